This design comes from an exercise in tuning for small area, a short achievable clock period and few clock cycles per item on the open sky130 flow, not from production work.
At most, simulation tests tie the RTL to the original design; equivalence was not proved.
Order is by start time. A run may have started before the one above it ended, and the first run may already hold edits.
Some runs may be left out. An edit can pass the tests and still lose a function that they never use.
For runs 1 to 7, 9, 10, 12, 13 and 15, only the layout was checked, not whether the RTL still works.

## config.mk

```make
export PLATFORM = sky130hd
export DESIGN_NAME = one_shot_timer_queue_top
export DESIGN_NICKNAME = one_shot_timer_queue_top
export VERILOG_FILES = /design/flow/design.v
export SDC_FILE = /design/flow/constraint.sdc
export NUM_CORES = 4
export LEC_CHECK = 0
export CAP_MARGIN = 30
export CORE_MARGIN = 2
export CORE_UTILIZATION = 40
export SETUP_SLACK_MARGIN = 5
export SLEW_MARGIN = 20
```

## constraint.sdc

```tcl
create_clock -name core_clock -period 10.0 [get_ports {clk}]
set_input_delay 2.0000 -clock core_clock [delete_from_list [all_inputs] [get_ports {clk}]]
set_output_delay 2.0000 -clock core_clock [all_outputs]
set_load 0.01 [all_outputs]
```

## design.v

```verilog
package otq_pkg;
    localparam int NUM_TIMERS = 16;
    localparam int ID_WIDTH   = 16;
    localparam int DLY_WIDTH  = 16;
    localparam logic [1:0] ACT_ADD    = 2'd0;
    localparam logic [1:0] ACT_CANCEL = 2'd1;
    localparam logic [1:0] ACT_TICK   = 2'd2;
    localparam logic [2:0] KIND_ADDED     = 3'd0;
    localparam logic [2:0] KIND_FULL      = 3'd1;
    localparam logic [2:0] KIND_CANCELLED = 3'd2;
    localparam logic [2:0] KIND_NOTFOUND  = 3'd3;
    localparam logic [2:0] KIND_EXPIRED   = 3'd4;
endpackage
module one_shot_timer_queue_top (
    input  logic          clk,
    input  logic          rst_n,
    input  logic          start,
    output logic          busy,
    input  logic [33:0]   req,
    output logic          result_valid,
    output logic [19:0]   rsp
);
    localparam int N = otq_pkg::NUM_TIMERS;
    logic        rv_reg;
    logic [1:0]  ract_reg;
    logic [15:0] rdly_reg;
    logic [15:0] rcid_reg;
    logic        busy_reg;
    logic        drn_reg;           
    logic [15:0] nx_reg;            
    logic [15:0] nid_reg;           
    logic        res_reg;
    logic [19:0] rsp_reg;
    logic [N-1:0] valid_reg;
    logic [N-1:0] z_reg;
    logic [N-1:0] dn_reg;           
    logic [15:0]  exp_reg [N];
    logic [15:0]  id_reg  [N];
    logic [N-1:0] q_reg   [N];      
    logic [N-1:0] r_reg;            
    assign busy         = busy_reg;
    assign result_valid = res_reg;
    assign rsp          = rsp_reg;
    logic exec, do_add, do_cancel, do_tick, do_exp;
    assign exec      = rv_reg & ~drn_reg;
    assign do_add    = exec & (ract_reg == otq_pkg::ACT_ADD);
    assign do_cancel = exec & (ract_reg == otq_pkg::ACT_CANCEL);
    assign do_tick   = exec & (ract_reg == otq_pkg::ACT_TICK);
    assign do_exp    = do_tick | drn_reg;
    logic [15:0]  key;
    logic [N-1:0] id_eq, id_lt;
    assign key = (ract_reg == otq_pkg::ACT_ADD) ? nid_reg : rcid_reg;
    logic [N-1:0] free, fs;
    logic         full;
    assign free = ~valid_reg;
    assign full = ~|free;
    logic [N-1:0] cm, cs;
    logic         found;
    assign cm    = valid_reg & id_eq;
    assign found = |cm;
    always_comb
    begin
        for (int i = 0; i < N; i++)
        begin
            fs[i] = free[i];
            cs[i] = cm[i];
            for (int k = 0; k < i; k++)
            begin
                if (free[k]) fs[i] = 1'b0;
                if (cm[k])   cs[i] = 1'b0;
            end
        end
    end
    logic [N-1:0] due, win;
    logic         any_due, more;
    logic [15:0]  win_id;
    assign due     = dn_reg & valid_reg;
    assign any_due = |due;
    always_comb
    begin
        for (int i = 0; i < N; i++)
        begin
            win[i] = due[i];
            for (int j = 0; j < N; j++)
            begin
                if (j < i && due[j] && q_reg[j][i])  win[i] = 1'b0;
                if (j > i && due[j] && !q_reg[i][j]) win[i] = 1'b0;
            end
        end
    end
    always_comb
    begin
        logic seen;
        seen = 1'b0;
        more = 1'b0;
        for (int i = 0; i < N; i++)
        begin
            if (due[i] && seen) more = 1'b1;
            if (due[i])         seen = 1'b1;
        end
    end
    always_comb
    begin
        win_id = '0;
        for (int i = 0; i < N; i++)
            win_id = win_id | ({16{win[i]}} & id_reg[i]);
    end
    logic [15:0] new_exp;
    logic        new_z, new_dn;
    assign new_exp = nx_reg + rdly_reg - 16'd1;
    assign new_z   = (rdly_reg == 16'd0);
    assign new_dn  = (rdly_reg[15:1] == 15'd0);
    logic [N-1:0] wr;              
    logic [N-1:0] clr;             
    assign wr  = do_add ? fs : '0;
    assign clr = (do_cancel ? cs : '0) | (do_exp ? win : '0);
    logic nid_inc, nid_max;
    assign nid_inc = do_add & ~full;
    assign nid_max = (nid_reg == 16'hFFFF);
    logic        dn_upd;
    logic [15:0] dn_time;
    assign dn_upd  = do_exp & ~more;
    assign dn_time = drn_reg ? nx_reg : nx_reg + 16'd1;
    logic [N-1:0] nb_hi, nb_lo;
    always_comb
    begin
        for (int k = 0; k < N; k++)
        begin
            nb_hi[k] = (new_z & ~z_reg[k]) | ((new_z == z_reg[k]) & (id_lt[k] | id_eq[k]));
            nb_lo[k] = (new_z & ~z_reg[k]) | ((new_z == z_reg[k]) & id_lt[k]);
        end
    end
    for (genvar i = 0; i < N; i++)
    begin : g_slot
        assign id_eq[i] = (key == id_reg[i]);
        assign id_lt[i] = r_reg[i] & ~id_eq[i];
        always_ff @(posedge clk)
        begin
            if (wr[i])
                r_reg[i] <= nid_max;
            else if (nid_inc)
                r_reg[i] <= nid_max | id_lt[i];
        end
        always_ff @(posedge clk or negedge rst_n)
        begin
            if (!rst_n)
                valid_reg[i] <= 1'b0;
            else if (wr[i])
                valid_reg[i] <= 1'b1;
            else if (clr[i])
                valid_reg[i] <= 1'b0;
        end
        always_ff @(posedge clk)
        begin
            if (wr[i])
            begin
                exp_reg[i] <= new_exp;
                id_reg[i]  <= nid_reg;
                z_reg[i]   <= new_z;
            end
            if (wr[i])
                dn_reg[i] <= new_dn;
            else if (dn_upd)
                dn_reg[i] <= (exp_reg[i] == dn_time);
        end
        for (genvar j = i + 1; j < N; j++)
        begin : g_pair
            always_ff @(posedge clk)
            begin
                if (wr[i])
                    q_reg[i][j] <= nb_hi[j];
                else if (wr[j])
                    q_reg[i][j] <= ~nb_lo[i];
            end
        end
    end
    logic drn_next, rv_next;
    assign drn_next = do_exp & more;
    assign rv_next  = busy_reg ? rv_reg : start;
    always_ff @(posedge clk or negedge rst_n)
    begin
        if (!rst_n)
        begin
            rv_reg   <= 1'b0;
            busy_reg <= 1'b0;
            drn_reg  <= 1'b0;
            nx_reg   <= 16'd1;
            nid_reg  <= 16'd0;
            res_reg  <= 1'b0;
        end
        else
        begin
            rv_reg   <= rv_next;
            busy_reg <= drn_next & rv_next;
            drn_reg  <= drn_next;
            if (do_tick)
                nx_reg <= nx_reg + 16'd1;
            if (nid_inc)
                nid_reg <= nid_reg + 16'd1;
            res_reg  <= do_add | do_cancel | (do_exp & any_due);
        end
    end
    always_ff @(posedge clk)
    begin
        if (!busy_reg)
        begin
            ract_reg <= req[33:32];
            rdly_reg <= req[31:16];
            rcid_reg <= req[15:0];
        end
    end
    always_ff @(posedge clk)
    begin
        if (drn_reg || ract_reg == otq_pkg::ACT_TICK)
            rsp_reg <= {otq_pkg::KIND_EXPIRED, win_id, ~more};
        else if (ract_reg == otq_pkg::ACT_ADD)
            rsp_reg <= full ? {otq_pkg::KIND_FULL, 16'd0, 1'b1}
                            : {otq_pkg::KIND_ADDED, nid_reg, 1'b1};
        else
            rsp_reg <= {found ? otq_pkg::KIND_CANCELLED : otq_pkg::KIND_NOTFOUND,
                        rcid_reg, 1'b1};
    end
endmodule
```

## run.sh

```bash
#!/bin/bash
# synth_recipe.tcl (not shown) runs the flow's synth.tcl, then flattens the netlist and writes it again
# the make line also repeats each setting of config.mk as NAME=value (left out here)
make -C /OpenROAD-flow-scripts/flow DESIGN_CONFIG=/design/flow/config.mk WORK_HOME=/design/flow/orfs CLKGATE_MAP_FILE= SYNTH_SCRIPT=/design/flow/synth_recipe.tcl finish
```

==> impl_metrics.yaml, run 1 <==
floorplan:
  die_y_um: 321
  die_x_um: 321
  rows: 116
  io_pins: 59
  dieArea_um2: 103000
  start_util_pct: 40.3
  core-area_um2: 100000
final_layout:
  instances_no_fill: 4871
  multi_input_area_um2: 15900
  ff_latch_area_um2: 23100
  layout_common_cells: "714 x edfxtp_1, 276 x nand2_1, 259 x xnor2_1, 246 x xor2_1, 177 x o21ai_0"
  fin_area_um2: 46200
  fillers: 9094
  nNetsFinal: 3583
  final_common_cell: "edfxtp_1"
  drive_gt1_share_pct: 10.7
  synthToLayoutAreaGrowth_pct: 14.6
routing:
  wl_per_cell_um: 36.7
  vias: 32456
  drtPass1Iterations: 9
  ant_nets: 0
  wirelength_mm: 179
  drt_iter0_markers: 6068
  drc: 0
  viasPerCell: 6.66
sta:
  fin_crit_ns: 5.06
  maxSlewViolCount: 0
  setup_ws_ns: 4.94
  maxSlewHeadroom_pct: 24.1
  fin_setup_tns_ns: 0
  setup_viol: 0
  worstMarginPinSlew_ns: 1.14
  skew_ns: 0.0676
  final_hold_viol_count: 0
  grt_setup_unrepaired: "no"
  timing.fmax_mhz: 197
  finalCritPeriodShare_pct: 50.6
yosys:
  yosysSeqAreaShare_pct: 57.5
  avgSynthCellArea_um2: 11.8
  syn-cell-area_um2: 40300
  ys_warn_count: 4
  synth_cell_types: 95
  syn_inst: 3417
  synth_edf_count: 714
  ys_ff_latch: 786
  synth_nets: 3502
  async_flop_share_pct: 6.62
  ys.flop_type: "edfxtp_1"
critical_path:
  cpMaxStageDelayCell: "mux2i_4"
  end_kind: "flip-flop"
  crit_arrival_ns: 5.59
  critPathMaxFanout: 54
  start_kind: "flip-flop"
  reg2reg_depth: 9
  critPathRequiredTime_ns: 10.53
  crit_chain: "or2_4, buf_4, buf_6, mux2i_4, xnor2_1, nor3_1, nand2_1, a311o_1, o21ai_0"
  crit_type: "reg -> reg"
  critPathMaxStageDelay_ns: 0.76
clock_network:
  cts_inserted_buffers: 89
  clockRootBuffer: "clkbuf_16"
  cts_tree: "done"
  cts_setup_buffers: 0
  cts.sinks: 786
  cts_buffer_depth: 3
  cts.htree.levels: 3
  clk_latency_ns: 0.72
  cts.clk_slew.worst_paths_ns: 0.06
global_routing:
  grt_pass1_wl_mm: 245
  use_met1_pct: 48.0
  grt_max_degree: 55
  grt_pass1_vias: 30141
  top_usage_layer: "met2"
  antenna_found_initial: 10
  grt_use_met2_pct: 48.3
  grt_overflow_total: 0
  grt_use_met3_pct: 9.53
  grtUsageTotal_pct: 34.2
outcome:
  outcome: "no timing/DRC/antenna violations"
place:
  place_congestion: 1.04
  dp_hpwl_mm: 123
  dp.cells: 4700
  place_ws_ns: 5.10
  place_area_um2: 43000
  port_buffers: 58
worst_hold_path:
  hold_path_depth: 1
  hp-class: "reg -> reg"
flow_run:
  drv_cap: 0
[synthesized netlist by cell type (13+ instances only)]
| library cell | instances | share of area [%] |
|---|---|---|
| nor4_1 | 64 | 0.99 |
| a21oi_1 | 93 | 1.2 |
| ha_1 | 47 | 1.5 |
| a31oi_1 | 14 | 0.22 |
| edfxtp_1 | 714 | 53 |
| and3_1 | 16 | 0.25 |
| nor2_1 | 96 | 0.89 |
| nand2_1 | 276 | 2.6 |
| a311o_1 | 13 | 0.32 |
| nand3_1 | 58 | 0.72 |
| o2111ai_1 | 27 | 0.59 |
| xnor2_1 | 278 | 6.0 |
| xor2_1 | 248 | 5.4 |
| nand4_1 | 81 | 1.3 |
| a221oi_1 | 51 | 1.1 |
| a222oi_1 | 16 | 0.40 |
| o221ai_1 | 32 | 0.70 |
| o2bb2ai_1 | 14 | 0.30 |
| a22o_1 | 35 | 0.76 |
| buf_2 | 44 | 0.55 |
| dfrtp_1 | 51 | 3.2 |
| nor2b_1 | 18 | 0.28 |
| o21ai_0 | 177 | 2.2 |
| or3_1 | 15 | 0.23 |
| inv_1 | 177 | 1.6 |
| dfxtp_1 | 20 | 0.99 |
| and2_1 | 17 | 0.26 |
| nand2b_1 | 49 | 0.76 |
| nor3_1 | 36 | 0.45 |
| o22ai_1 | 106 | 1.6 |
| clkbuf_1 | 142 | 1.3 |
| a22oi_1 | 107 | 2.0 |
| a2111oi_0 | 14 | 0.30 |
| a211oi_1 | 16 | 0.30 |
| o21ai_1 | 28 | 0.35 |
| o211ai_1 | 19 | 0.35 |
[critical path: cells and delay by family (launching register included)]
family,cells,cell delay [ns]
flip-flops,1,0.67
multiplexers,1,0.76
buffers and inverters,2,1.09
AO/OA/AOI/OAI,2,0.61
XOR/XNOR,1,0.14
AND/OR/NAND/NOR,3,1.57
[timing repair]
| item | in CTS | in global routing |
|---|---|---|
| setup endpoints to repair | 0 | 50 |
| gates resized for setup | 0 | 1 |
| hold buffers | 0 | 0 |
[routing by layer]
| metal | part of all wire [%] | up-vias | routed length, um |
|---|---|---|---|
| met3 | 13 | 603 | 23900 |
| met2 | 41 | 2606 | 72900 |
| li1 | - | 13098 | - |
| met1 | 40 | 16145 | 71000 |
| met4 | 6.0 | 4 | 10800 |
| met5 | 0.016 | - | 28 |
[logic make-up after synthesis]
kind of cell | share of synthesized area [%]
flops | 57.5
xor+xnor | 11.5
fa+ha+maj | 1.53
mux | 0.553
simple gates | 10.0
buf+inv | 3.92
compound gates | 15.0
[path summary, 6_finish.rpt]
| path | startpoint | to | slack (ns) |
|---|---|---|---|
| hold / removal | nx_reg[8] | nx_reg[8] | 0.53 |
| max in group asynchronous | rst_n | valid_reg[13] | 7.87 |
| min in group asynchronous | rst_n | nid_reg[6] | 1.43 |
| setup reg to reg | ract_reg[1] | q_reg[12][13] | 4.94 |
| setup / recovery | ract_reg[1] | q_reg[12][13] | 4.94 |
| hold reg to reg | nx_reg[8] | nx_reg[8] | 0.53 |
[cell type report]
cell class	count	area share (%)
Sequential cell	786	50.1
Multi-Input combinational cell	2241	34.4
Clock buffer	123	5.34
Timing Repair Buffer	195	3.82
Tap cell	1298	3.52
Inverter	185	1.50
Clock inverter	41	1.29
Antenna cell	2	0.0108
[metrics by stage]
step / hold slack (ns) / utilization (%)
final: 0.528 / 46.2
after global routing: 0.537 / 46.2
after CTS: 0.522 / 46.1
after detailed placement: 0.509 / 43.0
after global placement: 0.511 / 42.8
after floorplan: 0.478 / -
Power of run 1 is not shown: the default activity estimate is doubtful for this run.
==> run 2, diff against run 1 <==
--- a/config.mk
+++ b/config.mk
@@ -9,4 +9,4 @@
 export CORE_MARGIN = 2
 export CORE_UTILIZATION = 40
-export SETUP_SLACK_MARGIN = 5
+export SETUP_SLACK_MARGIN = 0
 export SLEW_MARGIN = 20
==> run 2 against run 1 <==
  * Non-clock buffer count unchanged
  * Design area hardly changed
  * Utilization hardly changed
  * Synthesized area unchanged
  * Register-to-register slack got worse by 0.23 ns
==> impl_metrics.yaml, run 2 <==
critical_path:
  r2r-start: "ract_reg[1]"
  r2r_setup_slack_ns: 4.71
  start_kind: "flip-flop"
  end_kind: "flip-flop"
  reg2reg_depth: 9
  crit_family: "simple AND/OR/NAND/NOR gates"
  crit_chain: "or2_4, buf_4, buf_4, mux2i_4, xnor2_1, nor3_1, nand2_1, a311o_1, o21ai_0"
  crit_type: "reg -> reg"
  cpMaxStageDelayCell: "mux2i_4"
  critical_path_buf_inv_count: 2
  critPathMaxFanout: 54
  reg2reg_to: "q_reg[12][13]"
  crit_path_frequent_cell: "buf_4"
  critPathLaunch: "ract_reg[1]"
  critPathCapture: "q_reg[12][13]"
  crit_arrival_ns: 5.81
  cp_num_cells: 9
  critPathMaxStageDelay_ns: 0.78
  critPathRequiredTime_ns: 10.52
yosys:
  synth_nets: 3502
  syn_inst: 3417
  ys.flop_type: "edfxtp_1"
  ys_ff_latch: 786
  async_flop_share_pct: 6.62
  avgSynthCellArea_um2: 11.8
  synth_top_area_share_pct: 53.2
  synthTopCellsByArea: "edfxtp_1 53%, xnor2_1 6.0%, xor2_1 5.4%"
  ys_warn_count: 4
  synth_area_leader_cell: "edfxtp_1"
  synth_edf_count: 714
  yosysMostFrequentCell: "edfxtp_1"
  syn-cell-area_um2: 40300
  ys_top_cells_by_count: "714 x edfxtp_1, 278 x xnor2_1, 276 x nand2_1"
  yosysSeqAreaShare_pct: 57.5
  synth_cell_types: 95
final_layout:
  layout_common_cells: "714 x edfxtp_1, 276 x nand2_1, 259 x xnor2_1, 246 x xor2_1, 177 x o21ai_0"
  ff_latch_area_um2: 23100
  drive_gt1_share_pct: 10.7
  final_common_cell: "edfxtp_1"
  fin_util_pct: 46.2
  multi_input_area_um2: 15900
  nNetsFinal: 3583
  synthToLayoutAreaGrowth_pct: 14.6
  fillers: 9091
sta:
  skew_ns: 0.0621
  maxSlewHeadroom_pct: 24.1
  finalCritPeriodShare_pct: 52.9
  timing.fmax_mhz: 189
  maxSlewViolCount: 0
  fin_crit_ns: 5.29
  fin_setup_tns_ns: 0
  worstMarginPinSlew_ns: 1.14
  setup_viol: 0
  final_hold_viol_count: 0
  grt_setup_unrepaired: "no"
global_routing:
  antenna_found_initial: 10
  grt_pass1_wl_mm: 245
  grt_pass1_vias: 30141
  grt_overflow_total: 0
  grtUsageTotal_pct: 34.2
  grt_max_degree: 55
floorplan:
  io_pins: 59
  start_util_pct: 40.3
  die_x_um: 321
  die_y_um: 321
  core-area_um2: 100000
  rows: 116
  dieArea_um2: 103000
routing:
  vias: 32422
  wl_per_cell_um: 36.8
  drtPass1Iterations: 6
  drt_iter0_markers: 6010
  ant_nets: 0
  viasPerCell: 6.66
  drc: 0
  wirelength_mm: 179
place:
  dp_hpwl_mm: 123
  port_buffers: 58
  place_congestion: 1.04
flow_run:
  drv_cap: 0
clock_network:
  cts_setup_buffers: 0
  cts_tree: "done"
  cts.sinks: 786
  cts_resized: 0
  cts_buffer_depth: 3
  cts_inserted_buffers: 89
  cts.clk_slew.worst_paths_ns: 0.06
  cts_hold_buf: 0
  clockRootBuffer: "clkbuf_16"
  clk_latency_ns: 0.72
  cts.htree.levels: 3
outcome:
  outcome: "no timing/DRC/antenna violations"
worst_hold_path:
  hp-class: "reg -> reg"
==> run 2: worst register-to-register path, delay by kind of cell, from the launching register on <==
kind	cells	cell delay (ns)
flops	1	0.67
simple gates	3	1.59
mux	1	0.81
xor+xnor	1	0.16
buf+inv	2	1.29
compound gates	2	0.60
==> run 2: logic make-up (layout without fill, tap and decap cells) <==
group / Yosys count / after routing / synth area share [%]
multiplexers: 14 / 14 / 0.553
XOR/XNOR: 527 / 527 / 11.5
AND/OR/NAND/NOR: 790 / 790 / 10.0
adder cells (fa/ha/maj): 49 / 49 / 1.53
buffers and inverters: 390 / 544 / 3.92
other: 0 / 2 / 0
flip-flops: 786 / 786 / 57.5
AO/OA/AOI/OAI: 861 / 861 / 15.0
==> run 2: routing by layer <==
layer  part of all wire [%]  global-route usage, %  vias up
met4                    5.9                   17.1        4
met5                  0.016                      0        -
met1                     40                   48.0    16158
met3                     13                   9.53      579
met2                     41                   48.3     2587
li1                       -                      -    13094
==> run 2: worst min path at each step <==
stage | from | endpoint | slack (ns) | cells after the start
2_1_floorplan | nx_reg[8] | nx_reg[8] | 0.48 | 1
3_3_place_gp | nx_reg[8] | nx_reg[8] | 0.51 | 1
3_5_place_dp | nx_reg[8] | nx_reg[8] | 0.51 | 1
4_1_cts | nx_reg[8] | nx_reg[8] | 0.52 | 1
5_1_grt | nx_reg[8] | nx_reg[8] | 0.54 | 1
6_report | nx_reg[8] | nx_reg[8] | 0.53 | 1
==> run 2: final cells by class <==
class                      instances  area share [%]
tap                             1298            3.52
antenna                            2          0.0108
clock inverter                    41            1.29
timing repair buffer             195            3.81
sequential                       786            50.1
inverter                         185            1.50
clock buffer                     123            5.34
multi-input combinational       2241            34.4
==> run 2: through the flow <==
step	cells	setup slack [ns]	instance area [um^2]	hold slack [ns]
global placement	4685	5.23	42800	0.511
finish	4871	4.71	46200	0.528
floorplan	3417	6.45	40300	0.478
CTS	4864	5.06	46100	0.522
global route	4869	4.81	46200	0.537
detailed placement	4700	5.10	43000	0.509
Power of run 2 is not shown: the default activity estimate is doubtful for this run.
==> run 3, diff against run 2 <==
--- a/design.v
+++ b/design.v
@@ -22,8 +22,7 @@
 );
     localparam int N = otq_pkg::NUM_TIMERS;
-    logic        rv_reg;
-    logic [1:0]  ract_reg;
+    logic        add_reg, cancel_reg, tick_reg;
     logic [15:0] rdly_reg;
-    logic [15:0] rcid_reg;
+    logic [15:0] key_reg;
     logic        busy_reg;
     logic        drn_reg;           
@@ -35,20 +34,18 @@
     logic [N-1:0] z_reg;
     logic [N-1:0] dn_reg;           
+    logic [N-1:0] r_reg;            
     logic [15:0]  exp_reg [N];
     logic [15:0]  id_reg  [N];
     logic [N-1:0] q_reg   [N];      
-    logic [N-1:0] r_reg;            
     assign busy         = busy_reg;
     assign result_valid = res_reg;
     assign rsp          = rsp_reg;
-    logic exec, do_add, do_cancel, do_tick, do_exp;
-    assign exec      = rv_reg & ~drn_reg;
-    assign do_add    = exec & (ract_reg == otq_pkg::ACT_ADD);
-    assign do_cancel = exec & (ract_reg == otq_pkg::ACT_CANCEL);
-    assign do_tick   = exec & (ract_reg == otq_pkg::ACT_TICK);
+    logic hold, do_add, do_cancel, do_tick, do_exp;
+    assign hold      = drn_reg & (add_reg | cancel_reg | tick_reg);
+    assign do_add    = add_reg & ~drn_reg;
+    assign do_cancel = cancel_reg & ~drn_reg;
+    assign do_tick   = tick_reg & ~drn_reg;
     assign do_exp    = do_tick | drn_reg;
-    logic [15:0]  key;
     logic [N-1:0] id_eq, id_lt;
-    assign key = (ract_reg == otq_pkg::ACT_ADD) ? nid_reg : rcid_reg;
     logic [N-1:0] free, fs;
     logic         full;
@@ -115,7 +112,9 @@
     assign wr  = do_add ? fs : '0;
     assign clr = (do_cancel ? cs : '0) | (do_exp ? win : '0);
-    logic nid_inc, nid_max;
-    assign nid_inc = do_add & ~full;
-    assign nid_max = (nid_reg == 16'hFFFF);
+    logic        nid_inc, nid_max;
+    logic [15:0] nid_next;
+    assign nid_inc  = do_add & ~full;
+    assign nid_max  = (nid_reg == 16'hFFFF);
+    assign nid_next = nid_inc ? nid_reg + 16'd1 : nid_reg;
     logic        dn_upd;
     logic [15:0] dn_time;
@@ -133,13 +132,6 @@
     for (genvar i = 0; i < N; i++)
     begin : g_slot
-        assign id_eq[i] = (key == id_reg[i]);
+        assign id_eq[i] = (key_reg == id_reg[i]);
         assign id_lt[i] = r_reg[i] & ~id_eq[i];
-        always_ff @(posedge clk)
-        begin
-            if (wr[i])
-                r_reg[i] <= nid_max;
-            else if (nid_inc)
-                r_reg[i] <= nid_max | id_lt[i];
-        end
         always_ff @(posedge clk or negedge rst_n)
         begin
@@ -163,4 +155,8 @@
             else if (dn_upd)
                 dn_reg[i] <= (exp_reg[i] == dn_time);
+            if (wr[i])
+                r_reg[i] <= nid_max;
+            else if (nid_inc)
+                r_reg[i] <= nid_max | id_lt[i];
         end
         for (genvar j = i + 1; j < N; j++)
@@ -175,27 +171,32 @@
         end
     end
-    logic drn_next, rv_next;
+    logic drn_next;
     assign drn_next = do_exp & more;
-    assign rv_next  = busy_reg ? rv_reg : start;
     always_ff @(posedge clk or negedge rst_n)
     begin
         if (!rst_n)
         begin
-            rv_reg   <= 1'b0;
-            busy_reg <= 1'b0;
-            drn_reg  <= 1'b0;
-            nx_reg   <= 16'd1;
-            nid_reg  <= 16'd0;
-            res_reg  <= 1'b0;
+            add_reg    <= 1'b0;
+            cancel_reg <= 1'b0;
+            tick_reg   <= 1'b0;
+            busy_reg   <= 1'b0;
+            drn_reg    <= 1'b0;
+            nx_reg     <= 16'd1;
+            nid_reg    <= 16'd0;
+            res_reg    <= 1'b0;
         end
         else
         begin
-            rv_reg   <= rv_next;
-            busy_reg <= drn_next & rv_next;
+            if (!hold)
+            begin
+                add_reg    <= start & (req[33:32] == otq_pkg::ACT_ADD);
+                cancel_reg <= start & (req[33:32] == otq_pkg::ACT_CANCEL);
+                tick_reg   <= start & (req[33:32] == otq_pkg::ACT_TICK);
+            end
+            busy_reg <= drn_next & (hold | (start & (req[33:32] != 2'd3)));
             drn_reg  <= drn_next;
             if (do_tick)
                 nx_reg <= nx_reg + 16'd1;
-            if (nid_inc)
-                nid_reg <= nid_reg + 16'd1;
+            nid_reg  <= nid_next;
             res_reg  <= do_add | do_cancel | (do_exp & any_due);
         end
@@ -203,21 +204,20 @@
     always_ff @(posedge clk)
     begin
-        if (!busy_reg)
-        begin
-            ract_reg <= req[33:32];
+        if (!hold)
+        begin
             rdly_reg <= req[31:16];
-            rcid_reg <= req[15:0];
+            key_reg  <= (req[33:32] == otq_pkg::ACT_ADD) ? nid_next : req[15:0];
         end
     end
     always_ff @(posedge clk)
     begin
-        if (drn_reg || ract_reg == otq_pkg::ACT_TICK)
+        if (do_exp)
             rsp_reg <= {otq_pkg::KIND_EXPIRED, win_id, ~more};
-        else if (ract_reg == otq_pkg::ACT_ADD)
+        else if (add_reg)
             rsp_reg <= full ? {otq_pkg::KIND_FULL, 16'd0, 1'b1}
-                            : {otq_pkg::KIND_ADDED, nid_reg, 1'b1};
+                            : {otq_pkg::KIND_ADDED, key_reg, 1'b1};
         else
             rsp_reg <= {found ? otq_pkg::KIND_CANCELLED : otq_pkg::KIND_NOTFOUND,
-                        rcid_reg, 1'b1};
+                        key_reg, 1'b1};
     end
 endmodule
==> flow/run.sh (new file) <==
#!/bin/bash
# Standard layout, with timing repair aimed 5 ns below the clock period.
set -euo pipefail
bash standard.sh SETUP_SLACK_MARGIN=5 finish > make.log 2>&1
==> standard.sh (new file) <==
#!/bin/bash
# synth_recipe.tcl (not shown) runs the flow's synth.tcl, then flattens the netlist and writes it again
# the make line also repeats each setting of config.mk as NAME=value (left out here)
make -C /OpenROAD-flow-scripts/flow DESIGN_CONFIG=/design/flow/config.mk WORK_HOME=/design/flow/orfs CLKGATE_MAP_FILE= SYNTH_SCRIPT=/design/flow/synth_recipe.tcl "${@:-finish}"
--- a/config.mk
+++ b/config.mk
@@ -9,4 +9,3 @@
 export CORE_MARGIN = 2
 export CORE_UTILIZATION = 40
-export SETUP_SLACK_MARGIN = 0
 export SLEW_MARGIN = 20
removed: run.sh
==> run 3 against run 2 <==
  * Utilization is 0.28 points lower
  * Sequential share of layout area is 1.1 points higher
  * Die area is 1.5% lower
  * Register-to-register slack better by 0.75 ns
  * Clock skew is 0.013 ns lower
  * First-iteration DRC count is 20% lower
  * Still clean on timing, DRC and antenna
  * Hold slack better by 0.016 ns
  * Critical endpoint is now dn_reg[5]
  * Worst setup slack better by 0.75 ns
  * Synthesized area is 1.5% lower
==> impl_metrics.yaml, run 3 <==
sta:
  timing.fmax_mhz: 220
  final_hold_viol_count: 0
  timing.hold.ws_ns: 0.544
  maxSlewViolCount: 0
  maxSlewHeadroom_pct: 19.2
  grt_setup_unrepaired: "no"
  skew_ns: 0.0490
  fin_crit_ns: 4.54
  worstMarginPinSlew_ns: 1.20
  setup_viol: 0
  finalCritPeriodShare_pct: 45.4
  fin_setup_tns_ns: 0
yosys:
  synth_edf_count: 712
  ys_ff_latch: 786
  yosysMostFrequentCell: "edfxtp_1"
  syn_inst: 3350
  yosysSeqAreaShare_pct: 58.3
  synthTopCellsByArea: "edfxtp_1 54%, xnor2_1 7.2%, xor2_1 5.0%"
  synth_cell_types: 83
  synth_top_area_share_pct: 53.9
  ys.flop_type: "edfxtp_1"
  synth_nets: 3435
  ys_top_cells_by_count: "712 x edfxtp_1, 327 x xnor2_1, 261 x nand2_1"
  ys_warn_count: 4
  synth_area_leader_cell: "edfxtp_1"
  avgSynthCellArea_um2: 11.8
  syn-cell-area_um2: 39700
  async_flop_share_pct: 6.87
critical_path:
  crit_family: "simple AND/OR/NAND/NOR gates"
  start_kind: "flip-flop"
  r2r-start: "drn_reg"
  crit_type: "reg -> reg"
  critical_path_buf_inv_count: 3
  critPathLaunch: "drn_reg"
  critPathRequiredTime_ns: 10.48
  reg2reg_depth: 10
  r2r_setup_slack_ns: 5.46
  crit_chain: "buf_4, nand2b_1, buf_4, or4_1, buf_4, o311ai_1, a2111oi_0, nand4_1, or4_1, o32ai_1"
  reg2reg_to: "dn_reg[5]"
  critPathMaxFanout: 23
  critPathMaxStageDelay_ns: 0.80
  crit_path_frequent_cell: "buf_4"
  crit_arrival_ns: 5.02
  end_kind: "flip-flop"
  cpMaxStageDelayCell: "a2111oi_0"
  critPathCapture: "dn_reg[5]"
  cp_num_cells: 10
clock_network:
  cts.sinks: 786
  cts_resized: 0
  cts_buffer_depth: 3
  cts.clk_slew.worst_paths_ns: 0.06
  clockRootBuffer: "clkbuf_16"
  cts_setup_buffers: 0
  cts.htree.levels: 3
  clk_latency_ns: 0.69
  cts_inserted_buffers: 88
  cts_tree: "done"
  cts_hold_buf: 0
global_routing:
  grt_pass1_vias: 28096
  grt_overflow_total: 0
  antenna_found_initial: 3
  grt_pass1_wl_mm: 210
  grtUsageTotal_pct: 28.6
  grt_max_degree: 48
flow_run:
  drv_cap: 0
outcome:
  outcome: "no timing/DRC/antenna violations"
routing:
  wirelength_mm: 148
  drc: 0
  drtPass1Iterations: 6
  ant_nets: 0
  drt_iter0_markers: 4781
  vias: 29909
  viasPerCell: 6.30
  wl_per_cell_um: 31.1
floorplan:
  die_x_um: 319
  rows: 115
  dieArea_um2: 102000
  die_y_um: 319
  start_util_pct: 40.3
  io_pins: 59
  core-area_um2: 98400
final_layout:
  nNetsFinal: 3474
  synthToLayoutAreaGrowth_pct: 13.8
  layout_common_cells: "712 x edfxtp_1, 322 x xnor2_1, 261 x nand2_1, 225 x xor2_1, 207 x nand3_1"
  drive_gt1_share_pct: 10.1
  instances_no_fill: 4750
  final_common_cell: "edfxtp_1"
worst_hold_path:
  hp-class: "reg -> reg"
  min_from: "nx_reg[14]"
place:
  place_congestion: 0.975
  port_buffers: 58
  dp.cells: 4576
  dp_hpwl_mm: 99.6
==> run 3: cell count changes in the layout (fill, tap and decap cells not counted), sizes merged, moves of 20 or more <==
| cell | delta |
|---|---|
| a22o | -20 |
| xor2 | -21 |
| nand3b | +90 |
| o22ai | -101 |
| inv | -68 |
| o2111ai | +36 |
| nand4 | +40 |
| nand2b | -32 |
| xnor2 | +54 |
| o221ai | -29 |
| nand3 | +149 |
| a21oi | -27 |
| a221oi | -31 |
==> run 3: worst min-delay path by stage <==
stage	end	slack, ns	cells after the start
2_1_floorplan	cancel_reg	0.49	2
3_5_place_dp	nx_reg[14]	0.53	1
4_1_cts	nx_reg[14]	0.54	1
3_3_place_gp	nx_reg[14]	0.53	1
5_1_grt	nx_reg[14]	0.56	1
6_report	nx_reg[14]	0.54	1
==> run 3: layout make-up <==
type / count / area, um^2
clock buffers: 123 / 2480
well taps: 1287 / 1610
inverters: 110 / 415
clock inverters: 40 / 514
repair buffers: 183 / 1600
flip-flops and latches: 786 / 23100
fillers: 9045 / 53200
diodes: 1 / 2.50
multi-input cells: 2220 / 15400
==> run 3: cells by family (layout without fill, tap and decap cells) <==
group,Yosys count,count (layout),share of synthesized area [%]
flops,786,786,58.3
mux,21,21,0.618
simple gates,969,969,12.9
compound gates,618,618,10.4
other cells,0,1,0
buf+inv,344,456,3.43
fa+ha+maj,48,48,1.53
xor+xnor,564,564,12.8
==> run 3: layer usage <==
layer	vias to the layer above	routed length [um]	track usage, %	part of all wire [%]
met4	2	6950	11.9	4.7
met5	-	9	0	0.0061
met1	14814	60200	41.0	41
met3	380	17400	6.03	12
met2	2103	63300	42.0	43
li1	12610	-	-	-
==> run 3: stage by stage <==
step	utilization (%)	worst slack, ns	cell area (um^2)
after floorplan	-	6.40	39700
after global placement	42.6	5.22	41900
after detailed placement	42.7	5.41	42100
after CTS	45.8	5.38	45000
after global routing	45.9	5.20	45200
final	45.9	5.46	45200
Power of run 3 is not shown: the default activity estimate is doubtful for this run.
==> run 4, diff against run 3 <==
==> flow/run.sh (replaced) <==
#!/bin/bash
# Standard layout, with timing repair aimed 7 ns below the clock period.
set -euo pipefail
bash standard.sh SETUP_SLACK_MARGIN=7 finish > make.log 2>&1
==> run 4 against run 3 <==
  * Wire length up 5.6%
  * Non-clock buffer count increased by 211
  * Die area did not move
  * Register-to-register slack gained 1.4 ns
  * Utilization is 3.4 points higher
  * Global-route usage up 1.1 points
  * Final cell count up 4.5%
  * Highest routed layer unchanged
==> impl_metrics.yaml, run 4 <==
routing:
  wirelength_mm: 156
  vias: 31611
  drc: 0
  drt_iter0_markers: 4828
  viasPerCell: 6.37
  wl_per_cell_um: 31.5
  drtPass1Iterations: 7
  ant_nets: 0
yosys:
  synth_cell_types: 83
  yosysMostFrequentCell: "edfxtp_1"
  yosysSeqAreaShare_pct: 58.3
  synth_nets: 3435
  synthTopCellsByArea: "edfxtp_1 54%, xnor2_1 7.2%, xor2_1 5.0%"
  ys_ff_latch: 786
  syn_inst: 3350
  ys_warn_count: 4
  synth_edf_count: 712
  synth_top_area_share_pct: 53.9
  synth_area_leader_cell: "edfxtp_1"
  avgSynthCellArea_um2: 11.8
  async_flop_share_pct: 6.87
  ys_top_cells_by_count: "712 x edfxtp_1, 327 x xnor2_1, 261 x nand2_1"
  syn-cell-area_um2: 39700
  ys.flop_type: "edfxtp_1"
place:
  place_area_um2: 42200
  place_ws_ns: 5.37
  dp_hpwl_mm: 99.5
  port_buffers: 58
  place_congestion: 0.968
sta:
  final_hold_viol_count: 0
  worstMarginPinSlew_ns: 1.01
  finalCritPeriodShare_pct: 31.6
  timing.hold.ws_ns: 0.538
  maxSlewHeadroom_pct: 32.9
  setup_ws_ns: 6.84
  fin_crit_ns: 3.16
  fin_setup_tns_ns: 0
  setup_viol: 0
  skew_ns: 0.0268
  grt_setup_unrepaired: "yes"
  timing.fmax_mhz: 316
  maxSlewViolCount: 0
global_routing:
  grt_pass1_vias: 29819
  grtUsageTotal_pct: 29.7
  antenna_found_initial: 5
  grt_overflow_total: 0
  grt_pass1_wl_mm: 218
  grt_max_degree: 55
floorplan:
  dieArea_um2: 102000
  die_y_um: 319
  die_x_um: 319
  start_util_pct: 40.3
  core-area_um2: 98400
  io_pins: 59
  rows: 115
clock_network:
  cts_inserted_buffers: 87
  cts.clk_slew.worst_paths_ns: 0.07
  cts.sinks: 786
  clk_latency_ns: 0.67
  clockRootBuffer: "clkbuf_16"
  cts.htree.levels: 3
  cts_buffer_depth: 3
  cts_tree: "done"
final_layout:
  nNetsFinal: 3687
  drive_gt1_share_pct: 21.2
  fin_area_um2: 48500
  synthToLayoutAreaGrowth_pct: 22.2
  final_common_cell: "edfxtp_1"
  layout_common_cells: "712 x edfxtp_1, 315 x xnor2_1, 267 x buf_4, 248 x nand2_1, 219 x xor2_1"
critical_path:
  start_kind: "flip-flop"
  crit_arrival_ns: 3.65
  crit_type: "reg -> reg"
  critPathMaxFanout: 6
  crit_chain: "buf_4, buf_4, and4b_4, xnor2_4, xor2_1, o211ai_1, or4_1, or4_1, o32ai_2"
  cpMaxStageDelayCell: "dfstp_2"
  critPathRequiredTime_ns: 10.49
  end_kind: "flip-flop"
  critPathMaxStageDelay_ns: 0.56
worst_hold_path:
  hp-class: "reg -> reg"
flow_run:
  drv_cap: 0
outcome:
  outcome: "no timing/DRC/antenna violations"
[run 4: per-stage QoR]
| step | util (%) | instances |
|---|---|---|
| CTS | 48.0 | 4898 |
| detailed placement | 42.9 | 4584 |
| global route | 49.3 | 4961 |
| floorplan | - | 3350 |
| global placement | 42.7 | 4574 |
| finish | 49.3 | 4962 |
[run 4: cells by family (layout without fill, tap and decap cells)]
kind of cell | count (synthesis) | after routing | synth area share [%]
flip-flops | 786 | 786 | 58.3
AO/OA/AOI/OAI | 618 | 618 | 10.4
multiplexers | 21 | 21 | 0.618
AND/OR/NAND/NOR | 969 | 972 | 12.9
XOR/XNOR | 564 | 564 | 12.8
buffers and inverters | 344 | 665 | 3.43
other | 0 | 1 | 0
adder cells (fa/ha/maj) | 48 | 48 | 1.53
[run 4: path summary, 6_finish.rpt]
check | start | to | slack [ns] | cells after the start
max in group asynchronous | rst_n | valid_reg[2] | 8.20 | 2
max | nx_reg[0] | dn_reg[10] | 6.84 | 9
min | nx_reg[14] | nx_reg[14] | 0.54 | 1
max reg2reg | nx_reg[0] | dn_reg[10] | 6.84 | 9
min reg2reg | nx_reg[14] | nx_reg[14] | 0.54 | 1
min in group asynchronous | rst_n | nid_reg[7] | 1.19 | 1
[run 4: routing by layer]
metal / track usage [%] / up-vias / wire (um)
li1: - / 13060 / -
met1: 40.7 / 15652 / 60100
met2: 44.5 / 2387 / 68100
met3: 6.66 / 508 / 19400
met4: 14.2 / 4 / 8580
met5: 0 / - / 21
[run 4: layout make-up]
cell class	instances	area (um^2)
clock inverters	43	378
flip-flops and latches	786	23200
multi-input cells	2223	16700
diodes	1	2.50
well taps	1287	1610
fillers	8702	49900
inverters	110	454
repair buffers	394	3750
clock buffers	118	2430
[run 4: repair_timing]
action,in CTS,in global routing
endpoints found under the setup margin,747,257
pin swaps,49,65
hold buffers,0,0
gates resized for setup,315,132
setup buffers,144,59
gates cloned,9,3
[run 4: critical path, delay by kind of cell, from the launching register on]
family                 cells  cell delay [ns]
AND/OR/NAND/NOR            3             1.33
XOR/XNOR                   2             0.40
AO/OA/AOI/OAI              2             0.42
buffers and inverters      2             0.25
flip-flops                 1             0.56
Power of run 4 is not shown: the default activity estimate is doubtful for this run.
==> run 5, diff against run 4 <==
--- a/design.v
+++ b/design.v
@@ -23,9 +23,11 @@
     localparam int N = otq_pkg::NUM_TIMERS;
     logic        add_reg, cancel_reg, tick_reg;
-    logic [15:0] rdly_reg;
+    logic [15:0] rdm2_reg;          
+    logic        rz_reg;            
+    logic        rdn_reg;           
     logic [15:0] key_reg;
     logic        busy_reg;
     logic        drn_reg;           
-    logic [15:0] nx_reg;            
+    logic [15:0] now_reg;           
     logic [15:0] nid_reg;           
     logic        res_reg;
@@ -35,5 +37,5 @@
     logic [N-1:0] dn_reg;           
     logic [N-1:0] r_reg;            
-    logic [15:0]  exp_reg [N];
+    logic [15:0]  ex2_reg [N];      
     logic [15:0]  id_reg  [N];
     logic [N-1:0] q_reg   [N];      
@@ -105,7 +107,7 @@
     logic [15:0] new_exp;
     logic        new_z, new_dn;
-    assign new_exp = nx_reg + rdly_reg - 16'd1;
-    assign new_z   = (rdly_reg == 16'd0);
-    assign new_dn  = (rdly_reg[15:1] == 15'd0);
+    assign new_exp = now_reg + rdm2_reg;
+    assign new_z   = rz_reg;
+    assign new_dn  = rdn_reg;
     logic [N-1:0] wr;              
     logic [N-1:0] clr;             
@@ -118,7 +120,5 @@
     assign nid_next = nid_inc ? nid_reg + 16'd1 : nid_reg;
     logic        dn_upd;
-    logic [15:0] dn_time;
     assign dn_upd  = do_exp & ~more;
-    assign dn_time = drn_reg ? nx_reg : nx_reg + 16'd1;
     logic [N-1:0] nb_hi, nb_lo;
     always_comb
@@ -147,5 +147,5 @@
             if (wr[i])
             begin
-                exp_reg[i] <= new_exp;
+                ex2_reg[i] <= new_exp;
                 id_reg[i]  <= nid_reg;
                 z_reg[i]   <= new_z;
@@ -154,5 +154,5 @@
                 dn_reg[i] <= new_dn;
             else if (dn_upd)
-                dn_reg[i] <= (exp_reg[i] == dn_time);
+                dn_reg[i] <= (ex2_reg[i] == now_reg);
             if (wr[i])
                 r_reg[i] <= nid_max;
@@ -182,5 +182,5 @@
             busy_reg   <= 1'b0;
             drn_reg    <= 1'b0;
-            nx_reg     <= 16'd1;
+            now_reg    <= 16'd0;
             nid_reg    <= 16'd0;
             res_reg    <= 1'b0;
@@ -196,6 +196,6 @@
             busy_reg <= drn_next & (hold | (start & (req[33:32] != 2'd3)));
             drn_reg  <= drn_next;
-            if (do_tick)
-                nx_reg <= nx_reg + 16'd1;
+            if (dn_upd)
+                now_reg <= now_reg + 16'd1;
             nid_reg  <= nid_next;
             res_reg  <= do_add | do_cancel | (do_exp & any_due);
@@ -206,5 +206,7 @@
         if (!hold)
         begin
-            rdly_reg <= req[31:16];
+            rdm2_reg <= req[31:16] - 16'd2;
+            rz_reg   <= (req[31:16] == 16'd0);
+            rdn_reg  <= (req[31:17] == 15'd0);
             key_reg  <= (req[33:32] == otq_pkg::ACT_ADD) ? nid_next : req[15:0];
         end
==> flow/run.sh (replaced) <==
#!/bin/bash
# The standard layout, with timing repair aimed 7 ns below the clock period.
set -euo pipefail
bash standard.sh SETUP_SLACK_MARGIN=7 finish > make.log 2>&1
==> run 5 against run 4 <==
  * Worst setup slack worse by 0.10 ns
  * Wire length is 10% lower
  * Highest routed layer is now met4
  * Die area is 4.2% lower
  * Critical path depth shrank 8
  * Critical path type is now reg -> out
  * First-iteration DRC count down 11%
  * Clock skew fell by 0.0053 ns
  * Synthesized area is 4.2% lower
  * Hold slack better by 0.053 ns
  * Still clean
  * Largest cell class unchanged
  * Critical endpoint is now result_valid
  * Maximum frequency fell by 3.1%
  * Flip-flop and latch count increased by 2
  * Final cell count down 8.6%
==> impl_metrics.yaml, run 5 <==
global_routing:
  grtUsageTotal_pct: 28.0
  grt_overflow_total: 0
  grt_pass1_wl_mm: 196
  grt_pass1_vias: 26328
  grt_max_degree: 55
  antenna_found_initial: 1
yosys:
  yosysSeqAreaShare_pct: 61.0
  synth_top_area_share_pct: 56.4
  ys.flop_type: "edfxtp_1"
  async_flop_share_pct: 6.85
  synth_simple_gate_area_share_pct: 12.9
  synth_cell_types: 73
  ys_top_cells_by_count: "714 x edfxtp_1, 459 x xor2_1, 281 x nand2_1"
  synth_area_leader_cell: "edfxtp_1"
  synthAdderAreaFrac_pct: 1.22
  synth_nets: 3116
  ys_warn_count: 4
  synthTopCellsByArea: "edfxtp_1 56%, xor2_1 11%, dfrtp_1 3.6%"
  ys_ff_latch: 788
  synth_comb_area_leader: "XOR/XNOR gates"
  synth-compound-area-share_pct: 8.22
  yosysMostFrequentCell: "edfxtp_1"
  synth_edf_count: 714
  avgSynthCellArea_um2: 12.5
  syn_inst: 3044
  synth_xor_area_share_pct: 13.0
  muxShareOfSynthArea_pct: 0.385
  syn-cell-area_um2: 38000
critical_path:
  critical_path_buf_inv_count: 1
  critPathRequiredTime_ns: 8.00
  cpMaxStageDelayCell: "dfrtp_2"
  crit_type: "reg -> out"
  crit_family: "flip-flops"
  critPathMaxStageDelay_ns: 0.47
  r2r_setup_slack_ns: 6.97
  crit_arrival_ns: 1.26
  start_kind: "flip-flop"
  critPathMaxFanout: 1
  end_kind: "output port"
  crit_chain: "buf_6"
outcome:
  outcome: "no timing/DRC/antenna violations"
final_layout:
  multi_input_area_um2: 14300
  synthToLayoutAreaGrowth_pct: 17.8
  final_common_cell: "edfxtp_1"
  layout_common_cells: "714 x edfxtp_1, 457 x xor2_1, 266 x nand2_1, 170 x nand3_1, 163 x o21ai_0"
  drive_gt1_share_pct: 15.9
  ff_latch_area_um2: 23200
  diodes: 0
  nNetsFinal: 3269
  fillers: 8423
  fin_area_um2: 44800
floorplan:
  io_pins: 59
  die_x_um: 312
  rows: 113
  dieArea_um2: 97500
  die_y_um: 312
  start_util_pct: 40.2
  core-area_um2: 94600
sta:
  final_hold_viol_count: 0
  setup_viol: 0
  skew_ns: 0.0215
  timing.fmax_mhz: 306
  setup_ws_ns: 6.74
  grt_setup_unrepaired: "yes"
  worstMarginPinSlew_ns: 1.08
  maxSlewViolCount: 0
  fin_setup_tns_ns: 0
  finalCritPeriodShare_pct: 32.6
  fin_crit_ns: 3.26
  maxSlewHeadroom_pct: 28.0
clock_network:
  cts.clk_slew.worst_paths_ns: 0.06
  cts_buffer_depth: 3
  clk_latency_ns: 0.66
  cts_hold_buf: 0
  cts_tree: "done"
  cts.sinks: 788
  cts_inserted_buffers: 86
  clockRootBuffer: "clkbuf_16"
  cts.htree.levels: 3
flow_run:
  drv_cap: 0
routing:
  vias: 27827
  drc: 0
  viasPerCell: 6.14
  drtPass1Iterations: 8
  wirelength_mm: 140
  wl_per_cell_um: 30.9
  drt_iter0_markers: 4307
  ant_nets: 0
place:
  place_area_um2: 40400
  place_ws_ns: 5.63
  dp_hpwl_mm: 87.3
  port_buffers: 58
  place_congestion: 0.990
worst_hold_path:
  hp-class: "reg -> reg"
==> run 5: path summary, 6_finish.rpt <==
kind                       startpoint            end  cells past startpoint
hold / removal               r_reg[0]       r_reg[0]                      2
max in group asynchronous       rst_n  valid_reg[10]                      2
hold reg to reg              r_reg[0]       r_reg[0]                      2
setup reg to reg           dn_reg[11]     rsp_reg[2]                      9
setup / recovery              res_reg   result_valid                      1
min in group asynchronous       rst_n    nid_reg[12]                      2
==> run 5: cells by family after synthesis <==
kind of cell | after synthesis
compound gates | 463
fa+ha+maj | 37
simple gates | 913
xor+xnor | 566
flops | 788
buf+inv | 264
mux | 13
==> run 5: layout make-up <==
| cell class | count | share of cell area (%) |
|---|---|---|
| Sequential cell | 788 | 51.9 |
| Multi-Input combinational cell | 1997 | 32.0 |
| Timing Repair Buffer | 260 | 5.41 |
| Clock buffer | 117 | 5.36 |
| Tap cell | 1265 | 3.54 |
| Clock inverter | 44 | 1.01 |
| Inverter | 61 | 0.707 |
| Timing Repair inverter | 3 | 0.0503 |
==> run 5: metal layers <==
metal / wire [um] / share of wire (%) / up-vias / global-route usage [%]
met5: 0 / 0 / - / 0
met4: 6470 / 4.6 / 0 / 12.3
met3: 17700 / 13 / 353 / 7.54
met2: 61900 / 44 / 1923 / 42.1
met1: 54000 / 39 / 13857 / 38.0
li1: - / - / 11694 / -
==> run 5: timing repair <==
item,4_1_cts,5_1_grt
gates resized for setup,184,75
pin swaps,13,11
setup buffers,65,28
cloned,6,5
endpoints found under the setup margin,712,465
endpoints found under the hold margin,0,0
==> run 5: tightest hold or removal path: stages (launching register included) <==
cell and delay (ns):
edfxtp_1 0.35, nand3b_1 0.08, nand2_1 0.06
==> run 5: metrics by stage <==
stage / instances / utilization, % / hold WS (ns)
6_report: 4535 / 47.3 / 0.592
3_3_place_gp: 4257 / 42.5 / 0.574
3_5_place_dp: 4266 / 42.7 / 0.574
2_1_floorplan: 3044 / - / 0.498
5_1_grt: 4535 / 47.3 / 0.622
4_1_cts: 4498 / 46.6 / 0.592
Power of run 5 is not shown: the default activity estimate is doubtful for this run.
==> run 6, diff against run 5 <==
--- a/config.mk
+++ b/config.mk
@@ -8,4 +8,6 @@
 export CAP_MARGIN = 30
 export CORE_MARGIN = 2
-export CORE_UTILIZATION = 40
+export CORE_UTILIZATION = 60
+export CTS_CLUSTER_DIAMETER = 80
+export CTS_CLUSTER_SIZE = 25
 export SLEW_MARGIN = 20
==> run 6 against run 5 <==
  * Highest routed layer is now met5
  * Still clean on timing, DRC and antenna
  * Design area fell by 6.1%
  * Wire length up 0.60%
  * Synthesized cell count unchanged
  * Sequential share of layout area increased by 3.4 points
  * Register-to-register slack worse by 0.06 ns
==> impl_metrics.yaml, run 6 <==
critical_path:
  crit_type: "reg -> out"
  cpMaxStageDelayCell: "dfrtp_1"
  critPathMaxFanout: 1
  end_kind: "output port"
  crit_family: "flip-flops"
  critPathMaxStageDelay_ns: 0.37
  crit_arrival_ns: 1.13
  r2r-start: "dn_reg[5]"
  reg2reg_to: "rsp_reg[2]"
  crit_chain: "buf_2"
  critPathRequiredTime_ns: 8.00
  start_kind: "flip-flop"
  critical_path_buf_inv_count: 1
  r2r_setup_slack_ns: 6.91
  reg2reg_depth: 8
final_layout:
  drive_gt1_share_pct: 12.5
  ff_latch_area_um2: 23200
  synthToLayoutAreaGrowth_pct: 10.6
  final_common_cell: "edfxtp_1"
  layout_common_cells: "714 x edfxtp_1, 457 x xor2_1, 267 x nand2_1, 170 x nand3_1, 166 x o21ai_0"
  multi_input_area_um2: 14100
  nNetsFinal: 3184
  fillers: 4595
sta:
  maxSlewHeadroom_pct: 28.4
  grt_setup_unrepaired: "yes"
  skew_ns: 0.0332
  finalCritPeriodShare_pct: 31.3
  final_hold_viol_count: 0
  timing.hold.ws_ns: 0.622
  setup_viol: 0
  maxSlewViolCount: 0
  timing.fmax_mhz: 319
  fin_crit_ns: 3.13
  fin_setup_tns_ns: 0
  setup_ws_ns: 6.87
  worstMarginPinSlew_ns: 1.07
yosys:
  yosysMostFrequentCell: "edfxtp_1"
  synth_nets: 3116
  synth_area_leader_cell: "edfxtp_1"
  synth_comb_area_leader: "XOR/XNOR gates"
  yosysSeqAreaShare_pct: 61.0
  synth-compound-area-share_pct: 8.22
  synthTopCellsByArea: "edfxtp_1 56%, xor2_1 11%, dfrtp_1 3.6%"
  synthAdderAreaFrac_pct: 1.22
  ys_ff_latch: 788
  synth_top_area_share_pct: 56.4
  avgSynthCellArea_um2: 12.5
  muxShareOfSynthArea_pct: 0.385
  ys_top_cells_by_count: "714 x edfxtp_1, 459 x xor2_1, 281 x nand2_1"
  synth_cell_types: 73
  synth_simple_gate_area_share_pct: 12.9
  synth_xor_area_share_pct: 13.0
  syn-cell-area_um2: 38000
  async_flop_share_pct: 6.85
  synth_edf_count: 714
  ys_warn_count: 4
  syn_inst: 3044
  ys.flop_type: "edfxtp_1"
routing:
  ant_nets: 0
  drtPass1Iterations: 8
  drc: 0
  viasPerCell: 7.06
  wirelength_mm: 141
  drt_iter0_markers: 4810
  vias: 28208
  wl_per_cell_um: 35.3
global_routing:
  grtUsageTotal_pct: 42.6
  grt_max_degree: 55
  grt_overflow_total: 0
  grt_pass1_vias: 26900
  grt_pass1_wl_mm: 198
  antenna_found_initial: 10
clock_network:
  cts.htree.levels: 2
  cts.sinks: 788
  clk_latency_ns: 0.65
  clockRootBuffer: "clkbuf_16"
  cts.clk_slew.worst_paths_ns: 0.11
  cts_buffer_depth: 3
  cts_inserted_buffers: 42
  cts_tree: "done"
flow_run:
  drv_cap: 0
outcome:
  outcome: "no timing/DRC/antenna violations"
worst_hold_path:
  min_from: "r_reg[1]"
  hp-class: "reg -> reg"
  hold_path_depth: 2
  hold_end: "r_reg[1]"
place:
  dp_hpwl_mm: 92.1
  port_buffers: 58
  place_congestion: 1.03
  place_ws_ns: 5.57
floorplan:
  die_y_um: 256
  die_x_um: 256
  rows: 92
  io_pins: 59
  start_util_pct: 60.5
  core-area_um2: 62900
  dieArea_um2: 65400
-- run 6: worst reg2reg max path, delay by kind of cell (launching register included) --
kind | cells | cell delay, ns
simple gates | 3 | 0.77
flops | 1 | 0.60
compound gates | 4 | 1.35
buf+inv | 1 | 0.26
-- run 6: worst max path at each step --
stage,from,to,slack [ns],cells past startpoint
2_1_floorplan,req[22],rdm2_reg[12],6.86,6
3_3_place_gp,valid_reg[5],q_reg[12][14],5.72,8
3_5_place_dp,valid_reg[5],q_reg[12][14],5.57,8
4_1_cts,busy_reg,busy,6.86,1
5_1_grt,busy_reg,busy,6.84,1
6_report,busy_reg,busy,6.87,1
-- run 6: area by class of cell --
| cell class | count | area share (%) |
|---|---|---|
| Tap cell | 846 | 2.52 |
| Clock buffer | 64 | 2.75 |
| Inverter | 61 | 0.661 |
| Multi-Input combinational cell | 1995 | 33.6 |
| Timing Repair Buffer | 222 | 4.69 |
| Antenna cell | 1 | 0.00595 |
| Clock inverter | 14 | 0.438 |
| Sequential cell | 788 | 55.3 |
| Timing Repair inverter | 2 | 0.0357 |
-- run 6: logic make-up after synthesis --
family | count (synthesis)
buffers and inverters | 264
adder cells (fa/ha/maj) | 37
AO/OA/AOI/OAI | 463
AND/OR/NAND/NOR | 913
XOR/XNOR | 566
flip-flops | 788
multiplexers | 13
-- run 6: layer usage --
layer  up-vias  part of all wire [%]  track usage [%]
met2      2489                    42             60.9
met1     13819                    36             58.7
li1      11440                     -                -
met5         -                  0.13             1.02
met3       444                    17             15.7
met4        16                   4.9             17.8
-- run 6: repair_timing --
action,in CTS,in global routing
pin swaps,11,11
setup buffers,30,12
resized for setup,184,59
hold buffers,0,0
setup endpoints to repair,671,276
gates cloned,4,1
-- run 6: metrics by stage --
| step | std cells | util (%) | cell area (um^2) |
|---|---|---|---|
| finish | 3993 | 66.9 | 42000 |
| global route | 3992 | 66.9 | 42000 |
| CTS | 3974 | 66.2 | 41600 |
| detailed placement | 3862 | 63.3 | 39800 |
| global placement | 3859 | 63.2 | 39700 |
| floorplan | 3044 | - | 38100 |
Power of run 6 is not shown: the default activity estimate is doubtful for this run.
==> run 7, diff against run 6 <==
--- a/config.mk
+++ b/config.mk
@@ -9,5 +9,3 @@
 export CORE_MARGIN = 2
 export CORE_UTILIZATION = 60
-export CTS_CLUSTER_DIAMETER = 80
-export CTS_CLUSTER_SIZE = 25
 export SLEW_MARGIN = 20
==> run 7 against run 6 <==
  * Still clean on timing, DRC and antenna
  * Sequential share of layout area shrank 2.0 points
  * Utilization up 2.5 points
  * Hold slack got worse by 0.017 ns
  * Synthesized area unchanged
  * Critical path depth did not move
  * First-iteration DRC count is 10% higher
  * Design area increased by 3.8%
  * Wire length rose by 2.7%
  * Register-to-register slack is essentially flat
  * Global-route usage up 1.1 points
  * Critical endpoint unchanged
  * Largest cell class unchanged
  * Highest routed layer unchanged
==> impl_metrics.yaml, run 7 <==
outcome:
  outcome: "no timing/DRC/antenna violations"
yosys:
  synth_area_leader_cell: "edfxtp_1"
  ys.flop_type: "edfxtp_1"
  syn_inst: 3044
  ys_warn_count: 4
  ys_top_cells_by_count: "714 x edfxtp_1, 459 x xor2_1, 281 x nand2_1"
  ys_ff_latch: 788
  yosysSeqAreaShare_pct: 61.0
  synth_edf_count: 714
  syn-cell-area_um2: 38000
  yosysMostFrequentCell: "edfxtp_1"
  synth_top_area_share_pct: 56.4
  synth_cell_types: 73
  avgSynthCellArea_um2: 12.5
  synthTopCellsByArea: "edfxtp_1 56%, xor2_1 11%, dfrtp_1 3.6%"
  async_flop_share_pct: 6.85
  synth_nets: 3116
clock_network:
  cts.clk_slew.worst_paths_ns: 0.06
  clockRootBuffer: "clkbuf_16"
  cts_tree: "done"
  cts_inserted_buffers: 83
  cts.htree.levels: 3
  cts.sinks: 788
  cts_buffer_depth: 3
  clk_latency_ns: 0.67
sta:
  fin_setup_tns_ns: 0
  maxSlewHeadroom_pct: 24.3
  maxSlewViolCount: 0
  setup_viol: 0
  finalCritPeriodShare_pct: 31.4
  grt_setup_unrepaired: "yes"
  skew_ns: 0.0466
  setup_ws_ns: 6.86
  worstMarginPinSlew_ns: 1.14
  final_hold_viol_count: 0
  fin_crit_ns: 3.14
  timing.fmax_mhz: 319
worst_hold_path:
  min_from: "r_reg[1]"
  hp-class: "reg -> reg"
global_routing:
  grtUsageTotal_pct: 43.7
  grt_overflow_total: 0
  antenna_found_initial: 9
  grt_pass1_vias: 27821
  grt_max_degree: 55
  grt_pass1_wl_mm: 203
routing:
  topRoutingLayerUsed: "met5"
  dr_wl_met2_mm: 61.7
  wl_per_cell_um: 35.5
  wirelength_mm: 145
  viasPerCell: 7.12
  drtPass1Iterations: 10
  drt_iter0_markers: 5315
  drc: 0
  drt-met1-wl_mm: 51.6
  vias: 29004
  dr_wl_met3_mm: 23.9
  ant_nets: 0
final_layout:
  final_common_cell: "edfxtp_1"
  instances_no_fill: 4074
  ff_latch_area_um2: 23200
  drive_gt1_share_pct: 14.4
  multi_input_area_um2: 14200
  fillers: 4389
  layout_common_cells: "714 x edfxtp_1, 457 x xor2_1, 265 x nand2_1, 170 x nand3_1, 165 x o21ai_0"
  nNetsFinal: 3228
  synthToLayoutAreaGrowth_pct: 14.7
critical_path:
  critPathMaxStageDelay_ns: 0.35
  critPathLaunch: "busy_reg"
  crit_type: "reg -> out"
  end_kind: "output port"
  crit_chain: "buf_2"
  start_kind: "flip-flop"
  critical_path_buf_inv_count: 1
  r2r-start: "valid_reg[3]"
  critPathMaxFanout: 1
  crit_family: "flip-flops"
  critPathRequiredTime_ns: 8.00
  cpMaxStageDelayCell: "dfrtp_1"
  crit_arrival_ns: 1.14
place:
  place_ws_ns: 5.57
  port_buffers: 58
  place_congestion: 1.03
  dp.cells: 3862
  dp_hpwl_mm: 92.1
floorplan:
  dieArea_um2: 65400
  start_util_pct: 60.5
  io_pins: 59
  die_x_um: 256
  core-area_um2: 62900
  rows: 92
  die_y_um: 256
flow_run:
  drv_cap: 0
[run 7: cell counts after synthesis]
Identical to the previous run, type by type.
[run 7: per-stage QoR]
| step | hold slack [ns] | cell area (um^2) | utilization, % |
|---|---|---|---|
| 4_1_cts | 0.608 | 43100 | 68.6 |
| 3_5_place_dp | 0.593 | 39800 | 63.3 |
| 2_1_floorplan | 0.498 | 38100 | - |
| 5_1_grt | 0.615 | 43600 | 69.4 |
| 6_report | 0.604 | 43600 | 69.4 |
| 3_3_place_gp | 0.576 | 39700 | 63.2 |
[run 7: layout make-up]
cell class	instances	area share (%)
diodes	1	0.00574
clock buffers	110	5.18
clock inverters	46	1.40
well taps	846	2.43
flip-flops and latches	788	53.3
repair buffers	223	4.52
repair inverters	2	0.0344
inverters	61	0.643
multi-input cells	1997	32.5
[run 7: cells by family after synthesis]
| kind of cell | after synthesis | share of synthesized area [%] |
|---|---|---|
| and+or+nand+nor | 913 | 12.9 |
| DFF | 788 | 61.0 |
| xor gates and xnor gates | 566 | 13.0 |
| buffers and inverters | 264 | 3.23 |
| AOI/OAI and AO/OA | 463 | 8.22 |
| muxes | 13 | 0.385 |
| adders and majority gates | 37 | 1.22 |
[run 7: per-layer routing]
metal / up-vias / GRT usage (%)
met3: 483 / 15.2
li1: 11583 / -
met1: 14259 / 60.0
met5: - / 1.02
met2: 2667 / 63.3
met4: 12 / 18.5
[run 7: worst paths after layout]
kind,end,slack [ns],depth (start not counted)
max in group asynchronous,valid_reg[5],8.11,2
min in group asynchronous,nid_reg[14],1.24,1
setup / recovery,busy,6.86,1
hold reg to reg,r_reg[1],0.60,2
setup reg to reg,now_reg[1],6.92,7
hold / removal,r_reg[1],0.60,2
[run 7: worst register-to-register path: stages, from the launching register on]
cell and delay (ns):
dfrtp_1 0.40, buf_8 0.20, a222oi_1 0.75, nand3_1 0.19, a21oi_2 0.22, o21ai_4 0.13, or4_4 0.72, mux2_4 0.38
[run 7: repair_timing]
action,4_1_cts,5_1_grt
endpoints found under the hold margin,0,0
setup endpoints to repair,665,319
resized for setup,181,63
hold buffers,0,0
pin swaps,10,19
setup buffers,25,18
cloned,5,2
Power of run 7 is not shown: the default activity estimate is doubtful for this run.
==> run 8, diff against run 7 <==
--- a/design.v
+++ b/design.v
@@ -121,5 +121,5 @@
     logic        dn_upd;
     assign dn_upd  = do_exp & ~more;
-    logic [N-1:0] nb_hi, nb_lo;
+    logic [N-1:0] nb_hi, nb_lo, above, qa;
     always_comb
     begin
@@ -128,4 +128,8 @@
             nb_hi[k] = (new_z & ~z_reg[k]) | ((new_z == z_reg[k]) & (id_lt[k] | id_eq[k]));
             nb_lo[k] = (new_z & ~z_reg[k]) | ((new_z == z_reg[k]) & id_lt[k]);
+            above[k] = 1'b0;
+            for (int m = 0; m < k; m++)
+                if (fs[m]) above[k] = 1'b1;
+            qa[k] = fs[k] ? 1'b0 : (above[k] ? ~nb_hi[k] : nb_lo[k]);
         end
     end
@@ -164,8 +168,6 @@
             always_ff @(posedge clk)
             begin
-                if (wr[i])
-                    q_reg[i][j] <= nb_hi[j];
-                else if (wr[j])
-                    q_reg[i][j] <= ~nb_lo[i];
+                if (wr[i] || wr[j])
+                    q_reg[i][j] <= ~(qa[i] | qa[j]);
             end
         end
--- a/config.mk
+++ b/config.mk
@@ -9,3 +9,5 @@
 export CORE_MARGIN = 2
 export CORE_UTILIZATION = 60
+export CTS_CLUSTER_DIAMETER = 80
+export CTS_CLUSTER_SIZE = 25
 export SLEW_MARGIN = 20
==> run 8 against run 7 <==
  * Critical path type is now reg -> reg
  * Wire length fell by 6.5%
  * Largest cell class unchanged
  * Flip-flop and latch count did not move
  * Highest routed layer unchanged
  * Design area fell by 2.6%
==> impl_metrics.yaml, run 8 <==
outcome:
  outcome: "no timing/DRC/antenna violations"
routing:
  wirelength_mm: 135
  viasPerCell: 6.99
  ant_nets: 0
  drt_iter0_markers: 4888
  drc: 0
  drtPass1Iterations: 8
  vias: 28043
  wl_per_cell_um: 33.7
floorplan:
  die_y_um: 255
  die_x_um: 255
  core-area_um2: 61800
  io_pins: 59
  start_util_pct: 60.9
  rows: 91
  dieArea_um2: 64800
sta:
  grt_setup_unrepaired: "yes"
  worstMarginPinSlew_ns: 1.06
  maxSlewHeadroom_pct: 29.5
  finalCritPeriodShare_pct: 32.1
  timing.fmax_mhz: 311
  fin_crit_ns: 3.21
  skew_ns: 0.0388
  fin_setup_tns_ns: 0
  setup_viol: 0
  maxSlewViolCount: 0
  timing.hold.ws_ns: 0.620
  final_hold_viol_count: 0
yosys:
  yosysSeqAreaShare_pct: 61.6
  ys.flop_type: "edfxtp_1"
  synth_edf_count: 714
  ys_ff_latch: 788
  avgSynthCellArea_um2: 12.3
  ys_top_cells_by_count: "714 x edfxtp_1, 410 x xnor2_1, 276 x nand2_1"
  synth_area_leader_cell: "edfxtp_1"
  synthTopCellsByArea: "edfxtp_1 57%, xnor2_1 9.5%, xor2_1 3.6%"
  async_flop_share_pct: 6.85
  syn_inst: 3059
  yosysMostFrequentCell: "edfxtp_1"
  synth_top_area_share_pct: 56.9
  synth_cell_types: 68
  ys_warn_count: 4
  syn-cell-area_um2: 37700
  synth_nets: 3131
critical_path:
  cp_num_cells: 10
  reg2reg_to: "now_reg[1]"
  crit_chain: "buf_8, a222oi_1, buf_4, nand2b_4, or4_1, a211o_1, or3_4, buf_12, buf_6, mux2_2"
  end_kind: "flip-flop"
  crit_arrival_ns: 3.74
  cpMaxStageDelayCell: "or4_1"
  critPathMaxStageDelay_ns: 0.50
  critPathRequiredTime_ns: 10.52
  crit_family: "simple AND/OR/NAND/NOR gates"
  r2r-start: "valid_reg[0]"
  r2r_setup_slack_ns: 6.79
  crit_type: "reg -> reg"
  reg2reg_depth: 10
  critPathCapture: "now_reg[1]"
  critPathMaxFanout: 17
  start_kind: "flip-flop"
  critical_path_buf_inv_count: 4
  critPathLaunch: "valid_reg[0]"
final_layout:
  drive_gt1_share_pct: 14.2
  nNetsFinal: 3217
  multi_input_area_um2: 14200
  synthToLayoutAreaGrowth_pct: 12.8
  ff_latch_area_um2: 23200
  fillers: 4437
  layout_common_cells: "714 x edfxtp_1, 396 x xnor2_1, 263 x nand2_1, 169 x nand3_1, 156 x xor2_1"
  final_common_cell: "edfxtp_1"
global_routing:
  grtUsageTotal_pct: 41.8
  grt_overflow_total: 0
  antenna_found_initial: 2
  grt_pass1_wl_mm: 190
  grt_pass1_vias: 26414
  grt_max_degree: 55
clock_network:
  clockRootBuffer: "clkbuf_16"
  cts.sinks: 788
  clk_latency_ns: 0.64
  cts_buffer_depth: 3
  cts.clk_slew.worst_paths_ns: 0.10
  cts_tree: "done"
  cts.htree.levels: 2
  cts_inserted_buffers: 40
  cts_hold_buf: 0
place:
  place_congestion: 1.00
  port_buffers: 58
  dp_hpwl_mm: 87.6
worst_hold_path:
  hp-class: "reg -> reg"
flow_run:
  drv_cap: 0
## run 8: cell count changes after synthesis, sizes merged, moves of 32 or more
cell,delta
clkbuf,+32
nor4,-50
nand4,+56
xor2,-303
nor2,+99
xnor2,+303
o21ai,-101
## run 8: tightest hold or removal path, cell delays in order, from the launching register on
cell and delay (ns):
dfrtp_1 0.45, nand2_1 0.09, nand2_1 0.05
## run 8: per-stage QoR
| step | area, um^2 | instances | util [%] | worst slack, ns |
|---|---|---|---|---|
| final | 42500 | 4014 | 68.7 | 6.79 |
| after global placement | 39700 | 3862 | 64.1 | 6.04 |
| after CTS | 42000 | 3991 | 67.9 | 6.84 |
| after floorplan | 37700 | 3059 | - | 6.64 |
| after detailed placement | 39800 | 3874 | 64.4 | 6.03 |
| after global routing | 42500 | 4013 | 68.7 | 6.74 |
## run 8: routing by layer
layer	GRT usage (%)	part of all wire (%)	vias to the layer above
met3	12.3	15	372
met2	63.0	44	2334
met5	0	0.017	-
met1	58.8	37	13916
met4	13.2	4.0	4
li1	-	-	11417
## run 8: logic make-up (layout without fill, tap and decap cells)
family          count (synthesis)  in the layout  synth area share, %
compound gates                345            345                 6.71
simple gates                 1022           1022                 13.9
mux                            17             17                0.508
other cells                     0              1                    0
xor+xnor                      566            566                 13.2
buf+inv                       284            401                 2.94
flops                         788            788                 61.6
fa+ha+maj                      37             37                 1.24
## run 8: cell type report
cell class	instances	share of cell area (%)
flip-flops and latches	788	54.7
multi-input cells	1987	33.5
repair buffers	248	5.59
clock buffers	60	2.61
well taps	837	2.47
inverters	77	0.733
clock inverters	13	0.368
repair inverters	3	0.0530
diodes	1	0.00589
## run 8: worst min path at each step
stage / from / end / slack [ns] / cells past startpoint
after floorplan: tick_reg / tick_reg / 0.48 / 2
after global placement: tick_reg / tick_reg / 0.57 / 2
after detailed placement: r_reg[4] / r_reg[4] / 0.59 / 2
after CTS: r_reg[4] / r_reg[4] / 0.62 / 2
after global routing: tick_reg / tick_reg / 0.65 / 2
final: tick_reg / tick_reg / 0.62 / 2
## run 8: what timing repair did
action,in CTS,in global routing
setup endpoints to repair,782,355
gates cloned,9,2
gates resized for setup,243,70
setup buffers,35,17
pin swaps,33,17
Testbench counts for the RTL of run 8, summed over its fixed seeds: cycles 8,095, requests 8,008.
Power of run 8 is not shown: the default activity estimate is doubtful for this run.
==> run 9, diff against run 8 <==
--- a/design.v
+++ b/design.v
@@ -34,5 +34,4 @@
     logic [19:0] rsp_reg;
     logic [N-1:0] valid_reg;
-    logic [N-1:0] z_reg;
     logic [N-1:0] dn_reg;           
     logic [N-1:0] r_reg;            
@@ -110,4 +109,8 @@
     assign new_z   = rz_reg;
     assign new_dn  = rdn_reg;
+    logic [N-1:0] z;               
+    always_comb
+        for (int k = 0; k < N; k++)
+            z[k] = dn_reg[k] & (ex2_reg[k][0] == now_reg[0]);
     logic [N-1:0] wr;              
     logic [N-1:0] clr;             
@@ -126,6 +129,6 @@
         for (int k = 0; k < N; k++)
         begin
-            nb_hi[k] = (new_z & ~z_reg[k]) | ((new_z == z_reg[k]) & (id_lt[k] | id_eq[k]));
-            nb_lo[k] = (new_z & ~z_reg[k]) | ((new_z == z_reg[k]) & id_lt[k]);
+            nb_hi[k] = (new_z & ~z[k]) | ((new_z == z[k]) & (id_lt[k] | id_eq[k]));
+            nb_lo[k] = (new_z & ~z[k]) | ((new_z == z[k]) & id_lt[k]);
             above[k] = 1'b0;
             for (int m = 0; m < k; m++)
@@ -153,5 +156,4 @@
                 ex2_reg[i] <= new_exp;
                 id_reg[i]  <= nid_reg;
-                z_reg[i]   <= new_z;
             end
             if (wr[i])
--- a/config.mk
+++ b/config.mk
@@ -8,5 +8,5 @@
 export CAP_MARGIN = 30
 export CORE_MARGIN = 2
-export CORE_UTILIZATION = 60
+export CORE_UTILIZATION = 70
 export CTS_CLUSTER_DIAMETER = 80
 export CTS_CLUSTER_SIZE = 25
==> run 9 against run 8 <==
  * Still clean on timing, DRC and antenna
  * Via count grew 5.9%
  * Wire length increased by 5.0%
  * Flip-flop and latch count shrank 16
  * Clock-buffer cell count unchanged
  * Worst setup slack worse by 0.053 ns
  * Clock skew down 0.00066 ns
  * Die area is 15% lower
  * Utilization rose by 11 points
  * Non-clock buffer count rose by 30
  * Synthesized area is 0.58% lower
  * Largest cell class unchanged
  * Highest routed layer unchanged
==> impl_metrics.yaml, run 9 <==
outcome:
  outcome: "no timing/DRC/antenna violations"
final_layout:
  nNetsFinal: 3212
  layout_common_cells: "698 x edfxtp_1, 425 x xnor2_1, 276 x nand2_1, 171 x buf_4, 153 x nand3_1"
  final_common_cell: "edfxtp_1"
  synthToLayoutAreaGrowth_pct: 12.5
  drive_gt1_share_pct: 14.9
  fillers: 2941
routing:
  vias: 29701
  wl_per_cell_um: 36.8
  topRoutingLayerUsed: "met5"
  dr_wl_met2_mm: 59.3
  drc: 0
  drt_iter0_markers: 6038
  dr_wl_met3_mm: 26.5
  ant_nets: 0
  drt-met1-wl_mm: 44.7
  drtPass1Iterations: 10
  viasPerCell: 7.69
  wirelength_mm: 142
yosys:
  synth_top_area_share_pct: 56.0
  synth_nets: 3093
  yosysSeqAreaShare_pct: 60.7
  yosysMostFrequentCell: "edfxtp_1"
  synth_area_leader_cell: "edfxtp_1"
  async_flop_share_pct: 6.99
  ys.flop_type: "edfxtp_1"
  avgSynthCellArea_um2: 12.4
  synthTopCellsByArea: "edfxtp_1 56%, xnor2_1 10%, dfrtp_1 3.6%"
  synth_edf_count: 698
  ys_top_cells_by_count: "698 x edfxtp_1, 433 x xnor2_1, 289 x nand2_1"
  ys_ff_latch: 772
  syn-cell-area_um2: 37400
  syn_inst: 3021
  ys_warn_count: 4
  synth_cell_types: 78
place:
  place_congestion: 1.04
  port_buffers: 58
  dp_hpwl_mm: 86.8
floorplan:
  core-area_um2: 52800
  die_x_um: 235
  die_y_um: 235
  io_pins: 59
  start_util_pct: 71.0
  rows: 84
  dieArea_um2: 55400
sta:
  finalCritPeriodShare_pct: 32.7
  maxSlewHeadroom_pct: 23.1
  maxSlewViolCount: 0
  skew_ns: 0.0382
  fin_crit_ns: 3.27
  setup_viol: 0
  grt_setup_unrepaired: "yes"
  fin_setup_tns_ns: 0
  timing.fmax_mhz: 306
  worstMarginPinSlew_ns: 1.15
  timing.hold.ws_ns: 0.562
  final_hold_viol_count: 0
critical_path:
  reg2reg_depth: 9
  start_kind: "flip-flop"
  reg2reg_to: "ex2_reg[7][10]"
  critPathMaxFanout: 20
  end_kind: "flip-flop"
  crit_type: "reg -> reg"
  r2r_setup_slack_ns: 6.73
  crit_arrival_ns: 3.63
  critPathRequiredTime_ns: 10.37
  r2r-start: "now_reg[6]"
clock_network:
  cts_tree: "done"
  clk_latency_ns: 0.63
  cts.clk_slew.worst_paths_ns: 0.10
  cts_inserted_buffers: 39
  clockRootBuffer: "clkbuf_16"
  cts.htree.levels: 2
  cts.sinks: 772
  cts_buffer_depth: 3
global_routing:
  grt_pass1_vias: 27921
  grt_max_degree: 56
  grtUsageTotal_pct: 48.6
  grt_overflow_total: 0
  grt_pass1_wl_mm: 192
  antenna_found_initial: 6
worst_hold_path:
  min_from: "nid_reg[6]"
  hp-class: "reg -> reg"
  hold_path_depth: 1
  hold_end: "nid_reg[6]"
flow_run:
  drv_cap: 0
==> run 9: cell count changes after synthesis, sizes merged, moves of 20 or more <==
cell / before / now
clkbuf: 168 / 104
buf: 39 / 96
a21oi: 24 / 57
o21ai: 66 / 40
xnor2: 410 / 433
xor2: 156 / 133
inv: 76 / 56
==> run 9: cell families after synthesis <==
| family | count (synthesis) | synth area share (%) |
|---|---|---|
| flops | 772 | 60.7 |
| fa+ha+maj | 37 | 1.24 |
| xor+xnor | 566 | 13.2 |
| simple gates | 1008 | 14.1 |
| buf+inv | 256 | 3.00 |
| compound gates | 363 | 7.23 |
| mux | 19 | 0.571 |
==> run 9: worst max-delay path by stage <==
stage | depth (start not counted) | start | slack, ns | end
floorplan | 11 | now_reg[1] | 7.00 | ex2_reg[0][14]
global placement | 6 | valid_reg[4] | 6.08 | dn_reg[9]
detailed placement | 6 | valid_reg[4] | 5.87 | dn_reg[9]
CTS | 1 | rsp_reg[1] | 6.82 | rsp[1]
global route | 13 | now_reg[0] | 6.77 | ex2_reg[8][10]
finish | 9 | now_reg[6] | 6.73 | ex2_reg[7][10]
==> run 9: metal layers <==
layer,up-vias,GRT usage [%]
met5,-,0
met4,4,27.3
met3,890,19.9
met2,3263,70.0
met1,14143,63.0
li1,11401,-
==> run 9: layout make-up <==
| class | instances | area (um^2) | area share, % |
|---|---|---|---|
| sequential | 772 | 22800 | 54.0 |
| multi-input combinational | 1993 | 14500 | 34.4 |
| timing repair buffer | 278 | 2590 | 6.14 |
| clock buffer | 60 | 1080 | 2.58 |
| tap | 688 | 861 | 2.04 |
| inverter | 56 | 229 | 0.544 |
| clock inverter | 10 | 98.8 | 0.235 |
| antenna | 6 | 15.0 | 0.0356 |
==> run 9: stage by stage <==
stage / std cells / worst slack (ns) / util [%] / instance area (um^2)
after floorplan: 3021 / 7.00 / - / 37500
after global placement: 3688 / 6.08 / 74.2 / 39200
after detailed placement: 3694 / 5.87 / 74.4 / 39200
after CTS: 3812 / 6.82 / 78.2 / 41200
after global routing: 3859 / 6.77 / 79.8 / 42100
final: 3863 / 6.73 / 79.8 / 42100
==> run 9: timing repair <==
action / CTS / global route
endpoints found under the setup margin: 681 / 455
cloned: 2 / 5
pin swaps: 20 / 24
setup buffers: 46 / 39
hold buffers: 0 / 0
endpoints found under the hold margin: 0 / 0
resized for setup: 191 / 98
==> run 9: critical path: stages (launching register included) <==
cell and delay (ns):
dfrtp_1 0.34, buf_4 0.44, ha_1 0.42, a21oi_1 0.45, a21oi_2 0.14, buf_4 0.19, a2111oi_4 0.45, xnor2_2 0.23
buf_4 0.19, buf_6 0.14
Power of run 9 is not shown: the default activity estimate is doubtful for this run.
==> run 10, diff against run 9 <==
--- a/config.mk
+++ b/config.mk
@@ -8,5 +8,5 @@
 export CAP_MARGIN = 30
 export CORE_MARGIN = 2
-export CORE_UTILIZATION = 70
+export CORE_UTILIZATION = 60
 export CTS_CLUSTER_DIAMETER = 80
 export CTS_CLUSTER_SIZE = 25
==> run 10 against run 9 <==
  * Still clean
  * Register-to-register slack better by 0.15 ns
  * Clock skew is 0.00089 ns lower
  * Hold slack better by 0.028 ns
  * Maximum frequency is 2.3% higher
  * Clock-buffer cell count stayed put
  * Flip-flop and latch count stayed put
  * Critical path type is now reg -> out
  * Critical endpoint is now result_valid
  * Highest routed layer unchanged
==> impl_metrics.yaml, run 10 <==
final_layout:
  final_common_cell: "edfxtp_1"
  drive_gt1_share_pct: 15.2
  layout_common_cells: "698 x edfxtp_1, 421 x xnor2_1, 277 x nand2_1, 165 x buf_4, 153 x nand3_1"
  synthToLayoutAreaGrowth_pct: 13.5
  nNetsFinal: 3211
floorplan:
  io_pins: 59
  dieArea_um2: 64400
  rows: 91
  core-area_um2: 61700
  die_y_um: 254
  die_x_um: 254
  start_util_pct: 60.7
critical_path:
  critPathMaxFanout: 1
  cpMaxStageDelayCell: "dfrtp_1"
  crit_arrival_ns: 1.19
  critPathMaxStageDelay_ns: 0.42
  start_kind: "flip-flop"
  crit_type: "reg -> out"
  crit_family: "flip-flops"
  critPathRequiredTime_ns: 8.00
  end_kind: "output port"
  critical_path_buf_inv_count: 1
  crit_chain: "buf_2"
sta:
  skew_ns: 0.0373
  worstMarginPinSlew_ns: 1.12
  finalCritPeriodShare_pct: 31.9
  maxSlewHeadroom_pct: 25.5
  fin_crit_ns: 3.19
  setup_viol: 0
  timing.fmax_mhz: 313
  maxSlewViolCount: 0
  fin_setup_tns_ns: 0
  final_hold_viol_count: 0
  grt_setup_unrepaired: "yes"
  timing.hold.ws_ns: 0.589
global_routing:
  grt_overflow_total: 0
  grtUsageTotal_pct: 43.3
  grt_pass1_wl_mm: 195
  grt_pass1_vias: 26481
  antenna_found_initial: 8
  grt_max_degree: 56
yosys:
  synth_area_leader_cell: "edfxtp_1"
  synthTopCellsByArea: "edfxtp_1 56%, xnor2_1 10%, dfrtp_1 3.6%"
  synth_top_area_share_pct: 56.0
  syn_inst: 3021
  synth_nets: 3093
  avgSynthCellArea_um2: 12.4
  yosysMostFrequentCell: "edfxtp_1"
  synth_edf_count: 698
  ys_top_cells_by_count: "698 x edfxtp_1, 433 x xnor2_1, 289 x nand2_1"
  ys.flop_type: "edfxtp_1"
  synth_cell_types: 78
  ys_ff_latch: 772
  async_flop_share_pct: 6.99
  ys_warn_count: 4
  yosysSeqAreaShare_pct: 60.7
  syn-cell-area_um2: 37400
flow_run:
  drv_cap: 0
place:
  dp_hpwl_mm: 91.6
  place_congestion: 0.993
  port_buffers: 58
routing:
  viasPerCell: 7.04
  drc: 0
  ant_nets: 0
  vias: 28234
  drtPass1Iterations: 6
  drt_iter0_markers: 4934
  wirelength_mm: 140
  wl_per_cell_um: 34.9
outcome:
  outcome: "no timing/DRC/antenna violations"
clock_network:
  cts.sinks: 772
  cts_hold_buf: 0
  cts.htree.levels: 2
  cts_inserted_buffers: 41
  cts_buffer_depth: 3
  clk_latency_ns: 0.63
  cts.clk_slew.worst_paths_ns: 0.10
  clockRootBuffer: "clkbuf_16"
  cts_tree: "done"
worst_hold_path:
  hp-class: "reg -> reg"
## run 10: area by class of cell
cell class | count | area, um^2
repair buffers | 275 | 2550
inverters | 56 | 243
flip-flops and latches | 772 | 22800
clock buffers | 60 | 1120
well taps | 837 | 1050
fillers | 4398 | 19200
clock inverters | 15 | 139
multi-input cells | 1993 | 14600
diodes | 3 | 7.51
## run 10: cell families (layout without fill, tap and decap cells)
logic type,after synthesis,after routing,synth area share [%]
xor+xnor,566,566,13.2
simple gates,1008,1008,14.1
compound gates,363,363,7.23
fa+ha+maj,37,37,1.24
buf+inv,256,406,3.00
flops,772,772,60.7
mux,19,19,0.571
other cells,0,3,0
## run 10: timing repair
action                     CTS  global route
pin swaps                   24            30
gates cloned                 1             5
setup buffers               58            28
gates resized for setup    215            95
setup endpoints to repair  845           550
## run 10: through the flow
| step | instance area [um^2] | std cells | setup slack, ns | utilization (%) |
|---|---|---|---|---|
| 3_3_place_gp | 39300 | 3828 | 5.88 | 63.7 |
| 2_1_floorplan | 37500 | 3021 | 7.00 | - |
| 4_1_cts | 41600 | 3970 | 6.80 | 67.4 |
| 6_report | 42500 | 4011 | 6.81 | 68.8 |
| 3_5_place_dp | 39400 | 3836 | 5.77 | 63.9 |
| 5_1_grt | 42500 | 4008 | 6.79 | 68.8 |
## run 10: routing by layer
metal / GRT usage [%] / wire length (um) / vias to the layer above
met5: 0 / 23 / -
met2: 61.7 / 59300 / 2409
li1: - / - / 11400
met4: 16.9 / 6490 / 4
met3: 15.6 / 22600 / 386
met1: 60.7 / 51700 / 14035
## run 10: worst paths after layout
check | start | cells after the start | slack [ns] | end
min | tick_reg | 2 | 0.59 | tick_reg
min in group asynchronous | rst_n | 1 | 1.50 | valid_reg[14]
max in group asynchronous | rst_n | 1 | 7.76 | valid_reg[3]
min reg2reg | tick_reg | 2 | 0.59 | tick_reg
max reg2reg | now_reg[0] | 16 | 6.88 | ex2_reg[5][8]
max | res_reg | 1 | 6.81 | result_valid
## run 10: worst register-to-register path, cell delays in order, from the launching register on
cell      delay, ns
dfrtp_2        0.41
buf_12         0.12
ha_4           0.14
inv_2          0.04
fa_2           0.40
nor2b_2        0.15
o31a_1         0.18
o211ai_1       0.14
buf_4          0.17
buf_4          0.13
buf_4          0.12
buf_4          0.12
buf_4          0.13
nand2_2        0.06
a21oi_2        0.07
xnor2_2        0.34
buf_6          0.23
Power of run 10 is not shown: the default activity estimate is doubtful for this run.
==> run 11, diff against run 10 <==
--- a/design.v
+++ b/design.v
@@ -73,5 +73,5 @@
     logic         any_due, more;
     logic [15:0]  win_id;
-    assign due     = dn_reg & valid_reg;
+    assign due     = dn_reg;
     assign any_due = |due;
     always_comb
@@ -144,4 +144,15 @@
         begin
             if (!rst_n)
+                dn_reg[i] <= 1'b0;
+            else if (wr[i])
+                dn_reg[i] <= new_dn;
+            else if (clr[i])
+                dn_reg[i] <= 1'b0;
+            else if (dn_upd)
+                dn_reg[i] <= valid_reg[i] & (ex2_reg[i] == now_reg);
+        end
+        always_ff @(posedge clk or negedge rst_n)
+        begin
+            if (!rst_n)
                 valid_reg[i] <= 1'b0;
             else if (wr[i])
@@ -157,8 +168,4 @@
                 id_reg[i]  <= nid_reg;
             end
-            if (wr[i])
-                dn_reg[i] <= new_dn;
-            else if (dn_upd)
-                dn_reg[i] <= (ex2_reg[i] == now_reg);
             if (wr[i])
                 r_reg[i] <= nid_max;
--- a/config.mk
+++ b/config.mk
@@ -8,5 +8,5 @@
 export CAP_MARGIN = 30
 export CORE_MARGIN = 2
-export CORE_UTILIZATION = 60
+export CORE_UTILIZATION = 65
 export CTS_CLUSTER_DIAMETER = 80
 export CTS_CLUSTER_SIZE = 25
==> run 11 against run 10 <==
  * Via count decreased by 1.9%
  * Hold slack improved by 0.0051 ns
  * Critical path type unchanged
  * Still clean on timing, DRC and antenna
  * Clock skew decreased by 0.0020 ns
  * Synthesized area decreased by 1.2%
  * Utilization increased by 5.1 points
  * First-iteration DRC count increased by 3.5%
  * Critical endpoint unchanged
  * Wire length decreased by 5.9%
==> impl_metrics.yaml, run 11 <==
outcome:
  outcome: "no timing/DRC/antenna violations"
critical_path:
  crit_chain: "buf_2"
  cpMaxStageDelayCell: "dfrtp_1"
  crit_family: "flip-flops"
  end_kind: "output port"
  critPathMaxFanout: 1
  critical_path_buf_inv_count: 1
  start_kind: "flip-flop"
  crit_type: "reg -> out"
  crit_arrival_ns: 1.23
  critPathMaxStageDelay_ns: 0.45
  critPathRequiredTime_ns: 8.00
clock_network:
  clockRootBuffer: "clkbuf_16"
  cts_buffer_depth: 3
  cts_tree: "done"
  cts.sinks: 772
  cts.clk_slew.worst_paths_ns: 0.10
  cts_inserted_buffers: 41
  cts.htree.levels: 2
  clk_latency_ns: 0.63
floorplan:
  die_x_um: 243
  start_util_pct: 65.7
  core-area_um2: 56300
  io_pins: 59
  rows: 87
  die_y_um: 243
  dieArea_um2: 58800
sta:
  maxSlewHeadroom_pct: 29.9
  finalCritPeriodShare_pct: 32.3
  final_hold_viol_count: 0
  fin_crit_ns: 3.23
  worstMarginPinSlew_ns: 1.04
  fin_setup_tns_ns: 0
  timing.fmax_mhz: 309
  setup_viol: 0
  skew_ns: 0.0353
  grt_setup_unrepaired: "yes"
  maxSlewViolCount: 0
routing:
  drc: 0
  vias: 27688
  viasPerCell: 7.17
  wirelength_mm: 132
  drtPass1Iterations: 11
  ant_nets: 0
  wl_per_cell_um: 34.2
  drt_iter0_markers: 5107
yosys:
  syn_inst: 2953
  synth_nets: 3025
  ys_top_cells_by_count: "682 x edfxtp_1, 524 x xnor2_1, 286 x nand2_1"
  avgSynthCellArea_um2: 12.5
  synth_top_area_share_pct: 55.4
  synthTopCellsByArea: "edfxtp_1 55%, xnor2_1 12%, dfrtp_1 4.7%"
  async_flop_share_pct: 9.07
  ys.flop_type: "edfxtp_1"
  ys_warn_count: 4
  synth_edf_count: 682
  ys_ff_latch: 772
  syn-cell-area_um2: 37000
  synth_area_leader_cell: "edfxtp_1"
  synth_cell_types: 71
  yosysMostFrequentCell: "edfxtp_1"
  yosysSeqAreaShare_pct: 61.2
global_routing:
  grt_overflow_total: 0
  grt_pass1_vias: 26072
  grt_pass1_wl_mm: 184
  grtUsageTotal_pct: 44.0
  grt_max_degree: 51
  antenna_found_initial: 7
final_layout:
  drive_gt1_share_pct: 14.8
  final_common_cell: "edfxtp_1"
  layout_common_cells: "682 x edfxtp_1, 511 x xnor2_1, 282 x nand2_1, 161 x buf_4, 159 x nor2_1"
  nNetsFinal: 3143
  fin_util_pct: 74.0
  fin_area_um2: 41600
  synthToLayoutAreaGrowth_pct: 12.6
place:
  place_congestion: 1.03
  place_area_um2: 38800
  dp_hpwl_mm: 85.9
  port_buffers: 58
flow_run:
  drv_cap: 0
worst_hold_path:
  hp-class: "reg -> reg"
==> run 11: final timing paths <==
path	from	endpoint	slack, ns	cells after the start
max	res_reg	result_valid	6.77	1
max reg2reg	dn_reg[15]	rsp_reg[11]	6.89	10
min reg2reg	r_reg[0]	r_reg[0]	0.59	2
min	r_reg[0]	r_reg[0]	0.59	2
min in group asynchronous	rst_n	nid_reg[1]	1.28	1
max in group asynchronous	rst_n	dn_reg[5]	7.53	2
==> run 11: kinds of logic after synthesis <==
group | after synthesis | synth area share [%]
and+or+nand+nor | 920 | 12.7
AOI/OAI and AO/OA | 405 | 8.06
DFF | 772 | 61.2
buffers and inverters | 233 | 2.80
xor gates and xnor gates | 567 | 13.4
adders and majority gates | 37 | 1.26
muxes | 19 | 0.579
==> run 11: repair_timing <==
| item | in CTS | in global routing |
|---|---|---|
| resized for setup | 198 | 99 |
| setup buffers | 50 | 33 |
| hold buffers | 0 | 0 |
| cloned | 0 | 3 |
| setup endpoints to repair | 611 | 319 |
| pin swaps | 7 | 28 |
==> run 11: area by class of cell <==
type | count | area (um^2)
diodes | 2 | 5.00
well taps | 756 | 946
inverters | 51 | 228
clock inverters | 15 | 215
fillers | 3676 | 14600
repair buffers | 257 | 2330
clock buffers | 61 | 1120
multi-input cells | 1948 | 14100
flip-flops and latches | 772 | 22700
==> run 11: routing by layer <==
layer | up-vias | routed length [um] | global-route usage (%)
li1 | 11078 | - | -
met1 | 13406 | 47000 | 61.7
met2 | 2634 | 54700 | 61.4
met3 | 556 | 22200 | 15.6
met4 | 14 | 7980 | 20.7
met5 | - | 109 | 0.327
==> run 11: through the flow <==
| stage | setup slack, ns | hold WS [ns] | cells |
|---|---|---|---|
| 3_5_place_dp | 6.11 | 0.564 | 3696 |
| 5_1_grt | 6.79 | 0.629 | 3860 |
| 6_report | 6.77 | 0.595 | 3862 |
| 4_1_cts | 6.77 | 0.591 | 3822 |
| 2_1_floorplan | 6.95 | 0.482 | 2953 |
| 3_3_place_gp | 6.30 | 0.549 | 3689 |
Testbench counts for the RTL of run 11, summed over its fixed seeds: cycles 8,095, requests 8,008.
Power of run 11 is not shown: the default activity estimate is doubtful for this run.
==> run 12, diff against run 11 <==
==> design.v (replaced) <==
package otq_pkg;
    localparam int NUM_TIMERS = 16;
    localparam int ID_WIDTH   = 16;
    localparam int DLY_WIDTH  = 16;
    localparam logic [1:0] ACT_ADD    = 2'd0;
    localparam logic [1:0] ACT_CANCEL = 2'd1;
    localparam logic [1:0] ACT_TICK   = 2'd2;
    localparam logic [2:0] KIND_ADDED     = 3'd0;
    localparam logic [2:0] KIND_FULL      = 3'd1;
    localparam logic [2:0] KIND_CANCELLED = 3'd2;
    localparam logic [2:0] KIND_NOTFOUND  = 3'd3;
    localparam logic [2:0] KIND_EXPIRED   = 3'd4;
endpackage
module one_shot_timer_queue_top (
    input  logic          clk,
    input  logic          rst_n,
    input  logic          start,
    output logic          busy,
    input  logic [33:0]   req,
    output logic          result_valid,
    output logic [19:0]   rsp
);
    localparam int N = otq_pkg::NUM_TIMERS;
    logic        add_reg, cancel_reg, tick_reg;
    logic [15:0] rdm2_reg;          
    logic        rdn_reg;           
    logic [15:0] key_reg;
    logic        busy_reg;
    logic        drn_reg;           
    logic [15:0] now_reg;           
    logic [15:0] nid_reg;           
    logic        res_reg;
    logic [19:0] rsp_reg;
    logic [N-1:0] pend_reg;         
    logic         bv_reg;           
    logic [N-1:0] bsel_reg;         
    logic [16:0]  bkey_reg;         
    logic [N-1:0] valid_reg;
    logic [N-1:0] dn_reg;           
    logic [15:0]  ex2_reg [N];      
    logic [15:0]  id_reg  [N];
    assign busy         = busy_reg;
    assign result_valid = res_reg;
    assign rsp          = rsp_reg;
    logic hold, do_add, do_cancel, do_tick, do_exp;
    assign hold      = drn_reg & (add_reg | cancel_reg | tick_reg);
    assign do_add    = add_reg & ~drn_reg;
    assign do_cancel = cancel_reg & ~drn_reg;
    assign do_tick   = tick_reg & ~drn_reg;
    assign do_exp    = do_tick | drn_reg;
    logic [N-1:0] free, fs;
    logic         full;
    assign free = ~valid_reg;
    assign full = ~|free;
    logic [N-1:0] id_eq, cm, cs;
    logic         found;
    assign cm    = valid_reg & id_eq;
    assign found = |cm;
    logic [N-1:0] cand, js;
    logic [N-1:0] z;
    assign cand = drn_reg ? pend_reg : dn_reg;
    always_comb
    begin
        for (int i = 0; i < N; i++)
        begin
            fs[i] = free[i];
            cs[i] = cm[i];
            js[i] = cand[i];
            for (int k = 0; k < i; k++)
            begin
                if (free[k]) fs[i] = 1'b0;
                if (cm[k])   cs[i] = 1'b0;
                if (cand[k]) js[i] = 1'b0;
            end
            z[i] = dn_reg[i] & (ex2_reg[i][0] == now_reg[0]);
        end
    end
    logic [16:0] jkey;
    always_comb
    begin
        jkey = '0;
        for (int i = 0; i < N; i++)
            jkey = jkey | ({17{js[i]}} & {~z[i], id_reg[i]});
    end
    logic         jbetter, round_end, any_due, more, tick_end;
    logic [N-1:0] wsel, rest;
    logic [16:0]  wkey;
    assign jbetter   = ~bv_reg | (jkey < bkey_reg);
    assign wsel      = jbetter ? js : bsel_reg;
    assign wkey      = jbetter ? jkey : bkey_reg;
    assign rest      = cand & ~js;
    assign round_end = ~|rest;
    assign any_due   = |dn_reg;
    always_comb
    begin
        logic seen;
        seen = 1'b0;
        more = 1'b0;
        for (int i = 0; i < N; i++)
        begin
            if (dn_reg[i] && seen) more = 1'b1;
            if (dn_reg[i])         seen = 1'b1;
        end
    end
    logic issue;
    assign issue    = do_exp & any_due & round_end;
    assign tick_end = do_exp & (~any_due | (round_end & ~more));
    logic [15:0] new_exp;
    assign new_exp = now_reg + rdm2_reg;
    logic [N-1:0] wr;              
    logic [N-1:0] clr;             
    assign wr  = do_add ? fs : '0;
    assign clr = (do_cancel ? cs : '0) | (issue ? wsel : '0);
    logic        nid_inc;
    logic [15:0] nid_next;
    assign nid_inc  = do_add & ~full;
    assign nid_next = nid_inc ? nid_reg + 16'd1 : nid_reg;
    for (genvar i = 0; i < N; i++)
    begin : g_slot
        assign id_eq[i] = (key_reg == id_reg[i]);
        always_ff @(posedge clk or negedge rst_n)
        begin
            if (!rst_n)
                dn_reg[i] <= 1'b0;
            else if (wr[i])
                dn_reg[i] <= rdn_reg;
            else if (clr[i])
                dn_reg[i] <= 1'b0;
            else if (tick_end)
                dn_reg[i] <= valid_reg[i] & (ex2_reg[i] == now_reg);
        end
        always_ff @(posedge clk or negedge rst_n)
        begin
            if (!rst_n)
                valid_reg[i] <= 1'b0;
            else if (wr[i])
                valid_reg[i] <= 1'b1;
            else if (clr[i])
                valid_reg[i] <= 1'b0;
        end
        always_ff @(posedge clk)
        begin
            if (wr[i])
            begin
                ex2_reg[i] <= new_exp;
                id_reg[i]  <= nid_reg;
            end
        end
    end
    always_ff @(posedge clk)
    begin
        if (do_exp)
        begin
            pend_reg <= round_end ? (dn_reg & ~wsel) : rest;
            bv_reg   <= ~round_end;
            bsel_reg <= wsel;
            bkey_reg <= wkey;
        end
    end
    logic drn_next;
    assign drn_next = do_exp & ~tick_end;
    always_ff @(posedge clk or negedge rst_n)
    begin
        if (!rst_n)
        begin
            add_reg    <= 1'b0;
            cancel_reg <= 1'b0;
            tick_reg   <= 1'b0;
            busy_reg   <= 1'b0;
            drn_reg    <= 1'b0;
            now_reg    <= 16'd0;
            nid_reg    <= 16'd0;
            res_reg    <= 1'b0;
        end
        else
        begin
            if (!hold)
            begin
                add_reg    <= start & (req[33:32] == otq_pkg::ACT_ADD);
                cancel_reg <= start & (req[33:32] == otq_pkg::ACT_CANCEL);
                tick_reg   <= start & (req[33:32] == otq_pkg::ACT_TICK);
            end
            busy_reg <= drn_next & (hold | (start & (req[33:32] != 2'd3)));
            drn_reg  <= drn_next;
            if (tick_end)
                now_reg <= now_reg + 16'd1;
            nid_reg  <= nid_next;
            res_reg  <= do_add | do_cancel | issue;
        end
    end
    always_ff @(posedge clk)
    begin
        if (!hold)
        begin
            rdm2_reg <= req[31:16] - 16'd2;
            rdn_reg  <= (req[31:17] == 15'd0);
            key_reg  <= (req[33:32] == otq_pkg::ACT_ADD) ? nid_next : req[15:0];
        end
    end
    always_ff @(posedge clk)
    begin
        if (do_exp)
            rsp_reg <= {otq_pkg::KIND_EXPIRED, wkey[15:0], ~more};
        else if (add_reg)
            rsp_reg <= full ? {otq_pkg::KIND_FULL, 16'd0, 1'b1}
                            : {otq_pkg::KIND_ADDED, key_reg, 1'b1};
        else
            rsp_reg <= {found ? otq_pkg::KIND_CANCELLED : otq_pkg::KIND_NOTFOUND,
                        key_reg, 1'b1};
    end
endmodule
--- a/config.mk
+++ b/config.mk
@@ -8,5 +8,5 @@
 export CAP_MARGIN = 30
 export CORE_MARGIN = 2
-export CORE_UTILIZATION = 65
+export CORE_UTILIZATION = 60
 export CTS_CLUSTER_DIAMETER = 80
 export CTS_CLUSTER_SIZE = 25
==> run 12 against run 11 <==
  * Wire length is 23% lower
  * Utilization is 1.4 points lower
  * Flip-flop and latch count is 87 lower
  * Highest routed layer is now met4
  * Synthesized cell count is 16% lower
  * Register-to-register slack worse by 2.3 ns
  * Via count is 18% lower
  * Global-route usage is 8.2 points lower
  * Die area is 4.7% lower
  * Sequential share of layout area is 3.1 points lower
  * Hold slack better by 0.0080 ns
==> impl_metrics.yaml, run 12 <==
routing:
  drt_iter0_markers: 3545
  wirelength_mm: 101
  drc: 0
  ant_nets: 0
  viasPerCell: 6.63
  vias: 22825
  wl_per_cell_um: 29.4
  drtPass1Iterations: 9
clock_network:
  cts.htree.levels: 2
  cts.sinks: 685
  cts_tree: "done"
  cts_hold_buf: 0
  cts_inserted_buffers: 37
  cts_buffer_depth: 3
  clk_latency_ns: 0.61
  cts.clk_slew.worst_paths_ns: 0.10
  clockRootBuffer: "clkbuf_16"
yosys:
  yosysMostFrequentCell: "edfxtp_1"
  ys_top_cells_by_count: "595 x edfxtp_1, 365 x xnor2_1, 201 x xor2_1"
  ys_ff_latch: 685
  ys.flop_type: "edfxtp_1"
  synth_nets: 2565
  synthTopCellsByArea: "edfxtp_1 55%, xnor2_1 9.8%, xor2_1 5.4%"
  synth_cell_types: 73
  syn-cell-area_um2: 32500
  async_flop_share_pct: 10.2
  syn_inst: 2493
  synth_top_area_share_pct: 54.9
  ys_warn_count: 3
  synth_area_leader_cell: "edfxtp_1"
  avgSynthCellArea_um2: 13.0
  synth_edf_count: 595
  yosysSeqAreaShare_pct: 61.6
sta:
  fin_setup_tns_ns: 0
  setup_ws_ns: 4.62
  final_hold_viol_count: 0
  skew_ns: 0.0379
  timing.fmax_mhz: 186
  maxSlewViolCount: 0
  finalCritPeriodShare_pct: 53.8
  fin_crit_ns: 5.38
  worstMarginPinSlew_ns: 1.11
  grt_setup_unrepaired: "yes"
  setup_viol: 0
  maxSlewHeadroom_pct: 26.1
critical_path:
  crit_arrival_ns: 5.86
  crit_chain: "buf_12, or3b_4, a222oi_1, buf_4, buf_6, buf_6, and3_4, buf_6, a222oi_1, and4_4, nand3_4, ha_2, a21o_1, a21o_1, a21oi_2, nor2_1, or4b_4, o21a_4, buf_12, buf_16, buf_12, mux2i_4, o32a_1, a22o_1"
  critPathRequiredTime_ns: 10.48
  critical_path_buf_inv_count: 8
  start_kind: "flip-flop"
  r2r-start: "drn_reg"
  reg2reg_to: "dn_reg[13]"
  r2r_setup_slack_ns: 4.62
  reg2reg_depth: 24
  end_kind: "flip-flop"
  critPathCapture: "dn_reg[13]"
  crit_family: "compound AO/OA/AOI/OAI gates"
  cp_num_cells: 24
  critPathMaxFanout: 8
  cpMaxStageDelayCell: "dfrtp_4"
  critPathLaunch: "drn_reg"
  critPathMaxStageDelay_ns: 0.53
  crit_type: "reg -> reg"
outcome:
  outcome: "no timing/DRC/antenna violations"
global_routing:
  antenna_found_initial: 2
  grt_pass1_wl_mm: 146
  grt_max_degree: 70
  top_usage_layer: "met2"
  grt_use_met2_pct: 54.8
  use_met1_pct: 53.2
  grt_overflow_total: 0
  grt_use_met3_pct: 5.71
  grt_pass1_vias: 22021
  grtUsageTotal_pct: 35.7
final_layout:
  final_common_cell: "edfxtp_1"
  layout_common_cells: "595 x edfxtp_1, 359 x xnor2_1, 199 x xor2_1, 153 x nand2_1, 148 x buf_4"
  drive_gt1_share_pct: 21.9
  nNetsFinal: 2792
  diodes: 0
  fin_util_pct: 72.6
  synthToLayoutAreaGrowth_pct: 19.8
floorplan:
  dieArea_um2: 56100
  rows: 85
  die_y_um: 237
  die_x_um: 237
  core-area_um2: 53700
  io_pins: 59
  start_util_pct: 60.5
place:
  place_congestion: 0.920
  port_buffers: 58
  place_ws_ns: 3.33
  dp_hpwl_mm: 62.3
worst_hold_path:
  hp-class: "reg -> reg"
  min_from: "bsel_reg[9]"
  hold_path_depth: 2
flow_run:
  drv_cap: 0
[run 12: worst min path at each step]
stage	to	slack [ns]
after detailed placement	bsel_reg[0]	0.56
after floorplan	cancel_reg	0.49
final	bsel_reg[9]	0.60
after global placement	cancel_reg	0.56
after CTS	bsel_reg[10]	0.59
after global routing	bsel_reg[9]	0.60
[run 12: worst register-to-register path, delay by kind of cell, from the launching register on]
family / cells / cell delay, ns
mux: 1 / 0.18
buf+inv: 8 / 1.15
flops: 1 / 0.53
fa+ha+maj: 1 / 0.21
compound gates: 8 / 1.65
simple gates: 6 / 1.54
[run 12: metrics by stage]
step	cell area, um^2	hold slack, ns	cells
3_5_place_dp	34500	0.564	3193
3_3_place_gp	34400	0.556	3186
5_1_grt	39000	0.602	3442
2_1_floorplan	33000	0.493	2493
6_report	39000	0.603	3442
4_1_cts	38000	0.593	3404
[run 12: final cells by class]
| class | count | area, um^2 |
|---|---|---|
| fill | 3583 | 14700 |
| clock inverter | 14 | 148 |
| inverter | 65 | 248 |
| multi-input combinational | 1613 | 13200 |
| tap | 696 | 871 |
| clock buffer | 51 | 978 |
| timing repair buffer | 318 | 3480 |
| sequential | 685 | 20000 |
[run 12: repair_timing]
item / in CTS / in global routing
pin swaps: 69 / 62
endpoints found under the setup margin: 550 / 412
gates cloned: 17 / 3
setup buffers: 129 / 33
resized for setup: 338 / 119
hold endpoints to repair: 0 / 0
[run 12: kinds of logic after synthesis]
| family | synth area share, % |
|---|---|
| xor+xnor | 15.2 |
| flops | 61.6 |
| compound gates | 6.38 |
| mux | 2.59 |
| buf+inv | 2.42 |
| simple gates | 10.4 |
| fa+ha+maj | 1.43 |
[run 12: metal layers]
layer,share of wire [%],wire (um)
met3,11,10900
met2,45,45900
met4,3.3,3300
met1,41,41100
met5,0,0
Power of run 12 is not shown: the default activity estimate is doubtful for this run.
==> run 13, diff against run 12 <==
--- a/design.v
+++ b/design.v
@@ -32,4 +32,5 @@
     logic        res_reg;
     logic [19:0] rsp_reg;
+    logic [N-1:0] jsel_reg;         
     logic [N-1:0] pend_reg;         
     logic         bv_reg;           
@@ -43,4 +44,29 @@
     assign result_valid = res_reg;
     assign rsp          = rsp_reg;
+    function automatic logic [N-1:0] lowest(input logic [N-1:0] v);
+        logic seen;
+        seen = 1'b0;
+        for (int i = 0; i < N; i++)
+        begin
+            lowest[i] = v[i] & ~seen;
+            seen      = seen | v[i];
+        end
+    endfunction
+    function automatic logic key_lt(input logic [16:0] a, input logic [16:0] b);
+        logic [4:0] glt, geq;
+        logic [19:0] aa, bb;
+        logic lt, eq;
+        aa = {3'b000, a};
+        bb = {3'b000, b};
+        for (int g = 0; g < 5; g++)
+        begin
+            glt[g] = aa[4*g +: 4] < bb[4*g +: 4];
+            geq[g] = aa[4*g +: 4] == bb[4*g +: 4];
+        end
+        lt = glt[0];
+        for (int g = 1; g < 5; g++)
+            lt = glt[g] | (geq[g] & lt);
+        key_lt = lt;
+    endfunction
     logic hold, do_add, do_cancel, do_tick, do_exp;
     assign hold      = drn_reg & (add_reg | cancel_reg | tick_reg);
@@ -53,27 +79,10 @@
     assign free = ~valid_reg;
     assign full = ~|free;
+    assign fs   = lowest(free);
     logic [N-1:0] id_eq, cm, cs;
     logic         found;
     assign cm    = valid_reg & id_eq;
     assign found = |cm;
-    logic [N-1:0] cand, js;
-    logic [N-1:0] z;
-    assign cand = drn_reg ? pend_reg : dn_reg;
-    always_comb
-    begin
-        for (int i = 0; i < N; i++)
-        begin
-            fs[i] = free[i];
-            cs[i] = cm[i];
-            js[i] = cand[i];
-            for (int k = 0; k < i; k++)
-            begin
-                if (free[k]) fs[i] = 1'b0;
-                if (cm[k])   cs[i] = 1'b0;
-                if (cand[k]) js[i] = 1'b0;
-            end
-            z[i] = dn_reg[i] & (ex2_reg[i][0] == now_reg[0]);
-        end
-    end
+    assign cs    = lowest(cm);
     logic [16:0] jkey;
     always_comb
@@ -81,14 +90,14 @@
         jkey = '0;
         for (int i = 0; i < N; i++)
-            jkey = jkey | ({17{js[i]}} & {~z[i], id_reg[i]});
-    end
-    logic         jbetter, round_end, any_due, more, tick_end;
-    logic [N-1:0] wsel, rest;
+            jkey = jkey | ({17{jsel_reg[i]}} &
+                           {ex2_reg[i][0] != now_reg[0], id_reg[i]});
+    end
+    logic         jbetter, round_end, any_due, more, tick_end, issue;
+    logic [N-1:0] wsel;
     logic [16:0]  wkey;
-    assign jbetter   = ~bv_reg | (jkey < bkey_reg);
-    assign wsel      = jbetter ? js : bsel_reg;
+    assign jbetter   = ~bv_reg | key_lt(jkey, bkey_reg);
+    assign wsel      = jbetter ? jsel_reg : bsel_reg;
     assign wkey      = jbetter ? jkey : bkey_reg;
-    assign rest      = cand & ~js;
-    assign round_end = ~|rest;
+    assign round_end = ~|pend_reg;
     assign any_due   = |dn_reg;
     always_comb
@@ -103,7 +112,6 @@
         end
     end
-    logic issue;
     assign issue    = do_exp & any_due & round_end;
-    assign tick_end = do_exp & (~any_due | (round_end & ~more));
+    assign tick_end = do_exp & ~(any_due & more);
     logic [15:0] new_exp;
     assign new_exp = now_reg + rdm2_reg;
@@ -116,7 +124,9 @@
     assign nid_inc  = do_add & ~full;
     assign nid_next = nid_inc ? nid_reg + 16'd1 : nid_reg;
+    logic [N-1:0] ex_eq;
     for (genvar i = 0; i < N; i++)
     begin : g_slot
         assign id_eq[i] = (key_reg == id_reg[i]);
+        assign ex_eq[i] = (ex2_reg[i] == now_reg);
         always_ff @(posedge clk or negedge rst_n)
         begin
@@ -128,5 +138,5 @@
                 dn_reg[i] <= 1'b0;
             else if (tick_end)
-                dn_reg[i] <= valid_reg[i] & (ex2_reg[i] == now_reg);
+                dn_reg[i] <= valid_reg[i] & ex_eq[i];
         end
         always_ff @(posedge clk or negedge rst_n)
@@ -148,13 +158,38 @@
         end
     end
+    logic [N-1:0] l1, l2, nset, nj, pj;
+    assign l1 = lowest(dn_reg);
+    assign l2 = lowest(dn_reg & ~l1);
+    assign pj = lowest(pend_reg);
+    always_comb
+    begin
+        if (do_exp && !round_end)
+        begin
+            nset = pend_reg;
+            nj   = pj;
+        end
+        else if (do_exp && !tick_end)
+        begin
+            nset = dn_reg & ~wsel;
+            nj   = |(wsel & l1) ? l2 : l1;
+        end
+        else if (tick_end)
+        begin
+            nset = valid_reg & ex_eq;
+            nj   = lowest(nset);
+        end
+        else
+        begin
+            nset = (dn_reg & ~clr) | (wr & {N{rdn_reg}});
+            nj   = lowest(nset);
+        end
+    end
     always_ff @(posedge clk)
     begin
-        if (do_exp)
-        begin
-            pend_reg <= round_end ? (dn_reg & ~wsel) : rest;
-            bv_reg   <= ~round_end;
-            bsel_reg <= wsel;
-            bkey_reg <= wkey;
-        end
+        jsel_reg <= nj;
+        pend_reg <= nset & ~nj;
+        bv_reg   <= do_exp & ~round_end;
+        bsel_reg <= wsel;
+        bkey_reg <= wkey;
     end
     logic drn_next;
==> run 13 against run 12 <==
  * Still clean on timing, DRC and antenna
  * Sequential share of layout area down 4.7 points
  * Clock-buffer cell count up 4
  * Design area up 9.4%
  * Synthesized cell count up 18%
  * Global-route usage up 10 points
  * Worst setup slack better by 0.53 ns
  * Via count up 26%
  * Synthesized area up 7.2%
  * Critical path type unchanged
  * Critical endpoint is now jsel_reg[12]
  * Largest cell class unchanged
  * Highest routed layer is now met5
==> impl_metrics.yaml, run 13 <==
critical_path:
  crit_family: "compound AO/OA/AOI/OAI gates"
  critPathMaxStageDelay_ns: 0.44
  crit_type: "reg -> reg"
  critPathRequiredTime_ns: 10.51
  crit_chain: "buf_12, a22o_1, a221oi_4, nand4_1, ha_1, o21ai_2, a21oi_2, o32ai_4, buf_4, or2_4, o2111ai_4, nand3_4, a221o_1, nor3_4, buf_12, buf_12, mux2_4, a31oi_4, o21ai_2, a32o_1"
  crit_path_frequent_cell: "buf_12"
  r2r_setup_slack_ns: 5.15
  reg2reg_depth: 20
  crit_arrival_ns: 5.36
  critPathMaxFanout: 20
  start_kind: "flip-flop"
  end_kind: "flip-flop"
  critical_path_buf_inv_count: 4
  cp_num_cells: 20
  cpMaxStageDelayCell: "ha_1"
final_layout:
  fillers: 3621
  layout_common_cells: "546 x edfxtp_1, 279 x xor2_1, 273 x xnor2_1, 245 x nand2_1, 189 x buf_4"
  drive_gt1_share_pct: 24.5
  fin_area_um2: 42700
  nNetsFinal: 3268
  final_common_cell: "edfxtp_1"
  synthToLayoutAreaGrowth_pct: 22.3
global_routing:
  grtUsageTotal_pct: 45.9
  grt_pass1_vias: 27283
  antenna_found_initial: 9
  grt_max_degree: 47
  grt_pass1_wl_mm: 195
  grt_overflow_total: 0
floorplan:
  io_pins: 59
  die_x_um: 245
  core-area_um2: 57600
  rows: 88
  die_y_um: 245
  start_util_pct: 60.5
  dieArea_um2: 60100
yosys:
  synth_edf_count: 546
  synth_cell_types: 99
  synthTopCellsByArea: "edfxtp_1 47%, xor2_1 7.2%, xnor2_1 7.1%"
  ys_ff_latch: 701
  ys.flop_type: "edfxtp_1"
  syn_inst: 2952
  avgSynthCellArea_um2: 11.8
  yosysMostFrequentCell: "edfxtp_1"
  yosysSeqAreaShare_pct: 56.9
  ys_warn_count: 3
  ys_top_cells_by_count: "546 x edfxtp_1, 285 x xor2_1, 282 x xnor2_1"
  async_flop_share_pct: 9.99
  syn-cell-area_um2: 34900
  synth_area_leader_cell: "edfxtp_1"
  synth_nets: 3024
  synth_top_area_share_pct: 47.0
routing:
  wl_per_cell_um: 35.7
  drt_iter0_markers: 4661
  drtPass1Iterations: 7
  wirelength_mm: 143
  ant_nets: 0
  vias: 28848
  drc: 0
  viasPerCell: 7.21
clock_network:
  cts_buffer_depth: 3
  cts.htree.levels: 2
  cts.clk_slew.worst_paths_ns: 0.10
  cts_inserted_buffers: 41
  cts_tree: "done"
  clk_latency_ns: 0.65
  clockRootBuffer: "clkbuf_16"
  cts.sinks: 701
worst_hold_path:
  hold_path_depth: 2
  hp-class: "reg -> reg"
place:
  place_area_um2: 37000
  port_buffers: 58
  place_congestion: 1.07
  dp_hpwl_mm: 90.5
sta:
  fin_crit_ns: 4.85
  setup_viol: 0
  finalCritPeriodShare_pct: 48.5
  skew_ns: 0.0471
  fin_setup_tns_ns: 0
  final_hold_viol_count: 0
  maxSlewHeadroom_pct: 26.2
  maxSlewViolCount: 0
  timing.fmax_mhz: 206
  worstMarginPinSlew_ns: 1.10
  grt_setup_unrepaired: "yes"
outcome:
  outcome: "no timing/DRC/antenna violations"
flow_run:
  drv_cap: 0
run 13: cell types whose count changed in the layout (fill, tap and decap cells not counted), moves of 19 or more:
cell / previous run / this run
a22o_1: 5 / 57
mux2_2: 42 / 2
edfxtp_1: 595 / 546
xor2_1: 199 / 279
nand2_1: 153 / 245
a222oi_1: 33 / 0
xnor2_1: 359 / 273
a21oi_1: 12 / 48
dfxtp_1: 12 / 72
buf_4: 148 / 189
a221oi_2: 5 / 24
run 13: path summary, 6_finish.rpt:
check,start,end
min in group asynchronous,rst_n,now_reg[2]
max in group asynchronous,rst_n,dn_reg[0]
setup / recovery,jsel_reg[10],jsel_reg[12]
hold reg to reg,bkey_reg[13],bkey_reg[13]
setup reg to reg,jsel_reg[10],jsel_reg[12]
hold / removal,bkey_reg[13],bkey_reg[13]
run 13: cell families after synthesis:
group	count (synthesis)	synth area share, %
AND/OR/NAND/NOR	914	14.0
flip-flops	701	56.9
XOR/XNOR	567	14.2
AO/OA/AOI/OAI	478	10.1
buffers and inverters	242	3.03
adder cells (fa/ha/maj)	37	1.33
multiplexers	12	0.359
other	1	0.0108
run 13: tightest hold or removal path: cells and delay by family, from the launching register on:
| kind | cells | cell delay (ns) |
|---|---|---|
| flip-flops | 1 | 0.32 |
| buffers and inverters | 1 | 0.08 |
| AO/OA/AOI/OAI | 1 | 0.08 |
run 13: cell type report:
type	instances	area [um^2]	share of cell area, %
inverters	79	338	0.792
multi-input cells	2012	16400	38.5
diodes	6	15.0	0.0352
flip-flops and latches	701	19900	46.7
clock buffers	55	1110	2.60
clock inverters	20	280	0.657
repair buffers	361	3630	8.52
well taps	765	957	2.24
run 13: per-stage QoR:
stage                     utilization [%]  instances  setup slack (ns)  hold WS, ns
after CTS                            71.6       3933              5.41        0.500
after global routing                 74.0       3994              5.09        0.517
after global placement               64.1       3699              3.86        0.476
after detailed placement             64.3       3706              3.74        0.479
final                                74.1       3999              5.15        0.517
after floorplan                         -       2952              5.90        0.449
run 13: layer usage:
metal	wire length, um	vias up	GRT usage [%]
li1	-	11457	-
met1	49000	14070	60.2
met2	59900	2726	66.0
met3	24100	587	19.0
met4	9620	8	22.2
met5	82	-	0
run 13: what timing repair did:
item / CTS / global route
resized for setup: 458 / 192
pin swaps: 125 / 107
setup endpoints to repair: 458 / 409
hold buffers: 0 / 0
setup buffers: 140 / 54
cloned: 12 / 3
Power of run 13 is not shown: the default activity estimate is doubtful for this run.
==> run 14, diff against run 13 <==
==> design.v: back to that of run 11 <==
==> run 14 against run 13 <==
  * Still clean on timing, DRC and antenna
  * Via count is 6.8% lower
  * Die area grew 6.0%
  * Clock skew down 0.018 ns
  * Register-to-register slack gained 1.8 ns
  * Non-clock buffer count fell by 115
  * Synthesized area grew 6.1%
  * Worst setup slack better by 1.6 ns
  * Design area decreased by 2.3%
  * Global-route usage fell by 5.2 points
  * Critical endpoint is now result_valid
  * Highest routed layer unchanged
==> impl_metrics.yaml, run 14 <==
outcome:
  outcome: "no timing/DRC/antenna violations"
final_layout:
  synthToLayoutAreaGrowth_pct: 12.7
  nNetsFinal: 3132
  fin_util_pct: 67.9
  layout_common_cells: "682 x edfxtp_1, 495 x xnor2_1, 282 x nand2_1, 158 x nor2_1, 147 x buf_4"
  final_common_cell: "edfxtp_1"
  fillers: 4391
  drive_gt1_share_pct: 14.6
critical_path:
  crit_family: "flip-flops"
  crit_arrival_ns: 1.21
  critical_path_buf_inv_count: 1
  crit_type: "reg -> out"
  critPathMaxFanout: 1
  reg2reg_depth: 9
  end_kind: "output port"
  cp_num_cells: 1
  crit_chain: "buf_2"
  critPathMaxStageDelay_ns: 0.44
  cpMaxStageDelayCell: "dfrtp_1"
  start_kind: "flip-flop"
  critPathRequiredTime_ns: 8.00
clock_network:
  clockRootBuffer: "clkbuf_16"
  cts.clk_slew.worst_paths_ns: 0.09
  cts_inserted_buffers: 41
  cts.sinks: 772
  cts_buffer_depth: 3
  cts.htree.levels: 2
  cts_hold_buf: 0
  clk_latency_ns: 0.63
  cts_tree: "done"
yosys:
  synthTopCellsByArea: "edfxtp_1 55%, xnor2_1 12%, dfrtp_1 4.7%"
  ys_warn_count: 4
  yosysSeqAreaShare_pct: 61.2
  async_flop_share_pct: 9.07
  syn-cell-area_um2: 37000
  synth_cell_types: 71
  synth_top_area_share_pct: 55.4
  synth_nets: 3025
  ys_ff_latch: 772
  ys_top_cells_by_count: "682 x edfxtp_1, 524 x xnor2_1, 286 x nand2_1"
  synth_area_leader_cell: "edfxtp_1"
  syn_inst: 2953
  ys.flop_type: "edfxtp_1"
  synth_edf_count: 682
  yosysMostFrequentCell: "edfxtp_1"
  avgSynthCellArea_um2: 12.5
place:
  port_buffers: 58
  dp_hpwl_mm: 85.5
  place_congestion: 1.01
  place_ws_ns: 6.13
sta:
  finalCritPeriodShare_pct: 32.1
  maxSlewViolCount: 0
  worstMarginPinSlew_ns: 0.895
  grt_setup_unrepaired: "yes"
  skew_ns: 0.0287
  setup_ws_ns: 6.79
  final_hold_viol_count: 0
  maxSlewHeadroom_pct: 39.9
  timing.fmax_mhz: 311
  setup_viol: 0
  fin_crit_ns: 3.21
  fin_setup_tns_ns: 0
global_routing:
  grtUsageTotal_pct: 40.7
  antenna_found_initial: 4
  grt_overflow_total: 0
  grt_pass1_vias: 25374
  grt_max_degree: 50
  grt_pass1_wl_mm: 183
floorplan:
  rows: 91
  io_pins: 59
  die_x_um: 252
  start_util_pct: 60.3
  die_y_um: 252
  dieArea_um2: 63600
  core-area_um2: 61400
routing:
  drt_iter0_markers: 4555
  ant_nets: 0
  wl_per_cell_um: 33.9
  drc: 0
  viasPerCell: 6.93
  wirelength_mm: 132
  drtPass1Iterations: 8
  vias: 26899
worst_hold_path:
  hp-class: "reg -> reg"
  hold_path_depth: 2
flow_run:
  drv_cap: 0
## run 14: per-layer routing
metal  vias up  wire [um]  track usage, %
li1      11047          -               -
met1     13302      49400            57.2
met2      2155      56100            59.6
met5         -         30               0
met3       391      20500            14.2
met4         4       5810            13.5
## run 14: worst paths after layout
check,from,end,slack (ns)
worst max-delay path,res_reg,result_valid,6.79
worst min-delay path,cancel_reg,cancel_reg,0.60
worst max register to register,key_reg[1],dn_reg[0],6.91
worst min register to register,cancel_reg,cancel_reg,0.60
max in group asynchronous,rst_n,dn_reg[5],7.52
min in group asynchronous,rst_n,nid_reg[6],1.27
## run 14: layout make-up
cell class                      instances  area [um^2]  share of cell area (%)
Tap cell                              790          988                    2.37
Multi-Input combinational cell       1948        14300                    34.2
Sequential cell                       772        22700                    54.4
Clock inverter                         17          178                   0.426
Antenna cell                            1         2.50                 0.00601
Clock buffer                           59         1160                    2.78
Inverter                               51          209                   0.502
Timing Repair Buffer                  246         2200                    5.28
## run 14: cells by family after synthesis
family	count (synthesis)	share of synthesized area, %
xor+xnor	567	13.4
buf+inv	233	2.80
fa+ha+maj	37	1.26
mux	19	0.579
compound gates	405	8.06
simple gates	920	12.7
flops	772	61.2
## run 14: stage by stage
stage,hold WS (ns),instances,instance area (um^2)
3_3_place_gp,0.554,3722,38800
5_1_grt,0.629,3883,41700
3_5_place_dp,0.578,3726,38800
4_1_cts,0.610,3846,40800
2_1_floorplan,0.482,2953,37100
6_report,0.603,3884,41700
## run 14: tightest hold or removal path: stages, from the launching register on
cell and delay [ns]:
dfrtp_1 0.44, nand2_1 0.07, o21ai_0 0.06
## run 14: timing repair
item	in CTS	in global routing
setup endpoints to repair	652	436
resized for setup	190	111
pin swaps	12	28
gates cloned	1	1
setup buffers	43	32
Testbench counts for the RTL of run 14, summed over its fixed seeds: cycles 8,095, requests 8,008.
Power of run 14 is not shown: the default activity estimate is doubtful for this run.
==> run 15, diff against run 14 <==
==> design.v (replaced) <==
package otq_pkg;
    localparam int NUM_TIMERS = 16;
    localparam int ID_WIDTH   = 16;
    localparam int DLY_WIDTH  = 16;
    localparam logic [1:0] ACT_ADD    = 2'd0;
    localparam logic [1:0] ACT_CANCEL = 2'd1;
    localparam logic [1:0] ACT_TICK   = 2'd2;
    localparam logic [2:0] KIND_ADDED     = 3'd0;
    localparam logic [2:0] KIND_FULL      = 3'd1;
    localparam logic [2:0] KIND_CANCELLED = 3'd2;
    localparam logic [2:0] KIND_NOTFOUND  = 3'd3;
    localparam logic [2:0] KIND_EXPIRED   = 3'd4;
endpackage
module one_shot_timer_queue_top (
    input  logic          clk,
    input  logic          rst_n,
    input  logic          start,
    output logic          busy,
    input  logic [33:0]   req,
    output logic          result_valid,
    output logic [19:0]   rsp
);
    localparam int N = otq_pkg::NUM_TIMERS;
    logic        add_reg, cancel_reg, tick_reg;
    logic [15:0] rdm2_reg;          
    logic        rdn_reg;           
    logic [15:0] key_reg;
    logic        busy_reg;
    logic        drn_reg;           
    logic [15:0] now_reg;           
    logic [15:0] nid_reg;           
    logic        res_reg;
    logic [19:0] rsp_reg;
    logic [N-1:0] jsel_reg;         
    logic [N-1:0] pend_reg;         
    logic         bv_reg;           
    logic [N-1:0] bsel_reg;         
    logic [16:0]  bkey_reg;         
    logic [N-1:0] valid_reg;
    logic [N-1:0] dn_reg;           
    logic [15:0]  ex2_reg [N];      
    logic [15:0]  id_reg  [N];
    assign busy         = busy_reg;
    assign result_valid = res_reg;
    assign rsp          = rsp_reg;
    function automatic logic [N-1:0] lowest(input logic [N-1:0] v);
        logic seen;
        seen = 1'b0;
        for (int i = 0; i < N; i++)
        begin
            lowest[i] = v[i] & ~seen;
            seen      = seen | v[i];
        end
    endfunction
    function automatic logic key_lt(input logic [16:0] a, input logic [16:0] b);
        logic [4:0] glt, geq;
        logic [19:0] aa, bb;
        logic lt, eq;
        aa = {3'b000, a};
        bb = {3'b000, b};
        for (int g = 0; g < 5; g++)
        begin
            glt[g] = aa[4*g +: 4] < bb[4*g +: 4];
            geq[g] = aa[4*g +: 4] == bb[4*g +: 4];
        end
        lt = glt[0];
        for (int g = 1; g < 5; g++)
            lt = glt[g] | (geq[g] & lt);
        key_lt = lt;
    endfunction
    logic hold, do_add, do_cancel, do_tick, do_exp;
    assign hold      = drn_reg & (add_reg | cancel_reg | tick_reg);
    assign do_add    = add_reg & ~drn_reg;
    assign do_cancel = cancel_reg & ~drn_reg;
    assign do_tick   = tick_reg & ~drn_reg;
    assign do_exp    = do_tick | drn_reg;
    logic [N-1:0] free, fs;
    logic         full;
    assign free = ~valid_reg;
    assign full = ~|free;
    assign fs   = lowest(free);
    logic [N-1:0] id_eq, cm, cs;
    logic         found;
    assign cm    = valid_reg & id_eq;
    assign found = |cm;
    assign cs    = lowest(cm);
    logic [16:0] jkey;
    always_comb
    begin
        jkey = '0;
        for (int i = 0; i < N; i++)
            jkey = jkey | ({17{jsel_reg[i]}} &
                           {ex2_reg[i][0] != now_reg[0], id_reg[i]});
    end
    logic         jbetter, round_end, any_due, more, tick_end, issue;
    logic [N-1:0] wsel;
    logic [16:0]  wkey;
    assign jbetter   = ~bv_reg | key_lt(jkey, bkey_reg);
    assign wsel      = jbetter ? jsel_reg : bsel_reg;
    assign wkey      = jbetter ? jkey : bkey_reg;
    assign round_end = ~|pend_reg;
    assign any_due   = |dn_reg;
    always_comb
    begin
        logic seen;
        seen = 1'b0;
        more = 1'b0;
        for (int i = 0; i < N; i++)
        begin
            if (dn_reg[i] && seen) more = 1'b1;
            if (dn_reg[i])         seen = 1'b1;
        end
    end
    assign issue    = do_exp & any_due & round_end;
    assign tick_end = do_exp & ~(any_due & more);
    logic [15:0] new_exp;
    assign new_exp = now_reg + rdm2_reg;
    logic [N-1:0] wr;              
    logic [N-1:0] clr;             
    assign wr  = do_add ? fs : '0;
    assign clr = (do_cancel ? cs : '0) | (issue ? wsel : '0);
    logic        nid_inc;
    logic [15:0] nid_next;
    assign nid_inc  = do_add & ~full;
    assign nid_next = nid_inc ? nid_reg + 16'd1 : nid_reg;
    logic [N-1:0] ex_eq;
    for (genvar i = 0; i < N; i++)
    begin : g_slot
        assign id_eq[i] = (key_reg == id_reg[i]);
        assign ex_eq[i] = (ex2_reg[i] == now_reg);
        always_ff @(posedge clk or negedge rst_n)
        begin
            if (!rst_n)
                dn_reg[i] <= 1'b0;
            else if (wr[i])
                dn_reg[i] <= rdn_reg;
            else if (clr[i])
                dn_reg[i] <= 1'b0;
            else if (tick_end)
                dn_reg[i] <= valid_reg[i] & ex_eq[i];
        end
        always_ff @(posedge clk or negedge rst_n)
        begin
            if (!rst_n)
                valid_reg[i] <= 1'b0;
            else if (wr[i])
                valid_reg[i] <= 1'b1;
            else if (clr[i])
                valid_reg[i] <= 1'b0;
        end
        always_ff @(posedge clk)
        begin
            if (wr[i])
            begin
                ex2_reg[i] <= new_exp;
                id_reg[i]  <= nid_reg;
            end
        end
    end
    logic [N-1:0] l1, l2, pj, oset, oj;
    logic [N-1:0] nset1, nj1, nset0, nj0, nj, pend_next;
    assign l1 = lowest(dn_reg);
    assign l2 = lowest(dn_reg & ~l1);
    assign pj = lowest(pend_reg);
    always_comb
    begin
        if (tick_end)
            oset = valid_reg & ex_eq;       
        else
            oset = (dn_reg & ~(do_cancel ? cs : '0)) | (wr & {N{rdn_reg}});
        oj = lowest(oset);
    end
    always_comb
    begin
        if (do_exp && !round_end)
        begin
            nset1 = pend_reg;
            nj1   = pj;
            nset0 = pend_reg;
            nj0   = pj;
        end
        else if (do_exp && !tick_end)
        begin
            nset1 = dn_reg & ~jsel_reg;
            nj1   = |(jsel_reg & l1) ? l2 : l1;
            nset0 = dn_reg & ~bsel_reg;
            nj0   = |(bsel_reg & l1) ? l2 : l1;
        end
        else
        begin
            nset1 = oset;
            nj1   = oj;
            nset0 = oset;
            nj0   = oj;
        end
    end
    assign nj        = jbetter ? nj1 : nj0;
    assign pend_next = jbetter ? (nset1 & ~nj1) : (nset0 & ~nj0);
    always_ff @(posedge clk)
    begin
        jsel_reg <= nj;
        pend_reg <= pend_next;
        bv_reg   <= do_exp & ~round_end;
        bsel_reg <= wsel;
        bkey_reg <= wkey;
    end
    logic drn_next;
    assign drn_next = do_exp & ~tick_end;
    always_ff @(posedge clk or negedge rst_n)
    begin
        if (!rst_n)
        begin
            add_reg    <= 1'b0;
            cancel_reg <= 1'b0;
            tick_reg   <= 1'b0;
            busy_reg   <= 1'b0;
            drn_reg    <= 1'b0;
            now_reg    <= 16'd0;
            nid_reg    <= 16'd0;
            res_reg    <= 1'b0;
        end
        else
        begin
            if (!hold)
            begin
                add_reg    <= start & (req[33:32] == otq_pkg::ACT_ADD);
                cancel_reg <= start & (req[33:32] == otq_pkg::ACT_CANCEL);
                tick_reg   <= start & (req[33:32] == otq_pkg::ACT_TICK);
            end
            busy_reg <= drn_next & (hold | (start & (req[33:32] != 2'd3)));
            drn_reg  <= drn_next;
            if (tick_end)
                now_reg <= now_reg + 16'd1;
            nid_reg  <= nid_next;
            res_reg  <= do_add | do_cancel | issue;
        end
    end
    always_ff @(posedge clk)
    begin
        if (!hold)
        begin
            rdm2_reg <= req[31:16] - 16'd2;
            rdn_reg  <= (req[31:17] == 15'd0);
            key_reg  <= (req[33:32] == otq_pkg::ACT_ADD) ? nid_next : req[15:0];
        end
    end
    always_ff @(posedge clk)
    begin
        if (do_exp)
            rsp_reg <= {otq_pkg::KIND_EXPIRED, wkey[15:0], ~more};
        else if (add_reg)
            rsp_reg <= full ? {otq_pkg::KIND_FULL, 16'd0, 1'b1}
                            : {otq_pkg::KIND_ADDED, key_reg, 1'b1};
        else
            rsp_reg <= {found ? otq_pkg::KIND_CANCELLED : otq_pkg::KIND_NOTFOUND,
                        key_reg, 1'b1};
    end
endmodule
==> run 15 against run 14 <==
  * Die area is 5.4% lower
  * Maximum frequency is 24% lower
  * Design area is 2.5% higher
  * Sequential share of layout area is 7.8 points lower
  * Utilization is 6.2 points higher
  * Hold slack worse by 0.096 ns
  * Flip-flop and latch count is 71 lower
  * Register-to-register slack worse by 1.1 ns
  * First-iteration DRC count is 4.0% higher
  * Critical path type is now reg -> reg
  * Largest cell class unchanged
==> impl_metrics.yaml, run 15 <==
outcome:
  outcome: "no timing/DRC/antenna violations"
floorplan:
  rows: 88
  io_pins: 59
  dieArea_um2: 60200
  start_util_pct: 60.7
  core-area_um2: 57600
  die_y_um: 245
  die_x_um: 245
critical_path:
  crit_path_frequent_cell: "a22o_1"
  crit_arrival_ns: 4.75
  critPathLaunch: "jsel_reg[6]"
  start_kind: "flip-flop"
  reg2reg_depth: 17
  end_kind: "flip-flop"
  critPathRequiredTime_ns: 10.54
  crit_family: "simple AND/OR/NAND/NOR gates"
  critPathMaxFanout: 19
  cpMaxStageDelayCell: "or4b_4"
  reg2reg_to: "dn_reg[7]"
  r2r_setup_slack_ns: 5.80
  crit_chain: "buf_8, a22o_1, a221oi_2, nand4_1, ha_1, and4b_1, nand3_2, or4b_4, o221ai_2, o21ai_2, and3_4, buf_16, mux2_2, a221o_1, inv_1, a22o_1, o31a_1"
  r2r-start: "jsel_reg[6]"
  critical_path_buf_inv_count: 3
  cp_num_cells: 17
  critPathCapture: "dn_reg[7]"
  critPathMaxStageDelay_ns: 0.50
  crit_type: "reg -> reg"
global_routing:
  grt_pass1_vias: 26951
  grt_overflow_total: 0
  grtUsageTotal_pct: 45.0
  grt_max_degree: 58
  grt_pass1_wl_mm: 193
  antenna_found_initial: 4
sta:
  skew_ns: 0.0635
  finalCritPeriodShare_pct: 42.0
  final_hold_viol_count: 0
  worstMarginPinSlew_ns: 1.08
  grt_setup_unrepaired: "yes"
  setup_viol: 0
  fin_setup_tns_ns: 0
  maxSlewViolCount: 0
  maxSlewHeadroom_pct: 28.3
  fin_crit_ns: 4.20
  timing.fmax_mhz: 238
  setup_ws_ns: 5.80
clock_network:
  cts.htree.levels: 2
  cts_buffer_depth: 3
  cts.sinks: 701
  cts.clk_slew.worst_paths_ns: 0.10
  clk_latency_ns: 0.66
  cts_hold_buf: 0
  cts_inserted_buffers: 40
  clockRootBuffer: "clkbuf_16"
  cts_tree: "done"
yosys:
  syn-cell-area_um2: 34900
  synth_nets: 3040
  avgSynthCellArea_um2: 11.8
  yosysMostFrequentCell: "edfxtp_1"
  syn_inst: 2968
  yosysSeqAreaShare_pct: 56.8
  synthTopCellsByArea: "edfxtp_1 47%, xnor2_1 9.2%, dfrtp_1 5.0%"
  synth_area_leader_cell: "edfxtp_1"
  synth_edf_count: 546
  ys.flop_type: "edfxtp_1"
  ys_ff_latch: 701
  async_flop_share_pct: 9.99
  ys_warn_count: 3
  synth_cell_types: 96
  ys_top_cells_by_count: "546 x edfxtp_1, 369 x xnor2_1, 225 x nand2_1"
  synth_top_area_share_pct: 46.9
final_layout:
  final_common_cell: "edfxtp_1"
  fin_util_pct: 74.1
  instances_no_fill: 4044
  layout_common_cells: "546 x edfxtp_1, 357 x xnor2_1, 211 x buf_4, 206 x nand2_1, 194 x xor2_1"
  synthToLayoutAreaGrowth_pct: 22.2
  drive_gt1_share_pct: 24.0
  nNetsFinal: 3316
worst_hold_path:
  hp-class: "reg -> reg"
place:
  dp_hpwl_mm: 89.1
  place_congestion: 0.983
  port_buffers: 58
  place_ws_ns: 4.85
  dp.cells: 3730
routing:
  drtPass1Iterations: 9
  vias: 29318
  viasPerCell: 7.25
  wirelength_mm: 143
  ant_nets: 0
  wl_per_cell_um: 35.5
  drt_iter0_markers: 4739
  drc: 0
flow_run:
  drv_cap: 0
## run 15: worst min-delay path by stage
stage / start / to / slack [ns] / depth (start not counted)
6_report: bkey_reg[15] / bkey_reg[15] / 0.51 / 2
2_1_floorplan: bkey_reg[7] / bkey_reg[7] / 0.45 / 2
3_5_place_dp: bkey_reg[2] / bkey_reg[2] / 0.47 / 2
3_3_place_gp: pend_reg[5] / pend_reg[5] / 0.48 / 2
4_1_cts: bkey_reg[2] / bkey_reg[2] / 0.49 / 2
5_1_grt: pend_reg[5] / pend_reg[5] / 0.52 / 2
## run 15: cell type report
| cell class | instances | area, um^2 |
|---|---|---|
| sequential | 701 | 19900 |
| multi-input combinational | 2021 | 16100 |
| fill | 3565 | 14900 |
| timing repair buffer | 396 | 4040 |
| clock buffer | 53 | 1050 |
| tap | 765 | 957 |
| inverter | 82 | 345 |
| clock inverter | 20 | 211 |
| timing repair inverter | 2 | 60.1 |
| antenna | 4 | 10.0 |
## run 15: cells by family (layout without fill, tap and decap cells)
family	Yosys count	in the layout	share of synthesized area (%)
other	1	5	0.0107
multiplexers	23	23	0.705
flip-flops	701	701	56.8
XOR/XNOR	575	575	14.5
AND/OR/NAND/NOR	858	860	13.0
AO/OA/AOI/OAI	526	526	10.7
adder cells (fa/ha/maj)	36	36	1.30
buffers and inverters	248	553	2.91
## run 15: stage by stage
stage | hold slack (ns) | instance area [um^2]
finish | 0.507 | 42700
global route | 0.522 | 42700
CTS | 0.494 | 41200
detailed placement | 0.473 | 37100
global placement | 0.479 | 37000
floorplan | 0.449 | 35600
## run 15: worst reg2reg max path, cell delays in order, from the launching register on
cell,delay (ns)
dfxtp_1,0.34
buf_8,0.21
a22o_1,0.28
a221oi_2,0.20
nand4_1,0.29
ha_1,0.42
and4b_1,0.24
nand3_2,0.11
or4b_4,0.50
o221ai_2,0.18
o21ai_2,0.08
and3_4,0.19
buf_16,0.17
mux2_2,0.29
a221o_1,0.33
inv_1,0.07
a22o_1,0.12
o31a_1,0.13
## run 15: what timing repair did
action                     in CTS  in global routing
setup buffers                 161                 54
setup endpoints to repair     382                375
cloned                         12                  6
resized for setup             401                204
pin swaps                      81                 68
## run 15: routing by layer
| metal | vias to the layer above | wire, um | global-route usage, % | part of all wire, % |
|---|---|---|---|---|
| li1 | 11596 | - | - | - |
| met3 | 671 | 23900 | 14.6 | 17 |
| met5 | - | 0 | 0 | 0 |
| met2 | 2906 | 59800 | 65.0 | 42 |
| met4 | 0 | 10500 | 20.4 | 7.3 |
| met1 | 14145 | 49200 | 62.1 | 34 |
Power of run 15 is not shown: the default activity estimate is doubtful for this run.
==> run 16, diff against run 15 <==
==> design.v: back to that of run 11 <==
==> flow/run.sh (replaced) <==
#!/bin/bash
# The standard layout, with timing repair aimed 7.5 ns below the clock period.
set -euo pipefail
bash standard.sh SETUP_SLACK_MARGIN=7.5 finish > make.log 2>&1
==> run 16 against run 15 <==
  * Wire length up 12%
  * Non-clock buffer count up 181
  * Sequential share of layout area down 1.1 points
  * Critical endpoint is now result_valid
==> impl_metrics.yaml, run 16 <==
floorplan:
  start_util_pct: 60.3
  dieArea_um2: 63600
  rows: 91
  core-area_um2: 61400
  die_x_um: 252
  io_pins: 59
  die_y_um: 252
critical_path:
  critPathMaxFanout: 1
  crit_family: "flip-flops"
  critPathLaunch: "res_reg"
  critPathRequiredTime_ns: 8.00
  crit_chain: "buf_2"
  start_kind: "flip-flop"
  r2r-start: "dn_reg[0]"
  crit_arrival_ns: 1.17
  critical_path_buf_inv_count: 1
  cpMaxStageDelayCell: "dfrtp_1"
  critPathMaxStageDelay_ns: 0.37
  end_kind: "output port"
  crit_type: "reg -> out"
sta:
  finalCritPeriodShare_pct: 31.7
  maxSlewViolCount: 0
  maxSlewHeadroom_pct: 22.9
  worstMarginPinSlew_ns: 1.16
  setup_viol: 0
  fin_setup_tns_ns: 0
  final_hold_viol_count: 0
  timing.fmax_mhz: 316
  fin_crit_ns: 3.17
  grt_setup_unrepaired: "yes"
  skew_ns: 0.0374
final_layout:
  layout_common_cells: "682 x edfxtp_1, 407 x xnor2_1, 264 x nand2_1, 259 x buf_4, 136 x nand4_1"
  final_common_cell: "edfxtp_1"
  drive_gt1_share_pct: 37.0
  synthToLayoutAreaGrowth_pct: 34.9
  instances_no_fill: 4232
  nNetsFinal: 3480
place:
  place_congestion: 0.972
  dp_hpwl_mm: 85.5
  port_buffers: 58
  dp.cells: 3720
global_routing:
  grt_max_degree: 49
  antenna_found_initial: 6
  grt_pass1_vias: 28064
  grt_pass1_wl_mm: 208
  grt_overflow_total: 0
  grtUsageTotal_pct: 46.9
yosys:
  yosysSeqAreaShare_pct: 61.2
  async_flop_share_pct: 9.07
  ys_warn_count: 4
  yosysMostFrequentCell: "edfxtp_1"
  synthTopCellsByArea: "edfxtp_1 55%, xnor2_1 12%, dfrtp_1 4.7%"
  synth_top_area_share_pct: 55.4
  syn-cell-area_um2: 37000
  ys_top_cells_by_count: "682 x edfxtp_1, 524 x xnor2_1, 286 x nand2_1"
  ys_ff_latch: 772
  avgSynthCellArea_um2: 12.5
  ys.flop_type: "edfxtp_1"
  synth_edf_count: 682
  synth_area_leader_cell: "edfxtp_1"
  synth_nets: 3025
  synth_cell_types: 71
  syn_inst: 2953
worst_hold_path:
  hp-class: "reg -> reg"
  min_from: "cancel_reg"
clock_network:
  cts.clk_slew.worst_paths_ns: 0.10
  cts_buffer_depth: 3
  cts.sinks: 772
  cts.htree.levels: 2
  cts_tree: "done"
  cts_inserted_buffers: 42
  clk_latency_ns: 0.67
  clockRootBuffer: "clkbuf_16"
routing:
  vias: 31099
  drt_iter0_markers: 5158
  wl_per_cell_um: 37.8
  drtPass1Iterations: 21
  wirelength_mm: 160
  drc: 0
  viasPerCell: 7.35
  ant_nets: 0
flow_run:
  drv_cap: 0
outcome:
  outcome: "no timing/DRC/antenna violations"
run 16: cell count changes after synthesis, moves of 39 or more:
cell      delta
edfxtp_1   +136
a21oi_1     -60
dfxtp_1     -65
nor4_1      -50
nand4_1     +39
a22oi_1     +56
nand2_1     +61
xor2_1     -157
nand2b_1    +46
xnor2_1    +155
run 16: routing by layer:
metal / track usage (%) / wire length, um / part of all wire (%)
met1: 62.4 / 53300 / 33
met2: 66.2 / 65500 / 41
met3: 20.1 / 29000 / 18
met4: 22.3 / 12400 / 7.7
met5: 0 / 102 / 0.064
run 16: path summary, 6_finish.rpt:
check | endpoint | slack (ns) | depth (start not counted)
max in group asynchronous | now_reg[1] | 7.80 | 2
min in group asynchronous | nid_reg[14] | 1.25 | 1
hold / removal | cancel_reg | 0.59 | 2
setup / recovery | result_valid | 6.83 | 1
hold reg to reg | cancel_reg | 0.59 | 2
setup reg to reg | now_reg[11] | 6.87 | 9
run 16: through the flow:
stage / utilization [%] / worst slack [ns] / instance area [um^2] / hold slack, ns
4_1_cts: 76.3 / 6.86 / 46800 / 0.600
6_report: 81.3 / 6.83 / 49900 / 0.593
2_1_floorplan: - / 6.95 / 37300 / 0.513
5_1_grt: 81.3 / 6.76 / 49900 / 0.623
3_3_place_gp: 63.3 / 6.02 / 38900 / 0.541
3_5_place_dp: 63.6 / 6.01 / 39000 / 0.571
run 16: repair_timing:
item / CTS / global route
setup endpoints to repair: 1056 / 702
pin swaps: 252 / 251
hold buffers: 0 / 0
setup buffers: 286 / 105
gates cloned: 39 / 4
resized for setup: 902 / 444
run 16: final cells by class:
class,count,area (um^2)
inverters,51,268
fillers,3229,11500
multi-input cells,1958,17800
well taps,790,988
clock buffers,58,1140
repair buffers,577,6700
diodes,2,5.00
repair inverters,6,45.0
flip-flops and latches,772,22700
clock inverters,18,206
run 16: logic make-up (layout without fill, tap and decap cells):
family,after synthesis,count (layout),share of synthesized area (%)
AND/OR/NAND/NOR,920,925,12.7
flip-flops,772,772,61.2
XOR/XNOR,567,567,13.4
AO/OA/AOI/OAI,405,410,8.06
buffers and inverters,233,710,2.80
adder cells (fa/ha/maj),37,37,1.26
multiplexers,19,19,0.579
other,0,2,0
Testbench counts for the RTL of run 16, summed over its fixed seeds: cycles 8,095, requests 8,008.
Power of run 16 is not shown: the default activity estimate is doubtful for this run.
==> run 17, diff against run 16 <==
==> flow/run.sh (replaced) <==
#!/bin/bash
# The standard layout, with timing repair aimed 7 ns below the clock period.
set -euo pipefail
bash standard.sh SETUP_SLACK_MARGIN=7 finish > make.log 2>&1
--- a/config.mk
+++ b/config.mk
@@ -8,5 +8,5 @@
 export CAP_MARGIN = 30
 export CORE_MARGIN = 2
-export CORE_UTILIZATION = 60
+export CORE_UTILIZATION = 55
 export CTS_CLUSTER_DIAMETER = 80
 export CTS_CLUSTER_SIZE = 25
==> run 17 against run 16 <==
  * Still clean
  * Flip-flop and latch count is the same
  * Global-route usage down 8.1 points
  * Critical path depth is the same
  * Hold slack gained 0.013 ns
  * Wire length shrank 14%
  * Design area down 15%
  * Largest cell class unchanged
  * Highest routed layer unchanged
==> impl_metrics.yaml, run 17 <==
clock_network:
  cts.sinks: 772
  cts.htree.levels: 2
  cts_buffer_depth: 3
  cts.clk_slew.worst_paths_ns: 0.10
  clk_latency_ns: 0.63
  cts_tree: "done"
  clockRootBuffer: "clkbuf_16"
  cts_inserted_buffers: 42
floorplan:
  rows: 95
  die_x_um: 263
  dieArea_um2: 69300
  io_pins: 59
  core-area_um2: 66900
  start_util_pct: 55.3
  die_y_um: 263
final_layout:
  multi_input_area_um2: 14300
  fillers: 5193
  synthToLayoutAreaGrowth_pct: 14.6
  final_common_cell: "edfxtp_1"
  diodes: 0
  drive_gt1_share_pct: 16.3
  nNetsFinal: 3178
  layout_common_cells: "682 x edfxtp_1, 505 x xnor2_1, 283 x nand2_1, 173 x buf_4, 159 x nor2_1"
  fin_area_um2: 42400
  ff_latch_area_um2: 22700
place:
  place_congestion: 1.05
  dp_hpwl_mm: 89.7
  place_area_um2: 39100
  port_buffers: 58
yosys:
  yosysSeqAreaShare_pct: 61.2
  synth_area_leader_cell: "edfxtp_1"
  synth_cell_types: 71
  async_flop_share_pct: 9.07
  syn_inst: 2953
  yosysMostFrequentCell: "edfxtp_1"
  synth_edf_count: 682
  ys_ff_latch: 772
  ys.flop_type: "edfxtp_1"
  avgSynthCellArea_um2: 12.5
  synth_nets: 3025
  synthTopCellsByArea: "edfxtp_1 55%, xnor2_1 12%, dfrtp_1 4.7%"
  ys_warn_count: 4
  syn-cell-area_um2: 37000
  synth_top_area_share_pct: 55.4
  ys_top_cells_by_count: "682 x edfxtp_1, 524 x xnor2_1, 286 x nand2_1"
sta:
  timing.fmax_mhz: 313
  grt_setup_unrepaired: "yes"
  finalCritPeriodShare_pct: 31.9
  fin_crit_ns: 3.19
  skew_ns: 0.0395
  maxSlewViolCount: 0
  maxSlewHeadroom_pct: 32.8
  final_hold_viol_count: 0
  setup_viol: 0
  fin_setup_tns_ns: 0
  worstMarginPinSlew_ns: 0.998
global_routing:
  grt_pass1_wl_mm: 190
  grt_pass1_vias: 25730
  grt_max_degree: 59
  grtUsageTotal_pct: 38.8
  grt_overflow_total: 0
  antenna_found_initial: 5
critical_path:
  r2r-start: "id_reg[3][10]"
  crit_family: "flip-flops"
  crit_chain: "buf_2"
  critPathRequiredTime_ns: 8.00
  critPathMaxStageDelay_ns: 0.41
  start_kind: "flip-flop"
  critPathLaunch: "res_reg"
  critical_path_buf_inv_count: 1
  crit_arrival_ns: 1.19
  end_kind: "output port"
  crit_type: "reg -> out"
  cpMaxStageDelayCell: "dfrtp_1"
  critPathMaxFanout: 1
flow_run:
  drv_cap: 0
routing:
  drt_iter0_markers: 4518
  viasPerCell: 6.77
  vias: 27156
  wirelength_mm: 137
  drc: 0
  ant_nets: 0
  drtPass1Iterations: 7
  wl_per_cell_um: 34.2
outcome:
  outcome: "no timing/DRC/antenna violations"
worst_hold_path:
  min_from: "cancel_reg"
  hp-class: "reg -> reg"
run 17: cell counts after synthesis:
No cell type changed its count.
run 17: cell families (layout without fill, tap and decap cells):
kind of cell / count (synthesis) / after routing / synth area share [%]
multiplexers: 19 / 19 / 0.579
AO/OA/AOI/OAI: 405 / 407 / 8.06
XOR/XNOR: 567 / 567 / 13.4
adder cells (fa/ha/maj): 37 / 37 / 1.26
buffers and inverters: 233 / 417 / 2.80
flip-flops: 772 / 772 / 61.2
AND/OR/NAND/NOR: 920 / 920 / 12.7
run 17: layout make-up:
cell class,instances,share of cell area (%)
multi-input combinational,1950,33.7
timing repair buffer,289,6.55
inverter,51,0.508
clock buffer,57,2.71
sequential,772,53.5
tap,873,2.58
clock inverter,20,0.516
run 17: through the flow:
stage               utilization (%)  std cells  hold slack [ns]  setup slack, ns
floorplan                         -       2953            0.482             6.95
global placement               58.1       3807            0.571             6.04
detailed placement             58.4       3822            0.582             5.93
CTS                            62.2       3972            0.606             6.79
global route                   63.4       4012            0.644             6.77
finish                         63.4       4012            0.606             6.81
run 17: worst reg2reg max path: cells and delay by family, from the launching register on:
kind	cells	cell delay (ns)
flip-flops	1	0.51
AND/OR/NAND/NOR	4	0.93
XOR/XNOR	1	0.24
buffers and inverters	1	0.16
multiplexers	1	0.32
AO/OA/AOI/OAI	2	0.90
run 17: layer usage:
metal / vias up / GRT usage, % / wire length, um
li1: 11157 / - / -
met5: - / 0 / 84
met1: 13567 / 55.4 / 53800
met4: 8 / 13.2 / 5560
met3: 359 / 12.5 / 19400
met2: 2065 / 56.1 / 58500
run 17: worst paths after layout:
path / depth (start not counted) / slack (ns) / to
max: 1 / 6.81 / result_valid
min in group asynchronous: 1 / 1.21 / nid_reg[13]
min: 2 / 0.61 / cancel_reg
max reg2reg: 9 / 6.83 / dn_reg[12]
min reg2reg: 2 / 0.61 / cancel_reg
max in group asynchronous: 3 / 7.90 / dn_reg[4]
run 17: repair_timing:
| item | 4_1_cts | 5_1_grt |
|---|---|---|
| setup buffers | 71 | 36 |
| hold buffers | 0 | 0 |
| endpoints found under the setup margin | 626 | 351 |
| pin swaps | 33 | 33 |
| resized for setup | 241 | 95 |
| cloned | 2 | 2 |
Power of run 17 is not shown: the default activity estimate is doubtful for this run.
==> run 18, diff against run 17 <==
==> flow/run.sh (replaced) <==
#!/bin/bash
# The standard layout, with timing repair aimed 6.8 ns below the clock period.
set -euo pipefail
bash standard.sh SETUP_SLACK_MARGIN=6.8 finish > make.log 2>&1
--- a/config.mk
+++ b/config.mk
@@ -8,5 +8,5 @@
 export CAP_MARGIN = 30
 export CORE_MARGIN = 2
-export CORE_UTILIZATION = 55
+export CORE_UTILIZATION = 60
 export CTS_CLUSTER_DIAMETER = 80
 export CTS_CLUSTER_SIZE = 25
==> run 18 against run 17 <==
  * Synthesized area is the same
  * Maximum frequency shrank 2.9%
  * Sequential share of layout area grew 1.5 points
==> impl_metrics.yaml, run 18 <==
floorplan:
  core-area_um2: 61400
  start_util_pct: 60.3
  io_pins: 59
  rows: 91
  dieArea_um2: 63600
  die_y_um: 252
  die_x_um: 252
sta:
  skew_ns: 0.0349
  final_hold_viol_count: 0
  grt_setup_unrepaired: "yes"
  timing.hold.ws_ns: 0.584
  fin_setup_tns_ns: 0
  maxSlewHeadroom_pct: 28.6
  maxSlewViolCount: 0
  timing.fmax_mhz: 304
  fin_crit_ns: 3.29
  setup_viol: 0
  finalCritPeriodShare_pct: 32.9
  worstMarginPinSlew_ns: 1.06
critical_path:
  crit_family: "simple AND/OR/NAND/NOR gates"
  crit_type: "reg -> reg"
  cpMaxStageDelayCell: "edfxtp_1"
  end_kind: "flip-flop"
  critical_path_buf_inv_count: 0
  critPathRequiredTime_ns: 10.55
  crit_chain: "xnor2_1, nand4_1, nor4_4, a222oi_1, and4_2, and4_1, a21oi_1, a22o_1"
  crit_arrival_ns: 3.84
  critPathMaxFanout: 8
  start_kind: "flip-flop"
  critPathMaxStageDelay_ns: 0.63
global_routing:
  grtUsageTotal_pct: 41.7
  antenna_found_initial: 3
  top_usage_layer: "met1"
  grt_overflow_total: 0
  grt_pass1_vias: 25546
  grt_pass1_wl_mm: 187
  use_met1_pct: 60.1
  grt_use_met3_pct: 13.8
  grt_max_degree: 50
  grt_use_met2_pct: 59.4
yosys:
  yosysMostFrequentCell: "edfxtp_1"
  avgSynthCellArea_um2: 12.5
  async_flop_share_pct: 9.07
  synthTopCellsByArea: "edfxtp_1 55%, xnor2_1 12%, dfrtp_1 4.7%"
  synth_edf_count: 682
  synth_cell_types: 71
  ys_ff_latch: 772
  syn-cell-area_um2: 37000
  ys_top_cells_by_count: "682 x edfxtp_1, 524 x xnor2_1, 286 x nand2_1"
  ys.flop_type: "edfxtp_1"
  synth_nets: 3025
  syn_inst: 2953
  synth_top_area_share_pct: 55.4
  synth_area_leader_cell: "edfxtp_1"
  ys_warn_count: 4
  yosysSeqAreaShare_pct: 61.2
routing:
  drtPass1Iterations: 6
  vias: 27090
  wirelength_mm: 134
  drc: 0
  ant_nets: 0
  wl_per_cell_um: 34.6
  viasPerCell: 7.01
  drt_iter0_markers: 4413
clock_network:
  clockRootBuffer: "clkbuf_16"
  cts_buffer_depth: 3
  clk_latency_ns: 0.63
  cts.sinks: 772
  cts.htree.levels: 2
  cts_inserted_buffers: 42
  cts_tree: "done"
  cts.clk_slew.worst_paths_ns: 0.10
  cts_hold_buf: 0
final_layout:
  layout_common_cells: "682 x edfxtp_1, 510 x xnor2_1, 284 x nand2_1, 160 x nor2_1"
  fin_util_pct: 67.2
  nNetsFinal: 3113
  drive_gt1_share_pct: 12.4
  final_common_cell: "edfxtp_1"
  synthToLayoutAreaGrowth_pct: 11.5
  fin_area_um2: 41200
flow_run:
  drv_cap: 0
outcome:
  outcome: "no timing/DRC/antenna violations"
place:
  place_congestion: 1.01
  dp_hpwl_mm: 88.6
  port_buffers: 58
  place_area_um2: 38900
worst_hold_path:
  hp-class: "reg -> reg"
[run 18: cell count changes in the layout (fill, tap and decap cells not counted), sizes merged]
cell,change
clkdlybuf4s50,+5
bufbuf,-1
o21ai,-1
clkinvlp,+2
inv,-4
dlygate4sd2,+1
o32ai,-1
buf,-79
clkbuf,+6
dlymetal6s2s,-5
clkdlybuf4s15,+10
clkinv,+2
diode,+1
[run 18: final timing paths]
kind	end	from	slack, ns	cells past startpoint
max	dn_reg[9]	key_reg[13]	6.71	8
min reg2reg	tick_reg	tick_reg	0.58	2
min	tick_reg	tick_reg	0.58	2
max in group asynchronous	dn_reg[3]	rst_n	7.56	2
max reg2reg	dn_reg[9]	key_reg[13]	6.71	8
min in group asynchronous	nid_reg[15]	rst_n	1.27	1
[run 18: cells by family after synthesis]
logic type,synth area share (%)
AO/OA/AOI/OAI,8.06
adder cells (fa/ha/maj),1.26
flip-flops,61.2
multiplexers,0.579
buffers and inverters,2.80
AND/OR/NAND/NOR,12.7
XOR/XNOR,13.4
[run 18: per-layer routing]
metal / up-vias / wire length (um)
li1: 11012 / -
met1: 13441 / 50400
met2: 2302 / 56700
met3: 333 / 21500
met4: 2 / 5170
met5: - / 13
[run 18: final cells by class]
| cell class | instances | area [um^2] |
|---|---|---|
| inverters | 51 | 214 |
| diodes | 1 | 2.50 |
| fillers | 4561 | 20200 |
| well taps | 790 | 988 |
| flip-flops and latches | 772 | 22700 |
| clock buffers | 57 | 1130 |
| repair buffers | 226 | 2030 |
| clock inverters | 20 | 219 |
| multi-input cells | 1948 | 14000 |
[run 18: worst register-to-register path: stages (launching register included)]
cell and delay, ns:
edfxtp_1 0.63, xnor2_1 0.57, nand4_1 0.31, nor4_4 0.55
a222oi_1 0.28, and4_2 0.32, and4_1 0.23, a21oi_1 0.17
a22o_1 0.15
[run 18: per-stage QoR]
stage | setup slack (ns) | std cells
after global routing | 6.77 | 3864
after detailed placement | 5.81 | 3727
after global placement | 5.78 | 3718
after CTS | 6.80 | 3840
final | 6.71 | 3865
after floorplan | 6.80 | 2953
[run 18: what timing repair did]
action                     4_1_cts  5_1_grt
setup endpoints to repair      496      266
pin swaps                        4        6
gates resized for setup        125       54
cloned                           0        0
setup buffers                   36       22
Power of run 18 is not shown: the default activity estimate is doubtful for this run.
==> run 19, diff against run 18 <==
==> flow/run.sh (replaced) <==
#!/bin/bash
# The standard layout, with timing repair aimed 6.6 ns below the clock period.
set -euo pipefail
bash standard.sh SETUP_SLACK_MARGIN=6.6 finish > make.log 2>&1
==> run 19 against run 18 <==
  * Design area down 1.4%
  * Worst setup slack worse by 0.16 ns
  * Register-to-register slack worse by 0.16 ns
  * Wire length down 0.70%
  * Final cell count down 0.34%
==> impl_metrics.yaml, run 19 <==
sta:
  maxSlewHeadroom_pct: 19.3
  final_hold_viol_count: 0
  skew_ns: 0.0421
  grt_setup_unrepaired: "yes"
  fin_setup_tns_ns: 0
  fin_crit_ns: 3.45
  timing.fmax_mhz: 290
  worstMarginPinSlew_ns: 1.20
  finalCritPeriodShare_pct: 34.5
  setup_viol: 0
  maxSlewViolCount: 0
critical_path:
  reg2reg_depth: 8
  r2r_setup_slack_ns: 6.55
  critPathLaunch: "dn_reg[5]"
  critPathMaxFanout: 22
  reg2reg_to: "rsp_reg[14]"
  r2r-start: "dn_reg[5]"
  critical_path_buf_inv_count: 1
  crit_family: "compound AO/OA/AOI/OAI gates"
  critPathMaxStageDelay_ns: 0.67
  crit_type: "reg -> reg"
  cp_num_cells: 8
  crit_arrival_ns: 3.95
  critPathRequiredTime_ns: 10.50
  cpMaxStageDelayCell: "dfrtp_1"
  crit_chain: "nor2b_1, a2111oi_1, o2111ai_1, nor4_4, buf_4, a221oi_1, and4_1, o21ai_2"
  end_kind: "flip-flop"
  start_kind: "flip-flop"
  critPathCapture: "rsp_reg[14]"
clock_network:
  cts_tree: "done"
  cts.sinks: 772
  cts.htree.levels: 2
  clk_latency_ns: 0.63
  cts_inserted_buffers: 41
  clockRootBuffer: "clkbuf_16"
  cts_hold_buf: 0
  cts_buffer_depth: 3
  cts.clk_slew.worst_paths_ns: 0.10
global_routing:
  grt_max_degree: 50
  grtUsageTotal_pct: 41.7
  grt_pass1_wl_mm: 187
  grt_pass1_vias: 25576
  grt_overflow_total: 0
  antenna_found_initial: 7
routing:
  drc: 0
  vias: 27005
  drtPass1Iterations: 6
  ant_nets: 0
  drt_iter0_markers: 4646
  viasPerCell: 7.01
  wl_per_cell_um: 34.5
  wirelength_mm: 133
yosys:
  syn-cell-area_um2: 37000
  ys.flop_type: "edfxtp_1"
  ys_ff_latch: 772
  yosysSeqAreaShare_pct: 61.2
  synth_simple_gate_area_share_pct: 12.7
  synthAdderAreaFrac_pct: 1.26
  ys_warn_count: 4
  synth_comb_area_leader: "XOR/XNOR gates"
  async_flop_share_pct: 9.07
  synth_area_leader_cell: "edfxtp_1"
  synth_cell_types: 71
  ys_top_cells_by_count: "682 x edfxtp_1, 524 x xnor2_1, 286 x nand2_1"
  synth_edf_count: 682
  yosysMostFrequentCell: "edfxtp_1"
  synth-compound-area-share_pct: 8.06
  syn_inst: 2953
  avgSynthCellArea_um2: 12.5
  muxShareOfSynthArea_pct: 0.579
  synth_top_area_share_pct: 55.4
  synth_xor_area_share_pct: 13.4
  synthTopCellsByArea: "edfxtp_1 55%, xnor2_1 12%, dfrtp_1 4.7%"
  synth_nets: 3025
floorplan:
  start_util_pct: 60.3
  die_x_um: 252
  io_pins: 59
  dieArea_um2: 63600
  core-area_um2: 61400
  die_y_um: 252
  rows: 91
final_layout:
  final_common_cell: "edfxtp_1"
  drive_gt1_share_pct: 10.3
  nNetsFinal: 3098
  synthToLayoutAreaGrowth_pct: 9.89
  layout_common_cells: "682 x edfxtp_1, 513 x xnor2_1, 284 x nand2_1, 163 x nor2_1, 136 x nand4_1"
place:
  dp_hpwl_mm: 87.8
  port_buffers: 58
  place_congestion: 1.02
flow_run:
  drv_cap: 0
worst_hold_path:
  hp-class: "reg -> reg"
outcome:
  outcome: "no timing/DRC/antenna violations"
## run 19: cell types whose count changed in the layout (fill, tap and decap cells not counted), moves of 4 or more
cell / previous run / this run
clkinv_4: 6 / 2
clkbuf_2: 5 / 1
nor4_1: 22 / 33
buf_12: 8 / 3
buf_2: 7 / 3
clkdlybuf4s15_1: 7 / 0
dfrtp_4: 4 / 0
dfrtp_1: 58 / 62
dlygate4sd2_1: 1 / 22
clkinvlp_4: 8 / 2
nor4_4: 23 / 15
## run 19: final cells by class
type | count | area, um^2
multi-input combinational | 1948 | 13700
timing repair buffer | 212 | 1790
sequential | 772 | 22600
inverter | 51 | 201
tap | 790 | 988
clock inverter | 17 | 168
fill | 4597 | 20700
clock buffer | 59 | 1150
antenna | 3 | 7.51
## run 19: through the flow
| step | worst slack, ns | util (%) | instances | hold WS (ns) | instance area, um^2 |
|---|---|---|---|---|---|
| finish | 6.55 | 66.2 | 3852 | 0.599 | 40600 |
| floorplan | 6.61 | - | 2953 | 0.482 | 37000 |
| detailed placement | 6.10 | 63.2 | 3730 | 0.569 | 38800 |
| CTS | 6.60 | 65.9 | 3835 | 0.596 | 40400 |
| global route | 6.53 | 66.2 | 3850 | 0.643 | 40600 |
| global placement | 6.01 | 63.1 | 3726 | 0.559 | 38700 |
## run 19: worst min-delay path by stage
stage	from	end	depth (start not counted)
after floorplan	tick_reg	tick_reg	2
after global placement	tick_reg	tick_reg	2
final	tick_reg	tick_reg	2
after detailed placement	tick_reg	tick_reg	2
after global routing	tick_reg	tick_reg	2
after CTS	tick_reg	tick_reg	2
## run 19: worst register-to-register path, delay by kind of cell, from the launching register on
family | cells | cell delay, ns
and+or+nand+nor | 3 | 0.78
DFF | 1 | 0.67
AOI/OAI and AO/OA | 4 | 1.42
buffers and inverters | 1 | 0.46
## run 19: repair_timing
action | in CTS | in global routing
setup buffers | 29 | 6
endpoints found under the setup margin | 295 | 91
gates resized for setup | 51 | 20
pin swaps | 1 | 3
## run 19: metal layers
layer  track usage (%)  share of wire, %
met1              59.0                38
met2              59.5                42
met5              1.24              0.10
met3              14.8                16
met4              15.4               4.3
## run 19: cell families (layout without fill, tap and decap cells)
group                      after synthesis  after routing
and+or+nand+nor                        920            920
DFF                                    772            772
xor gates and xnor gates               567            567
AOI/OAI and AO/OA                      405            405
buffers and inverters                  233            339
adders and majority gates               37             37
muxes                                   19             19
other                                    0              3
Power of run 19 is not shown: the default activity estimate is doubtful for this run.
==> run 20, diff against run 19 <==
==> flow/run.sh (replaced) <==
#!/bin/bash
# The standard layout, with timing repair aimed 7 ns below the clock period.
set -euo pipefail
bash standard.sh SETUP_SLACK_MARGIN=7 finish > make.log 2>&1
--- a/config.mk
+++ b/config.mk
@@ -9,5 +9,5 @@
 export CORE_MARGIN = 2
 export CORE_UTILIZATION = 60
-export CTS_CLUSTER_DIAMETER = 80
-export CTS_CLUSTER_SIZE = 25
+export CTS_CLUSTER_DIAMETER = 60
+export CTS_CLUSTER_SIZE = 20
 export SLEW_MARGIN = 20
==> run 20 against run 19 <==
  * Clock skew decreased by 0.0096 ns
  * Maximum frequency up 6.2%
  * Design area increased by 3.5%
  * Critical endpoint is now result_valid
  * Utilization increased by 2.3 points
  * Clock-buffer cell count increased by 12
  * Synthesized area did not move
  * Largest cell class unchanged
  * Global-route usage down 0.70 points
  * Critical path depth shrank 7
  * Synthesized cell count is the same
  * Flip-flop and latch count is the same
  * Via count increased by 0.14%
  * Worst setup slack improved by 0.20 ns
==> impl_metrics.yaml, run 20 <==
sta:
  skew_ns: 0.0325
  timing.fmax_mhz: 308
  worstMarginPinSlew_ns: 1.17
  final_hold_viol_count: 0
  setup_viol: 0
  fin_setup_tns_ns: 0
  maxSlewHeadroom_pct: 21.2
  fin_crit_ns: 3.25
  grt_setup_unrepaired: "yes"
  finalCritPeriodShare_pct: 32.5
  maxSlewViolCount: 0
clock_network:
  clockRootBuffer: "clkbuf_16"
  cts_tree: "done"
  cts.sinks: 772
  clk_latency_ns: 0.66
  cts.htree.levels: 2
  cts_buffer_depth: 3
  cts.clk_slew.worst_paths_ns: 0.08
  cts_inserted_buffers: 54
worst_hold_path:
  hold_path_depth: 2
  hp-class: "reg -> reg"
  min_from: "cancel_reg"
  hold_end: "cancel_reg"
yosys:
  ys.flop_type: "edfxtp_1"
  synth_area_leader_cell: "edfxtp_1"
  synth_edf_count: 682
  synth_top_area_share_pct: 55.4
  syn_inst: 2953
  avgSynthCellArea_um2: 12.5
  ys_top_cells_by_count: "682 x edfxtp_1, 524 x xnor2_1, 286 x nand2_1"
  yosysMostFrequentCell: "edfxtp_1"
  syn-cell-area_um2: 37000
  async_flop_share_pct: 9.07
  synth_cell_types: 71
  ys_ff_latch: 772
  synth_nets: 3025
  synthTopCellsByArea: "edfxtp_1 55%, xnor2_1 12%, dfrtp_1 4.7%"
  ys_warn_count: 4
  yosysSeqAreaShare_pct: 61.2
global_routing:
  grt_use_met3_pct: 14.0
  grt_pass1_wl_mm: 185
  top_usage_layer: "met2"
  grt_use_met2_pct: 59.2
  grtUsageTotal_pct: 41.0
  grt_max_degree: 50
  grt_pass1_vias: 25625
  grt_overflow_total: 0
  use_met1_pct: 57.7
  antenna_found_initial: 7
critical_path:
  critPathRequiredTime_ns: 8.00
  critPathMaxStageDelay_ns: 0.44
  critPathMaxFanout: 1
  reg2reg_depth: 9
  crit_chain: "buf_2"
  cpMaxStageDelayCell: "dfrtp_1"
  r2r-start: "key_reg[1]"
  r2r_setup_slack_ns: 6.95
  crit_arrival_ns: 1.25
  reg2reg_to: "dn_reg[0]"
  end_kind: "output port"
  crit_family: "flip-flops"
  start_kind: "flip-flop"
  critical_path_buf_inv_count: 1
  crit_type: "reg -> out"
routing:
  drtPass1Iterations: 5
  ant_nets: 0
  drc: 0
  wirelength_mm: 132
  wl_per_cell_um: 33.7
  viasPerCell: 6.92
  vias: 27042
  drt_iter0_markers: 4260
place:
  port_buffers: 58
  dp_hpwl_mm: 85.5
  place_area_um2: 38800
  place_congestion: 1.01
outcome:
  outcome: "no timing/DRC/antenna violations"
final_layout:
  synthToLayoutAreaGrowth_pct: 13.8
  ff_latch_area_um2: 22700
  drive_gt1_share_pct: 14.9
  nNetsFinal: 3141
  multi_input_area_um2: 14200
  fin_util_pct: 68.6
  fin_area_um2: 42100
  final_common_cell: "edfxtp_1"
  fillers: 4358
  layout_common_cells: "682 x edfxtp_1, 498 x xnor2_1, 282 x nand2_1, 158 x nor2_1, 145 x buf_4"
floorplan:
  rows: 91
  core-area_um2: 61400
  die_x_um: 252
  die_y_um: 252
  start_util_pct: 60.3
  io_pins: 59
  dieArea_um2: 63600
flow_run:
  drv_cap: 0
run 20: changes by cell type in the layout (fill, tap and decap cells not counted), moves of 6 or more:
cell           previous run  this run
buf_2                     3        16
clkbuf_16                43        55
xnor2_2                  11        22
buf_6                    10        30
dfrtp_4                   0         6
nor4_4                   15        22
buf_4                   135       145
buf_12                    3        11
xnor2_1                 513       498
dlygate4sd2_1            22         0
nor4_1                   33        27
run 20: cell type report:
| cell class | count | share of cell area (%) |
|---|---|---|
| clock inverter | 30 | 0.957 |
| sequential | 772 | 53.9 |
| timing repair buffer | 242 | 5.14 |
| antenna | 4 | 0.0238 |
| inverter | 51 | 0.497 |
| clock buffer | 71 | 3.41 |
| tap | 790 | 2.35 |
| multi-input combinational | 1948 | 33.7 |
run 20: what timing repair did:
item	in CTS	in global routing
pin swaps	12	24
resized for setup	190	102
endpoints found under the setup margin	657	430
cloned	1	0
hold buffers	0	0
setup buffers	45	29
run 20: worst max path at each step:
stage / from / end / cells after the start
after global placement: key_reg[1] / dn_reg[11] / 10
after CTS: res_reg / result_valid / 1
after detailed placement: key_reg[1] / dn_reg[9] / 10
after global routing: res_reg / result_valid / 1
after floorplan: req[33] / key_reg[10] / 4
final: res_reg / result_valid / 1
run 20: per-stage QoR:
| stage | hold WS [ns] | std cells | worst slack (ns) |
|---|---|---|---|
| 2_1_floorplan | 0.482 | 2953 | 6.95 |
| 3_3_place_gp | 0.554 | 3722 | 6.09 |
| 3_5_place_dp | 0.578 | 3726 | 6.13 |
| 5_1_grt | 0.621 | 3905 | 6.77 |
| 6_report | 0.586 | 3908 | 6.75 |
| 4_1_cts | 0.597 | 3873 | 6.75 |
run 20: logic make-up after synthesis:
| logic type | Yosys count | share of synthesized area, % |
|---|---|---|
| xor+xnor | 567 | 13.4 |
| simple gates | 920 | 12.7 |
| buf+inv | 233 | 2.80 |
| fa+ha+maj | 37 | 1.26 |
| flops | 772 | 61.2 |
| mux | 19 | 0.579 |
| compound gates | 405 | 8.06 |
run 20: routing by layer:
layer | wire, um | vias up
li1 | - | 11097
met1 | 49300 | 13397
met2 | 56100 | 2135
met3 | 20100 | 407
met4 | 6000 | 6
met5 | 42 | -
Power of run 20 is not shown: the default activity estimate is doubtful for this run.
==> run 21, diff against run 20 <==
==> flow/run.sh (replaced) <==
#!/bin/bash
# The standard layout, with timing repair aimed 7.15 ns below the clock period.
set -euo pipefail
bash standard.sh SETUP_SLACK_MARGIN=7.15 finish > make.log 2>&1
--- a/config.mk
+++ b/config.mk
@@ -9,5 +9,5 @@
 export CORE_MARGIN = 2
 export CORE_UTILIZATION = 60
-export CTS_CLUSTER_DIAMETER = 60
-export CTS_CLUSTER_SIZE = 20
+export CTS_CLUSTER_DIAMETER = 80
+export CTS_CLUSTER_SIZE = 25
 export SLEW_MARGIN = 20
==> run 21 against run 20 <==
  * Still clean
  * Flip-flop and latch count unchanged
  * Critical path depth unchanged
  * Synthesized cell count unchanged
  * Synthesized area unchanged
  * Die area unchanged
  * Non-clock buffer count increased by 114
  * Register-to-register slack improved by 0.10 ns
  * Maximum frequency increased by 0.66%
  * Final cell count increased by 2.2%
  * Clock-buffer cell count decreased by 12
  * Critical path type unchanged
  * Highest routed layer unchanged
==> impl_metrics.yaml, run 21 <==
yosys:
  synth_top_area_share_pct: 55.4
  ys_ff_latch: 772
  synthTopCellsByArea: "edfxtp_1 55%, xnor2_1 12%, dfrtp_1 4.7%"
  yosysMostFrequentCell: "edfxtp_1"
  syn_inst: 2953
  async_flop_share_pct: 9.07
  synth_cell_types: 71
  yosysSeqAreaShare_pct: 61.2
  ys_warn_count: 4
  synth_edf_count: 682
  synth_area_leader_cell: "edfxtp_1"
  synth_nets: 3025
  avgSynthCellArea_um2: 12.5
  syn-cell-area_um2: 37000
  ys.flop_type: "edfxtp_1"
  ys_top_cells_by_count: "682 x edfxtp_1, 524 x xnor2_1, 286 x nand2_1"
sta:
  timing.fmax_mhz: 310
  finalCritPeriodShare_pct: 32.2
  fin_crit_ns: 3.22
  fin_setup_tns_ns: 0
  maxSlewHeadroom_pct: 37.6
  grt_setup_unrepaired: "yes"
  setup_viol: 0
  final_hold_viol_count: 0
  maxSlewViolCount: 0
  skew_ns: 0.0361
  worstMarginPinSlew_ns: 0.935
global_routing:
  grt_overflow_total: 0
  grt_pass1_vias: 26086
  grt_pass1_wl_mm: 190
  antenna_found_initial: 6
  grtUsageTotal_pct: 42.4
  grt_max_degree: 50
critical_path:
  crit_family: "flip-flops"
  critical_path_buf_inv_count: 1
  crit_chain: "buf_2"
  cpMaxStageDelayCell: "dfrtp_1"
  start_kind: "flip-flop"
  end_kind: "output port"
  crit_type: "reg -> out"
  critPathMaxFanout: 1
  crit_arrival_ns: 1.22
  critPathRequiredTime_ns: 8.00
  critPathMaxStageDelay_ns: 0.44
final_layout:
  nNetsFinal: 3244
  layout_common_cells: "682 x edfxtp_1, 479 x xnor2_1, 280 x nand2_1, 216 x buf_4, 153 x nor2_1"
  final_common_cell: "edfxtp_1"
  drive_gt1_share_pct: 20.2
  synthToLayoutAreaGrowth_pct: 17.7
floorplan:
  io_pins: 59
  core-area_um2: 61400
  dieArea_um2: 63600
  die_y_um: 252
  start_util_pct: 60.3
  die_x_um: 252
  rows: 91
clock_network:
  cts.clk_slew.worst_paths_ns: 0.09
  clk_latency_ns: 0.63
  cts_inserted_buffers: 41
  cts_tree: "done"
  cts_buffer_depth: 3
  clockRootBuffer: "clkbuf_16"
  cts.sinks: 772
  cts.htree.levels: 2
  cts_hold_buf: 0
place:
  port_buffers: 58
  place_congestion: 1.03
  dp_hpwl_mm: 87.5
worst_hold_path:
  hp-class: "reg -> reg"
routing:
  viasPerCell: 7.00
  drc: 0
  drtPass1Iterations: 8
  drt-met1-wl_mm: 49.7
  wl_per_cell_um: 34.6
  topRoutingLayerUsed: "met5"
  wirelength_mm: 138
  dr_wl_met2_mm: 59.5
  drt_iter0_markers: 4647
  vias: 27963
  ant_nets: 0
  dr_wl_met3_mm: 22.4
flow_run:
  drv_cap: 0
outcome:
  outcome: "no timing/DRC/antenna violations"
[run 21: kinds of logic after synthesis]
family,after synthesis,share of synthesized area [%]
AOI/OAI and AO/OA,405,8.06
xor gates and xnor gates,567,13.4
adders and majority gates,37,1.26
buffers and inverters,233,2.80
DFF,772,61.2
muxes,19,0.579
and+or+nand+nor,920,12.7
[run 21: final timing paths]
kind	startpoint	end	slack, ns	depth (start not counted)
worst max-delay path	res_reg	result_valid	6.78	1
worst min-delay path	valid_reg[5]	valid_reg[5]	0.59	2
worst max register to register	dn_reg[3]	now_reg[9]	7.05	10
worst min register to register	valid_reg[5]	valid_reg[5]	0.59	2
max in group asynchronous	rst_n	dn_reg[7]	7.50	2
min in group asynchronous	rst_n	nid_reg[0]	1.27	1
[run 21: repair_timing]
item,in CTS,in global routing
resized for setup,272,193
setup buffers,92,86
endpoints found under the setup margin,750,448
endpoints found under the hold margin,0,0
cloned,5,6
pin swaps,31,77
[run 21: per-stage QoR]
step                std cells  worst slack (ns)  instance area, um^2  hold slack (ns)  utilization [%]
floorplan                2953              6.95                37100            0.482                -
global placement         3721              5.92                38800            0.562             63.2
detailed placement       3730              5.90                38900            0.568             63.5
CTS                      3902              6.77                41800            0.607             68.1
global route             3994              6.78                43500            0.609             70.9
finish                   3995              6.78                43500            0.586             70.9
[run 21: cell type report]
cell class | instances | area, um^2
inverters | 51 | 223
fillers | 4216 | 17800
flip-flops and latches | 772 | 22700
multi-input cells | 1950 | 14800
repair buffers | 356 | 3470
clock buffers | 59 | 1150
clock inverters | 16 | 189
diodes | 1 | 2.50
well taps | 790 | 988
[run 21: routing by layer]
layer | vias up | global-route usage, %
li1 | 11283 | -
met3 | 456 | 13.9
met1 | 13736 | 59.1
met2 | 2482 | 61.8
met4 | 6 | 16.8
met5 | - | 0
Power of run 21 is not shown: the default activity estimate is doubtful for this run.
==> run 22, diff against run 21 <==
==> flow/run.sh (replaced) <==
#!/bin/bash
# The standard layout, with timing repair aimed 7 ns below the clock period.
set -euo pipefail
bash standard.sh SETUP_SLACK_MARGIN=7 finish > make.log 2>&1
--- a/config.mk
+++ b/config.mk
@@ -11,3 +11,4 @@
 export CTS_CLUSTER_DIAMETER = 80
 export CTS_CLUSTER_SIZE = 25
+export PLACE_DENSITY = 0.72
 export SLEW_MARGIN = 20
==> run 22 against run 21 <==
  * Critical path depth unchanged
  * Critical path type unchanged
  * Hold slack got worse by 0.0020 ns
  * Via count is 3.4% lower
  * First-iteration DRC count fell by 10%
  * Synthesized area did not move
  * Global-route usage shrank 1.6 points
  * Wire length fell by 5.3%
==> impl_metrics.yaml, run 22 <==
outcome:
  outcome: "no timing/DRC/antenna violations"
sta:
  timing.fmax_mhz: 309
  maxSlewHeadroom_pct: 32.1
  fin_setup_tns_ns: 0
  setup_ws_ns: 6.76
  grt_setup_unrepaired: "yes"
  maxSlewViolCount: 0
  finalCritPeriodShare_pct: 32.4
  worstMarginPinSlew_ns: 1.02
  setup_viol: 0
  fin_crit_ns: 3.24
  timing.hold.ws_ns: 0.584
  skew_ns: 0.0412
  final_hold_viol_count: 0
floorplan:
  rows: 91
  die_x_um: 252
  start_util_pct: 60.3
  io_pins: 59
  core-area_um2: 61400
  dieArea_um2: 63600
  die_y_um: 252
yosys:
  avgSynthCellArea_um2: 12.5
  synthTopCellsByArea: "edfxtp_1 55%, xnor2_1 12%, dfrtp_1 4.7%"
  yosysSeqAreaShare_pct: 61.2
  synth_nets: 3025
  ys_warn_count: 4
  ys_ff_latch: 772
  async_flop_share_pct: 9.07
  syn-cell-area_um2: 37000
  synth_top_area_share_pct: 55.4
  synth_edf_count: 682
  ys_top_cells_by_count: "682 x edfxtp_1, 524 x xnor2_1, 286 x nand2_1"
  yosysMostFrequentCell: "edfxtp_1"
  ys.flop_type: "edfxtp_1"
  synth_cell_types: 71
  syn_inst: 2953
  synth_area_leader_cell: "edfxtp_1"
routing:
  wirelength_mm: 131
  drt_iter0_markers: 4182
  viasPerCell: 6.96
  drc: 0
  ant_nets: 0
  vias: 27003
  drtPass1Iterations: 8
  wl_per_cell_um: 33.7
clock_network:
  cts.sinks: 772
  cts.clk_slew.worst_paths_ns: 0.10
  clk_latency_ns: 0.64
  cts_tree: "done"
  cts_buffer_depth: 3
  clockRootBuffer: "clkbuf_16"
  cts_inserted_buffers: 40
  cts_hold_buf: 0
  cts.htree.levels: 2
worst_hold_path:
  hold_end: "tick_reg"
  hp-class: "reg -> reg"
  min_from: "tick_reg"
  hold_path_depth: 2
critical_path:
  crit_arrival_ns: 1.24
  crit_family: "flip-flops"
  crit_type: "reg -> out"
  critPathMaxFanout: 1
  r2r_setup_slack_ns: 6.78
  end_kind: "output port"
  crit_chain: "buf_2"
  critPathMaxStageDelay_ns: 0.44
  start_kind: "flip-flop"
  r2r-start: "dn_reg[15]"
  critPathRequiredTime_ns: 8.00
  critical_path_buf_inv_count: 1
  cpMaxStageDelayCell: "dfrtp_1"
  reg2reg_to: "rsp_reg[14]"
  reg2reg_depth: 10
global_routing:
  grt_overflow_total: 0
  grt_pass1_vias: 25795
  grtUsageTotal_pct: 40.8
  grt_max_degree: 50
  grt_pass1_wl_mm: 184
  antenna_found_initial: 5
flow_run:
  drv_cap: 0
final_layout:
  final_common_cell: "edfxtp_1"
  synthToLayoutAreaGrowth_pct: 12.3
  instances_no_fill: 3880
  layout_common_cells: "682 x edfxtp_1, 508 x xnor2_1, 283 x nand2_1, 159 x nor2_1, 151 x buf_4"
  drive_gt1_share_pct: 14.2
  nNetsFinal: 3128
place:
  port_buffers: 58
  dp_hpwl_mm: 86.3
  place_ws_ns: 6.03
  dp.cells: 3734
  place_congestion: 0.996
run 22: cell counts after synthesis:
Identical to the previous run, type by type.
run 22: kinds of logic (layout without fill, tap and decap cells):
kind of cell	count (synthesis)	in the layout	share of synthesized area, %
AOI/OAI and AO/OA	405	405	8.06
xor gates and xnor gates	567	567	13.4
adders and majority gates	37	37	1.26
buffers and inverters	233	367	2.80
DFF	772	772	61.2
muxes	19	19	0.579
other	0	3	0
and+or+nand+nor	920	920	12.7
run 22: worst reg2reg max path, stage by stage (launching register included):
cell,delay (ns)
dfrtp_2,0.52
clkinvlp_4,0.26
buf_4,0.19
o211ai_1,0.09
or3_1,0.43
nor4_4,0.32
buf_8,0.30
a22o_1,0.29
a221oi_1,0.07
and4_1,0.24
o21ai_1,0.37
run 22: per-layer routing:
layer	track usage, %	part of all wire (%)	vias to the layer above	routed length [um]
li1	-	-	11042	-
met1	56.2	37	13380	48000
met2	60.1	43	2144	56900
met3	13.8	15	427	19700
met4	15.4	4.7	10	6100
met5	1.39	0.13	-	172
run 22: area by class of cell:
class / count / area (um^2)
diodes: 3 / 7.51
clock buffers: 57 / 1110
multi-input cells: 1948 / 14100
well taps: 790 / 988
flip-flops and latches: 772 / 22700
repair buffers: 243 / 2210
inverters: 51 / 231
clock inverters: 16 / 175
fillers: 4480 / 19900
run 22: per-stage QoR:
stage               util, %  area [um^2]
floorplan                 -        37100
global placement       63.2        38800
detailed placement     63.3        38900
CTS                    66.5        40800
global route           67.6        41500
finish                 67.6        41500
run 22: worst max-delay path by stage:
stage                             from  slack, ns            to  cells past startpoint
final                          res_reg       6.76  result_valid                      1
after floorplan                req[33]       6.95   key_reg[10]                      4
after CTS                      res_reg       6.75  result_valid                      1
after global placement    valid_reg[0]       6.12     r_reg[11]                      8
after global routing           res_reg       6.76  result_valid                      1
after detailed placement  valid_reg[0]       6.03     r_reg[11]                      8
run 22: timing repair:
| item | in CTS | in global routing |
|---|---|---|
| gates cloned | 0 | 3 |
| hold endpoints to repair | 0 | 0 |
| resized for setup | 200 | 91 |
| pin swaps | 12 | 19 |
| setup endpoints to repair | 611 | 309 |
| setup buffers | 44 | 19 |
Power of run 22 is not shown: the default activity estimate is doubtful for this run.
==> run 23, diff against run 22 <==
--- a/config.mk
+++ b/config.mk
@@ -11,4 +11,4 @@
 export CTS_CLUSTER_DIAMETER = 80
 export CTS_CLUSTER_SIZE = 25
-export PLACE_DENSITY = 0.72
+export PLACE_DENSITY = 0.85
 export SLEW_MARGIN = 20
==> run 23 against run 22 <==
  * Highest routed layer unchanged
  * Critical path type unchanged
  * Global-route usage rose by 1.4 points
  * Clock skew fell by 0.0015 ns
  * Still clean on timing, DRC and antenna
  * Wire length rose by 3.9%
  * Hold slack improved by 0.015 ns
  * Critical path depth did not move
  * Synthesized cell count did not move
  * Critical endpoint unchanged
  * Sequential share of layout area fell by 0.59 points
==> impl_metrics.yaml, run 23 <==
routing:
  vias: 28098
  drc: 0
  viasPerCell: 7.18
  drtPass1Iterations: 7
  drt_iter0_markers: 5240
  ant_nets: 0
  wirelength_mm: 136
  wl_per_cell_um: 34.7
critical_path:
  critPathRequiredTime_ns: 8.00
  crit_chain: "buf_2"
  crit_arrival_ns: 1.21
  critPathMaxStageDelay_ns: 0.44
  crit_family: "flip-flops"
  end_kind: "output port"
  start_kind: "flip-flop"
  r2r_setup_slack_ns: 6.95
  cpMaxStageDelayCell: "dfrtp_1"
  critical_path_buf_inv_count: 1
  crit_type: "reg -> out"
  critPathMaxFanout: 1
sta:
  fin_setup_tns_ns: 0
  finalCritPeriodShare_pct: 32.1
  worstMarginPinSlew_ns: 1.01
  grt_setup_unrepaired: "yes"
  timing.hold.ws_ns: 0.599
  maxSlewViolCount: 0
  timing.fmax_mhz: 312
  final_hold_viol_count: 0
  fin_crit_ns: 3.21
  skew_ns: 0.0397
  setup_viol: 0
  maxSlewHeadroom_pct: 31.9
clock_network:
  cts.clk_slew.worst_paths_ns: 0.09
  cts_inserted_buffers: 41
  clockRootBuffer: "clkbuf_16"
  cts_tree: "done"
  clk_latency_ns: 0.63
  cts.htree.levels: 2
  cts_buffer_depth: 3
  cts.sinks: 772
floorplan:
  io_pins: 59
  die_x_um: 252
  rows: 91
  dieArea_um2: 63600
  core-area_um2: 61400
  die_y_um: 252
  start_util_pct: 60.3
global_routing:
  grt_overflow_total: 0
  antenna_found_initial: 2
  grtUsageTotal_pct: 42.1
  grt_max_degree: 43
  grt_pass1_vias: 26873
  grt_pass1_wl_mm: 190
yosys:
  syn-cell-area_um2: 37000
  synth_area_leader_cell: "edfxtp_1"
  ys_top_cells_by_count: "682 x edfxtp_1, 524 x xnor2_1, 286 x nand2_1"
  ys.flop_type: "edfxtp_1"
  synth_top_area_share_pct: 55.4
  yosysMostFrequentCell: "edfxtp_1"
  ys_warn_count: 4
  synth_edf_count: 682
  synthTopCellsByArea: "edfxtp_1 55%, xnor2_1 12%, dfrtp_1 4.7%"
  async_flop_share_pct: 9.07
  yosysSeqAreaShare_pct: 61.2
  synth_nets: 3025
  synth_cell_types: 71
  avgSynthCellArea_um2: 12.5
  syn_inst: 2953
  ys_ff_latch: 772
final_layout:
  diodes: 0
  nNetsFinal: 3166
  drive_gt1_share_pct: 15.5
  fin_area_um2: 42000
  final_common_cell: "edfxtp_1"
  layout_common_cells: "682 x edfxtp_1, 505 x xnor2_1, 285 x nand2_1, 172 x buf_4, 160 x nor2_1"
  synthToLayoutAreaGrowth_pct: 13.5
outcome:
  outcome: "no timing/DRC/antenna violations"
place:
  place_area_um2: 38800
  place_congestion: 1.05
  dp_hpwl_mm: 87.5
  port_buffers: 58
flow_run:
  drv_cap: 0
worst_hold_path:
  hp-class: "reg -> reg"
==> run 23: cell counts after synthesis <==
Identical to the previous run, type by type.
==> run 23: logic make-up after synthesis <==
group,share of synthesized area [%]
DFF,61.2
xor gates and xnor gates,13.4
adders and majority gates,1.26
and+or+nand+nor,12.7
muxes,0.579
buffers and inverters,2.80
AOI/OAI and AO/OA,8.06
==> run 23: layout make-up <==
class	count	area [um^2]
Clock inverter	17	189
Timing Repair Buffer	280	2590
Inverter	51	229
Tap cell	790	988
Clock buffer	58	1120
Sequential cell	772	22700
Fill cell	4234	19400
Multi-Input combinational cell	1948	14200
==> run 23: worst paths after layout <==
check,start,cells past startpoint,to
max in group asynchronous,rst_n,2,dn_reg[2]
min reg2reg,cancel_reg,2,cancel_reg
max,res_reg,1,result_valid
min,cancel_reg,2,cancel_reg
min in group asynchronous,rst_n,1,now_reg[1]
max reg2reg,drn_reg,4,id_reg[5][14]
==> run 23: per-layer routing <==
metal	wire, um	global-route usage, %
met1	46500	56.5
met2	58700	62.6
met3	22500	14.2
met4	8120	19.2
met5	46	0
==> run 23: per-stage QoR <==
| step | setup WS, ns | util [%] | cells |
|---|---|---|---|
| final | 6.79 | 68.4 | 3916 |
| after global routing | 6.79 | 68.4 | 3916 |
| after CTS | 6.80 | 67.0 | 3879 |
| after detailed placement | 6.21 | 63.2 | 3724 |
| after global placement | 6.19 | 63.0 | 3713 |
| after floorplan | 6.95 | - | 2953 |
==> run 23: timing repair <==
action | in CTS | in global routing
gates resized for setup | 194 | 107
setup buffers | 79 | 28
hold buffers | 0 | 0
pin swaps | 10 | 31
gates cloned | 1 | 3
endpoints found under the setup margin | 559 | 299
Power of run 23 is not shown: the default activity estimate is doubtful for this run.
==> run 24, diff against run 23 <==
--- a/config.mk
+++ b/config.mk
@@ -6,9 +6,8 @@
 export NUM_CORES = 4
 export LEC_CHECK = 0
-export CAP_MARGIN = 30
+export CAP_MARGIN = 25
 export CORE_MARGIN = 2
 export CORE_UTILIZATION = 60
 export CTS_CLUSTER_DIAMETER = 80
 export CTS_CLUSTER_SIZE = 25
-export PLACE_DENSITY = 0.85
 export SLEW_MARGIN = 20
==> run 24 against run 23 <==
  * Wire length fell by 2.8%
  * Clock skew fell by 0.013 ns
  * First-iteration DRC count fell by 16%
  * Critical path depth did not move
  * Worst setup slack got worse by 0.011 ns
  * Design area fell by 0.41%
  * Maximum frequency fell by 0.35%
  * Sequential share of layout area rose by 0.16 points
  * Synthesized area did not move
  * Non-clock buffer count fell by 32
==> impl_metrics.yaml, run 24 <==
critical_path:
  critPathRequiredTime_ns: 8.00
  crit_type: "reg -> out"
  crit_arrival_ns: 1.22
  cpMaxStageDelayCell: "dfrtp_1"
  r2r_setup_slack_ns: 6.89
  start_kind: "flip-flop"
  critPathMaxFanout: 1
  crit_family: "flip-flops"
  critical_path_buf_inv_count: 1
  end_kind: "output port"
  crit_chain: "buf_2"
  critPathMaxStageDelay_ns: 0.45
sta:
  maxSlewHeadroom_pct: 25.7
  maxSlewViolCount: 0
  final_hold_viol_count: 0
  fin_setup_tns_ns: 0
  skew_ns: 0.0269
  setup_viol: 0
  timing.fmax_mhz: 310
  grt_setup_unrepaired: "yes"
  fin_crit_ns: 3.22
  finalCritPeriodShare_pct: 32.2
  worstMarginPinSlew_ns: 1.11
routing:
  wl_per_cell_um: 34.0
  viasPerCell: 6.91
  drc: 0
  drtPass1Iterations: 6
  vias: 26854
  ant_nets: 0
  wirelength_mm: 132
  drt_iter0_markers: 4402
global_routing:
  antenna_found_initial: 4
  grt_pass1_vias: 25328
  grt_max_degree: 50
  grt_overflow_total: 0
  grtUsageTotal_pct: 40.8
  grt_pass1_wl_mm: 183
yosys:
  synthAdderAreaFrac_pct: 1.26
  synth_nets: 3025
  muxShareOfSynthArea_pct: 0.579
  synth_simple_gate_area_share_pct: 12.7
  syn_inst: 2953
  synth_top_area_share_pct: 55.4
  synthTopCellsByArea: "edfxtp_1 55%, xnor2_1 12%, dfrtp_1 4.7%"
  ys_warn_count: 4
  synth_xor_area_share_pct: 13.4
  synth_comb_area_leader: "XOR/XNOR gates"
  async_flop_share_pct: 9.07
  yosysMostFrequentCell: "edfxtp_1"
  synth_edf_count: 682
  synth_cell_types: 71
  avgSynthCellArea_um2: 12.5
  ys_ff_latch: 772
  ys.flop_type: "edfxtp_1"
  syn-cell-area_um2: 37000
  ys_top_cells_by_count: "682 x edfxtp_1, 524 x xnor2_1, 286 x nand2_1"
  synth_area_leader_cell: "edfxtp_1"
  synth-compound-area-share_pct: 8.06
  yosysSeqAreaShare_pct: 61.2
floorplan:
  dieArea_um2: 63600
  start_util_pct: 60.3
  die_y_um: 252
  io_pins: 59
  die_x_um: 252
  core-area_um2: 61400
  rows: 91
final_layout:
  drive_gt1_share_pct: 14.7
  fin_area_um2: 41800
  nNetsFinal: 3133
  layout_common_cells: "682 x edfxtp_1, 494 x xnor2_1, 282 x nand2_1, 159 x nor2_1, 153 x buf_4"
  final_common_cell: "edfxtp_1"
  instances_no_fill: 3884
  synthToLayoutAreaGrowth_pct: 13.1
  fillers: 4372
place:
  dp_hpwl_mm: 85.5
  place_congestion: 1.01
  port_buffers: 58
  place_area_um2: 38800
  dp.cells: 3725
clock_network:
  clockRootBuffer: "clkbuf_16"
  cts_inserted_buffers: 40
  cts_buffer_depth: 3
  cts_hold_buf: 0
  cts.sinks: 772
  clk_latency_ns: 0.62
  cts.htree.levels: 2
  cts.clk_slew.worst_paths_ns: 0.09
  cts_tree: "done"
outcome:
  outcome: "no timing/DRC/antenna violations"
worst_hold_path:
  hp-class: "reg -> reg"
flow_run:
  drv_cap: 0
==> run 24: path summary, 6_finish.rpt <==
check / start / to / cells past startpoint
setup / recovery: res_reg / result_valid / 1
hold / removal: cancel_reg / cancel_reg / 2
setup reg to reg: key_reg[1] / q_reg[0][11] / 9
hold reg to reg: cancel_reg / cancel_reg / 2
max in group asynchronous: rst_n / dn_reg[5] / 2
min in group asynchronous: rst_n / nid_reg[4] / 1
==> run 24: logic make-up after synthesis <==
group	count (synthesis)
mux	19
simple gates	920
buf+inv	233
fa+ha+maj	37
flops	772
compound gates	405
xor+xnor	567
==> run 24: metrics by stage <==
stage               setup slack [ns]  util [%]  hold slack, ns
floorplan                       6.95         -           0.482
global placement                6.09      63.1           0.554
detailed placement              6.13      63.2           0.573
CTS                             6.76      66.5           0.596
global route                    6.78      68.1           0.626
finish                          6.78      68.1           0.590
==> run 24: area by class of cell <==
cell class / count / area, um^2 / area share, %
Antenna cell: 2 / 5.00 / 0.0120
Clock buffer: 60 / 1140 / 2.72
Clock inverter: 13 / 141 / 0.338
Inverter: 51 / 211 / 0.506
Multi-Input combinational cell: 1948 / 14400 / 34.4
Sequential cell: 772 / 22700 / 54.2
Tap cell: 790 / 988 / 2.36
Timing Repair Buffer: 248 / 2280 / 5.46
==> run 24: timing repair <==
| action | in CTS | in global routing |
|---|---|---|
| pin swaps | 11 | 36 |
| endpoints found under the setup margin | 698 | 455 |
| setup buffers | 44 | 35 |
| resized for setup | 203 | 118 |
| gates cloned | 1 | 4 |
| hold endpoints to repair | 0 | 0 |
==> run 24: per-layer routing <==
metal	global-route usage (%)	up-vias	share of wire [%]
met5	0	-	0.028
met4	13.2	6	3.9
met3	13.1	339	16
met2	59.3	2163	43
met1	58.5	13301	38
li1	-	11045	-
==> run 24: worst reg2reg max path: stages, from the launching register on <==
cell,delay (ns)
edfxtp_1,0.53
buf_12,0.21
xnor2_4,0.35
nand4_1,0.38
nor4_4,0.44
buf_4,0.21
buf_4,0.12
and3b_1,0.17
o21a_2,0.34
nor2_1,0.21
Power of run 24 is not shown: the default activity estimate is doubtful for this run.
==> run 25, diff against run 24 <==
--- a/config.mk
+++ b/config.mk
@@ -6,8 +6,8 @@
 export NUM_CORES = 4
 export LEC_CHECK = 0
-export CAP_MARGIN = 25
+export CAP_MARGIN = 30
 export CORE_MARGIN = 2
 export CORE_UTILIZATION = 60
 export CTS_CLUSTER_DIAMETER = 80
 export CTS_CLUSTER_SIZE = 25
-export SLEW_MARGIN = 20
+export SLEW_MARGIN = 0
==> run 25 against run 24 <==
  * Critical path depth unchanged
  * Clock-buffer cell count up 3
  * Synthesized area unchanged
  * Critical endpoint unchanged
  * Largest cell class unchanged
  * Utilization down 0.27 points
  * Die area unchanged
  * Maximum frequency down 0.22%
  * Still clean
==> impl_metrics.yaml, run 25 <==
outcome:
  outcome: "no timing/DRC/antenna violations"
critical_path:
  crit_arrival_ns: 1.23
  end_kind: "output port"
  critPathRequiredTime_ns: 8.00
  critPathMaxStageDelay_ns: 0.44
  critPathMaxFanout: 1
  crit_chain: "buf_2"
  crit_type: "reg -> out"
  cpMaxStageDelayCell: "dfrtp_1"
  critical_path_buf_inv_count: 1
  start_kind: "flip-flop"
  crit_family: "flip-flops"
flow_run:
  drv_cap: 0
sta:
  fin_crit_ns: 3.23
  timing.fmax_mhz: 310
  finalCritPeriodShare_pct: 32.3
  final_hold_viol_count: 0
  maxSlewHeadroom_pct: 27.4
  maxSlewViolCount: 0
  grt_setup_unrepaired: "yes"
  skew_ns: 0.0319
  worstMarginPinSlew_ns: 1.09
  setup_ws_ns: 6.77
  setup_viol: 0
  fin_setup_tns_ns: 0
routing:
  viasPerCell: 6.99
  drc: 0
  drt_iter0_markers: 4447
  ant_nets: 0
  drtPass1Iterations: 6
  vias: 27122
  wirelength_mm: 132
  wl_per_cell_um: 34.0
floorplan:
  die_x_um: 252
  io_pins: 59
  die_y_um: 252
  start_util_pct: 60.3
  rows: 91
  dieArea_um2: 63600
  core-area_um2: 61400
place:
  dp_hpwl_mm: 85.6
  place_congestion: 1.01
  port_buffers: 58
  place_area_um2: 38800
  place_ws_ns: 6.15
  dp.cells: 3728
clock_network:
  cts.sinks: 772
  cts_inserted_buffers: 40
  clockRootBuffer: "clkbuf_16"
  cts.clk_slew.worst_paths_ns: 0.10
  clk_latency_ns: 0.63
  cts_tree: "done"
  cts.htree.levels: 2
  cts_buffer_depth: 3
final_layout:
  fin_area_um2: 41600
  layout_common_cells: "682 x edfxtp_1, 501 x xnor2_1, 282 x nand2_1, 159 x nor2_1, 142 x buf_4"
  synthToLayoutAreaGrowth_pct: 12.6
  drive_gt1_share_pct: 14.4
  instances_no_fill: 3879
  final_common_cell: "edfxtp_1"
  nNetsFinal: 3127
yosys:
  avgSynthCellArea_um2: 12.5
  yosysSeqAreaShare_pct: 61.2
  synth_area_leader_cell: "edfxtp_1"
  syn-cell-area_um2: 37000
  synth_edf_count: 682
  synth_top_area_share_pct: 55.4
  syn_inst: 2953
  async_flop_share_pct: 9.07
  ys_ff_latch: 772
  ys.flop_type: "edfxtp_1"
  ys_warn_count: 4
  synthTopCellsByArea: "edfxtp_1 55%, xnor2_1 12%, dfrtp_1 4.7%"
  synth_nets: 3025
  ys_top_cells_by_count: "682 x edfxtp_1, 524 x xnor2_1, 286 x nand2_1"
  yosysMostFrequentCell: "edfxtp_1"
  synth_cell_types: 71
global_routing:
  antenna_found_initial: 8
  grtUsageTotal_pct: 40.9
  grt_max_degree: 50
  grt_pass1_vias: 25367
  grt_pass1_wl_mm: 183
  grt_overflow_total: 0
worst_hold_path:
  hp-class: "reg -> reg"
## run 25: cell count changes in the layout (fill, tap and decap cells not counted), sizes merged
| cell | previous run | this run |
|---|---|---|
| clkinv | 18 | 15 |
| clkinvlp | 5 | 6 |
| clkbuf | 65 | 67 |
| bufinv | 0 | 1 |
| buf | 208 | 203 |
| inv | 41 | 40 |
## run 25: repair_timing
item | in CTS | in global routing
endpoints found under the setup margin | 610 | 388
gates resized for setup | 188 | 110
endpoints found under the hold margin | 0 | 0
pin swaps | 11 | 27
setup buffers | 43 | 25
hold buffers | 0 | 0
gates cloned | 1 | 3
## run 25: path summary, 6_finish.rpt
kind	cells past startpoint	slack, ns	start	end
min reg2reg	2	0.60	tick_reg	tick_reg
min in group asynchronous	1	1.28	rst_n	nid_reg[6]
max reg2reg	9	6.92	key_reg[1]	dn_reg[0]
max	1	6.77	res_reg	result_valid
min	2	0.60	tick_reg	tick_reg
max in group asynchronous	2	7.54	rst_n	dn_reg[5]
## run 25: layout make-up
cell class              instances  area, um^2
fillers                      4395       19700
flip-flops and latches        772       22700
repair buffers                242        2220
clock buffers                  63        1210
inverters                      51         209
multi-input cells            1948       14200
well taps                     790         988
clock inverters                11         153
diodes                          2        5.00
## run 25: layer usage
metal  vias to the layer above  part of all wire [%]  track usage (%)
met5                         -                 0.060                0
met4                        12                   4.3             14.9
met3                       370                    15             13.4
met2                      2269                    43             59.1
met1                     13423                    37             58.0
li1                      11048                     -                -
## run 25: logic make-up (layout without fill, tap and decap cells)
logic type / after synthesis / count (layout) / share of synthesized area, %
AND/OR/NAND/NOR: 920 / 920 / 12.7
flip-flops: 772 / 772 / 61.2
XOR/XNOR: 567 / 567 / 13.4
AO/OA/AOI/OAI: 405 / 405 / 8.06
buffers and inverters: 233 / 367 / 2.80
adder cells (fa/ha/maj): 37 / 37 / 1.26
multiplexers: 19 / 19 / 0.579
other: 0 / 2 / 0
## run 25: stage by stage
step,hold slack [ns],util [%]
finish,0.597,67.9
global route,0.629,67.8
CTS,0.606,66.6
detailed placement,0.586,63.3
global placement,0.554,63.1
floorplan,0.482,-
Power of run 25 is not shown: the default activity estimate is doubtful for this run.
==> run 26, diff against run 25 <==
--- a/design.v
+++ b/design.v
@@ -42,9 +42,8 @@
     assign result_valid = res_reg;
     assign rsp          = rsp_reg;
-    logic hold, do_add, do_cancel, do_tick, do_exp;
-    assign hold      = drn_reg & (add_reg | cancel_reg | tick_reg);
-    assign do_add    = add_reg & ~drn_reg;
-    assign do_cancel = cancel_reg & ~drn_reg;
-    assign do_tick   = tick_reg & ~drn_reg;
+    logic do_add, do_cancel, do_tick, do_exp;
+    assign do_add    = add_reg;
+    assign do_cancel = cancel_reg;
+    assign do_tick   = tick_reg;
     assign do_exp    = do_tick | drn_reg;
     logic [N-1:0] id_eq, id_lt;
@@ -87,13 +86,18 @@
         end
     end
-    always_comb
-    begin
-        logic seen;
-        seen = 1'b0;
-        more = 1'b0;
-        for (int i = 0; i < N; i++)
-        begin
-            if (due[i] && seen) more = 1'b1;
-            if (due[i])         seen = 1'b1;
+    logic more3;
+    always_comb
+    begin
+        logic seen, seen2;
+        seen  = 1'b0;
+        seen2 = 1'b0;
+        more  = 1'b0;
+        more3 = 1'b0;
+        for (int i = 0; i < N; i++)
+        begin
+            if (due[i] && seen2) more3 = 1'b1;
+            if (due[i] && seen)  more  = 1'b1;
+            if (due[i] && seen)  seen2 = 1'b1;
+            if (due[i])          seen  = 1'b1;
         end
     end
@@ -113,4 +117,8 @@
         for (int k = 0; k < N; k++)
             z[k] = dn_reg[k] & (ex2_reg[k][0] == now_reg[0]);
+    logic [N-1:0] ex_eq;           
+    always_comb
+        for (int k = 0; k < N; k++)
+            ex_eq[k] = (ex2_reg[k] == now_reg);
     logic [N-1:0] wr;              
     logic [N-1:0] clr;             
@@ -150,5 +158,5 @@
                 dn_reg[i] <= 1'b0;
             else if (dn_upd)
-                dn_reg[i] <= valid_reg[i] & (ex2_reg[i] == now_reg);
+                dn_reg[i] <= valid_reg[i] & ex_eq[i];
         end
         always_ff @(posedge clk or negedge rst_n)
@@ -184,4 +192,23 @@
     logic drn_next;
     assign drn_next = do_exp & more;
+    logic [N-1:0] dn_sup;
+    logic         sup2, take, take_tick;
+    always_comb
+    begin
+        logic seen;
+        if (dn_upd)
+            dn_sup = valid_reg & ex_eq;     
+        else
+            dn_sup = due | (wr & {N{rdn_reg}});
+        seen = 1'b0;
+        sup2 = 1'b0;
+        for (int i = 0; i < N; i++)
+        begin
+            if (dn_sup[i] && seen) sup2 = 1'b1;
+            if (dn_sup[i])         seen = 1'b1;
+        end
+    end
+    assign take      = start & ~busy_reg;
+    assign take_tick = take & (req[33:32] == otq_pkg::ACT_TICK);
     always_ff @(posedge clk or negedge rst_n)
     begin
@@ -199,11 +226,8 @@
         else
         begin
-            if (!hold)
-            begin
-                add_reg    <= start & (req[33:32] == otq_pkg::ACT_ADD);
-                cancel_reg <= start & (req[33:32] == otq_pkg::ACT_CANCEL);
-                tick_reg   <= start & (req[33:32] == otq_pkg::ACT_TICK);
-            end
-            busy_reg <= drn_next & (hold | (start & (req[33:32] != 2'd3)));
+            add_reg    <= take & (req[33:32] == otq_pkg::ACT_ADD);
+            cancel_reg <= take & (req[33:32] == otq_pkg::ACT_CANCEL);
+            tick_reg   <= take_tick;
+            busy_reg   <= (do_exp & more3) | (take_tick & sup2);
             drn_reg  <= drn_next;
             if (dn_upd)
@@ -215,11 +239,8 @@
     always_ff @(posedge clk)
     begin
-        if (!hold)
-        begin
-            rdm2_reg <= req[31:16] - 16'd2;
-            rz_reg   <= (req[31:16] == 16'd0);
-            rdn_reg  <= (req[31:17] == 15'd0);
-            key_reg  <= (req[33:32] == otq_pkg::ACT_ADD) ? nid_next : req[15:0];
-        end
+        rdm2_reg <= req[31:16] - 16'd2;
+        rz_reg   <= (req[31:16] == 16'd0);
+        rdn_reg  <= (req[31:17] == 15'd0);
+        key_reg  <= (req[33:32] == otq_pkg::ACT_ADD) ? nid_next : req[15:0];
     end
     always_ff @(posedge clk)
--- a/config.mk
+++ b/config.mk
@@ -11,3 +11,3 @@
 export CTS_CLUSTER_DIAMETER = 80
 export CTS_CLUSTER_SIZE = 25
-export SLEW_MARGIN = 0
+export SLEW_MARGIN = 20
==> run 26 against run 25 <==
  * Register-to-register slack lost 0.56 ns
  * Clock-buffer cell count down 2
  * Via count up 5.3%
  * Non-clock buffer count up 117
  * Design area increased by 3.8%
  * Die area fell by 0.68%
  * Largest cell class unchanged
  * Worst setup slack worse by 0.41 ns
  * Global-route usage rose by 2.2 points
  * Maximum frequency is 11% lower
  * First-iteration DRC count is 7.1% higher
  * Final cell count up 4.4%
  * Flip-flop and latch count stayed put
==> impl_metrics.yaml, run 26 <==
final_layout:
  drive_gt1_share_pct: 19.9
  fin_area_um2: 43200
  synthToLayoutAreaGrowth_pct: 17.7
  final_common_cell: "edfxtp_1"
  instances_no_fill: 4049
  nNetsFinal: 3305
  layout_common_cells: "648 x edfxtp_1, 491 x xnor2_1, 262 x nand2_1, 218 x buf_4, 183 x nor2_1"
clock_network:
  cts.htree.levels: 2
  clk_latency_ns: 0.64
  clockRootBuffer: "clkbuf_16"
  cts_buffer_depth: 3
  cts.sinks: 772
  cts_tree: "done"
  cts.clk_slew.worst_paths_ns: 0.10
  cts_hold_buf: 0
  cts_inserted_buffers: 41
yosys:
  synth_top_area_share_pct: 53.0
  synth_cell_types: 80
  yosysSeqAreaShare_pct: 60.7
  async_flop_share_pct: 9.07
  ys_top_cells_by_count: "648 x edfxtp_1, 515 x xnor2_1, 267 x nand2_1"
  yosysMostFrequentCell: "edfxtp_1"
  ys_ff_latch: 772
  synth_area_leader_cell: "edfxtp_1"
  syn-cell-area_um2: 36700
  avgSynthCellArea_um2: 12.2
  ys_warn_count: 4
  synth_nets: 3078
  syn_inst: 3006
  ys.flop_type: "edfxtp_1"
  synthTopCellsByArea: "edfxtp_1 53%, xnor2_1 12%, dfrtp_1 4.8%"
  synth_edf_count: 648
critical_path:
  end_kind: "flip-flop"
  cpMaxStageDelayCell: "or4_4"
  critPathMaxFanout: 13
  critPathMaxStageDelay_ns: 0.64
  reg2reg_to: "busy_reg"
  critPathLaunch: "dn_reg[10]"
  r2r-start: "dn_reg[10]"
  crit_type: "reg -> reg"
  critical_path_buf_inv_count: 1
  critPathCapture: "busy_reg"
  crit_family: "simple AND/OR/NAND/NOR gates"
  cp_num_cells: 10
  crit_arrival_ns: 4.12
  start_kind: "flip-flop"
  r2r_setup_slack_ns: 6.36
  critPathRequiredTime_ns: 10.49
  crit_chain: "inv_1, nand2_1, and3_4, or4_4, a311o_1, o31a_1, nor4_4, a22oi_1, o31ai_1, nand3_1"
  reg2reg_depth: 10
routing:
  wl_per_cell_um: 34.5
  drtPass1Iterations: 8
  viasPerCell: 7.05
  drt_iter0_markers: 4764
  ant_nets: 0
  vias: 28558
  drc: 0
  wirelength_mm: 140
global_routing:
  grt_pass1_vias: 26685
  grt_pass1_wl_mm: 193
  antenna_found_initial: 6
  grtUsageTotal_pct: 43.1
  grt_max_degree: 62
  grt_overflow_total: 0
sta:
  setup_viol: 0
  fin_setup_tns_ns: 0
  final_hold_viol_count: 0
  grt_setup_unrepaired: "yes"
  setup_ws_ns: 6.36
  fin_crit_ns: 3.64
  skew_ns: 0.0463
  maxSlewHeadroom_pct: 28.9
  finalCritPeriodShare_pct: 36.4
  worstMarginPinSlew_ns: 1.07
  timing.fmax_mhz: 275
  maxSlewViolCount: 0
floorplan:
  die_y_um: 251
  dieArea_um2: 63200
  io_pins: 59
  core-area_um2: 60500
  die_x_um: 251
  start_util_pct: 60.7
  rows: 90
outcome:
  outcome: "no timing/DRC/antenna violations"
place:
  place_area_um2: 38900
  place_congestion: 0.999
  port_buffers: 58
  place_ws_ns: 5.17
  dp.cells: 3775
  dp_hpwl_mm: 88.6
worst_hold_path:
  hp-class: "reg -> reg"
  min_from: "now_reg[8]"
flow_run:
  drv_cap: 0
## run 26: worst register-to-register path, delay by kind of cell, from the launching register on
| kind | cells | cell delay [ns] |
|---|---|---|
| and+or+nand+nor | 5 | 1.51 |
| AOI/OAI and AO/OA | 4 | 0.93 |
| DFF | 1 | 0.53 |
| buffers and inverters | 1 | 0.53 |
## run 26: final cells by class
type	count	area, um^2
Antenna cell	1	2.50
Clock inverter	15	191
Tap cell	782	978
Inverter	73	333
Timing Repair Buffer	359	3340
Timing Repair inverter	3	22.5
Multi-Input combinational cell	1983	14800
Sequential cell	772	22400
Fill cell	4124	17200
Clock buffer	61	1190
## run 26: logic make-up after synthesis
logic type	after synthesis	share of synthesized area, %
DFF	772	60.7
and+or+nand+nor	877	11.7
muxes	18	0.549
adders and majority gates	39	1.32
xor gates and xnor gates	562	13.4
buffers and inverters	255	2.66
AOI/OAI and AO/OA	483	9.68
## run 26: how the worst min path moves through the flow
stage	to	slack (ns)	cells after the start
floorplan	res_reg	0.48	1
global placement	now_reg[8]	0.48	1
detailed placement	now_reg[8]	0.49	1
CTS	now_reg[8]	0.50	1
global route	now_reg[8]	0.53	1
finish	now_reg[8]	0.51	1
## run 26: repair_timing
item                       in CTS  in global routing
gates cloned                    8                  4
setup buffers                  85                 92
setup endpoints to repair     699                252
pin swaps                      39                 50
gates resized for setup       282                151
## run 26: metrics by stage
stage / hold WS [ns] / util [%]
global route: 0.525 / 71.5
floorplan: 0.477 / -
CTS: 0.499 / 69.0
global placement: 0.482 / 64.1
finish: 0.513 / 71.5
detailed placement: 0.489 / 64.3
## run 26: routing by layer
layer	routed length (um)	track usage, %	vias to the layer above
met5	55	0	-
met4	7610	16.7	8
met3	21400	12.7	522
met2	60700	65.5	2520
met1	50000	58.9	13964
li1	-	-	11544
Testbench counts for the RTL of run 26, summed over its fixed seeds: cycles 8,098, requests 8,008.
Power of run 26 is not shown: the default activity estimate is doubtful for this run.
==> run 27, diff against run 26 <==
--- a/config.mk
+++ b/config.mk
@@ -8,5 +8,5 @@
 export CAP_MARGIN = 30
 export CORE_MARGIN = 2
-export CORE_UTILIZATION = 60
+export CORE_UTILIZATION = 62
 export CTS_CLUSTER_DIAMETER = 80
 export CTS_CLUSTER_SIZE = 25
==> run 27 against run 26 <==
  * Non-clock buffer count up 11
  * Wire length up 0.27%
  * Synthesized area unchanged
  * Critical path depth up 1
  * Design area up 0.15%
  * Via count up 0.53%
  * Clock skew about the same
  * Critical endpoint unchanged
  * Highest routed layer unchanged
==> impl_metrics.yaml, run 27 <==
clock_network:
  clk_latency_ns: 0.64
  clockRootBuffer: "clkbuf_16"
  cts_buffer_depth: 3
  cts_hold_buf: 0
  cts.htree.levels: 2
  cts.sinks: 772
  cts_inserted_buffers: 42
  cts_tree: "done"
  cts.clk_slew.worst_paths_ns: 0.09
flow_run:
  drv_cap: 0
global_routing:
  grtUsageTotal_pct: 45.0
  grt_overflow_total: 0
  grt_pass1_vias: 27012
  grt_max_degree: 51
  grt_pass1_wl_mm: 193
  antenna_found_initial: 8
routing:
  viasPerCell: 7.09
  wirelength_mm: 140
  ant_nets: 0
  drc: 0
  vias: 28710
  drt_iter0_markers: 4826
  drtPass1Iterations: 7
  wl_per_cell_um: 34.6
worst_hold_path:
  hold_end: "now_reg[5]"
  hold_path_depth: 1
  min_from: "now_reg[5]"
  hp-class: "reg -> reg"
sta:
  setup_viol: 0
  maxSlewHeadroom_pct: 26.5
  fin_setup_tns_ns: 0
  fin_crit_ns: 3.66
  skew_ns: 0.0459
  maxSlewViolCount: 0
  grt_setup_unrepaired: "yes"
  worstMarginPinSlew_ns: 1.10
  final_hold_viol_count: 0
  timing.fmax_mhz: 273
  finalCritPeriodShare_pct: 36.6
floorplan:
  core-area_um2: 58800
  die_y_um: 247
  die_x_um: 247
  io_pins: 59
  rows: 89
  start_util_pct: 62.5
  dieArea_um2: 61200
critical_path:
  reg2reg_to: "busy_reg"
  start_kind: "flip-flop"
  r2r_setup_slack_ns: 6.34
  crit_type: "reg -> reg"
  end_kind: "flip-flop"
  r2r-start: "dn_reg[2]"
  crit_arrival_ns: 4.13
  reg2reg_depth: 11
  critPathLaunch: "dn_reg[2]"
  critPathMaxFanout: 8
  critPathRequiredTime_ns: 10.47
yosys:
  avgSynthCellArea_um2: 12.2
  synth_area_leader_cell: "edfxtp_1"
  ys_ff_latch: 772
  syn-cell-area_um2: 36700
  synth_nets: 3078
  syn_inst: 3006
  yosysSeqAreaShare_pct: 60.7
  synth_edf_count: 648
  synth_top_area_share_pct: 53.0
  ys.flop_type: "edfxtp_1"
  synthTopCellsByArea: "edfxtp_1 53%, xnor2_1 12%, dfrtp_1 4.8%"
  async_flop_share_pct: 9.07
  yosysMostFrequentCell: "edfxtp_1"
  synth_cell_types: 80
  ys_top_cells_by_count: "648 x edfxtp_1, 515 x xnor2_1, 267 x nand2_1"
  ys_warn_count: 4
final_layout:
  nNetsFinal: 3315
  fin_area_um2: 43300
  final_common_cell: "edfxtp_1"
  drive_gt1_share_pct: 20.6
  fin_util_pct: 73.6
  layout_common_cells: "648 x edfxtp_1, 496 x xnor2_1, 262 x nand2_1, 228 x buf_4, 182 x nor2_1"
  synthToLayoutAreaGrowth_pct: 17.9
place:
  place_area_um2: 38900
  dp_hpwl_mm: 89.0
  port_buffers: 58
  place_congestion: 1.01
outcome:
  outcome: "no timing/DRC/antenna violations"
==> run 27: critical path, stage by stage (launching register included) <==
cell	delay, ns
dfrtp_4	0.52
or4_4	0.60
a2111oi_4	0.26
a211oi_2	0.11
or4_4	0.56
buf_12	0.18
a311o_1	0.31
o31a_1	0.19
a2111oi_2	0.33
nor3_1	0.13
o31ai_1	0.21
nand3_1	0.11
==> run 27: layer usage <==
layer  wire (um)  global-route usage [%]  vias to the layer above
met2       60700                    66.3                     2559
met1       49200                    60.6                    14045
met3       21700                    14.7                      546
met4        8550                    21.3                        6
met5          78                   0.636                        -
li1            -                       -                    11554
==> run 27: cell families (layout without fill, tap and decap cells) <==
kind of cell / count (synthesis) / in the layout / synth area share (%)
and+or+nand+nor: 877 / 878 / 11.7
DFF: 772 / 772 / 60.7
xor gates and xnor gates: 562 / 562 / 13.4
AOI/OAI and AO/OA: 483 / 483 / 9.68
buffers and inverters: 255 / 524 / 2.66
adders and majority gates: 39 / 39 / 1.32
muxes: 18 / 18 / 0.549
other: 0 / 3 / 0
==> run 27: timing repair <==
item / in CTS / in global routing
gates resized for setup: 297 / 135
pin swaps: 38 / 32
setup buffers: 124 / 64
setup endpoints to repair: 713 / 275
gates cloned: 9 / 5
==> run 27: worst max path at each step <==
| stage | cells after the start | end | slack [ns] |
|---|---|---|---|
| after floorplan | 13 | busy_reg | 6.67 |
| after detailed placement | 9 | busy_reg | 5.30 |
| after CTS | 11 | busy_reg | 6.45 |
| final | 11 | busy_reg | 6.34 |
| after global routing | 12 | busy_reg | 6.26 |
| after global placement | 10 | busy_reg | 5.36 |
==> run 27: through the flow <==
stage          hold WS (ns)  std cells  setup WS (ns)
2_1_floorplan         0.477       3006           6.67
3_3_place_gp          0.524       3749           5.36
3_5_place_dp          0.556       3765           5.30
4_1_cts               0.561       3975           6.45
5_1_grt               0.599       4049           6.26
6_report              0.574       4052           6.34
==> run 27: cell type report <==
cell class,instances,area (um^2)
multi-input combinational,1980,14700
tap,773,967
timing repair buffer,370,3470
sequential,772,22400
clock inverter,16,170
antenna,3,7.51
fill,3808,15500
inverter,73,340
clock buffer,61,1190
timing repair inverter,4,27.5
Power of run 27 is not shown: the default activity estimate is doubtful for this run.
==> run 28, diff against run 27 <==
--- a/design.v
+++ b/design.v
@@ -192,21 +192,17 @@
     logic drn_next;
     assign drn_next = do_exp & more;
-    logic [N-1:0] dn_sup;
-    logic         sup2, take, take_tick;
+    logic two_eq, sup2, take, take_tick;
     always_comb
     begin
         logic seen;
-        if (dn_upd)
-            dn_sup = valid_reg & ex_eq;     
-        else
-            dn_sup = due | (wr & {N{rdn_reg}});
-        seen = 1'b0;
-        sup2 = 1'b0;
-        for (int i = 0; i < N; i++)
-        begin
-            if (dn_sup[i] && seen) sup2 = 1'b1;
-            if (dn_sup[i])         seen = 1'b1;
-        end
-    end
+        seen   = 1'b0;
+        two_eq = 1'b0;
+        for (int i = 0; i < N; i++)
+        begin
+            if (valid_reg[i] && ex_eq[i] && seen) two_eq = 1'b1;
+            if (valid_reg[i] && ex_eq[i])         seen   = 1'b1;
+        end
+    end
+    assign sup2 = dn_upd ? two_eq : (more | (any_due & nid_inc & rdn_reg));
     assign take      = start & ~busy_reg;
     assign take_tick = take & (req[33:32] == otq_pkg::ACT_TICK);
--- a/config.mk
+++ b/config.mk
@@ -8,5 +8,5 @@
 export CAP_MARGIN = 30
 export CORE_MARGIN = 2
-export CORE_UTILIZATION = 62
+export CORE_UTILIZATION = 60
 export CTS_CLUSTER_DIAMETER = 80
 export CTS_CLUSTER_SIZE = 25
==> run 28 against run 27 <==
  * Still clean
  * Critical path depth is 10 lower
  * Final cell count fell by 2.1%
  * Synthesized cell count increased by 0.43%
  * Highest routed layer is now met4
==> impl_metrics.yaml, run 28 <==
routing:
  viasPerCell: 6.97
  vias: 27654
  wl_per_cell_um: 33.5
  drtPass1Iterations: 6
  drt_iter0_markers: 4208
  wirelength_mm: 133
  ant_nets: 0
  drc: 0
final_layout:
  layout_common_cells: "648 x edfxtp_1, 431 x xnor2_1, 312 x nand2_1, 193 x nor2_1, 147 x buf_4"
  drive_gt1_share_pct: 16.9
  synthToLayoutAreaGrowth_pct: 14.2
  fin_util_pct: 69.5
  nNetsFinal: 3228
  final_common_cell: "edfxtp_1"
  fillers: 4304
sta:
  grt_setup_unrepaired: "yes"
  setup_viol: 0
  fin_crit_ns: 3.13
  fin_setup_tns_ns: 0
  maxSlewHeadroom_pct: 27.9
  finalCritPeriodShare_pct: 31.3
  setup_ws_ns: 6.87
  skew_ns: 0.0490
  final_hold_viol_count: 0
  maxSlewViolCount: 0
  worstMarginPinSlew_ns: 1.08
  timing.fmax_mhz: 320
critical_path:
  crit_chain: "buf_2"
  end_kind: "output port"
  crit_family: "flip-flops"
  critPathMaxFanout: 2
  critical_path_buf_inv_count: 1
  start_kind: "flip-flop"
  crit_type: "reg -> out"
  cpMaxStageDelayCell: "dfrtp_1"
  crit_arrival_ns: 1.13
  critPathRequiredTime_ns: 8.00
  critPathMaxStageDelay_ns: 0.39
clock_network:
  cts_hold_buf: 0
  clockRootBuffer: "clkbuf_16"
  cts.sinks: 772
  cts_tree: "done"
  cts_buffer_depth: 3
  cts.htree.levels: 2
  cts.clk_slew.worst_paths_ns: 0.09
  cts_inserted_buffers: 39
  clk_latency_ns: 0.63
yosys:
  synth_area_leader_cell: "edfxtp_1"
  avgSynthCellArea_um2: 12.2
  ys_ff_latch: 772
  synth_nets: 3091
  syn-cell-area_um2: 36800
  syn_inst: 3019
  synth_cell_types: 80
  ys_warn_count: 4
  yosysSeqAreaShare_pct: 60.5
  synthTopCellsByArea: "edfxtp_1 53%, xnor2_1 11%, dfrtp_1 4.8%"
  synth_top_area_share_pct: 52.9
  yosysMostFrequentCell: "edfxtp_1"
  synth_edf_count: 648
  ys.flop_type: "edfxtp_1"
  async_flop_share_pct: 9.07
  ys_top_cells_by_count: "648 x edfxtp_1, 455 x xnor2_1, 314 x nand2_1"
flow_run:
  drv_cap: 0
global_routing:
  grt_pass1_vias: 26226
  grtUsageTotal_pct: 41.7
  antenna_found_initial: 2
  grt_overflow_total: 0
  grt_max_degree: 40
  grt_pass1_wl_mm: 187
place:
  place_congestion: 1.03
  port_buffers: 58
  place_ws_ns: 5.79
  dp_hpwl_mm: 86.5
floorplan:
  die_x_um: 252
  io_pins: 59
  core-area_um2: 60500
  start_util_pct: 60.9
  dieArea_um2: 63400
  die_y_um: 252
  rows: 90
outcome:
  outcome: "no timing/DRC/antenna violations"
worst_hold_path:
  hp-class: "reg -> reg"
## run 28: cell types whose count changed after synthesis, moves of 15 or more
cell | before | now
xnor2_1 | 515 | 455
a41oi_1 | 1 | 16
xor2_1 | 47 | 108
clkbuf_1 | 160 | 97
nand3_1 | 97 | 73
and2_1 | 23 | 8
buf_2 | 3 | 71
a31oi_1 | 23 | 6
nand2_1 | 267 | 314
## run 28: cells by family after synthesis
kind of cell	count (synthesis)	synth area share [%]
adder cells (fa/ha/maj)	41	1.38
AND/OR/NAND/NOR	920	12.3
flip-flops	772	60.5
buffers and inverters	256	2.94
multiplexers	18	0.547
XOR/XNOR	563	13.4
AO/OA/AOI/OAI	449	8.89
## run 28: routing by layer
layer  GRT usage [%]  wire (um)  up-vias  part of all wire, %
met5               0          0        -                    0
met1            56.6      47500    13624                   36
met4            20.1       7640        0                  5.7
met3            11.9      19600      421                   15
met2            62.2      58300     2275                   44
li1                -          -    11334                    -
## run 28: final cells by class
class	count	area [um^2]	area share (%)
antenna	1	2.50	0.00595
multi-input combinational	1991	14500	34.5
timing repair inverter	3	20.0	0.0476
tap	782	978	2.33
inverter	73	329	0.783
sequential	772	22400	53.2
clock inverter	10	113	0.268
timing repair buffer	276	2650	6.31
clock buffer	60	1080	2.58
## run 28: through the flow
step | hold slack [ns] | area [um^2] | std cells
floorplan | 0.469 | 36900 | 3019
global placement | 0.480 | 38600 | 3780
detailed placement | 0.496 | 38800 | 3791
CTS | 0.522 | 41100 | 3930
global route | 0.548 | 42000 | 3967
finish | 0.524 | 42000 | 3968
## run 28: worst paths after layout
path                              from        endpoint  slack [ns]  cells past startpoint
max                           busy_reg            busy        6.87                      1
max in group asynchronous        rst_n      dn_reg[12]        7.98                      2
min                        now_reg[11]     now_reg[11]        0.52                      1
max reg2reg                 now_reg[0]  ex2_reg[7][14]        6.90                     16
min in group asynchronous        rst_n     now_reg[13]        1.37                      1
min reg2reg                now_reg[11]     now_reg[11]        0.52                      1
## run 28: worst register-to-register path, delay by kind of cell (launching register included)
kind                     cells  cell delay (ns)
AO/OA/AOI/OAI                8             1.08
buffers and inverters        5             0.63
adder cells (fa/ha/maj)      2             0.55
flip-flops                   1             0.40
AND/OR/NAND/NOR              1             0.15
## run 28: repair_timing
action / CTS / global route
setup buffers: 63 / 35
gates cloned: 6 / 0
gates resized for setup: 240 / 128
pin swaps: 24 / 32
setup endpoints to repair: 758 / 376
Testbench counts for the RTL of run 28, summed over its fixed seeds: cycles 8,098, requests 8,008.
Power of run 28 is not shown: the default activity estimate is doubtful for this run.
==> run 29, diff against run 28 <==
--- a/config.mk
+++ b/config.mk
@@ -11,3 +11,4 @@
 export CTS_CLUSTER_DIAMETER = 80
 export CTS_CLUSTER_SIZE = 25
+export PLACE_DENSITY = 0.72
 export SLEW_MARGIN = 20
==> run 29 against run 28 <==
  * Still clean on timing, DRC and antenna
  * Critical path depth increased by 9
  * Clock skew fell by 0.013 ns
  * Worst setup slack lost 0.052 ns
  * First-iteration DRC count rose by 20%
  * Clock-buffer cell count unchanged
  * Flip-flop and latch count is the same
  * Critical endpoint is now busy_reg
  * Highest routed layer is now met5
==> impl_metrics.yaml, run 29 <==
final_layout:
  synthToLayoutAreaGrowth_pct: 15.7
  ff_latch_area_um2: 22400
  drive_gt1_share_pct: 19.0
  layout_common_cells: "648 x edfxtp_1, 429 x xnor2_1, 310 x nand2_1, 190 x nor2_1, 190 x buf_4"
  fillers: 4219
  nNetsFinal: 3263
  final_common_cell: "edfxtp_1"
  multi_input_area_um2: 14600
floorplan:
  dieArea_um2: 63400
  rows: 90
  die_y_um: 252
  die_x_um: 252
  start_util_pct: 60.9
  io_pins: 59
  core-area_um2: 60500
critical_path:
  end_kind: "flip-flop"
  crit_chain: "buf_6, xor2_1, nor4_1, nand4_1, o22ai_1, or2_2, a211oi_1, o21ai_1, nor3_2, o211ai_1"
  critPathRequiredTime_ns: 10.54
  critPathMaxFanout: 18
  crit_family: "simple AND/OR/NAND/NOR gates"
  cpMaxStageDelayCell: "nor4_1"
  reg2reg_depth: 10
  critical_path_buf_inv_count: 1
  start_kind: "flip-flop"
  critPathMaxStageDelay_ns: 0.45
  crit_type: "reg -> reg"
  crit_arrival_ns: 3.73
  cp_num_cells: 10
sta:
  timing.fmax_mhz: 314
  fin_crit_ns: 3.18
  grt_setup_unrepaired: "yes"
  final_hold_viol_count: 0
  setup_viol: 0
  maxSlewViolCount: 0
  fin_setup_tns_ns: 0
  skew_ns: 0.0356
  finalCritPeriodShare_pct: 31.8
  maxSlewHeadroom_pct: 28.8
  worstMarginPinSlew_ns: 1.07
yosys:
  yosysSeqAreaShare_pct: 60.5
  ys_top_cells_by_count: "648 x edfxtp_1, 455 x xnor2_1, 314 x nand2_1"
  synth_top_area_share_pct: 52.9
  synth_cell_types: 80
  synthTopCellsByArea: "edfxtp_1 53%, xnor2_1 11%, dfrtp_1 4.8%"
  syn-cell-area_um2: 36800
  async_flop_share_pct: 9.07
  synth_edf_count: 648
  synth_nets: 3091
  syn_inst: 3019
  yosysMostFrequentCell: "edfxtp_1"
  ys_warn_count: 4
  avgSynthCellArea_um2: 12.2
  ys_ff_latch: 772
  ys.flop_type: "edfxtp_1"
  synth_area_leader_cell: "edfxtp_1"
routing:
  viasPerCell: 7.06
  drc: 0
  vias: 28327
  drt_iter0_markers: 5070
  wirelength_mm: 138
  wl_per_cell_um: 34.5
  drtPass1Iterations: 7
  ant_nets: 0
global_routing:
  antenna_found_initial: 6
  grt_pass1_wl_mm: 193
  grt_pass1_vias: 26587
  grt_overflow_total: 0
  grt_max_degree: 55
  grtUsageTotal_pct: 43.0
worst_hold_path:
  hold_path_depth: 2
  hp-class: "reg -> reg"
flow_run:
  drv_cap: 0
clock_network:
  clk_latency_ns: 0.64
  cts.htree.levels: 2
  clockRootBuffer: "clkbuf_16"
  cts_buffer_depth: 3
  cts.clk_slew.worst_paths_ns: 0.10
  cts_inserted_buffers: 42
  cts.sinks: 772
  cts_tree: "done"
  cts_hold_buf: 0
place:
  place_congestion: 1.00
  port_buffers: 58
  dp_hpwl_mm: 88.8
outcome:
  outcome: "no timing/DRC/antenna violations"
[run 29: cell counts after synthesis]
Identical to the previous run, type by type.
[run 29: cell families after synthesis]
logic type / Yosys count / share of synthesized area [%]
buf+inv: 256 / 2.94
simple gates: 920 / 12.3
flops: 772 / 60.5
fa+ha+maj: 41 / 1.38
compound gates: 449 / 8.89
mux: 18 / 0.547
xor+xnor: 563 / 13.4
[run 29: path summary, 6_finish.rpt]
check	startpoint	endpoint	slack, ns
max in group asynchronous	rst_n	now_reg[6]	7.48
setup / recovery	now_reg[4]	busy_reg	6.82
min in group asynchronous	rst_n	nid_reg[8]	1.25
hold reg to reg	valid_reg[2]	valid_reg[2]	0.59
hold / removal	valid_reg[2]	valid_reg[2]	0.59
setup reg to reg	now_reg[4]	busy_reg	6.82
[run 29: cell type report]
cell class	count	share of cell area, %
repair buffers	309	6.74
repair inverters	2	0.0352
diodes	3	0.0176
clock buffers	60	2.80
well taps	782	2.30
multi-input cells	1991	34.2
flip-flops and latches	772	52.6
clock inverters	18	0.543
inverters	73	0.758
[run 29: repair_timing]
action | 4_1_cts | 5_1_grt
gates resized for setup | 307 | 113
setup buffers | 71 | 67
pin swaps | 24 | 41
gates cloned | 6 | 3
setup endpoints to repair | 746 | 399
[run 29: through the flow]
stage	worst slack (ns)	hold slack [ns]	instances	area, um^2	utilization (%)
floorplan	6.73	0.469	3019	36900	-
global placement	5.75	0.565	3771	38600	63.8
detailed placement	5.64	0.551	3780	38700	63.9
CTS	6.83	0.605	3935	41600	68.7
global route	6.82	0.624	4007	42600	70.5
finish	6.82	0.591	4010	42600	70.5
[run 29: worst register-to-register path: cells and delay by family, from the launching register on]
family / cells / cell delay, ns
simple gates: 4 / 1.17
compound gates: 4 / 1.08
flops: 1 / 0.44
buf+inv: 1 / 0.23
xor+xnor: 1 / 0.20
[run 29: per-layer routing]
| metal | GRT usage, % | vias to the layer above | routed length, um |
|---|---|---|---|
| li1 | - | 11419 | - |
| met1 | 59.3 | 13726 | 49500 |
| met2 | 62.8 | 2679 | 58800 |
| met3 | 13.8 | 497 | 22100 |
| met4 | 18.7 | 6 | 7790 |
| met5 | 0 | - | 40 |
Power of run 29 is not shown: the default activity estimate is doubtful for this run.
==> run 30, diff against run 29 <==
--- a/config.mk
+++ b/config.mk
@@ -8,7 +8,6 @@
 export CAP_MARGIN = 30
 export CORE_MARGIN = 2
-export CORE_UTILIZATION = 60
+export CORE_UTILIZATION = 62
 export CTS_CLUSTER_DIAMETER = 80
 export CTS_CLUSTER_SIZE = 25
-export PLACE_DENSITY = 0.72
 export SLEW_MARGIN = 20
==> run 30 against run 29 <==
  * Maximum frequency shrank 0.12%
  * Non-clock buffer count grew 36
  * Critical path depth fell by 9
  * Global-route usage up 1.2 points
  * Register-to-register slack improved by 0.03 ns
  * First-iteration DRC count is 12% lower
  * Final cell count increased by 0.65%
  * Critical path type is now reg -> out
  * Still clean
  * Synthesized area unchanged
  * Design area rose by 0.68%
  * Synthesized cell count unchanged
  * Highest routed layer unchanged
  * Flip-flop and latch count is the same
  * Die area shrank 3.2%
==> impl_metrics.yaml, run 30 <==
outcome:
  outcome: "no timing/DRC/antenna violations"
critical_path:
  cpMaxStageDelayCell: "dfrtp_1"
  crit_family: "flip-flops"
  crit_chain: "buf_2"
  critPathRequiredTime_ns: 8.00
  start_kind: "flip-flop"
  critPathMaxFanout: 2
  crit_type: "reg -> out"
  critical_path_buf_inv_count: 1
  critPathMaxStageDelay_ns: 0.42
  crit_arrival_ns: 1.19
  end_kind: "output port"
global_routing:
  grt_pass1_vias: 26358
  antenna_found_initial: 4
  grt_max_degree: 40
  grt_pass1_wl_mm: 189
  grt_overflow_total: 0
  grtUsageTotal_pct: 44.1
yosys:
  synth_xor_area_share_pct: 13.4
  ys_warn_count: 4
  yosysMostFrequentCell: "edfxtp_1"
  syn-cell-area_um2: 36800
  synth_cell_types: 80
  synth_simple_gate_area_share_pct: 12.3
  avgSynthCellArea_um2: 12.2
  ys_ff_latch: 772
  synthAdderAreaFrac_pct: 1.38
  syn_inst: 3019
  async_flop_share_pct: 9.07
  ys.flop_type: "edfxtp_1"
  synthTopCellsByArea: "edfxtp_1 53%, xnor2_1 11%, dfrtp_1 4.8%"
  synth_comb_area_leader: "XOR/XNOR gates"
  synth_top_area_share_pct: 52.9
  muxShareOfSynthArea_pct: 0.547
  synth_nets: 3091
  ys_top_cells_by_count: "648 x edfxtp_1, 455 x xnor2_1, 314 x nand2_1"
  synth_edf_count: 648
  yosysSeqAreaShare_pct: 60.5
  synth-compound-area-share_pct: 8.89
  synth_area_leader_cell: "edfxtp_1"
floorplan:
  dieArea_um2: 61300
  io_pins: 59
  rows: 89
  die_x_um: 248
  die_y_um: 248
  start_util_pct: 62.5
  core-area_um2: 58900
sta:
  grt_setup_unrepaired: "yes"
  finalCritPeriodShare_pct: 31.9
  maxSlewViolCount: 0
  skew_ns: 0.0220
  final_hold_viol_count: 0
  fin_crit_ns: 3.19
  setup_viol: 0
  worstMarginPinSlew_ns: 1.08
  maxSlewHeadroom_pct: 28.0
  timing.fmax_mhz: 314
  fin_setup_tns_ns: 0
clock_network:
  cts.clk_slew.worst_paths_ns: 0.10
  clk_latency_ns: 0.62
  cts_tree: "done"
  cts_inserted_buffers: 40
  clockRootBuffer: "clkbuf_16"
  cts_buffer_depth: 3
  cts.htree.levels: 2
  cts.sinks: 772
  cts_hold_buf: 0
routing:
  drc: 0
  ant_nets: 0
  wl_per_cell_um: 34.3
  drtPass1Iterations: 9
  drt_iter0_markers: 4455
  wirelength_mm: 138
  vias: 28587
  viasPerCell: 7.08
place:
  dp_hpwl_mm: 88.7
  place_congestion: 1.02
  port_buffers: 58
final_layout:
  fillers: 3960
  drive_gt1_share_pct: 19.7
  layout_common_cells: "648 x edfxtp_1, 420 x xnor2_1, 309 x nand2_1, 225 x buf_4, 188 x nor2_1"
  synthToLayoutAreaGrowth_pct: 16.5
  nNetsFinal: 3302
  final_common_cell: "edfxtp_1"
flow_run:
  drv_cap: 0
worst_hold_path:
  hp-class: "reg -> reg"
## run 30: cell counts after synthesis
No cell type changed its count.
## run 30: final timing paths
path,startpoint,end,slack (ns),cells past startpoint
worst max register to register,now_reg[0],busy_reg,6.85,11
worst max-delay path,busy_reg,busy,6.81,1
max in group asynchronous,rst_n,dn_reg[10],8.01,2
worst min register to register,now_reg[11],now_reg[11],0.50,1
min in group asynchronous,rst_n,now_reg[7],1.34,1
worst min-delay path,now_reg[11],now_reg[11],0.50,1
## run 30: layout make-up
class	instances	area, um^2	area share (%)
Timing Repair Buffer	345	3200	7.46
Multi-Input combinational cell	1993	14600	34.1
Clock buffer	60	1130	2.64
Clock inverter	14	188	0.437
Inverter	73	347	0.808
Sequential cell	772	22400	52.2
Tap cell	773	967	2.25
Antenna cell	1	2.50	0.00583
Timing Repair inverter	5	30.0	0.0700
## run 30: kinds of logic after synthesis
kind of cell,after synthesis
AO/OA/AOI/OAI,449
AND/OR/NAND/NOR,920
buffers and inverters,256
flip-flops,772
XOR/XNOR,563
adder cells (fa/ha/maj),41
multiplexers,18
## run 30: per-stage QoR
| stage | cells | hold slack, ns | cell area, um^2 | util, % | setup slack [ns] |
|---|---|---|---|---|---|
| floorplan | 3019 | 0.469 | 36900 | - | 6.73 |
| global placement | 3768 | 0.458 | 38600 | 65.5 | 5.89 |
| detailed placement | 3775 | 0.466 | 38700 | 65.7 | 5.83 |
| CTS | 3908 | 0.502 | 41100 | 69.8 | 6.79 |
| global route | 4035 | 0.519 | 42900 | 72.8 | 6.75 |
| finish | 4036 | 0.495 | 42900 | 72.8 | 6.81 |
## run 30: timing repair
action                                  4_1_cts  5_1_grt
cloned                                        6        9
gates resized for setup                     278      152
pin swaps                                    23       57
endpoints found under the setup margin      809      478
setup buffers                                53      118
## run 30: per-layer routing
metal	routed length, um	track usage [%]	up-vias	share of wire [%]
met4	8690	19.2	6	6.3
met2	58200	64.5	2732	42
met3	22600	15.7	567	16
met5	83	0	-	0.060
met1	48900	59.9	13805	35
li1	-	-	11477	-
Power of run 30 is not shown: the default activity estimate is doubtful for this run.

==> static timing again, ports no longer ideal <==
The results above use ideal ports. As a check the final layouts listed here were re-extracted and re-timed, cells and wires unchanged.
Step 1 sets driving cells, clkbuf_16 on the clock port and buf_2 on the other inputs (assumed; they add their load-dependent delay and slew).
Step 2 times the ports against the registers' clock, not the clock port: input delays grow and output delays shrink by t, the midpoint of the rising clock arrivals with the driver on.
a / b / c = ideal ports / drivers / drivers and shift; a / b = the first two.
| run | t, ns | setup WS [ns] | slew at the worst register clock pin (ns) |
|---|---|---|---|
| run 1 | 0.764 | 4.936 / 4.936 / 4.936 | 0.07 / 0.07 |
| run 2 | 0.764 | 4.710 / 4.710 / 4.710 | 0.07 / 0.07 |
| run 3 | 0.731 | 5.461 / 5.461 / 5.461 | 0.07 / 0.07 |
| run 4 | 0.736 | 6.838 / 6.775 / 6.502 | 0.07 / 0.07 |
| run 5 | 0.720 | 6.737 / 6.666 / 6.397 | 0.07 / 0.07 |
| run 6 | 0.698 | 6.868 / 6.802 / 6.436 | 0.11 / 0.11 |
| run 7 | 0.718 | 6.864 / 6.797 / 6.412 | 0.07 / 0.07 |
| run 8 | 0.686 | 6.786 / 6.786 / 6.415 | 0.11 / 0.11 |
| run 9 | 0.674 | 6.733 / 6.733 / 6.219 | 0.11 / 0.11 |
| run 10 | 0.677 | 6.805 / 6.738 / 6.428 | 0.11 / 0.11 |
| run 11 | 0.678 | 6.767 / 6.704 / 6.410 | 0.11 / 0.11 |
| run 12 | 0.658 | 4.620 / 4.620 / 4.620 | 0.11 / 0.11 |
| run 13 | 0.687 | 5.148 / 5.148 / 5.148 | 0.11 / 0.11 |
| run 14 | 0.675 | 6.788 / 6.726 / 6.405 | 0.10 / 0.10 |
| run 15 | 0.697 | 5.797 / 5.797 / 5.797 | 0.11 / 0.11 |
| run 16 | 0.716 | 6.831 / 6.763 / 6.697 | 0.11 / 0.11 |
| run 17 | 0.681 | 6.806 / 6.738 / 6.397 | 0.10 / 0.10 |
| run 18 | 0.683 | 6.711 / 6.711 / 6.272 | 0.11 / 0.11 |
| run 19 | 0.678 | 6.553 / 6.553 / 6.073 | 0.11 / 0.11 |
| run 20 | 0.709 | 6.755 / 6.692 / 6.383 | 0.09 / 0.09 |
| run 21 | 0.682 | 6.776 / 6.710 / 6.512 | 0.11 / 0.11 |
| run 22 | 0.684 | 6.763 / 6.699 / 6.396 | 0.10 / 0.10 |
| run 23 | 0.684 | 6.790 / 6.721 / 6.432 | 0.11 / 0.11 |
| run 24 | 0.673 | 6.779 / 6.714 / 6.393 | 0.11 / 0.11 |
| run 25 | 0.674 | 6.772 / 6.708 / 6.379 | 0.11 / 0.11 |
| run 26 | 0.685 | 6.365 / 6.365 / 6.195 | 0.11 / 0.11 |
| run 27 | 0.681 | 6.340 / 6.340 / 6.181 | 0.11 / 0.11 |
| run 28 | 0.677 | 6.871 / 6.802 / 6.381 | 0.11 / 0.11 |
| run 29 | 0.692 | 6.818 / 6.779 / 6.425 | 0.11 / 0.11 |
| run 30 | 0.678 | 6.815 / 6.750 / 6.430 | 0.11 / 0.11 |
After both steps setup and hold are still met in every run listed. For run 9, which loses most, drivers alone change the setup slack by 0.000 ns; drivers and shift together by -0.514 ns.
